Source: an optimization exercise on an open RTL-to-GDS flow (aim: a short achievable clock period and few clock cycles). Production flows keep margins and buffers that such runs may drop.
The RTL was checked by simulation tests, not by an equivalence proof against the original design.
Runs are listed by start time; runs that overlapped did not see each other's results, and the first one shown may already differ from the original design.
Some runs may be left out. An edit can pass the tests and still lose a function that they never use.
Power figures rest on the tool's default switching activity, not on a simulated workload.

**design/flow/design.v**
```verilog
`default_nettype none
package lc4_isa_pkg;
   typedef logic [15:0] word_t;
   typedef logic [2:0]  reg_sel_t;
   localparam logic [3:0] OP_ARITH = 4'b0001;
   localparam logic [3:0] OP_LOGIC = 4'b0101;
   localparam logic [3:0] OP_LDR   = 4'b0110;
   localparam logic [3:0] OP_STR   = 4'b0111;
   localparam logic [3:0] OP_CONST = 4'b1001;
   typedef logic [2:0] alu_op_e;
   localparam alu_op_e ALU_ADD      = 3'd0;
   localparam alu_op_e ALU_MUL      = 3'd1;
   localparam alu_op_e ALU_SUB      = 3'd2;
   localparam alu_op_e ALU_AND      = 3'd3;
   localparam alu_op_e ALU_OR       = 3'd4;
   localparam alu_op_e ALU_XOR      = 3'd5;
   localparam alu_op_e ALU_PASS_IMM = 3'd6;   
   localparam alu_op_e ALU_ADDR     = 3'd7;   
   typedef struct packed {
      reg_sel_t rs;
      logic     rs_re;
      reg_sel_t rt;
      logic     rt_re;
      reg_sel_t rd;
      logic     rd_we;
      logic     is_load;
      logic     is_store;
      alu_op_e  alu_op;
      word_t    imm;       
      logic     use_imm;   
   } decoded_t;
   localparam decoded_t DEC_NOP = '0;
   typedef logic [1:0] issue_e;
   localparam issue_e ISSUE_BOTH   = 2'd0;
   localparam issue_e ISSUE_A_ONLY = 2'd1;   
   localparam issue_e ISSUE_NONE   = 2'd2;   
   typedef struct packed {
      decoded_t dec;
      word_t    alu_res;   
      word_t    st_data;   
   } x_result_t;
   localparam x_result_t X_NOP = '0;
endpackage
`default_nettype wire
`default_nettype none
import lc4_isa_pkg::*;
module fetch_unit
#(
   parameter logic [15:0] RESET_PC = 16'h8200
) (
   input  wire         gwe,
   input  wire         i_rst_n,
   input  lc4_isa_pkg::issue_e      i_issue,    
   input  lc4_isa_pkg::word_t       i_insn_a,   
   input  lc4_isa_pkg::word_t       i_insn_b,   
   output lc4_isa_pkg::word_t       o_pc,
   output lc4_isa_pkg::word_t       o_d_insn_a,
   output lc4_isa_pkg::word_t       o_d_insn_b
);
   lc4_isa_pkg::word_t pc;
   lc4_isa_pkg::word_t d_a;
   lc4_isa_pkg::word_t d_b;
   always_ff @(posedge gwe or negedge i_rst_n) begin
      if (!i_rst_n) begin
         pc  <= RESET_PC;
         d_a <= '0;   
         d_b <= '0;
      end else begin
         case (i_issue)
            ISSUE_BOTH: begin
               pc  <= pc + 16'd2;
               d_a <= i_insn_a;
               d_b <= i_insn_b;
            end
            ISSUE_A_ONLY: begin
               pc  <= pc + 16'd1;
               d_a <= d_b;
               d_b <= i_insn_a;
            end
            default: begin
               pc  <= pc;   
               d_a <= d_a;
               d_b <= d_b;
            end
         endcase
      end
   end
   assign o_pc       = pc;
   assign o_d_insn_a = d_a;
   assign o_d_insn_b = d_b;
endmodule
`default_nettype wire
`default_nettype none
import lc4_isa_pkg::*;
module lc4_decoder
(
   input  lc4_isa_pkg::word_t      i_insn,
   output lc4_isa_pkg::decoded_t   o_dec
);
   logic [3:0] opc;
   lc4_isa_pkg::alu_op_e rr_alu;    
   logic    rr_ok;
   lc4_isa_pkg::word_t   imm5;
   lc4_isa_pkg::word_t   imm6;
   lc4_isa_pkg::word_t   imm9;
   assign opc  = i_insn[15:12];
   assign imm5 = {{11{i_insn[4]}}, i_insn[4:0]};
   assign imm6 = {{10{i_insn[5]}}, i_insn[5:0]};
   assign imm9 = {{7{i_insn[8]}}, i_insn[8:0]};
   always_comb begin
      rr_ok  = 1'b1;
      rr_alu = ALU_ADD;
      case ({i_insn[14], i_insn[5:3]})
         4'b0_000: rr_alu = ALU_ADD;
         4'b0_001: rr_alu = ALU_MUL;
         4'b0_010: rr_alu = ALU_SUB;
         4'b1_000: rr_alu = ALU_AND;
         4'b1_010: rr_alu = ALU_OR;
         4'b1_011: rr_alu = ALU_XOR;
         default:  rr_ok  = 1'b0;   
      endcase
   end
   always_comb begin
      o_dec = DEC_NOP;
      case (opc)
         OP_ARITH, OP_LOGIC: begin
            if (opc == OP_ARITH && i_insn[5]) begin   
               o_dec.rs      = i_insn[8:6];
               o_dec.rs_re   = 1'b1;
               o_dec.rd      = i_insn[11:9];
               o_dec.rd_we   = 1'b1;
               o_dec.imm     = imm5;
               o_dec.use_imm = 1'b1;
            end else if (rr_ok) begin
               o_dec.rs     = i_insn[8:6];
               o_dec.rs_re  = 1'b1;
               o_dec.rt     = i_insn[2:0];
               o_dec.rt_re  = 1'b1;
               o_dec.rd     = i_insn[11:9];
               o_dec.rd_we  = 1'b1;
               o_dec.alu_op = rr_alu;
            end
         end
         OP_LDR: begin
            o_dec.rs      = i_insn[8:6];
            o_dec.rs_re   = 1'b1;
            o_dec.rd      = i_insn[11:9];
            o_dec.rd_we   = 1'b1;
            o_dec.is_load = 1'b1;
            o_dec.alu_op  = ALU_ADDR;
            o_dec.imm     = imm6;
            o_dec.use_imm = 1'b1;
         end
         OP_STR: begin
            o_dec.rs       = i_insn[8:6];
            o_dec.rs_re    = 1'b1;
            o_dec.rt       = i_insn[11:9];   
            o_dec.rt_re    = 1'b1;
            o_dec.is_store = 1'b1;
            o_dec.alu_op   = ALU_ADDR;
            o_dec.imm      = imm6;
            o_dec.use_imm  = 1'b1;
         end
         OP_CONST: begin
            o_dec.rd      = i_insn[11:9];
            o_dec.rd_we   = 1'b1;
            o_dec.alu_op  = ALU_PASS_IMM;
            o_dec.imm     = imm9;
            o_dec.use_imm = 1'b1;
         end
         default: o_dec = DEC_NOP;
      endcase
   end
endmodule
`default_nettype wire
`default_nettype none
import lc4_isa_pkg::*;
module lc4_regfile2w
(
   input  wire           gwe,
   input  wire           i_rst_n,
   input  wire [11:0]    i_rsel,     
   output logic [63:0]   o_rdata,    
   input  lc4_isa_pkg::reg_sel_t      i_wsel_a,
   input  lc4_isa_pkg::reg_sel_t      i_wsel_b,
   input  wire           i_we_a,
   input  wire           i_we_b,
   input  lc4_isa_pkg::word_t         i_wdata_a,
   input  lc4_isa_pkg::word_t         i_wdata_b
);
   lc4_isa_pkg::word_t regs [0:7];
   always_ff @(posedge gwe or negedge i_rst_n) begin
      if (!i_rst_n) begin
         for (int i = 0; i < 8; i++) begin
            regs[i] <= '0;
         end
      end else begin
         if (i_we_a) regs[i_wsel_a] <= i_wdata_a;
         if (i_we_b) regs[i_wsel_b] <= i_wdata_b;   
      end
   end
   always_comb begin
      for (int p = 0; p < 4; p++) begin
         if (i_we_b && i_wsel_b == i_rsel[3*p +: 3]) begin
            o_rdata[16*p +: 16] = i_wdata_b;
         end else if (i_we_a && i_wsel_a == i_rsel[3*p +: 3]) begin
            o_rdata[16*p +: 16] = i_wdata_a;
         end else begin
            o_rdata[16*p +: 16] = regs[i_rsel[3*p +: 3]];
         end
      end
   end
endmodule
`default_nettype wire
`default_nettype none
import lc4_isa_pkg::*;
module issue_ctrl
(
   input  wire           gwe,
   input  wire           i_rst_n,
   input  lc4_isa_pkg::word_t         i_d_insn_a,
   input  lc4_isa_pkg::word_t         i_d_insn_b,
   input  lc4_isa_pkg::decoded_t      i_x_dec_a,    
   input  lc4_isa_pkg::decoded_t      i_x_dec_b,
   output lc4_isa_pkg::issue_e        o_issue,
   output lc4_isa_pkg::decoded_t      o_x_dec_a,
   output lc4_isa_pkg::decoded_t      o_x_dec_b,
   output lc4_isa_pkg::word_t         o_x_rs_a,
   output lc4_isa_pkg::word_t         o_x_rt_a,
   output lc4_isa_pkg::word_t         o_x_rs_b,
   output lc4_isa_pkg::word_t         o_x_rt_b,
   input  lc4_isa_pkg::reg_sel_t      i_w_rd_a,
   input  wire           i_w_we_a,
   input  lc4_isa_pkg::word_t         i_w_data_a,
   input  lc4_isa_pkg::reg_sel_t      i_w_rd_b,
   input  wire           i_w_we_b,
   input  lc4_isa_pkg::word_t         i_w_data_b
);
   lc4_isa_pkg::decoded_t    dec_a;
   lc4_isa_pkg::decoded_t    dec_b;
   logic [11:0] rsel;
   logic [63:0] rdata;
   logic        lu_a;
   logic        lu_b;
   logic        ab_dep;
   logic        mem_a;
   logic        mem_b;
   function automatic logic load_use(input lc4_isa_pkg::decoded_t d, input lc4_isa_pkg::decoded_t x);
      load_use = x.is_load &&
                 ((d.rs_re && d.rs == x.rd) || (d.rt_re && !d.is_store && d.rt == x.rd));
   endfunction
   lc4_decoder u_dec_a (.i_insn(i_d_insn_a), .o_dec(dec_a));
   lc4_decoder u_dec_b (.i_insn(i_d_insn_b), .o_dec(dec_b));
   assign rsel = {dec_b.rt, dec_b.rs, dec_a.rt, dec_a.rs};
   lc4_regfile2w u_rf (
      .gwe       (gwe),
      .i_rst_n   (i_rst_n),
      .i_rsel    (rsel),
      .o_rdata   (rdata),
      .i_wsel_a  (i_w_rd_a),
      .i_wsel_b  (i_w_rd_b),
      .i_we_a    (i_w_we_a),
      .i_we_b    (i_w_we_b),
      .i_wdata_a (i_w_data_a),
      .i_wdata_b (i_w_data_b)
   );
   assign lu_a   = load_use(dec_a, i_x_dec_a) || load_use(dec_a, i_x_dec_b);
   assign lu_b   = load_use(dec_b, i_x_dec_a) || load_use(dec_b, i_x_dec_b);
   assign ab_dep = dec_a.rd_we &&
                   ((dec_b.rs_re && dec_b.rs == dec_a.rd) ||
                    (dec_b.rt_re && !dec_b.is_store && dec_b.rt == dec_a.rd));
   assign mem_a  = dec_a.is_load || dec_a.is_store;
   assign mem_b  = dec_b.is_load || dec_b.is_store;
   always_comb begin
      if (lu_a) begin
         o_issue = ISSUE_NONE;
      end else if (ab_dep || lu_b || (mem_a && mem_b)) begin
         o_issue = ISSUE_A_ONLY;   
      end else begin
         o_issue = ISSUE_BOTH;
      end
   end
   always_ff @(posedge gwe or negedge i_rst_n) begin
      if (!i_rst_n) begin
         o_x_dec_a <= DEC_NOP;
         o_x_dec_b <= DEC_NOP;
      end else begin
         o_x_dec_a <= (o_issue == ISSUE_NONE) ? DEC_NOP : dec_a;   
         o_x_dec_b <= (o_issue == ISSUE_BOTH) ? dec_b : DEC_NOP;
      end
   end
   always_ff @(posedge gwe) begin
      o_x_rs_a <= rdata[15:0];
      o_x_rt_a <= rdata[31:16];
      o_x_rs_b <= rdata[47:32];
      o_x_rt_b <= rdata[63:48];
   end
endmodule
`default_nettype wire
`default_nettype none
import lc4_isa_pkg::*;
module exec_stage
(
   input  lc4_isa_pkg::decoded_t      i_x_dec_a,
   input  lc4_isa_pkg::decoded_t      i_x_dec_b,
   input  lc4_isa_pkg::word_t         i_x_rs_a,
   input  lc4_isa_pkg::word_t         i_x_rt_a,
   input  lc4_isa_pkg::word_t         i_x_rs_b,
   input  lc4_isa_pkg::word_t         i_x_rt_b,
   input  lc4_isa_pkg::reg_sel_t      i_m_rd_a,
   input  wire           i_m_we_a,
   input  lc4_isa_pkg::word_t         i_m_res_a,
   input  lc4_isa_pkg::reg_sel_t      i_m_rd_b,
   input  wire           i_m_we_b,
   input  lc4_isa_pkg::word_t         i_m_res_b,
   input  lc4_isa_pkg::reg_sel_t      i_w_rd_a,
   input  wire           i_w_we_a,
   input  lc4_isa_pkg::word_t         i_w_data_a,
   input  lc4_isa_pkg::reg_sel_t      i_w_rd_b,
   input  wire           i_w_we_b,
   input  lc4_isa_pkg::word_t         i_w_data_b,
   output lc4_isa_pkg::x_result_t     o_res_a,
   output lc4_isa_pkg::x_result_t     o_res_b
);
   logic [11:0] op_sel;   
   logic [63:0] op_rf;
   logic [63:0] op_val;
   function automatic lc4_isa_pkg::word_t alu(input lc4_isa_pkg::decoded_t d, input lc4_isa_pkg::word_t rs, input lc4_isa_pkg::word_t rt);
      lc4_isa_pkg::word_t b;
      b = d.use_imm ? d.imm : rt;
      case (d.alu_op)
         ALU_ADD,
         ALU_ADDR:     alu = rs + b;
         ALU_MUL:      alu = rs * b;   
         ALU_SUB:      alu = rs - b;
         ALU_AND:      alu = rs & b;
         ALU_OR:       alu = rs | b;
         ALU_XOR:      alu = rs ^ b;
         ALU_PASS_IMM: alu = d.imm;
         default:      alu = '0;
      endcase
   endfunction
   assign op_sel = {i_x_dec_b.rt, i_x_dec_b.rs, i_x_dec_a.rt, i_x_dec_a.rs};
   assign op_rf  = {i_x_rt_b, i_x_rs_b, i_x_rt_a, i_x_rs_a};
   always_comb begin
      for (int i = 0; i < 4; i++) begin
         if (i_m_we_b && i_m_rd_b == op_sel[3*i +: 3]) begin
            op_val[16*i +: 16] = i_m_res_b;
         end else if (i_m_we_a && i_m_rd_a == op_sel[3*i +: 3]) begin
            op_val[16*i +: 16] = i_m_res_a;
         end else if (i_w_we_b && i_w_rd_b == op_sel[3*i +: 3]) begin
            op_val[16*i +: 16] = i_w_data_b;
         end else if (i_w_we_a && i_w_rd_a == op_sel[3*i +: 3]) begin
            op_val[16*i +: 16] = i_w_data_a;
         end else begin
            op_val[16*i +: 16] = op_rf[16*i +: 16];   
         end
      end
   end
   assign o_res_a.dec     = i_x_dec_a;
   assign o_res_a.alu_res = alu(i_x_dec_a, op_val[15:0], op_val[31:16]);
   assign o_res_a.st_data = op_val[31:16];
   assign o_res_b.dec     = i_x_dec_b;
   assign o_res_b.alu_res = alu(i_x_dec_b, op_val[47:32], op_val[63:48]);
   assign o_res_b.st_data = op_val[63:48];
endmodule
`default_nettype wire
`default_nettype none
import lc4_isa_pkg::*;
module mem_wb_stage
(
   input  wire            gwe,
   input  wire            i_rst_n,
   input  lc4_isa_pkg::x_result_t      i_res_a,
   input  lc4_isa_pkg::x_result_t      i_res_b,
   output lc4_isa_pkg::word_t          o_dmem_addr,
   output logic           o_dmem_we,
   output lc4_isa_pkg::word_t          o_dmem_towrite,
   input  lc4_isa_pkg::word_t          i_dmem_data,
   output lc4_isa_pkg::reg_sel_t       o_m_rd_a,
   output logic           o_m_we_a,
   output lc4_isa_pkg::word_t          o_m_res_a,
   output lc4_isa_pkg::reg_sel_t       o_m_rd_b,
   output logic           o_m_we_b,
   output lc4_isa_pkg::word_t          o_m_res_b,
   output lc4_isa_pkg::reg_sel_t       o_w_rd_a,
   output logic           o_w_we_a,
   output lc4_isa_pkg::word_t          o_w_data_a,
   output lc4_isa_pkg::reg_sel_t       o_w_rd_b,
   output logic           o_w_we_b,
   output lc4_isa_pkg::word_t          o_w_data_b
);
   lc4_isa_pkg::x_result_t m_a;
   lc4_isa_pkg::x_result_t m_b;
   lc4_isa_pkg::decoded_t  w_dec_a;
   lc4_isa_pkg::decoded_t  w_dec_b;
   lc4_isa_pkg::word_t     w_res_a;
   lc4_isa_pkg::word_t     w_res_b;
   lc4_isa_pkg::word_t     w_ld;      
   logic      mem_a;
   logic      mem_b;
   lc4_isa_pkg::reg_sel_t  st_rt;
   lc4_isa_pkg::word_t     st_data;
   always_ff @(posedge gwe or negedge i_rst_n) begin
      if (!i_rst_n) begin
         m_a     <= X_NOP;
         m_b     <= X_NOP;
         w_dec_a <= DEC_NOP;
         w_dec_b <= DEC_NOP;
      end else begin
         m_a     <= i_res_a;
         m_b     <= i_res_b;
         w_dec_a <= m_a.dec;
         w_dec_b <= m_b.dec;
      end
   end
   always_ff @(posedge gwe) begin
      w_res_a <= m_a.alu_res;
      w_res_b <= m_b.alu_res;
      w_ld    <= i_dmem_data;
   end
   assign mem_a = m_a.dec.is_load || m_a.dec.is_store;
   assign mem_b = m_b.dec.is_load || m_b.dec.is_store;
   always_comb begin
      st_rt   = m_a.dec.is_store ? m_a.dec.rt : m_b.dec.rt;
      st_data = m_a.dec.is_store ? m_a.st_data : m_b.st_data;
      if (w_dec_b.rd_we && w_dec_b.rd == st_rt) begin
         if (w_dec_b.is_load) st_data = w_ld;
      end else if (w_dec_a.rd_we && w_dec_a.rd == st_rt && w_dec_a.is_load) begin
         st_data = w_ld;
      end
      if (m_b.dec.is_store && m_a.dec.rd_we && m_a.dec.rd == st_rt) begin
         st_data = m_a.alu_res;   
      end
   end
   assign o_dmem_addr    = mem_a ? m_a.alu_res : mem_b ? m_b.alu_res : '0;
   assign o_dmem_we      = m_a.dec.is_store || m_b.dec.is_store;
   assign o_dmem_towrite = st_data;
   assign o_m_rd_a   = m_a.dec.rd;
   assign o_m_we_a   = m_a.dec.rd_we;
   assign o_m_res_a  = m_a.alu_res;
   assign o_m_rd_b   = m_b.dec.rd;
   assign o_m_we_b   = m_b.dec.rd_we;
   assign o_m_res_b  = m_b.alu_res;
   assign o_w_rd_a   = w_dec_a.rd;
   assign o_w_we_a   = w_dec_a.rd_we;
   assign o_w_data_a = w_dec_a.is_load ? w_ld : w_res_a;
   assign o_w_rd_b   = w_dec_b.rd;
   assign o_w_we_b   = w_dec_b.rd_we;
   assign o_w_data_b = w_dec_b.is_load ? w_ld : w_res_b;
endmodule
`default_nettype wire
`default_nettype none
import lc4_isa_pkg::*;
module lc4_superscalar
#(
   parameter logic [15:0] RESET_PC = 16'h8200
) (
   input  wire        gwe,
   input  wire        i_rst_n,
   output wire [15:0] o_cur_pc,         
   input  wire [15:0] i_insn_a,
   input  wire [15:0] i_insn_b,
   output wire [15:0] o_dmem_addr,
   input  wire [15:0] i_dmem_data,
   output wire        o_dmem_we,
   output wire [15:0] o_dmem_towrite
);
   lc4_isa_pkg::issue_e    issue;
   lc4_isa_pkg::word_t     d_insn_a;
   lc4_isa_pkg::word_t     d_insn_b;
   lc4_isa_pkg::decoded_t  x_dec_a;
   lc4_isa_pkg::decoded_t  x_dec_b;
   lc4_isa_pkg::word_t     x_rs_a;
   lc4_isa_pkg::word_t     x_rt_a;
   lc4_isa_pkg::word_t     x_rs_b;
   lc4_isa_pkg::word_t     x_rt_b;
   lc4_isa_pkg::x_result_t res_a;
   lc4_isa_pkg::x_result_t res_b;
   lc4_isa_pkg::reg_sel_t  m_rd_a;
   logic      m_we_a;
   lc4_isa_pkg::word_t     m_res_a;
   lc4_isa_pkg::reg_sel_t  m_rd_b;
   logic      m_we_b;
   lc4_isa_pkg::word_t     m_res_b;
   lc4_isa_pkg::reg_sel_t  w_rd_a;
   logic      w_we_a;
   lc4_isa_pkg::word_t     w_data_a;
   lc4_isa_pkg::reg_sel_t  w_rd_b;
   logic      w_we_b;
   lc4_isa_pkg::word_t     w_data_b;
   fetch_unit #(.RESET_PC(RESET_PC)) u_fetch (
      .gwe        (gwe),
      .i_rst_n    (i_rst_n),
      .i_issue    (issue),
      .i_insn_a   (i_insn_a),
      .i_insn_b   (i_insn_b),
      .o_pc       (o_cur_pc),
      .o_d_insn_a (d_insn_a),
      .o_d_insn_b (d_insn_b)
   );
   issue_ctrl u_issue (
      .gwe        (gwe),
      .i_rst_n    (i_rst_n),
      .i_d_insn_a (d_insn_a),
      .i_d_insn_b (d_insn_b),
      .i_x_dec_a  (res_a.dec),   
      .i_x_dec_b  (res_b.dec),
      .o_issue    (issue),
      .o_x_dec_a  (x_dec_a),
      .o_x_dec_b  (x_dec_b),
      .o_x_rs_a   (x_rs_a),
      .o_x_rt_a   (x_rt_a),
      .o_x_rs_b   (x_rs_b),
      .o_x_rt_b   (x_rt_b),
      .i_w_rd_a   (w_rd_a),
      .i_w_we_a   (w_we_a),
      .i_w_data_a (w_data_a),
      .i_w_rd_b   (w_rd_b),
      .i_w_we_b   (w_we_b),
      .i_w_data_b (w_data_b)
   );
   exec_stage u_exec (
      .i_x_dec_a  (x_dec_a),
      .i_x_dec_b  (x_dec_b),
      .i_x_rs_a   (x_rs_a),
      .i_x_rt_a   (x_rt_a),
      .i_x_rs_b   (x_rs_b),
      .i_x_rt_b   (x_rt_b),
      .i_m_rd_a   (m_rd_a),
      .i_m_we_a   (m_we_a),
      .i_m_res_a  (m_res_a),
      .i_m_rd_b   (m_rd_b),
      .i_m_we_b   (m_we_b),
      .i_m_res_b  (m_res_b),
      .i_w_rd_a   (w_rd_a),
      .i_w_we_a   (w_we_a),
      .i_w_data_a (w_data_a),
      .i_w_rd_b   (w_rd_b),
      .i_w_we_b   (w_we_b),
      .i_w_data_b (w_data_b),
      .o_res_a    (res_a),
      .o_res_b    (res_b)
   );
   mem_wb_stage u_mem_wb (
      .gwe            (gwe),
      .i_rst_n        (i_rst_n),
      .i_res_a        (res_a),
      .i_res_b        (res_b),
      .o_dmem_addr    (o_dmem_addr),
      .o_dmem_we      (o_dmem_we),
      .o_dmem_towrite (o_dmem_towrite),
      .i_dmem_data    (i_dmem_data),
      .o_m_rd_a       (m_rd_a),
      .o_m_we_a       (m_we_a),
      .o_m_res_a      (m_res_a),
      .o_m_rd_b       (m_rd_b),
      .o_m_we_b       (m_we_b),
      .o_m_res_b      (m_res_b),
      .o_w_rd_a       (w_rd_a),
      .o_w_we_a       (w_we_a),
      .o_w_data_a     (w_data_a),
      .o_w_rd_b       (w_rd_b),
      .o_w_we_b       (w_we_b),
      .o_w_data_b     (w_data_b)
   );
endmodule
`default_nettype wire
```
**design/flow/run.sh**
```bash
#!/bin/bash
# synth_recipe.tcl (not shown) runs the flow's synth.tcl, then flattens the netlist and writes it again
# the make line also repeats each setting of config.mk as NAME=value (left out here)
make -C /OpenROAD-flow-scripts/flow DESIGN_CONFIG=/design/flow/config.mk WORK_HOME=/design/flow/orfs CLKGATE_MAP_FILE= SYNTH_SCRIPT=/design/flow/synth_recipe.tcl finish
```
**design/flow/config.mk**
```make
export PLATFORM = sky130hd
export DESIGN_NAME = lc4_superscalar
export DESIGN_NICKNAME = lc4_superscalar
export VERILOG_FILES = /design/flow/design.v
export SDC_FILE = /design/flow/constraint.sdc
export NUM_CORES = 4
export LEC_CHECK = 0
export CAP_MARGIN = 20
export CORE_MARGIN = 2
export CORE_UTILIZATION = 40
export PLACE_DENSITY = 0.6
export SLEW_MARGIN = 20
```
**design/flow/constraint.sdc**
```tcl
create_clock -name core_clock -period 9.0 [get_ports {gwe}]
set_input_delay 1.8000 -clock core_clock [delete_from_list [all_inputs] [get_ports {gwe}]]
set_output_delay 1.8000 -clock core_clock [all_outputs]
set_load 0.01 [all_outputs]
```
==> flow_metrics.py, run 1 <==
metrics = {
    "critical_path": {
        "critPathCaptureType": "register",
        "arrival_ns": 8.85,
        "reg2reg_from": "u_mem_wb.w_dec_a[23]$_DFF_PN0_",
        "required_ns": 9.50,
        "worstSetupPathType": "register to register",
        "cpPeakStageDelay_ns": 0.81,
        "cp_max_fo": 15,
        "crit_top_cell": "fa_1",
        "crit_start": "u_mem_wb.w_dec_a[23]$_DFF_PN0_",
        "crit_path_top_delay_cell": "dfrtp_1",
        "crit_path_start_kind": "register",
    },
    "die": {
        "start_util": 0.402,
        "die-area_um2": 96100,
        "dieHeight_um": 310,
        "die_w_um": 310,
        "core_area_um2": 93000,
        "ioPinCount": 99,
        "fp-row-count": 112,
    },
    "synthesis": {
        "syn-cell-area_um2": 37400,
        "synth.distinct_cells": 99,
        "synth_cells": 4753,
        "synth_seq_area_share": 0.272,
        "synth_nets": 5161,
        "ys_seq_elements": 430,
        "synthDominantCellAreaShare": 0.211,
        "synth_edf_count": 0,
        "synth_area_leader_cell": "dfrtp_1",
        "ys_async_sr_fraction": 0.740,
        "synth_flop_cell": "dfrtp_1",
        "syn_avg_cell_area_um2": 7.88,
        "yosysWarnings": 7,
        "yosys-top-cells-area": "dfrtp_1 21%, fa_1 8.7%, nand2_1 8.0%, ha_1 6.5%, dfxtp_1 6.0%",
    },
    "placed_design": {
        "hpwlAfterDp_um": 113000,
        "io_buffers": 98,
        "place_ws_ns": 0.605,
        "place_congestion": 1.01,
        "place_area_um2": 39900,
    },
    "finish": {
        "fin_nets": 5120,
        "drive_above_1_share": 0.0894,
        "area_delta_synth_final_pct": 11.7,
        "final_cell_area_um2": 41800,
        "fillerInstances": 9273,
        "antenna_cells": 0,
    },
    "drt": {
        "drtPass1Iterations": 6,
        "drt-total-wl_um": 154000,
        "vias_per_cell": 5.99,
        "drc": 0,
        "route.vias.total": 36000,
        "wl_per_cell_um": 25.6,
        "final_antenna_net_count": 0,
        "drt_iter0_drc": 4702,
    },
    "cts": {
        "clk_latency_ns": 0.67,
        "clkTransAtPathRegs_ns": 0.07,
        "clock_path_buffers": 3,
        "cts_tree": "built",
        "cts_num_sinks": 430,
        "cts_root_buf": "clkbuf_16",
        "htreeDepth": 2,
        "numCtsBuffers": 52,
    },
    "sta": {
        "hold_violations": 0,
        "tightest_slew_ns": 1.18,
        "slew_violations": 0,
        "slew_headroom": 0.211,
        "finClkSkew_ns": 0.0531,
        "min_period_over_period": 0.928,
        "fin_ws_ns": 0.651,
        "rsz0062_at_grt": "no",
        "setup_tns_ns": 0,
        "final_period_minus_worst_setup_slack_ns": 8.35,
        "setup_viol": 0,
        "fmax_ghz": 0.120,
    },
    "run": {
        "max-cap-violations": 0,
    },
    "grt": {
        "grt_pass1_vias": 34600,
        "grt_pass1_wl_um": 228000,
        "antenna_found_initial": 3,
        "grt_max_degree": 162,
        "grt-ovfl-total": 0,
        "grt_usage": 0.317,
    },
    "hold_path": {
        "min_from": "u_issue.o_x_dec_b[20]$_DFF_PN0_",
        "min_path_type": "register to register",
    },
    "outcome": {
        "outcome": "finished clean",
    },
}
## cells in the final DEF, fill, tap and decap left out, types with 32 or more instances in the layout
master	instances
a21oi_1	285
a22oi_1	32
a31oi_1	77
buf_4	149
clkbuf_16	58
clkdlybuf4s50_1	97
dfrtp_1	314
dfxtp_1	112
fa_1	162
ha_1	196
inv_1	335
mux2_2	52
mux2i_1	95
nand2_1	796
nand3_1	93
nor2_1	498
nor3_1	46
o21ai_0	436
o22ai_1	36
xnor2_1	182
xor2_1	55
## cells in the mapped netlist (43+ instances only)
cell and instances:
a21oi_1 286, a31oi_1 78, buf_2 43, clkbuf_1 252, dfrtp_1 316, dfxtp_1 112, fa_1 162, ha_1 196
inv_1 335, mux2_2 52, mux2i_1 98, nand2_1 796, nand3_1 93, nor2_1 506, nor3_1 55, o21ai_0 437
xnor2_1 182, xor2_1 55
## repair_timing
item	in CTS	in global routing
endpoints found under the setup margin	0	1
setup buffers	0	0
hold buffers	0	0
hold endpoints to repair	0	0
gates resized for setup	0	1
## path summary, 6_finish.rpt
check                                              to  cells after the start  slack (ns)
setup / recovery           u_mem_wb.m_b[31]$_DFF_PN0_                     26        0.65
hold / removal             u_mem_wb.m_b[52]$_DFF_PN0_                      0        0.35
setup reg to reg           u_mem_wb.m_b[31]$_DFF_PN0_                     26        0.65
hold reg to reg            u_mem_wb.m_b[52]$_DFF_PN0_                      0        0.35
max in group asynchronous  u_mem_wb.m_a[26]$_DFF_PN0_                      2        6.33
min in group asynchronous   u_fetch.pc[2]$_DFFE_PN0P_                      1        1.17
## state kept, by name, indices dropped and copies added (netlist names), 25 cells and up
name,cells
u_mem_wb.m_b,41
u_issue.o_x_dec_b,25
u_issue.u_rf.regs,128
u_issue.o_x_dec_a,25
u_mem_wb.m_a,41
## cell families (layout without fill, tap and decap cells)
| kind of cell | count (synthesis) | count (layout) | share of synthesized area |
|---|---|---|---|
| XOR/XNOR | 246 | 246 | 0.0600 |
| AO/OA/AOI/OAI | 1213 | 1213 | 0.203 |
| buffers and inverters | 697 | 697 | 0.0745 |
| multiplexers | 170 | 170 | 0.0533 |
| flip-flops | 430 | 430 | 0.272 |
| AND/OR/NAND/NOR | 1639 | 1639 | 0.184 |
| adder cells (fa/ha/maj) | 358 | 358 | 0.152 |
## metrics by stage
stage	util	hold WS (ns)	cells
2_1_floorplan	-	0.331	4753
6_report	0.450	0.349	6007
4_1_cts	0.449	0.350	6006
3_5_place_dp	0.429	0.336	5911
5_1_grt	0.450	0.358	6007
3_3_place_gp	0.429	0.332	5911
## cell type report
cell class                 count  area [um2]  share of cell area
clock buffer                  67        1550              0.0369
clock inverter                28         343             0.00819
inverter                     353        1330              0.0318
multi-input combinational   3626       24700               0.590
sequential                   430       10200               0.244
tap                         1254        1570              0.0375
timing repair buffer         249        2140              0.0513
## metal layers
metal / track usage / vias up / wire length, um
li1: - / 16100 / -
met1: 0.437 / 17400 / 64300
met2: 0.482 / 2039 / 66400
met3: 0.0613 / 427 / 15500
met4: 0.140 / 4 / 7680
met5: 0 / - / 27
## critical path, delay by kind of cell, from the launching register on
family / cells / cell delay (ns)
compound gates: 9 / 2.60
xor+xnor: 3 / 0.54
fa+ha+maj: 7 / 2.86
buf+inv: 4 / 0.53
flops: 1 / 0.81
simple gates: 3 / 0.82
Testbench counts, summed over its fixed seeds: cycles 15,471.
Power of run 1 is left out: the tool's default activity adds up to more than one toggle a clock period on the data nets, which glitch-free logic cannot reach.
==> inputs of run 2 (changes only) <==
==> design/flow/design.v (replaced) <==
`default_nettype none
package lc4_isa_pkg;
   typedef logic [15:0] word_t;
   typedef logic [2:0]  reg_sel_t;
   localparam logic [3:0] OP_ARITH = 4'b0001;
   localparam logic [3:0] OP_LOGIC = 4'b0101;
   localparam logic [3:0] OP_LDR   = 4'b0110;
   localparam logic [3:0] OP_STR   = 4'b0111;
   localparam logic [3:0] OP_CONST = 4'b1001;
endpackage
`default_nettype wire
`default_nettype none
module lc4_decoder
(
   input  wire [15:0] i_insn,
   output wire [2:0]  o_rs,        
   output wire [2:0]  o_rt,        
   output wire [2:0]  o_st,        
   output wire [2:0]  o_rd,
   output logic       o_rs_alu,    
   output logic       o_rt_re,     
   output logic       o_rd_we,
   output logic       o_ld,
   output logic       o_st_op,
   output logic       o_mul,
   output logic       o_zero_a,    
   output logic       o_use_imm,   
   output logic [4:0] o_op,        
   output wire [15:0] o_imm,
   output wire [15:0] o_imm6
);
   wire [3:0] opc = i_insn[15:12];
   assign o_rs   = i_insn[8:6];
   assign o_rt   = i_insn[2:0];
   assign o_st   = i_insn[11:9];
   assign o_rd   = i_insn[11:9];
   assign o_imm  = (opc == 4'b1001) ? {{7{i_insn[8]}}, i_insn[8:0]} : {{11{i_insn[4]}}, i_insn[4:0]};
   assign o_imm6 = {{10{i_insn[5]}}, i_insn[5:0]};
   always_comb begin
      o_rs_alu  = 1'b0;
      o_rt_re   = 1'b0;
      o_rd_we   = 1'b0;
      o_ld      = 1'b0;
      o_st_op   = 1'b0;
      o_mul     = 1'b0;
      o_zero_a  = 1'b0;
      o_use_imm = 1'b0;
      o_op      = 5'b00001;
      case (opc)
         4'b0001: begin
            if (i_insn[5]) begin   
               o_rs_alu  = 1'b1;
               o_rd_we   = 1'b1;
               o_use_imm = 1'b1;
            end else if (i_insn[4:3] != 2'b11 && i_insn[5:3] != 3'b011) begin
               o_rs_alu = 1'b1;
               o_rt_re  = 1'b1;
               o_rd_we  = 1'b1;
               o_mul    = (i_insn[5:3] == 3'b001);
               o_op     = (i_insn[5:3] == 3'b010) ? 5'b00010 : 5'b00001;
            end
         end
         4'b0101: begin
            if (i_insn[5:3] == 3'b000 || i_insn[5:3] == 3'b010 || i_insn[5:3] == 3'b011) begin
               o_rs_alu = 1'b1;
               o_rt_re  = 1'b1;
               o_rd_we  = 1'b1;
               o_op     = (i_insn[5:3] == 3'b000) ? 5'b00100 :
                          (i_insn[5:3] == 3'b010) ? 5'b01000 : 5'b10000;
            end
         end
         4'b0110: begin
            o_rd_we = 1'b1;
            o_ld    = 1'b1;
         end
         4'b0111: begin
            o_st_op = 1'b1;
         end
         4'b1001: begin
            o_rd_we   = 1'b1;
            o_zero_a  = 1'b1;
            o_use_imm = 1'b1;
         end
         default: ;
      endcase
   end
endmodule
`default_nettype wire
`default_nettype none
module mul_s1
(
   input  wire [15:0] i_a,
   input  wire [15:0] i_b,
   output wire [63:0] o_rows
);
   function automatic [31:0] csa(input [15:0] x, input [15:0] y, input [15:0] z);
      logic [15:0] s, c;
      s = x ^ y ^ z;
      c = (x & y) | (x & z) | (y & z);
      csa = {c[14:0], 1'b0, s};
   endfunction
   logic [15:0] pp [0:15];
   always_comb begin
      for (int i = 0; i < 16; i++) pp[i] = i_b[i] ? (i_a << i) : 16'h0000;
   end
   wire [31:0] l1_0 = csa(pp[0],  pp[1],  pp[2]);
   wire [31:0] l1_1 = csa(pp[3],  pp[4],  pp[5]);
   wire [31:0] l1_2 = csa(pp[6],  pp[7],  pp[8]);
   wire [31:0] l1_3 = csa(pp[9],  pp[10], pp[11]);
   wire [31:0] l1_4 = csa(pp[12], pp[13], pp[14]);
   wire [31:0] l2_0 = csa(l1_0[15:0],  l1_0[31:16], l1_1[15:0]);
   wire [31:0] l2_1 = csa(l1_1[31:16], l1_2[15:0],  l1_2[31:16]);
   wire [31:0] l2_2 = csa(l1_3[15:0],  l1_3[31:16], l1_4[15:0]);
   wire [31:0] l3_0 = csa(l2_0[15:0],  l2_0[31:16], l2_1[15:0]);
   wire [31:0] l3_1 = csa(l2_1[31:16], l2_2[15:0],  l2_2[31:16]);
   wire [31:0] l4_0 = csa(l3_0[15:0],  l3_0[31:16], l3_1[15:0]);
   wire [31:0] l4_1 = csa(l3_1[31:16], l1_4[31:16], pp[15]);
   assign o_rows = {l4_1, l4_0};
endmodule
module mul_s2
(
   input  wire [63:0] i_rows,
   output wire [15:0] o_p
);
   function automatic [31:0] csa(input [15:0] x, input [15:0] y, input [15:0] z);
      logic [15:0] s, c;
      s = x ^ y ^ z;
      c = (x & y) | (x & z) | (y & z);
      csa = {c[14:0], 1'b0, s};
   endfunction
   wire [31:0] l5 = csa(i_rows[15:0], i_rows[31:16], i_rows[47:32]);
   wire [31:0] l6 = csa(l5[15:0], l5[31:16], i_rows[63:48]);
   assign o_p = l6[15:0] + l6[31:16];
endmodule
`default_nettype wire
`default_nettype none
module lc4_superscalar
#(
   parameter logic [15:0] RESET_PC = 16'h8200
) (
   input  wire        gwe,
   input  wire        i_rst_n,
   output wire [15:0] o_cur_pc,         
   input  wire [15:0] i_insn_a,
   input  wire [15:0] i_insn_b,
   output wire [15:0] o_dmem_addr,
   input  wire [15:0] i_dmem_data,
   output wire        o_dmem_we,
   output wire [15:0] o_dmem_towrite
);
   logic [15:0] pc;
   logic [15:0] d_a, d_b;
   logic [15:0] rf [0:7];
   logic        xa_we, xb_we, xa_mul, xb_mul, xa_ld, xb_ld;
   logic [2:0]  xa_rd, xb_rd;
   logic [4:0]  xa_op, xb_op;
   logic [15:0] xa_s, xa_t, xb_s, xb_t;
   logic [4:0]  xa_ss, xa_ts, xb_ss, xb_ts;   
   logic        ma_we, mb_we, ma_mul, mb_mul;
   logic [2:0]  ma_rd, mb_rd;
   logic [15:0] ma_res, mb_res;
   logic [63:0] ma_rows, mb_rows;
   logic        wa_we, wb_we;
   logic [2:0]  wa_rd, wb_rd;
   logic [15:0] wa_res, wb_res;
   logic [15:0] dm_addr, dm_wdata;
   logic        dm_we;
   wire [2:0]  a_rs, a_rt, a_sd, a_rd, b_rs, b_rt, b_sd, b_rd;
   logic       a_rs_alu, a_rt_re, a_we, a_ld, a_st, a_mul, a_zero, a_imm_en;
   logic       b_rs_alu, b_rt_re, b_we, b_ld, b_st, b_mul, b_zero, b_imm_en;
   logic [4:0] a_op, b_op;
   wire [15:0] a_imm, a_imm6, b_imm, b_imm6;
   lc4_decoder u_dec_a (
      .i_insn(d_a), .o_rs(a_rs), .o_rt(a_rt), .o_st(a_sd), .o_rd(a_rd),
      .o_rs_alu(a_rs_alu), .o_rt_re(a_rt_re), .o_rd_we(a_we), .o_ld(a_ld),
      .o_st_op(a_st), .o_mul(a_mul), .o_zero_a(a_zero), .o_use_imm(a_imm_en),
      .o_op(a_op), .o_imm(a_imm), .o_imm6(a_imm6)
   );
   lc4_decoder u_dec_b (
      .i_insn(d_b), .o_rs(b_rs), .o_rt(b_rt), .o_st(b_sd), .o_rd(b_rd),
      .o_rs_alu(b_rs_alu), .o_rt_re(b_rt_re), .o_rd_we(b_we), .o_ld(b_ld),
      .o_st_op(b_st), .o_mul(b_mul), .o_zero_a(b_zero), .o_use_imm(b_imm_en),
      .o_op(b_op), .o_imm(b_imm), .o_imm6(b_imm6)
   );
   wire a_mem = a_ld | a_st;
   wire b_mem = b_ld | b_st;
   function automatic logic hit(input logic we, input logic [2:0] rd, input logic [2:0] r);
      hit = we && (rd == r);
   endfunction
   function automatic logic mul_x(input logic [2:0] r);
      mul_x = hit(xa_we & xa_mul, xa_rd, r) | hit(xb_we & xb_mul, xb_rd, r);
   endfunction
   function automatic logic any_x(input logic [2:0] r);
      any_x = hit(xa_we, xa_rd, r) | hit(xb_we, xb_rd, r);
   endfunction
   function automatic logic mul_m(input logic [2:0] r);
      mul_m = hit(ma_we & ma_mul, ma_rd, r) | hit(mb_we & mb_mul, mb_rd, r);
   endfunction
   wire haz_a = (a_rs_alu & mul_x(a_rs)) | (a_rt_re & mul_x(a_rt)) |
                (a_mem & (any_x(a_rs) | mul_m(a_rs))) | (a_st & mul_x(a_sd));
   wire haz_b = (b_rs_alu & mul_x(b_rs)) | (b_rt_re & mul_x(b_rt)) |
                (b_mem & (any_x(b_rs) | mul_m(b_rs))) | (b_st & mul_x(b_sd));
   wire ab    = a_we & ((((b_rs_alu | b_mem) & (b_rs == a_rd))) |
                        (b_rt_re & (b_rt == a_rd)) | (b_st & (b_sd == a_rd)));
   wire iss_a = ~haz_a;
   wire iss_b = iss_a & ~haz_b & ~ab & ~(a_mem & b_mem);
   always_ff @(posedge gwe or negedge i_rst_n) begin
      if (!i_rst_n) begin
         pc  <= RESET_PC;
         d_a <= '0;
         d_b <= '0;
      end else if (iss_b) begin
         pc  <= pc + 16'd2;
         d_a <= i_insn_a;
         d_b <= i_insn_b;
      end else if (iss_a) begin
         pc  <= pc + 16'd1;
         d_a <= d_b;
         d_b <= i_insn_a;
      end
   end
   assign o_cur_pc = pc;
   function automatic logic [4:0] bsel(input logic use_it, input logic [2:0] r);
      logic m_b, m_a, w_b, w_a;
      m_b = use_it & hit(xb_we, xb_rd, r);
      m_a = use_it & ~m_b & hit(xa_we, xa_rd, r);
      w_b = use_it & ~m_b & ~m_a & hit(mb_we, mb_rd, r);
      w_a = use_it & ~m_b & ~m_a & ~w_b & hit(ma_we, ma_rd, r);
      bsel = {~(m_b | m_a | w_b | w_a), w_a, w_b, m_a, m_b};
   endfunction
   always_ff @(posedge gwe or negedge i_rst_n) begin
      if (!i_rst_n) begin
         xa_we  <= 1'b0;
         xb_we  <= 1'b0;
         xa_mul <= 1'b0;
         xb_mul <= 1'b0;
         xa_ld  <= 1'b0;
         xb_ld  <= 1'b0;
      end else begin
         xa_we  <= iss_a & a_we;
         xb_we  <= iss_b & b_we;
         xa_mul <= iss_a & a_mul;
         xb_mul <= iss_b & b_mul;
         xa_ld  <= iss_a & a_ld;
         xb_ld  <= iss_b & b_ld;
      end
   end
   always_ff @(posedge gwe) begin
      xa_rd <= a_rd;
      xb_rd <= b_rd;
      xa_op <= a_op;
      xb_op <= b_op;
      xa_s  <= a_zero ? 16'h0000 : rf[a_rs];
      xa_t  <= a_imm_en ? a_imm : rf[a_rt];
      xb_s  <= b_zero ? 16'h0000 : rf[b_rs];
      xb_t  <= b_imm_en ? b_imm : rf[b_rt];
      xa_ss <= bsel(a_rs_alu, a_rs);
      xa_ts <= bsel(a_rt_re, a_rt);
      xb_ss <= bsel(b_rs_alu, b_rs);
      xb_ts <= bsel(b_rt_re, b_rt);
   end
   function automatic logic [15:0] byp(input logic [4:0] s, input logic [15:0] v);
      byp = ({16{s[0]}} & mb_res) | ({16{s[1]}} & ma_res) |
            ({16{s[2]}} & wb_res) | ({16{s[3]}} & wa_res) | ({16{s[4]}} & v);
   endfunction
   function automatic logic [15:0] alu(input logic [4:0] op, input logic [15:0] s, input logic [15:0] t);
      alu = ({16{op[0]}} & (s + t)) | ({16{op[1]}} & (s - t)) | ({16{op[2]}} & (s & t)) |
            ({16{op[3]}} & (s | t)) | ({16{op[4]}} & (s ^ t));
   endfunction
   wire [15:0] xa_sv = byp(xa_ss, xa_s);
   wire [15:0] xa_tv = byp(xa_ts, xa_t);
   wire [15:0] xb_sv = byp(xb_ss, xb_s);
   wire [15:0] xb_tv = byp(xb_ts, xb_t);
   wire [15:0] xa_res = xa_ld ? i_dmem_data : alu(xa_op, xa_sv, xa_tv);
   wire [15:0] xb_res = xb_ld ? i_dmem_data : alu(xb_op, xb_sv, xb_tv);
   wire [63:0] xa_rows, xb_rows;
   mul_s1 u_mul1_a (.i_a(xa_sv), .i_b(xa_tv), .o_rows(xa_rows));
   mul_s1 u_mul1_b (.i_a(xb_sv), .i_b(xb_tv), .o_rows(xb_rows));
   always_ff @(posedge gwe or negedge i_rst_n) begin
      if (!i_rst_n) begin
         ma_we  <= 1'b0;
         mb_we  <= 1'b0;
         ma_mul <= 1'b0;
         mb_mul <= 1'b0;
      end else begin
         ma_we  <= xa_we;
         mb_we  <= xb_we;
         ma_mul <= xa_mul;
         mb_mul <= xb_mul;
      end
   end
   always_ff @(posedge gwe) begin
      ma_rd   <= xa_rd;
      mb_rd   <= xb_rd;
      ma_res  <= xa_res;
      mb_res  <= xb_res;
      ma_rows <= xa_rows;
      mb_rows <= xb_rows;
   end
   wire [15:0] ma_prod, mb_prod;
   mul_s2 u_mul2_a (.i_rows(ma_rows), .o_p(ma_prod));
   mul_s2 u_mul2_b (.i_rows(mb_rows), .o_p(mb_prod));
   wire [15:0] ma_fin = ma_mul ? ma_prod : ma_res;
   wire [15:0] mb_fin = mb_mul ? mb_prod : mb_res;
   always_ff @(posedge gwe or negedge i_rst_n) begin
      if (!i_rst_n) begin
         for (int i = 0; i < 8; i++) rf[i] <= 16'h0000;
      end else begin
         if (ma_we) rf[ma_rd] <= ma_fin;
         if (mb_we) rf[mb_rd] <= mb_fin;   
      end
   end
   always_ff @(posedge gwe or negedge i_rst_n) begin
      if (!i_rst_n) begin
         wa_we <= 1'b0;
         wb_we <= 1'b0;
      end else begin
         wa_we <= ma_we;
         wb_we <= mb_we;
      end
   end
   always_ff @(posedge gwe) begin
      wa_rd  <= ma_rd;
      wb_rd  <= mb_rd;
      wa_res <= ma_fin;
      wb_res <= mb_fin;
   end
   wire        mem_b   = ~a_mem;
   wire [2:0]  mw_rs   = mem_b ? b_rs : a_rs;
   wire [2:0]  mw_sd   = mem_b ? b_sd : a_sd;
   wire [15:0] mw_imm6 = mem_b ? b_imm6 : a_imm6;
   wire [15:0] mw_base = hit(mb_we, mb_rd, mw_rs) ? mb_res :
                         hit(ma_we, ma_rd, mw_rs) ? ma_res : rf[mw_rs];
   wire [15:0] mw_data = hit(xb_we, xb_rd, mw_sd) ? xb_res :
                         hit(xa_we, xa_rd, mw_sd) ? xa_res :
                         hit(mb_we, mb_rd, mw_sd) ? mb_fin :
                         hit(ma_we, ma_rd, mw_sd) ? ma_fin : rf[mw_sd];
   always_ff @(posedge gwe or negedge i_rst_n) begin
      if (!i_rst_n) begin
         dm_we <= 1'b0;
      end else begin
         dm_we <= (iss_a & a_st) | (iss_b & b_st);
      end
   end
   always_ff @(posedge gwe) begin
      dm_addr  <= mw_base + mw_imm6;
      dm_wdata <= mw_data;
   end
   assign o_dmem_addr    = dm_addr;
   assign o_dmem_we      = dm_we;
   assign o_dmem_towrite = dm_wdata;
endmodule
`default_nettype wire
==> run 2 against run 1 <==
Largest cell class unchanged. Utilization shrank 0.16 points. Cell count shrank 1.8%. Worst hold slack better by 0.085 ns. First-iteration DRC count up 16%. Sequential cell count grew 27. Global-route usage increased by 0.75 points. Maximum frequency is 34% higher. Critical path type unchanged. Clock skew decreased by 0.0049 ns. Synthesized area up 1.7%. Final area rose by 1.4%. Setup slack improved by 2.1 ns.
==> flow_metrics.py, run 2 <==
metrics = {
    "die": {
        "core_area_um2": 94700,
        "fp-row-count": 113,
        "dieHeight_um": 313,
        "ioPinCount": 99,
        "start_util": 0.402,
        "die_w_um": 313,
        "die-area_um2": 97700,
    },
    "synthesis": {
        "yosysWarnings": 6,
        "yosys-top-cells-area": "dfxtp_1 14%, dfrtp_1 12%, fa_1 9.1%, ha_1 6.3%, nand2_1 4.9%",
        "synth_seq_area_share": 0.265,
        "ys_seq_elements": 457,
        "syn_avg_cell_area_um2": 8.20,
        "synth_edf_count": 0,
        "syn-cell-area_um2": 38100,
        "ys_async_sr_fraction": 0.409,
        "synth.distinct_cells": 91,
        "synth_commonest_cells": "498 x nand2_1, 498 x nor2_1, 374 x inv_1, 367 x o21ai_0, 297 x a21oi_1",
        "synth_cells": 4643,
        "synth_nets": 5058,
        "synth_area_leader_cell": "dfxtp_1",
        "synthDominantCellAreaShare": 0.142,
        "synth_flop_cell": "dfxtp_1",
    },
    "drt": {
        "drt_iter0_drc": 5459,
        "drtPass1Iterations": 10,
        "vias_per_cell": 6.27,
        "route.vias.total": 37000,
        "final_antenna_net_count": 0,
        "drc": 0,
        "wl_per_cell_um": 27.3,
        "drt-total-wl_um": 161000,
    },
    "run": {
        "max-cap-violations": 0,
    },
    "critical_path": {
        "cpPeakStageDelay_ns": 0.86,
        "r2r_setup_slack_ns": 2.78,
        "cp_max_fo": 26,
        "crit_path_start_kind": "register",
        "reg2reg_from": "d_a[14]$_DFFE_PN0P_",
        "path_cells": "nand3b_1 -> mux2_2 -> xnor2_1 -> and4_1 -> buf_4 -> or3_1 -> a31oi_1 -> ha_1 -> fa_1 -> a21o_1 -> a21oi_1 -> o21bai_1 -> a31o_2 -> a41oi_1 -> a211oi_1 -> and4_1 -> or3_1",
        "rr_worst_depth": 17,
        "reg2reg_to": "dm_addr[14]$_DFF_P_",
        "critPathCaptureType": "register",
        "worst_path_dominant_cell_family": "simple AND/OR/NAND/NOR gates",
        "worstSetupPathType": "register to register",
        "crit_path_top_delay_cell": "mux2_2",
        "required_ns": 9.55,
        "arrival_ns": 6.77,
        "critPathBufInv": 1,
    },
    "sta": {
        "slew_violations": 0,
        "tightest_slew_ns": 1.24,
        "finClkSkew_ns": 0.0482,
        "slew_headroom": 0.174,
        "setup_viol": 0,
        "final_period_minus_worst_setup_slack_ns": 6.22,
        "min_period_over_period": 0.691,
        "fmax_ghz": 0.161,
        "hold_violations": 0,
        "setup_tns_ns": 0,
        "rsz0062_at_grt": "no",
    },
    "grt": {
        "grt-ovfl-total": 0,
        "antenna_found_initial": 5,
        "grt_pass1_wl_um": 239000,
        "grt_usage": 0.324,
        "grt_pass1_vias": 35000,
        "grt_max_degree": 85,
    },
    "cts": {
        "cts_num_sinks": 457,
        "clock_path_buffers": 3,
        "post_cts_resized": 0,
        "cts_setup_buffers": 0,
        "cts_root_buf": "clkbuf_16",
        "clkTransAtPathRegs_ns": 0.07,
        "cts_hold_buffers": 0,
        "clk_latency_ns": 0.69,
        "cts_tree": "built",
        "htreeDepth": 2,
        "numCtsBuffers": 54,
    },
    "finish": {
        "seqCellArea_um2": 10100,
        "fin_nets": 5004,
        "drive_above_1_share": 0.0880,
        "largest_reg_flops": 128,
        "mostFrequentLayoutCell": "nand2_1",
        "area_delta_synth_final_pct": 11.4,
        "mostFrequentLayoutCells": "497 x nand2_1, 493 x nor2_1, 374 x inv_1",
        "final_cell_area_um2": 42400,
        "regMostFlops": "rf",
        "multi_input_area_um2": 25400,
        "fillerInstances": 9413,
        "largestRegisters": "rf: 128 flops, ma_rows: 34 flops, mb_rows: 34 flops",
    },
    "placed_design": {
        "io_buffers": 98,
        "hpwlAfterDp_um": 120000,
        "place_congestion": 1.00,
        "place_area_um2": 40400,
    },
    "hold_path": {
        "min_path_type": "register to register",
        "hold-path-endpoint": "mb_mul$_DFF_PN0_",
        "hold_path_depth": 0,
        "min_from": "xb_mul$_DFF_PN0_",
    },
    "power": {
        "powerDensity_nw_per_um2": 397,
        "p_total_mw": 16.8,
        "leakagePower_nw": 17.6,
        "ir_drop_uv": 192,
    },
    "outcome": {
        "outcome": "finished clean",
    },
}
[run 2: cell count changes after synthesis, moves of 35 or more]
| cell | before | now |
|---|---|---|
| inv_1 | 335 | 374 |
| a222oi_1 | 11 | 62 |
| dfrtp_1 | 316 | 185 |
| nand2_1 | 796 | 498 |
| o21ai_0 | 437 | 367 |
| dfxtp_1 | 112 | 270 |
| mux2i_1 | 98 | 155 |
| xnor2_1 | 182 | 133 |
| o211ai_1 | 22 | 57 |
| a221oi_1 | 27 | 95 |
[run 2: kinds of logic after synthesis]
kind of cell / count (synthesis) / synth area share
simple gates: 1384 / 0.162
compound gates: 1283 / 0.223
buf+inv: 710 / 0.0720
flops: 457 / 0.265
fa+ha+maj: 365 / 0.154
mux: 247 / 0.0786
xor+xnor: 197 / 0.0453
[run 2: per-stage QoR]
stage / utilization / worst slack (ns) / std cells / hold WS (ns)
5_1_grt: 0.448 / 2.53 / 5900 / 0.458
2_1_floorplan: - / 4.35 / 4643 / 0.326
6_report: 0.448 / 2.78 / 5901 / 0.434
4_1_cts: 0.448 / 2.85 / 5898 / 0.428
3_3_place_gp: 0.427 / 3.02 / 5796 / 0.398
3_5_place_dp: 0.427 / 2.91 / 5796 / 0.412
[run 2: routing by layer]
| metal | vias up | wire (um) | track usage | share of wire |
|---|---|---|---|---|
| met5 | - | 23 | 0 | 0.00014 |
| met4 | 4 | 8370 | 0.149 | 0.052 |
| met3 | 376 | 17700 | 0.0756 | 0.11 |
| met2 | 2192 | 68300 | 0.482 | 0.42 |
| met1 | 18200 | 66700 | 0.446 | 0.41 |
| li1 | 16300 | - | - | - |
[run 2: worst max path at each step]
| stage | slack (ns) | start | cells past startpoint | to |
|---|---|---|---|---|
| global placement | 3.02 | d_a[14]$_DFFE_PN0P_ | 17 | dm_addr[14]$_DFF_P_ |
| finish | 2.78 | d_a[14]$_DFFE_PN0P_ | 17 | dm_addr[14]$_DFF_P_ |
| global route | 2.53 | d_a[14]$_DFFE_PN0P_ | 16 | dm_addr[15]$_DFF_P_ |
| detailed placement | 2.91 | d_a[14]$_DFFE_PN0P_ | 17 | dm_addr[14]$_DFF_P_ |
| CTS | 2.85 | d_a[14]$_DFFE_PN0P_ | 17 | dm_addr[14]$_DFF_P_ |
| floorplan | 4.35 | d_a[14]$_DFFE_PN0P_ | 20 | dm_addr[14]$_DFF_P_ |
[run 2: area by class of cell]
class / count / area share
multi-input cells: 3476 / 0.600
diodes: 1 / 0.0000590
flip-flops and latches: 457 / 0.238
clock buffers: 67 / 0.0349
repair buffers: 223 / 0.0452
well taps: 1265 / 0.0373
inverters: 377 / 0.0333
clock inverters: 35 / 0.0118
[run 2: power breakdown]
part	leakage (nW)	internal, mW	switching (mW)
clock network	0.953	1.44	1.01
logic	12.1	3.96	5.98
registers	4.54	2.92	1.52
Testbench counts for the RTL of run 2, summed over its fixed seeds: cycles 15,089.
==> inputs of run 3 (changes only) <==
--- a/design/flow/config.mk
+++ b/design/flow/config.mk
@@ -7,2 +7,3 @@
 export LEC_CHECK = 0
+export ABC_CLOCK_PERIOD_IN_PS = 3000
 export CAP_MARGIN = 20
@@ -11,2 +12,4 @@
 export PLACE_DENSITY = 0.6
+export SETUP_SLACK_MARGIN = 5
 export SLEW_MARGIN = 20
+export TNS_END_PERCENT = 100
==> run 3 against run 2 <==
Clock power increased by 3%. Synthesized area did not move. Utilization increased by 4.1 points. Largest cell class unchanged.
==> flow_metrics.py, run 3 <==
metrics = {
    "outcome": {
        "outcome": "finished clean",
    },
    "cts": {
        "numCtsBuffers": 55,
        "clk_latency_ns": 0.68,
        "cts_num_sinks": 457,
        "htreeDepth": 2,
        "cts_tree": "built",
        "clkTransAtPathRegs_ns": 0.06,
        "clock_path_buffers": 3,
        "cts_root_buf": "clkbuf_16",
    },
    "synthesis": {
        "syn_avg_cell_area_um2": 8.20,
        "synth_flop_cell": "dfxtp_1",
        "synth_seq_area_share": 0.265,
        "yosysWarnings": 6,
        "synth_commonest_cells": "498 x nand2_1, 498 x nor2_1, 374 x inv_1, 367 x o21ai_0, 297 x a21oi_1",
        "synth.distinct_cells": 91,
        "synth_nets": 5058,
        "synth_edf_count": 0,
        "synth_area_leader_cell": "dfxtp_1",
        "ys_async_sr_fraction": 0.409,
        "syn-cell-area_um2": 38100,
        "yosys-top-cells-area": "dfxtp_1 14%, dfrtp_1 12%, fa_1 9.1%, ha_1 6.3%, nand2_1 4.9%",
        "ys_seq_elements": 457,
        "synth_cells": 4643,
        "synthDominantCellAreaShare": 0.142,
    },
    "drt": {
        "drc": 0,
        "wl_per_cell_um": 27.6,
        "route.vias.total": 38300,
        "final_antenna_net_count": 0,
        "drt_iter0_drc": 5920,
        "vias_per_cell": 6.24,
        "drt-total-wl_um": 169000,
        "drtPass1Iterations": 12,
    },
    "finish": {
        "largestRegisters": "rf: 128 flops, ma_rows: 34 flops, mb_rows: 34 flops",
        "antenna_cells": 0,
        "area_delta_synth_final_pct": 21.6,
        "drive_above_1_share": 0.179,
        "regMostFlops": "rf",
        "mostFrequentLayoutCell": "nand2_1",
        "final_cells": 6127,
        "mostFrequentLayoutCells": "497 x nand2_1, 472 x nor2_1, 355 x o21ai_0",
        "fin_util": 0.489,
        "largest_reg_flops": 128,
        "fin_nets": 5231,
    },
    "die": {
        "ioPinCount": 99,
        "start_util": 0.402,
        "dieHeight_um": 313,
        "core_area_um2": 94700,
        "fp-row-count": 113,
        "die_w_um": 313,
        "die-area_um2": 97700,
    },
    "sta": {
        "hold_violations": 0,
        "min_period_over_period": 0.480,
        "setup_tns_ns": 0,
        "fin_ws_ns": 4.68,
        "hold_ws_ns": 0.422,
        "slew_violations": 0,
        "setup_viol": 0,
        "final_period_minus_worst_setup_slack_ns": 4.32,
        "tightest_slew_ns": 1.14,
        "fmax_ghz": 0.231,
        "rsz0062_at_grt": "yes",
        "finClkSkew_ns": 0.0432,
        "slew_headroom": 0.241,
    },
    "power": {
        "leakagePower_nw": 19.2,
        "powerDensity_nw_per_um2": 400,
        "ir_drop_uv": 223,
    },
    "placed_design": {
        "place_congestion": 1.02,
        "hpwlAfterDp_um": 119000,
        "place_ws_ns": 3.49,
        "io_buffers": 98,
        "dp_cells": 5796,
    },
    "grt": {
        "grt_usage": 0.335,
        "grt_pass1_vias": 35900,
        "antenna_found_initial": 5,
        "grt-ovfl-total": 0,
        "grt_max_degree": 79,
        "grt_pass1_wl_um": 246000,
    },
    "hold_path": {
        "min_path_type": "register to register",
    },
    "critical_path": {
        "r2r_setup_slack_ns": 4.68,
        "worstSetupPathType": "register to register",
        "arrival_ns": 4.86,
        "critPathCapture": "dm_addr[14]$_DFF_P_",
        "rr_worst_depth": 19,
        "cp_max_fo": 6,
        "reg2reg_to": "dm_addr[14]$_DFF_P_",
        "reg2reg_from": "d_a[13]$_DFFE_PN0P_",
        "required_ns": 9.54,
        "critPathCaptureType": "register",
        "crit_start": "d_a[13]$_DFFE_PN0P_",
        "crit_path_start_kind": "register",
    },
    "run": {
        "max-cap-violations": 0,
    },
}
## run 3: cell counts after synthesis
Identical to the previous run, type by type.
## run 3: per-layer routing
layer	GRT usage	vias to the layer above	wire length, um
li1	-	16800	-
met1	0.444	18400	67200
met2	0.498	2501	71400
met3	0.0896	547	19300
met4	0.176	2	11300
met5	0	-	15
## run 3: worst min path at each step
stage	slack [ns]	depth (start not counted)	end	startpoint
final	0.42	0	mb_mul$_DFF_PN0_	xb_mul$_DFF_PN0_
after global routing	0.43	0	mb_mul$_DFF_PN0_	xb_mul$_DFF_PN0_
after CTS	0.41	0	mb_mul$_DFF_PN0_	xb_mul$_DFF_PN0_
after detailed placement	0.40	0	mb_mul$_DFF_PN0_	xb_mul$_DFF_PN0_
after global placement	0.40	0	mb_mul$_DFF_PN0_	xb_mul$_DFF_PN0_
after floorplan	0.33	0	ma_rd[0]$_DFF_P_	xa_rd[0]$_DFF_P_
## run 3: where the power goes
group | switching (mW) | leakage, nW | internal, mW
sequential | 1.53 | 4.55 | 2.94
clock | 1.01 | 1.00 | 1.54
combinational | 6.60 | 13.7 | 4.92
total | 9.14 | 19.2 | 9.40
## run 3: cell families after synthesis
kind of cell    after synthesis  share of synthesized area
simple gates               1384                      0.162
fa+ha+maj                   365                      0.154
compound gates             1283                      0.223
mux                         247                     0.0786
xor+xnor                    197                     0.0453
flops                       457                      0.265
buf+inv                     710                     0.0720
## run 3: metrics by stage
stage          power, mW  cell area [um2]
2_1_floorplan       10.3            38500
3_3_place_gp        14.1            40600
3_5_place_dp        14.1            40600
4_1_cts             17.4            44600
5_1_grt             19.7            46300
6_report            18.5            46300
## run 3: repair_timing
item,4_1_cts,5_1_grt
pin swaps,70,145
resized for setup,171,242
hold buffers,0,0
gates cloned,11,3
setup buffers,118,96
setup endpoints to repair,88,67
## run 3: cell type report
cell class	count	area (um2)
fillers	9011	48400
multi-input cells	3480	26700
flip-flops and latches	457	10200
repair buffers	445	4360
well taps	1265	1580
clock buffers	68	1540
inverters	377	1430
clock inverters	35	520
## run 3: worst max-delay path, cell delays in order, from the launching register on
cell and delay [ns]:
dfrtp_2 0.44, nand3b_1 0.11, buf_4 0.13, buf_12 0.14, mux2i_4 0.27, buf_12 0.16, xnor2_4 0.09, or4b_4 0.62
buf_6 0.17, a31oi_4 0.20, ha_4 0.17, fa_2 0.20, a21o_1 0.14, a21oi_2 0.06, o21bai_1 0.19, a31o_2 0.20
a41oi_2 0.11, a211oi_2 0.33, nor4_1 0.08, or3_1 0.37
==> inputs of run 4 (changes only) <==
--- a/design/flow/design.v
+++ b/design/flow/design.v
@@ -15,25 +15,15 @@
    input  wire [15:0] i_insn,
-   output wire [2:0]  o_rs,        
-   output wire [2:0]  o_rt,        
-   output wire [2:0]  o_st,        
-   output wire [2:0]  o_rd,
-   output logic       o_rs_alu,    
-   output logic       o_rt_re,     
-   output logic       o_rd_we,
-   output logic       o_ld,
-   output logic       o_st_op,
-   output logic       o_mul,
-   output logic       o_zero_a,    
-   output logic       o_use_imm,   
-   output logic [4:0] o_op,        
-   output wire [15:0] o_imm,
-   output wire [15:0] o_imm6
+   output wire [12:0] o_flags
 );
+   logic       o_rs_alu;    
+   logic       o_rt_re;     
+   logic       o_rd_we;
+   logic       o_ld;
+   logic       o_st_op;
+   logic       o_mul;
+   logic       o_zero_a;    
+   logic       o_use_imm;   
+   logic [4:0] o_op;        
    wire [3:0] opc = i_insn[15:12];
-   assign o_rs   = i_insn[8:6];
-   assign o_rt   = i_insn[2:0];
-   assign o_st   = i_insn[11:9];
-   assign o_rd   = i_insn[11:9];
-   assign o_imm  = (opc == 4'b1001) ? {{7{i_insn[8]}}, i_insn[8:0]} : {{11{i_insn[4]}}, i_insn[4:0]};
-   assign o_imm6 = {{10{i_insn[5]}}, i_insn[5:0]};
+   assign o_flags = {o_op, o_use_imm, o_zero_a, o_mul, o_st_op, o_ld, o_rd_we, o_rt_re, o_rs_alu};
    always_comb begin
@@ -101,19 +91,25 @@
    endfunction
-   logic [15:0] pp [0:15];
+   logic [15:0] row [0:7];
+   logic [15:0] negs;
+   logic [16:0] bx;
+   logic        neg, one, two;
+   logic [15:0] x;
    always_comb begin
-      for (int i = 0; i < 16; i++) pp[i] = i_b[i] ? (i_a << i) : 16'h0000;
+      bx   = {i_b, 1'b0};
+      negs = 16'h0000;
+      for (int i = 0; i < 8; i++) begin
+         neg = bx[2*i+2];
+         one = bx[2*i+1] ^ bx[2*i];
+         two = (bx[2*i+2] & ~bx[2*i+1] & ~bx[2*i]) | (~bx[2*i+2] & bx[2*i+1] & bx[2*i]);
+         x   = ({16{one}} & i_a) | ({16{two}} & {i_a[14:0], 1'b0});
+         row[i]      = ({16{neg}} ^ x) << (2*i);
+         negs[2*i]   = neg;
+      end
    end
-   wire [31:0] l1_0 = csa(pp[0],  pp[1],  pp[2]);
-   wire [31:0] l1_1 = csa(pp[3],  pp[4],  pp[5]);
-   wire [31:0] l1_2 = csa(pp[6],  pp[7],  pp[8]);
-   wire [31:0] l1_3 = csa(pp[9],  pp[10], pp[11]);
-   wire [31:0] l1_4 = csa(pp[12], pp[13], pp[14]);
+   wire [31:0] l1_0 = csa(row[0], row[1], row[2]);
+   wire [31:0] l1_1 = csa(row[3], row[4], row[5]);
+   wire [31:0] l1_2 = csa(row[6], row[7], negs);
    wire [31:0] l2_0 = csa(l1_0[15:0],  l1_0[31:16], l1_1[15:0]);
    wire [31:0] l2_1 = csa(l1_1[31:16], l1_2[15:0],  l1_2[31:16]);
-   wire [31:0] l2_2 = csa(l1_3[15:0],  l1_3[31:16], l1_4[15:0]);
-   wire [31:0] l3_0 = csa(l2_0[15:0],  l2_0[31:16], l2_1[15:0]);
-   wire [31:0] l3_1 = csa(l2_1[31:16], l2_2[15:0],  l2_2[31:16]);
-   wire [31:0] l4_0 = csa(l3_0[15:0],  l3_0[31:16], l3_1[15:0]);
-   wire [31:0] l4_1 = csa(l3_1[31:16], l1_4[31:16], pp[15]);
-   assign o_rows = {l4_1, l4_0};
+   assign o_rows = {l2_1, l2_0};
 endmodule
@@ -130,5 +126,5 @@
    endfunction
-   wire [31:0] l5 = csa(i_rows[15:0], i_rows[31:16], i_rows[47:32]);
-   wire [31:0] l6 = csa(l5[15:0], l5[31:16], i_rows[63:48]);
-   assign o_p = l6[15:0] + l6[31:16];
+   wire [31:0] l3 = csa(i_rows[15:0], i_rows[31:16], i_rows[47:32]);
+   wire [31:0] l4 = csa(l3[15:0], l3[31:16], i_rows[63:48]);
+   assign o_p = l4[15:0] + l4[31:16];
 endmodule
@@ -152,2 +148,3 @@
    logic [15:0] d_a, d_b;
+   logic [12:0] f_a, f_b;        
    logic [15:0] rf [0:7];
@@ -158,2 +155,4 @@
    logic [4:0]  xa_ss, xa_ts, xb_ss, xb_ts;   
+   logic [15:0] ya_s, ya_t, yb_s, yb_t;
+   logic [4:0]  ya_ss, ya_ts, yb_ss, yb_ts;
    logic        ma_we, mb_we, ma_mul, mb_mul;
@@ -167,21 +166,16 @@
    logic        dm_we;
-   wire [2:0]  a_rs, a_rt, a_sd, a_rd, b_rs, b_rt, b_sd, b_rd;
-   logic       a_rs_alu, a_rt_re, a_we, a_ld, a_st, a_mul, a_zero, a_imm_en;
-   logic       b_rs_alu, b_rt_re, b_we, b_ld, b_st, b_mul, b_zero, b_imm_en;
-   logic [4:0] a_op, b_op;
-   wire [15:0] a_imm, a_imm6, b_imm, b_imm6;
-   lc4_decoder u_dec_a (
-      .i_insn(d_a), .o_rs(a_rs), .o_rt(a_rt), .o_st(a_sd), .o_rd(a_rd),
-      .o_rs_alu(a_rs_alu), .o_rt_re(a_rt_re), .o_rd_we(a_we), .o_ld(a_ld),
-      .o_st_op(a_st), .o_mul(a_mul), .o_zero_a(a_zero), .o_use_imm(a_imm_en),
-      .o_op(a_op), .o_imm(a_imm), .o_imm6(a_imm6)
-   );
-   lc4_decoder u_dec_b (
-      .i_insn(d_b), .o_rs(b_rs), .o_rt(b_rt), .o_st(b_sd), .o_rd(b_rd),
-      .o_rs_alu(b_rs_alu), .o_rt_re(b_rt_re), .o_rd_we(b_we), .o_ld(b_ld),
-      .o_st_op(b_st), .o_mul(b_mul), .o_zero_a(b_zero), .o_use_imm(b_imm_en),
-      .o_op(b_op), .o_imm(b_imm), .o_imm6(b_imm6)
-   );
+   wire [2:0]  a_rs = d_a[8:6], a_rt = d_a[2:0], a_rd = d_a[11:9], a_sd = d_a[11:9];
+   wire [2:0]  b_rs = d_b[8:6], b_rt = d_b[2:0], b_rd = d_b[11:9], b_sd = d_b[11:9];
+   wire        a_rs_alu = f_a[0], a_rt_re = f_a[1], a_we = f_a[2], a_ld = f_a[3];
+   wire        a_st = f_a[4], a_mul = f_a[5], a_zero = f_a[6], a_imm_en = f_a[7];
+   wire [4:0]  a_op = f_a[12:8];
+   wire        b_rs_alu = f_b[0], b_rt_re = f_b[1], b_we = f_b[2], b_ld = f_b[3];
+   wire        b_st = f_b[4], b_mul = f_b[5], b_zero = f_b[6], b_imm_en = f_b[7];
+   wire [4:0]  b_op = f_b[12:8];
    wire a_mem = a_ld | a_st;
    wire b_mem = b_ld | b_st;
+   wire [15:0] a_imm  = a_zero ? {{7{d_a[8]}}, d_a[8:0]} : {{11{d_a[4]}}, d_a[4:0]};
+   wire [15:0] b_imm  = b_zero ? {{7{d_b[8]}}, d_b[8:0]} : {{11{d_b[4]}}, d_b[4:0]};
+   wire [15:0] a_imm6 = {{10{d_a[5]}}, d_a[5:0]};
+   wire [15:0] b_imm6 = {{10{d_b[5]}}, d_b[5:0]};
    function automatic logic hit(input logic we, input logic [2:0] rd, input logic [2:0] r);
@@ -204,4 +198,12 @@
                         (b_rt_re & (b_rt == a_rd)) | (b_st & (b_sd == a_rd)));
+   wire war   = b_we & ((((a_rs_alu | a_mem) & (a_rs == b_rd))) |
+                        (a_rt_re & (a_rt == b_rd)) | (a_st & (a_sd == b_rd)));
+   wire waw   = b_we & a_we & (a_rd == b_rd);
    wire iss_a = ~haz_a;
-   wire iss_b = iss_a & ~haz_b & ~ab & ~(a_mem & b_mem);
+   wire b_ok  = ~haz_b & ~ab & ~(a_mem & b_mem);
+   wire iss_b = iss_a & b_ok;                    
+   wire gb    = b_ok & (iss_a | (~war & ~waw));  
+   wire [12:0] fi_a, fi_b;
+   lc4_decoder u_dec_a (.i_insn(i_insn_a), .o_flags(fi_a));
+   lc4_decoder u_dec_b (.i_insn(i_insn_b), .o_flags(fi_b));
    always_ff @(posedge gwe or negedge i_rst_n) begin
@@ -211,2 +213,4 @@
          d_b <= '0;
+         f_a <= '0;
+         f_b <= '0;
       end else if (iss_b) begin
@@ -215,2 +219,4 @@
          d_b <= i_insn_b;
+         f_a <= fi_a;
+         f_b <= fi_b;
       end else if (iss_a) begin
@@ -219,2 +225,8 @@
          d_b <= i_insn_a;
+         f_a <= f_b;
+         f_b <= fi_a;
+      end else if (gb) begin
+         pc  <= pc + 16'd1;
+         d_b <= i_insn_a;
+         f_b <= fi_a;
       end
@@ -230,2 +242,6 @@
    endfunction
+   wire [15:0] rf_as = rf[a_rs];
+   wire [15:0] rf_at = rf[a_rt];
+   wire [15:0] rf_bs = rf[b_rs];
+   wire [15:0] rf_bt = rf[b_rt];
    always_ff @(posedge gwe or negedge i_rst_n) begin
@@ -240,7 +256,7 @@
          xa_we  <= iss_a & a_we;
-         xb_we  <= iss_b & b_we;
+         xb_we  <= gb & b_we;
          xa_mul <= iss_a & a_mul;
-         xb_mul <= iss_b & b_mul;
+         xb_mul <= gb & b_mul;
          xa_ld  <= iss_a & a_ld;
-         xb_ld  <= iss_b & b_ld;
+         xb_ld  <= gb & b_ld;
       end
@@ -252,6 +268,6 @@
       xb_op <= b_op;
-      xa_s  <= a_zero ? 16'h0000 : rf[a_rs];
-      xa_t  <= a_imm_en ? a_imm : rf[a_rt];
-      xb_s  <= b_zero ? 16'h0000 : rf[b_rs];
-      xb_t  <= b_imm_en ? b_imm : rf[b_rt];
+      xa_s  <= a_zero ? 16'h0000 : rf_as;
+      xa_t  <= a_imm_en ? a_imm : rf_at;
+      xb_s  <= b_zero ? 16'h0000 : rf_bs;
+      xb_t  <= b_imm_en ? b_imm : rf_bt;
       xa_ss <= bsel(a_rs_alu, a_rs);
@@ -261,2 +277,16 @@
    end
+   always_ff @(posedge gwe) begin
+      if (iss_a & a_mul) begin
+         ya_s  <= rf_as;
+         ya_t  <= rf_at;
+         ya_ss <= bsel(1'b1, a_rs);
+         ya_ts <= bsel(1'b1, a_rt);
+      end
+      if (gb & b_mul) begin
+         yb_s  <= rf_bs;
+         yb_t  <= rf_bt;
+         yb_ss <= bsel(1'b1, b_rs);
+         yb_ts <= bsel(1'b1, b_rt);
+      end
+   end
    function automatic logic [15:0] byp(input logic [4:0] s, input logic [15:0] v);
@@ -269,11 +299,7 @@
    endfunction
-   wire [15:0] xa_sv = byp(xa_ss, xa_s);
-   wire [15:0] xa_tv = byp(xa_ts, xa_t);
-   wire [15:0] xb_sv = byp(xb_ss, xb_s);
-   wire [15:0] xb_tv = byp(xb_ts, xb_t);
-   wire [15:0] xa_res = xa_ld ? i_dmem_data : alu(xa_op, xa_sv, xa_tv);
-   wire [15:0] xb_res = xb_ld ? i_dmem_data : alu(xb_op, xb_sv, xb_tv);
+   wire [15:0] xa_res = xa_ld ? i_dmem_data : alu(xa_op, byp(xa_ss, xa_s), byp(xa_ts, xa_t));
+   wire [15:0] xb_res = xb_ld ? i_dmem_data : alu(xb_op, byp(xb_ss, xb_s), byp(xb_ts, xb_t));
    wire [63:0] xa_rows, xb_rows;
-   mul_s1 u_mul1_a (.i_a(xa_sv), .i_b(xa_tv), .o_rows(xa_rows));
-   mul_s1 u_mul1_b (.i_a(xb_sv), .i_b(xb_tv), .o_rows(xb_rows));
+   mul_s1 u_mul1_a (.i_a(byp(ya_ss, ya_s)), .i_b(byp(ya_ts, ya_t)), .o_rows(xa_rows));
+   mul_s1 u_mul1_b (.i_a(byp(yb_ss, yb_s)), .i_b(byp(yb_ts, yb_t)), .o_rows(xb_rows));
    always_ff @(posedge gwe or negedge i_rst_n) begin
@@ -292,8 +318,8 @@
    always_ff @(posedge gwe) begin
-      ma_rd   <= xa_rd;
-      mb_rd   <= xb_rd;
-      ma_res  <= xa_res;
-      mb_res  <= xb_res;
-      ma_rows <= xa_rows;
-      mb_rows <= xb_rows;
+      ma_rd  <= xa_rd;
+      mb_rd  <= xb_rd;
+      ma_res <= xa_res;
+      mb_res <= xb_res;
+      if (xa_mul) ma_rows <= xa_rows;
+      if (xb_mul) mb_rows <= xb_rows;
    end
@@ -327,8 +353,12 @@
    end
-   wire        mem_b   = ~a_mem;
-   wire [2:0]  mw_rs   = mem_b ? b_rs : a_rs;
-   wire [2:0]  mw_sd   = mem_b ? b_sd : a_sd;
-   wire [15:0] mw_imm6 = mem_b ? b_imm6 : a_imm6;
-   wire [15:0] mw_base = hit(mb_we, mb_rd, mw_rs) ? mb_res :
-                         hit(ma_we, ma_rd, mw_rs) ? ma_res : rf[mw_rs];
+   function automatic logic [15:0] agu(input logic [2:0] r, input logic [15:0] rfv, input logic [15:0] off);
+      logic [15:0] s_rf, s_ma, s_mb;
+      s_rf = rfv + off;
+      s_ma = ma_res + off;
+      s_mb = mb_res + off;
+      agu = hit(mb_we, mb_rd, r) ? s_mb : hit(ma_we, ma_rd, r) ? s_ma : s_rf;
+   endfunction
+   wire [15:0] agu_a = agu(a_rs, rf_as, a_imm6);
+   wire [15:0] agu_b = agu(b_rs, rf_bs, b_imm6);
+   wire [2:0]  mw_sd   = a_mem ? a_sd : b_sd;
    wire [15:0] mw_data = hit(xb_we, xb_rd, mw_sd) ? xb_res :
@@ -341,3 +371,3 @@
       end else begin
-         dm_we <= (iss_a & a_st) | (iss_b & b_st);
+         dm_we <= (iss_a & a_st) | (gb & b_st);
       end
@@ -345,3 +375,3 @@
    always_ff @(posedge gwe) begin
-      dm_addr  <= mw_base + mw_imm6;
+      dm_addr  <= a_mem ? agu_a : agu_b;
       dm_wdata <= mw_data;
==> run 4 against run 3 <==
Still clean. Register-to-register slack gained 0.08 ns. Synthesized cell count increased by 26%. Combinational power about the same. Die area up 23%. Clock skew decreased by 0.0078 ns. Sequential power up 28%. Clock power is 24% higher. Critical endpoint unchanged. Largest cell class unchanged. Largest power group unchanged. Highest routed layer unchanged.
==> flow_metrics.py, run 4 <==
metrics = {
    "outcome": {
        "outcome": "finished clean",
    },
    "placed_design": {
        "hpwlAfterDp_um": 170000,
        "place_ws_ns": 3.62,
        "place_congestion": 1.04,
        "io_buffers": 98,
    },
    "finish": {
        "mostFrequentLayoutCell": "nand2_1",
        "mostFrequentLayoutCells": "794 x nand2_1, 431 x a21oi_1, 389 x nor2_1",
        "largest_reg_flops": 128,
        "fin_util": 0.462,
        "regMostFlops": "rf",
        "area_delta_synth_final_pct": 14.3,
        "drive_above_1_share": 0.127,
        "fin_nets": 6035,
        "largestRegisters": "rf: 128 flops, ma_rows: 44 flops, mb_rows: 44 flops",
    },
    "power": {
        "leakagePower_nw": 20.7,
        "ir_drop_uv": 183,
        "p_total_mw": 20.5,
        "powerDensity_nw_per_um2": 380,
    },
    "synthesis": {
        "ys_async_sr_fraction": 0.354,
        "synth_seq_area_share": 0.304,
        "yosysWarnings": 6,
        "syn_avg_cell_area_um2": 8.07,
        "synth.most_common_cell": "nand2_1",
        "ys_seq_elements": 579,
        "synthDominantCellAreaShare": 0.110,
        "synth_flop_cell": "dfrtp_1",
        "yosys-top-cells-area": "edfxtp_1 11%, dfrtp_1 11%, dfxtp_1 8.6%, nand2_1 6.3%, ha_1 5.3%",
        "synth_commonest_cells": "797 x nand2_1, 473 x clkbuf_1, 453 x a21oi_1, 402 x nor2_1, 383 x o21ai_0",
        "synth_area_leader_cell": "edfxtp_1",
        "synth_cells": 5840,
        "synth_edf_count": 172,
        "synth_nets": 6170,
        "synth.distinct_cells": 101,
        "syn-cell-area_um2": 47100,
    },
    "grt": {
        "antenna_found_initial": 20,
        "grt_usage": 0.378,
        "grt_pass1_wl_um": 332000,
        "grt-ovfl-total": 0,
        "grt_max_degree": 117,
        "grt_pass1_vias": 44500,
    },
    "drt": {
        "route.vias.total": 49300,
        "final_antenna_net_count": 0,
        "drt-total-wl_um": 239000,
        "wl_per_cell_um": 32.7,
        "drtPass1Iterations": 12,
        "vias_per_cell": 6.75,
        "drt_iter0_drc": 7302,
        "drc": 0,
    },
    "cts": {
        "cts_tree": "built",
        "cts_root_buf": "clkbuf_16",
        "numCtsBuffers": 73,
        "clkTransAtPathRegs_ns": 0.06,
        "clock_path_buffers": 3,
        "htreeDepth": 3,
        "clk_latency_ns": 0.69,
        "cts_num_sinks": 579,
    },
    "sta": {
        "finClkSkew_ns": 0.0354,
        "hold_violations": 0,
        "min_period_over_period": 0.471,
        "rsz0062_at_grt": "yes",
        "slew_violations": 0,
        "setup_tns_ns": 0,
        "fmax_ghz": 0.236,
        "fin_ws_ns": 4.76,
        "setup_viol": 0,
        "tightest_slew_ns": 1.18,
        "slew_headroom": 0.210,
        "final_period_minus_worst_setup_slack_ns": 4.24,
    },
    "critical_path": {
        "arrival_ns": 4.78,
        "rr_worst_depth": 15,
        "cp_max_fo": 6,
        "r2r_setup_slack_ns": 4.76,
        "crit_path_start_kind": "register",
        "critPathCaptureType": "register",
        "reg2reg_from": "d_a[8]$_DFFE_PN0P_",
        "cpPeakStageDelay_ns": 0.55,
        "path_cells": "bufbuf_16 -> nand2b_1 -> nor2_1 -> a211o_1 -> a21oi_1 -> nand2_1 -> a31oi_1 -> ha_1 -> and2_1 -> o21ai_0 -> o31ai_2 -> or4_1 -> a31oi_1 -> xor2_1 -> o21ai_1",
        "crit_path_top_delay_cell": "dfrtp_4",
        "worstSetupPathType": "register to register",
        "reg2reg_to": "dm_addr[14]$_DFF_P_",
        "crit_top_cell": "a31oi_1",
        "required_ns": 9.53,
    },
    "die": {
        "die-area_um2": 121000,
        "fp-row-count": 125,
        "dieHeight_um": 347,
        "core_area_um2": 117000,
        "start_util": 0.404,
        "die_w_um": 347,
        "ioPinCount": 99,
    },
    "hold_path": {
        "hold-path-endpoint": "xa_op[3]$_DFF_P_",
        "hold_path_depth": 0,
        "min_from": "f_a[11]$_DFFE_PN0P_",
        "min_path_type": "register to register",
    },
    "run": {
        "max-cap-violations": 0,
    },
}
## run 4: cell types whose count changed after synthesis, sizes merged, moves of 91 or more
| cell | previous run | this run |
|---|---|---|
| a21oi | 297 | 453 |
| inv | 374 | 236 |
| fa | 173 | 82 |
| a22oi | 43 | 176 |
| clkbuf | 262 | 475 |
| nand2 | 498 | 797 |
| edfxtp | 0 | 172 |
| nor2 | 498 | 404 |
## run 4: logic make-up after synthesis
| kind of cell | synth area share |
|---|---|
| AND/OR/NAND/NOR | 0.186 |
| AO/OA/AOI/OAI | 0.253 |
| buffers and inverters | 0.0664 |
| flip-flops | 0.304 |
| adder cells (fa/ha/maj) | 0.0895 |
| multiplexers | 0.0578 |
| XOR/XNOR | 0.0428 |
## run 4: area by class of cell
cell class | count | area [um2]
inverter | 239 | 915
fill | 11300 | 62700
antenna | 15 | 37.5
clock buffer | 91 | 2030
sequential | 579 | 14400
timing repair buffer | 353 | 3240
multi-input combinational | 4456 | 30800
tap | 1524 | 1910
timing repair inverter | 3 | 17.5
clock inverter | 45 | 502
## run 4: metal layers
metal,vias up,global-route usage,part of all wire
li1,21100,-,-
met4,6,0.239,0.076
met5,-,0.00320,0.00017
met2,3425,0.569,0.43
met3,846,0.102,0.11
met1,23900,0.477,0.38
## run 4: power breakdown
group	internal, mW	switching [mW]
sequential	3.75	1.97
combinational	4.38	7.19
clock	1.85	1.31
## run 4: stage by stage
stage                     instance area (um2)  instances  hold WS (ns)
after global placement                  48900       7011         0.360
final                                   53800       7305         0.367
after CTS                               52400       7203         0.368
after global routing                    53800       7292         0.394
after detailed placement                48900       7011         0.363
after floorplan                         47200       5840         0.326
## run 4: worst max-delay path: cells and delay by family, from the launching register on
kind | cells | cell delay [ns]
AND/OR/NAND/NOR | 5 | 1.04
adder cells (fa/ha/maj) | 1 | 0.33
AO/OA/AOI/OAI | 7 | 1.70
XOR/XNOR | 1 | 0.17
buffers and inverters | 1 | 0.31
flip-flops | 1 | 0.55
## run 4: repair_timing
item | in CTS | in global routing
pin swaps | 21 | 50
gates resized for setup | 122 | 145
endpoints found under the hold margin | 0 | 0
setup buffers | 45 | 77
endpoints found under the setup margin | 129 | 126
hold buffers | 0 | 0
gates cloned | 11 | 6
## run 4: how the worst max path moves through the flow
stage                                       to  depth (start not counted)             startpoint
after global placement     dm_addr[14]$_DFF_P_                         16     d_a[8]$_DFFE_PN0P_
after floorplan            dm_addr[14]$_DFF_P_                         17     d_a[8]$_DFFE_PN0P_
after CTS                 dm_wdata[14]$_DFF_P_                         12  ma_rows[13]$_DFFE_PP_
after detailed placement   dm_addr[15]$_DFF_P_                         17     d_a[7]$_DFFE_PN0P_
final                      dm_addr[14]$_DFF_P_                         15     d_a[8]$_DFFE_PN0P_
after global routing       dm_addr[14]$_DFF_P_                         14       ma_rd[2]$_DFF_P_
Testbench counts for the RTL of run 4, summed over its fixed seeds: cycles 14,983.
==> inputs of run 5 (changes only) <==
==> design/flow/flow/run.sh (new file) <==
#!/bin/bash
# The standard layout (standard.sh: ORFS synthesis to final layout)
# with timing repair aimed at a period below the constraint: repair_timing
# keeps working on paths until their slack is at least SETUP_SLACK_MARGIN.
# Everything else, the constraints included, is as in the standard flow.
set -euo pipefail
MARGIN=6.0
bash standard.sh SETUP_SLACK_MARGIN=$MARGIN finish > run_standard.log 2>&1
==> design/flow/standard.sh (new file) <==
#!/bin/bash
# synth_recipe.tcl (not shown) runs the flow's synth.tcl, then flattens the netlist and writes it again
# the make line also repeats each setting of config.mk as NAME=value (left out here)
make -C /OpenROAD-flow-scripts/flow DESIGN_CONFIG=/design/flow/config.mk WORK_HOME=/design/flow/orfs CLKGATE_MAP_FILE= SYNTH_SCRIPT=/design/flow/synth_recipe.tcl "${@:-finish}"
--- a/design/flow/config.mk
+++ b/design/flow/config.mk
@@ -12,3 +12,2 @@
 export PLACE_DENSITY = 0.6
-export SETUP_SLACK_MARGIN = 5
 export SLEW_MARGIN = 20
removed: design/flow/run.sh
==> run 5 against run 4 <==
Global-route usage rose by 2.8 points. Synthesized cell count unchanged. First-iteration DRC count up 48%. Wire length increased by 10%. Via count increased by 13%. Register-to-register slack about the same. Cell count rose by 8.9%. Maximum frequency decreased by 0.24%. Sequential power fell by 2%. Synthesized area stayed put. Utilization rose by 9.6 points. Worst hold slack better by 0.0082 ns. Highest routed layer unchanged.
==> flow_metrics.py, run 5 <==
metrics = {
    "outcome": {
        "outcome": "finished clean",
    },
    "finish": {
        "regMostFlops": "rf",
        "mostFrequentLayoutCell": "nand2_1",
        "mostFrequentLayoutCells": "744 x nand2_1, 578 x buf_4, 362 x a21oi_1",
        "fillerInstances": 9956,
        "fin_nets": 6688,
        "fin_util": 0.558,
        "drive_above_1_share": 0.329,
        "largestRegisters": "rf: 128 flops, ma_rows: 44 flops, mb_rows: 44 flops",
        "largest_reg_flops": 128,
        "area_delta_synth_final_pct": 38.1,
    },
    "run": {
        "max-cap-violations": 0,
    },
    "grt": {
        "grt_pass1_vias": 49400,
        "antenna_found_initial": 22,
        "grt_max_degree": 77,
        "grt_usage": 0.406,
        "grt-ovfl-total": 0,
        "grt_pass1_wl_um": 359000,
    },
    "synthesis": {
        "synth_cells": 5840,
        "synth.most_common_cell": "nand2_1",
        "syn_avg_cell_area_um2": 8.07,
        "ys_seq_elements": 579,
        "synth_seq_area_share": 0.304,
        "synth_commonest_cells": "797 x nand2_1, 473 x clkbuf_1, 453 x a21oi_1, 402 x nor2_1, 383 x o21ai_0",
        "ys_async_sr_fraction": 0.354,
        "syn-cell-area_um2": 47100,
        "synth.distinct_cells": 101,
        "synth_nets": 6170,
        "synth_area_leader_cell": "edfxtp_1",
        "synth_flop_cell": "dfrtp_1",
        "yosys-top-cells-area": "edfxtp_1 11%, dfrtp_1 11%, dfxtp_1 8.6%, nand2_1 6.3%, ha_1 5.3%",
        "synthDominantCellAreaShare": 0.110,
        "synth_edf_count": 172,
        "yosysWarnings": 6,
    },
    "sta": {
        "setup_tns_ns": 0,
        "min_period_over_period": 0.473,
        "fmax_ghz": 0.235,
        "rsz0062_at_grt": "yes",
        "slew_violations": 0,
        "slew_headroom": 0.196,
        "finClkSkew_ns": 0.0360,
        "tightest_slew_ns": 1.20,
        "hold_violations": 0,
        "setup_viol": 0,
        "final_period_minus_worst_setup_slack_ns": 4.25,
    },
    "power": {
        "powerDensity_nw_per_um2": 379,
        "pwr-share-clk": 0.119,
        "power_frac_comb": 0.653,
        "p_sw_frac": 0.502,
        "switching_power_mw": 12.4,
        "seq_power_share": 0.229,
        "leakagePower_nw": 25.5,
        "ir_drop_uv": 182,
        "p_int_mw": 12.3,
    },
    "placed_design": {
        "place_congestion": 1.09,
        "io_buffers": 98,
        "hpwlAfterDp_um": 162000,
    },
    "drt": {
        "wl_per_cell_um": 33.1,
        "vias_per_cell": 6.99,
        "drc": 0,
        "drt-total-wl_um": 264000,
        "route.vias.total": 55600,
        "drtPass1Iterations": 22,
        "drt_iter0_drc": 10800,
        "final_antenna_net_count": 0,
    },
    "die": {
        "fp-row-count": 125,
        "die_w_um": 347,
        "die-area_um2": 121000,
        "ioPinCount": 99,
        "start_util": 0.404,
        "dieHeight_um": 347,
        "core_area_um2": 117000,
    },
    "critical_path": {
        "r2r_setup_slack_ns": 4.75,
        "crit_path_start_kind": "register",
        "crit_path_top_delay_cell": "dfrtp_4",
        "crit_top_cell": "buf_12",
        "critPathCaptureType": "register",
        "worstSetupPathType": "register to register",
        "path_cells": "buf_12 -> buf_12 -> and3_4 -> a211oi_2 -> a31oi_2 -> o22ai_4 -> nor2_1 -> a21oi_1 -> a21oi_2 -> fa_2 -> a21o_1 -> a211o_1 -> a2111oi_4 -> o31ai_2 -> or4_1 -> a31oi_1 -> xor2_1 -> o21ai_1",
        "cp_max_fo": 10,
        "worst_path_dominant_cell_family": "compound AO/OA/AOI/OAI gates",
        "critPathBufInv": 2,
        "cpPeakStageDelay_ns": 0.53,
        "required_ns": 9.55,
        "arrival_ns": 4.80,
    },
    "cts": {
        "clkTransAtPathRegs_ns": 0.06,
        "cts_tree": "built",
        "numCtsBuffers": 71,
        "clk_latency_ns": 0.68,
        "cts_hold_buffers": 0,
        "clock_path_buffers": 3,
        "cts_root_buf": "clkbuf_16",
        "htreeDepth": 3,
        "cts_num_sinks": 579,
    },
    "hold_path": {
        "min_path_type": "register to register",
    },
}
-- run 5: kinds of logic (layout without fill, tap and decap cells) --
logic type | after synthesis | in the layout | share of synthesized area
AND/OR/NAND/NOR | 1876 | 1900 | 0.186
AO/OA/AOI/OAI | 1822 | 1823 | 0.253
buffers and inverters | 812 | 1358 | 0.0664
flip-flops | 579 | 579 | 0.304
adder cells (fa/ha/maj) | 290 | 290 | 0.0895
multiplexers | 231 | 231 | 0.0578
XOR/XNOR | 230 | 230 | 0.0428
other | 0 | 23 | 0
-- run 5: final cells by class --
cell class	count	area (um2)	share of cell area
Antenna cell	23	57.6	0.000885
Clock buffer	98	2030	0.0312
Clock inverter	28	262	0.00402
Inverter	239	1010	0.0155
Multi-Input combinational cell	4474	35100	0.539
Sequential cell	579	14500	0.224
Tap cell	1524	1910	0.0293
Timing Repair Buffer	983	10100	0.155
Timing Repair inverter	10	92.6	0.00142
-- run 5: metrics by stage --
step	hold slack [ns]	cells	power (mW)	cell area, um2	setup slack (ns)
final	0.375	7958	24.6	65100	4.75
after global routing	0.390	7938	25.1	65000	4.67
after CTS	0.371	7724	21.8	60800	4.76
after detailed placement	0.365	7013	16.1	49200	3.75
after global placement	0.357	7012	15.9	49200	3.85
after floorplan	0.326	5840	11.7	47800	4.91
-- run 5: power by group through the flow --
stage	sequential, mW	combinational, mW	clock, mW
global route	5.49	16.6	3.02
floorplan	4.26	7.42	0
global placement	5.40	10.5	0
finish	5.63	16.1	2.93
CTS	5.35	13.6	2.92
detailed placement	5.38	10.7	0
-- run 5: metal layers --
metal | global-route usage | vias to the layer above | share of wire
li1 | - | 22500 | -
met1 | 0.485 | 26500 | 0.34
met2 | 0.585 | 4918 | 0.40
met3 | 0.164 | 1722 | 0.15
met4 | 0.296 | 14 | 0.10
met5 | 0.00440 | - | 0.00063
-- run 5: timing repair --
item | 4_1_cts | 5_1_grt
setup endpoints to repair | 444 | 360
resized for setup | 1242 | 595
gates cloned | 65 | 13
setup buffers | 520 | 198
pin swaps | 366 | 322
-- run 5: final timing paths --
kind                                startpoint                  end  cells past startpoint
max reg2reg                 d_a[7]$_DFFE_PN0P_  dm_addr[14]$_DFF_P_                     18
min reg2reg                f_a[11]$_DFFE_PN0P_     xa_op[3]$_DFF_P_                      0
max                         d_a[7]$_DFFE_PN0P_  dm_addr[14]$_DFF_P_                     18
max in group asynchronous              i_rst_n   rf[4][2]$_DFF_PN0_                      2
min in group asynchronous              i_rst_n    pc[3]$_DFFE_PN0P_                      1
min                        f_a[11]$_DFFE_PN0P_     xa_op[3]$_DFF_P_                      0
==> inputs of run 6 (changes only) <==
--- a/design/flow/design.v
+++ b/design/flow/design.v
@@ -15,3 +15,4 @@
    input  wire [15:0] i_insn,
-   output wire [12:0] o_flags
+   output wire [12:0] o_flags,
+   output wire [31:0] o_masks
 );
@@ -28,2 +29,9 @@
    assign o_flags = {o_op, o_use_imm, o_zero_a, o_mul, o_st_op, o_ld, o_rd_we, o_rt_re, o_rs_alu};
+   wire [7:0] rs1h = 8'd1 << i_insn[8:6];
+   wire [7:0] rt1h = 8'd1 << i_insn[2:0];
+   wire [7:0] rd1h = 8'd1 << i_insn[11:9];
+   assign o_masks = {{8{o_rd_we}} & rd1h,
+                     {8{o_st_op}} & rd1h,
+                     {8{o_ld | o_st_op}} & rs1h,
+                     ({8{o_rs_alu}} & rs1h) | ({8{o_rt_re}} & rt1h)};
    always_comb begin
@@ -147,5 +155,6 @@
    logic [15:0] pc;
-   logic [15:0] d_a, d_b;
-   logic [12:0] f_a, f_b;        
-   logic [15:0] rf [0:7];
+   logic [15:0] w   [0:2];       
+   logic [12:0] wf  [0:2];       
+   logic [31:0] wm  [0:2];       
+   logic [15:0] rf  [0:7];
    logic        xa_we, xb_we, xa_mul, xb_mul, xa_ld, xb_ld;
@@ -166,16 +175,2 @@
    logic        dm_we;
-   wire [2:0]  a_rs = d_a[8:6], a_rt = d_a[2:0], a_rd = d_a[11:9], a_sd = d_a[11:9];
-   wire [2:0]  b_rs = d_b[8:6], b_rt = d_b[2:0], b_rd = d_b[11:9], b_sd = d_b[11:9];
-   wire        a_rs_alu = f_a[0], a_rt_re = f_a[1], a_we = f_a[2], a_ld = f_a[3];
-   wire        a_st = f_a[4], a_mul = f_a[5], a_zero = f_a[6], a_imm_en = f_a[7];
-   wire [4:0]  a_op = f_a[12:8];
-   wire        b_rs_alu = f_b[0], b_rt_re = f_b[1], b_we = f_b[2], b_ld = f_b[3];
-   wire        b_st = f_b[4], b_mul = f_b[5], b_zero = f_b[6], b_imm_en = f_b[7];
-   wire [4:0]  b_op = f_b[12:8];
-   wire a_mem = a_ld | a_st;
-   wire b_mem = b_ld | b_st;
-   wire [15:0] a_imm  = a_zero ? {{7{d_a[8]}}, d_a[8:0]} : {{11{d_a[4]}}, d_a[4:0]};
-   wire [15:0] b_imm  = b_zero ? {{7{d_b[8]}}, d_b[8:0]} : {{11{d_b[4]}}, d_b[4:0]};
-   wire [15:0] a_imm6 = {{10{d_a[5]}}, d_a[5:0]};
-   wire [15:0] b_imm6 = {{10{d_b[5]}}, d_b[5:0]};
    function automatic logic hit(input logic we, input logic [2:0] rd, input logic [2:0] r);
@@ -183,50 +178,148 @@
    endfunction
-   function automatic logic mul_x(input logic [2:0] r);
-      mul_x = hit(xa_we & xa_mul, xa_rd, r) | hit(xb_we & xb_mul, xb_rd, r);
+   logic [7:0] h_alu, h_base, h_st;
+   function automatic logic [4:0] bsel(input logic use_it, input logic [2:0] r);
+      logic m_b, m_a, w_b, w_a;
+      m_b = use_it & hit(xb_we, xb_rd, r);
+      m_a = use_it & ~m_b & hit(xa_we, xa_rd, r);
+      w_b = use_it & ~m_b & ~m_a & hit(mb_we, mb_rd, r);
+      w_a = use_it & ~m_b & ~m_a & ~w_b & hit(ma_we, ma_rd, r);
+      bsel = {~(m_b | m_a | w_b | w_a), w_a, w_b, m_a, m_b};
    endfunction
-   function automatic logic any_x(input logic [2:0] r);
-      any_x = hit(xa_we, xa_rd, r) | hit(xb_we, xb_rd, r);
+   function automatic logic [6:0] add6(input logic [5:0] x, input logic [5:0] y);
+      logic [5:0] g, p, g1, p1, g2, p2, g3;
+      g = x & y;
+      p = x ^ y;
+      g1 = g | (p & {g[4:0], 1'b0});
+      p1 = p & {p[4:0], 1'b1};
+      g2 = g1 | (p1 & {g1[3:0], 2'b00});
+      p2 = p1 & {p1[3:0], 2'b11};
+      g3 = g2 | (p2 & {g2[1:0], 4'b0000});
+      add6 = {g3[5], p ^ {g3[4:0], 1'b0}};
    endfunction
-   function automatic logic mul_m(input logic [2:0] r);
-      mul_m = hit(ma_we & ma_mul, ma_rd, r) | hit(mb_we & mb_mul, mb_rd, r);
+   function automatic logic [15:0] addoff(input logic [15:0] base, input logic [5:0] off);
+      logic [6:0] lo;
+      logic       up, dn;
+      lo = add6(base[5:0], off);
+      up = lo[6] & ~off[5];
+      dn = ~lo[6] & off[5];
+      addoff[5:0]  = lo[5:0];
+      addoff[15:6] = ({10{up}} & (base[15:6] + 10'd1)) | ({10{dn}} & (base[15:6] - 10'd1)) |
+                     ({10{~up & ~dn}} & base[15:6]);
+   endfunction
+   function automatic logic [15:0] agu(input logic [2:0] r, input logic [15:0] rfv, input logic [5:0] off);
+      logic [15:0] s_rf, s_ma, s_mb;
+      logic        sel_ma, sel_mb;
+      s_rf = addoff(rfv, off);
+      s_ma = addoff(ma_res, off);
+      s_mb = addoff(mb_res, off);
+      sel_mb = hit(mb_we, mb_rd, r);
+      sel_ma = ~sel_mb & hit(ma_we, ma_rd, r);
+      agu = ({16{sel_mb}} & s_mb) | ({16{sel_ma}} & s_ma) | ({16{~sel_mb & ~sel_ma}} & s_rf);
    endfunction
-   wire haz_a = (a_rs_alu & mul_x(a_rs)) | (a_rt_re & mul_x(a_rt)) |
-                (a_mem & (any_x(a_rs) | mul_m(a_rs))) | (a_st & mul_x(a_sd));
-   wire haz_b = (b_rs_alu & mul_x(b_rs)) | (b_rt_re & mul_x(b_rt)) |
-                (b_mem & (any_x(b_rs) | mul_m(b_rs))) | (b_st & mul_x(b_sd));
-   wire ab    = a_we & ((((b_rs_alu | b_mem) & (b_rs == a_rd))) |
-                        (b_rt_re & (b_rt == a_rd)) | (b_st & (b_sd == a_rd)));
-   wire war   = b_we & ((((a_rs_alu | a_mem) & (a_rs == b_rd))) |
-                        (a_rt_re & (a_rt == b_rd)) | (a_st & (a_sd == b_rd)));
-   wire waw   = b_we & a_we & (a_rd == b_rd);
-   wire iss_a = ~haz_a;
-   wire b_ok  = ~haz_b & ~ab & ~(a_mem & b_mem);
-   wire iss_b = iss_a & b_ok;                    
-   wire gb    = b_ok & (iss_a | (~war & ~waw));  
+   logic [2:0]  e_rs   [0:2];
+   logic [2:0]  e_rt   [0:2];
+   logic [2:0]  e_rd   [0:2];    
+   logic        e_rsa  [0:2];    
+   logic        e_rsr  [0:2];    
+   logic        e_rtr  [0:2];
+   logic        e_we   [0:2];
+   logic        e_ld   [0:2];
+   logic        e_st   [0:2];
+   logic        e_mem  [0:2];
+   logic        e_mul  [0:2];
+   logic        e_zero [0:2];
+   logic        e_imme [0:2];
+   logic [4:0]  e_op   [0:2];
+   logic [15:0] e_imm  [0:2];
+   logic [15:0] e_rfs  [0:2];
+   logic [15:0] e_rft  [0:2];
+   logic [15:0] e_agu  [0:2];
+   logic [4:0]  e_ss   [0:2];
+   logic [4:0]  e_ts   [0:2];
+   logic [4:0]  e_ms   [0:2];    
+   logic [4:0]  e_mt   [0:2];
+   logic        e_ok   [0:2];    
+   always_comb begin
+      for (int i = 0; i < 3; i++) begin
+         e_rs[i]   = w[i][8:6];
+         e_rt[i]   = w[i][2:0];
+         e_rd[i]   = w[i][11:9];
+         e_rsa[i]  = wf[i][0];
+         e_rtr[i]  = wf[i][1];
+         e_we[i]   = wf[i][2];
+         e_ld[i]   = wf[i][3];
+         e_st[i]   = wf[i][4];
+         e_mul[i]  = wf[i][5];
+         e_zero[i] = wf[i][6];
+         e_imme[i] = wf[i][7];
+         e_op[i]   = wf[i][12:8];
+         e_mem[i]  = wf[i][3] | wf[i][4];
+         e_rsr[i]  = wf[i][0] | wf[i][3] | wf[i][4];
+         e_imm[i]  = wf[i][6] ? {{7{w[i][8]}}, w[i][8:0]} : {{11{w[i][4]}}, w[i][4:0]};
+         e_rfs[i]  = rf[e_rs[i]];
+         e_rft[i]  = rf[e_rt[i]];
+         e_agu[i]  = agu(e_rs[i], e_rfs[i], w[i][5:0]);
+         e_ss[i]   = bsel(e_rsa[i], e_rs[i]);
+         e_ts[i]   = bsel(e_rtr[i], e_rt[i]);
+         e_ms[i]   = bsel(1'b1, e_rs[i]);
+         e_mt[i]   = bsel(1'b1, e_rt[i]);
+         e_ok[i]   = ~|((wm[i][7:0] & h_alu) | (wm[i][15:8] & h_base) | (wm[i][23:16] & h_st));
+      end
+   end
+   function automatic logic raw(input int o, input int y);   
+      raw = |(wm[o][31:24] & (wm[y][7:0] | wm[y][15:8] | wm[y][23:16]));
+   endfunction
+   function automatic logic wx(input int o, input int y);    
+      wx = |(wm[y][31:24] & (wm[o][7:0] | wm[o][15:8] | wm[o][23:16] | wm[o][31:24]));
+   endfunction
+   wire is0 = e_ok[0];
+   wire is1 = e_ok[1] & ~raw(0, 1) & ~(e_mem[0] & e_mem[1]) & (is0 | ~wx(0, 1));
+   wire is2 = e_ok[2] & ~(is0 & is1) & ~raw(0, 2) & ~raw(1, 2) &
+              ~(e_mem[2] & (e_mem[0] | e_mem[1])) &
+              (is0 | ~wx(0, 2)) & (is1 | ~wx(1, 2));
+   wire ga  = is0 | is1;
+   wire a1  = ~is0;
+   wire gb  = (is0 & is1) | is2;
+   wire b2  = is2;
    wire [12:0] fi_a, fi_b;
-   lc4_decoder u_dec_a (.i_insn(i_insn_a), .o_flags(fi_a));
-   lc4_decoder u_dec_b (.i_insn(i_insn_b), .o_flags(fi_b));
+   wire [31:0] mi_a, mi_b;
+   lc4_decoder u_dec_a (.i_insn(i_insn_a), .o_flags(fi_a), .o_masks(mi_a));
+   lc4_decoder u_dec_b (.i_insn(i_insn_b), .o_flags(fi_b), .o_masks(mi_b));
+   wire two = ga & gb;
+   wire one = ga ^ gb;
+   wire [15:0] pc_1 = pc + 16'd1;
+   wire [15:0] pc_2 = pc + 16'd2;
    always_ff @(posedge gwe or negedge i_rst_n) begin
       if (!i_rst_n) begin
-         pc  <= RESET_PC;
-         d_a <= '0;
-         d_b <= '0;
-         f_a <= '0;
-         f_b <= '0;
-      end else if (iss_b) begin
-         pc  <= pc + 16'd2;
-         d_a <= i_insn_a;
-         d_b <= i_insn_b;
-         f_a <= fi_a;
-         f_b <= fi_b;
-      end else if (iss_a) begin
-         pc  <= pc + 16'd1;
-         d_a <= d_b;
-         d_b <= i_insn_a;
-         f_a <= f_b;
-         f_b <= fi_a;
-      end else if (gb) begin
-         pc  <= pc + 16'd1;
-         d_b <= i_insn_a;
-         f_b <= fi_a;
+         pc <= RESET_PC;
+         for (int i = 0; i < 3; i++) begin
+            w[i]  <= '0;
+            wf[i] <= '0;
+            wm[i] <= '0;
+         end
+      end else begin
+         pc <= ({16{two}} & pc_2) | ({16{one}} & pc_1) | ({16{~two & ~one}} & pc);
+         if (is0) begin
+            w[0]  <= is1 ? w[2]  : w[1];
+            wf[0] <= is1 ? wf[2] : wf[1];
+            wm[0] <= is1 ? wm[2] : wm[1];
+         end
+         if (two) begin
+            w[1]  <= i_insn_a;
+            wf[1] <= fi_a;
+            wm[1] <= mi_a;
+         end else if (is0 | is1) begin
+            w[1]  <= w[2];
+            wf[1] <= wf[2];
+            wm[1] <= wm[2];
+         end
+         if (two) begin
+            w[2]  <= i_insn_b;
+            wf[2] <= fi_b;
+            wm[2] <= mi_b;
+         end else if (one) begin
+            w[2]  <= i_insn_a;
+            wf[2] <= fi_a;
+            wm[2] <= mi_a;
+         end
       end
@@ -234,14 +327,2 @@
    assign o_cur_pc = pc;
-   function automatic logic [4:0] bsel(input logic use_it, input logic [2:0] r);
-      logic m_b, m_a, w_b, w_a;
-      m_b = use_it & hit(xb_we, xb_rd, r);
-      m_a = use_it & ~m_b & hit(xa_we, xa_rd, r);
-      w_b = use_it & ~m_b & ~m_a & hit(mb_we, mb_rd, r);
-      w_a = use_it & ~m_b & ~m_a & ~w_b & hit(ma_we, ma_rd, r);
-      bsel = {~(m_b | m_a | w_b | w_a), w_a, w_b, m_a, m_b};
-   endfunction
-   wire [15:0] rf_as = rf[a_rs];
-   wire [15:0] rf_at = rf[a_rt];
-   wire [15:0] rf_bs = rf[b_rs];
-   wire [15:0] rf_bt = rf[b_rt];
    always_ff @(posedge gwe or negedge i_rst_n) begin
@@ -255,8 +336,8 @@
       end else begin
-         xa_we  <= iss_a & a_we;
-         xb_we  <= gb & b_we;
-         xa_mul <= iss_a & a_mul;
-         xb_mul <= gb & b_mul;
-         xa_ld  <= iss_a & a_ld;
-         xb_ld  <= gb & b_ld;
+         xa_we  <= ga & (a1 ? e_we[1]  : e_we[0]);
+         xb_we  <= gb & (b2 ? e_we[2]  : e_we[1]);
+         xa_mul <= ga & (a1 ? e_mul[1] : e_mul[0]);
+         xb_mul <= gb & (b2 ? e_mul[2] : e_mul[1]);
+         xa_ld  <= ga & (a1 ? e_ld[1]  : e_ld[0]);
+         xb_ld  <= gb & (b2 ? e_ld[2]  : e_ld[1]);
       end
@@ -264,28 +345,41 @@
    always_ff @(posedge gwe) begin
-      xa_rd <= a_rd;
-      xb_rd <= b_rd;
-      xa_op <= a_op;
-      xb_op <= b_op;
-      xa_s  <= a_zero ? 16'h0000 : rf_as;
-      xa_t  <= a_imm_en ? a_imm : rf_at;
-      xb_s  <= b_zero ? 16'h0000 : rf_bs;
-      xb_t  <= b_imm_en ? b_imm : rf_bt;
-      xa_ss <= bsel(a_rs_alu, a_rs);
-      xa_ts <= bsel(a_rt_re, a_rt);
-      xb_ss <= bsel(b_rs_alu, b_rs);
-      xb_ts <= bsel(b_rt_re, b_rt);
+      xa_rd <= a1 ? e_rd[1] : e_rd[0];
+      xb_rd <= b2 ? e_rd[2] : e_rd[1];
+      xa_op <= a1 ? e_op[1] : e_op[0];
+      xb_op <= b2 ? e_op[2] : e_op[1];
+      xa_s  <= a1 ? (e_zero[1] ? 16'h0000 : e_rfs[1]) : (e_zero[0] ? 16'h0000 : e_rfs[0]);
+      xb_s  <= b2 ? (e_zero[2] ? 16'h0000 : e_rfs[2]) : (e_zero[1] ? 16'h0000 : e_rfs[1]);
+      xa_t  <= a1 ? (e_imme[1] ? e_imm[1] : e_rft[1]) : (e_imme[0] ? e_imm[0] : e_rft[0]);
+      xb_t  <= b2 ? (e_imme[2] ? e_imm[2] : e_rft[2]) : (e_imme[1] ? e_imm[1] : e_rft[1]);
+      xa_ss <= a1 ? e_ss[1] : e_ss[0];
+      xb_ss <= b2 ? e_ss[2] : e_ss[1];
+      xa_ts <= a1 ? e_ts[1] : e_ts[0];
+      xb_ts <= b2 ? e_ts[2] : e_ts[1];
+   end
+   wire [7:0] na_wm = a1 ? wm[1][31:24] : wm[0][31:24];
+   wire [7:0] nb_wm = b2 ? wm[2][31:24] : wm[1][31:24];
+   wire       na_mu = a1 ? e_mul[1] : e_mul[0];
+   wire       nb_mu = b2 ? e_mul[2] : e_mul[1];
+   wire [7:0] n_mx  = ({8{ga & na_mu}} & na_wm) | ({8{gb & nb_mu}} & nb_wm);
+   wire [7:0] n_ax  = ({8{ga}} & na_wm) | ({8{gb}} & nb_wm);
+   always_ff @(posedge gwe or negedge i_rst_n) begin
+      if (!i_rst_n) begin
+         h_alu  <= '0;
+         h_base <= '0;
+         h_st   <= '0;
+      end else begin
+         h_alu  <= n_mx;
+         h_base <= n_ax | h_alu;
+         h_st   <= n_mx | h_alu;
+      end
    end
    always_ff @(posedge gwe) begin
-      if (iss_a & a_mul) begin
-         ya_s  <= rf_as;
-         ya_t  <= rf_at;
-         ya_ss <= bsel(1'b1, a_rs);
-         ya_ts <= bsel(1'b1, a_rt);
-      end
-      if (gb & b_mul) begin
-         yb_s  <= rf_bs;
-         yb_t  <= rf_bt;
-         yb_ss <= bsel(1'b1, b_rs);
-         yb_ts <= bsel(1'b1, b_rt);
-      end
+      ya_s  <= a1 ? e_rfs[1] : e_rfs[0];
+      ya_t  <= a1 ? e_rft[1] : e_rft[0];
+      ya_ss <= a1 ? e_ms[1]  : e_ms[0];
+      ya_ts <= a1 ? e_mt[1]  : e_mt[0];
+      yb_s  <= b2 ? e_rfs[2] : e_rfs[1];
+      yb_t  <= b2 ? e_rft[2] : e_rft[1];
+      yb_ss <= b2 ? e_ms[2]  : e_ms[1];
+      yb_ts <= b2 ? e_mt[2]  : e_mt[1];
    end
@@ -353,16 +447,9 @@
    end
-   function automatic logic [15:0] agu(input logic [2:0] r, input logic [15:0] rfv, input logic [15:0] off);
-      logic [15:0] s_rf, s_ma, s_mb;
-      s_rf = rfv + off;
-      s_ma = ma_res + off;
-      s_mb = mb_res + off;
-      agu = hit(mb_we, mb_rd, r) ? s_mb : hit(ma_we, ma_rd, r) ? s_ma : s_rf;
-   endfunction
-   wire [15:0] agu_a = agu(a_rs, rf_as, a_imm6);
-   wire [15:0] agu_b = agu(b_rs, rf_bs, b_imm6);
-   wire [2:0]  mw_sd   = a_mem ? a_sd : b_sd;
+   wire [1:0]  om      = e_mem[0] ? 2'd0 : e_mem[1] ? 2'd1 : 2'd2;
+   wire [2:0]  mw_sd   = (om == 2'd0) ? e_rd[0] : (om == 2'd1) ? e_rd[1] : e_rd[2];
+   wire [15:0] mw_addr = (om == 2'd0) ? e_agu[0] : (om == 2'd1) ? e_agu[1] : e_agu[2];
    wire [15:0] mw_data = hit(xb_we, xb_rd, mw_sd) ? xb_res :
                          hit(xa_we, xa_rd, mw_sd) ? xa_res :
-                         hit(mb_we, mb_rd, mw_sd) ? mb_fin :
-                         hit(ma_we, ma_rd, mw_sd) ? ma_fin : rf[mw_sd];
+                         hit(mb_we, mb_rd, mw_sd) ? mb_res :
+                         hit(ma_we, ma_rd, mw_sd) ? ma_res : rf[mw_sd];
    always_ff @(posedge gwe or negedge i_rst_n) begin
@@ -371,3 +458,3 @@
       end else begin
-         dm_we <= (iss_a & a_st) | (gb & b_st);
+         dm_we <= (is0 & e_st[0]) | (is1 & e_st[1]) | (is2 & e_st[2]);
       end
@@ -375,3 +462,3 @@
    always_ff @(posedge gwe) begin
-      dm_addr  <= a_mem ? agu_a : agu_b;
+      dm_addr  <= mw_addr;
       dm_wdata <= mw_data;
==> run 6 against run 5 <==
Still clean on timing, DRC and antenna. Synthesized area rose by 29%. First-iteration DRC count increased by 18%. Via count increased by 29%. Maximum frequency increased by 0.62%. Register-to-register slack better by 0.03 ns. Die area rose by 29%. Global-route usage increased by 3.7 points. Final area rose by 30%. Critical path depth fell by 2. Wire length grew 39%. Setup slack improved by 0.026 ns. Sequential share of layout area fell by 1.7 points. Critical endpoint is now dm_addr[12]$_DFF_P_. Highest routed layer unchanged.
==> flow_metrics.py, run 6 <==
metrics = {
    "drt": {
        "drt_iter0_drc": 12800,
        "route.vias.total": 72000,
        "drc": 0,
        "drt-total-wl_um": 366000,
        "drtPass1Iterations": 15,
        "vias_per_cell": 7.02,
        "final_antenna_net_count": 0,
        "wl_per_cell_um": 35.7,
    },
    "cts": {
        "htreeDepth": 3,
        "clk_latency_ns": 0.80,
        "cts_num_sinks": 724,
        "cts_tree": "built",
        "numCtsBuffers": 89,
        "clock_path_buffers": 3,
        "cts_root_buf": "clkbuf_16",
        "clkTransAtPathRegs_ns": 0.06,
    },
    "grt": {
        "grt_usage": 0.443,
        "grt_pass1_vias": 66700,
        "use_met3": 0.173,
        "grt-ovfl-total": 0,
        "grt_use_met1": 0.534,
        "grt_pass1_wl_um": 502000,
        "busiest_layer": "met2",
        "antenna_found_initial": 19,
        "grt_use_met2": 0.624,
        "grt_max_degree": 133,
    },
    "sta": {
        "rsz0062_at_grt": "yes",
        "tightest_slew_ns": 1.20,
        "fmax_ghz": 0.237,
        "hold_violations": 0,
        "finClkSkew_ns": 0.0660,
        "min_period_over_period": 0.470,
        "slew_violations": 0,
        "setup_viol": 0,
        "setup_tns_ns": 0,
        "slew_headroom": 0.202,
        "final_period_minus_worst_setup_slack_ns": 4.23,
    },
    "synthesis": {
        "ys_async_sr_fraction": 0.483,
        "synth_nets": 8040,
        "syn_avg_cell_area_um2": 7.95,
        "syn-cell-area_um2": 60800,
        "yosysWarnings": 32,
        "synth_flop_cell": "dfrtp_1",
        "synthDominantCellAreaShare": 0.143,
        "synth.distinct_cells": 106,
        "ys_seq_elements": 724,
        "yosys-top-cells-area": "dfrtp_1 14%, dfxtp_1 9.4%, nand2_1 6.6%, ha_1 5.2%, o21ai_0 4.6%",
        "synth_cells": 7649,
        "synth_edf_count": 88,
        "synth.most_common_cell": "nand2_1",
        "synth_seq_area_share": 0.282,
        "synth_commonest_cells": "1070 x nand2_1, 588 x clkbuf_1, 561 x o21ai_0, 514 x nor2_1, 452 x a21oi_1",
        "synth_area_leader_cell": "dfrtp_1",
    },
    "die": {
        "die_w_um": 394,
        "fp-row-count": 143,
        "core_area_um2": 152000,
        "start_util": 0.401,
        "dieHeight_um": 394,
        "ioPinCount": 99,
        "die-area_um2": 155000,
    },
    "critical_path": {
        "required_ns": 9.64,
        "cpPeakStageDelay_ns": 0.54,
        "path_cells": "buf_12 -> inv_1 -> nand2_1 -> a221oi_1 -> a221oi_1 -> nor2_2 -> ha_1 -> inv_1 -> o21bai_1 -> a21o_1 -> ha_4 -> buf_4 -> buf_6 -> a222oi_1 -> o221ai_1 -> a211o_1",
        "reg2reg_to": "dm_addr[12]$_DFF_P_",
        "crit_path_top_delay_cell": "nor2_2",
        "rr_worst_depth": 16,
        "worstSetupPathType": "register to register",
        "cp_max_fo": 8,
        "r2r_setup_slack_ns": 4.77,
        "crit_path_start_kind": "register",
        "critPathCaptureType": "register",
        "arrival_ns": 4.86,
        "reg2reg_from": "w[0][7]$_DFFE_PN0N_",
    },
    "hold_path": {
        "min_path_type": "register to register",
        "hold_path_depth": 2,
        "hold-path-endpoint": "xa_we$_DFF_PN0_",
        "min_from": "wf[0][2]$_DFFE_PN0N_",
    },
    "placed_design": {
        "hpwlAfterDp_um": 229000,
        "io_buffers": 98,
        "place_congestion": 1.07,
    },
    "finish": {
        "regMostFlops": "rf",
        "fillerInstances": 13100,
        "mostFrequentLayoutCell": "nand2_1",
        "largest_reg_flops": 128,
        "fin_nets": 8531,
        "drive_above_1_share": 0.324,
        "largestRegisters": "rf: 128 flops, wm: 96 flops",
        "mostFrequentLayoutCells": "986 x nand2_1, 578 x buf_4, 423 x nor2_1",
        "area_delta_synth_final_pct": 38.6,
    },
    "run": {
        "max-cap-violations": 0,
    },
    "outcome": {
        "outcome": "finished clean",
    },
}
-- run 6: cell count changes in the layout (fill, tap and decap cells not counted), sizes merged, moves of 99 or more --
| cell | delta |
|---|---|
| o22ai | +103 |
| mux2i | +99 |
| nor2 | +107 |
| nand2 | +274 |
| o21ai | +170 |
| buf | +136 |
| dfrtp | +145 |
-- run 6: stage by stage --
stage	cells	instance area [um2]	hold slack, ns	worst slack, ns	utilization
4_1_cts	10100	79700	0.509	4.86	0.526
3_5_place_dp	9194	64000	0.495	2.97	0.423
3_3_place_gp	9194	64000	0.496	3.01	0.422
2_1_floorplan	7649	63100	0.329	4.98	-
6_report	10300	84300	0.524	4.77	0.557
5_1_grt	10300	84300	0.570	4.76	0.556
-- run 6: worst max path at each step --
stage	start	end	slack (ns)	cells after the start
after global routing	w[0][6]$_DFFE_PN0N_	dm_addr[10]$_DFF_P_	4.76	17
after detailed placement	h_base[5]$_DFF_PN0_	wf[2][10]$_DFFE_PN0P_	2.97	14
after global placement	h_base[5]$_DFF_PN0_	wf[2][10]$_DFFE_PN0P_	3.01	14
after floorplan	w[0][8]$_DFFE_PN0N_	dm_addr[10]$_DFF_P_	4.98	21
final	w[0][7]$_DFFE_PN0N_	dm_addr[12]$_DFF_P_	4.77	16
after CTS	w[0][6]$_DFFE_PN0N_	dm_addr[10]$_DFF_P_	4.86	17
-- run 6: logic make-up after synthesis --
logic type | after synthesis | synth area share
multiplexers | 374 | 0.0733
adder cells (fa/ha/maj) | 342 | 0.0813
buffers and inverters | 1061 | 0.0691
AO/OA/AOI/OAI | 2466 | 0.272
AND/OR/NAND/NOR | 2371 | 0.178
flip-flops | 724 | 0.282
XOR/XNOR | 311 | 0.0448
-- run 6: what timing repair did --
item / in CTS / in global routing
pin swaps: 458 / 351
setup buffers: 616 / 163
endpoints found under the setup margin: 598 / 589
hold buffers: 0 / 0
resized for setup: 1592 / 650
gates cloned: 88 / 16
-- run 6: worst max-delay path: cells and delay by family, from the launching register on --
kind	cells	cell delay [ns]
adder cells (fa/ha/maj)	2	0.63
flip-flops	1	0.43
AND/OR/NAND/NOR	2	0.64
AO/OA/AOI/OAI	7	1.55
buffers and inverters	5	0.86
-- run 6: layout make-up --
class	instances	area, um2	area share
multi-input cells	5890	47100	0.558
flip-flops and latches	724	17400	0.207
repair buffers	1114	12800	0.152
clock buffers	129	2650	0.0314
well taps	2030	2540	0.0301
inverters	317	1260	0.0150
clock inverters	36	444	0.00527
repair inverters	4	61.3	0.000727
diodes	18	45.0	0.000534
-- run 6: routing by layer --
metal  up-vias  part of all wire
li1      29200                 -
met1     34500              0.35
met2      6296              0.40
met3      1995              0.14
met4        16              0.11
met5         -           0.00061
Testbench counts for the RTL of run 6, summed over its fixed seeds: cycles 14,250.
Power of run 6 is not shown: default switching activity piles up to over one toggle a cycle in this logic, so the estimate is an artifact.
==> inputs of run 7 (changes only) <==
==> design/flow/design.v (replaced) <==
`default_nettype none
package lc4_isa_pkg;
   typedef logic [15:0] word_t;
   typedef logic [2:0]  reg_sel_t;
   localparam logic [3:0] OP_ARITH = 4'b0001;
   localparam logic [3:0] OP_LOGIC = 4'b0101;
   localparam logic [3:0] OP_LDR   = 4'b0110;
   localparam logic [3:0] OP_STR   = 4'b0111;
   localparam logic [3:0] OP_CONST = 4'b1001;
endpackage
`default_nettype wire
`default_nettype none
module lc4_decoder
(
   input  wire [15:0] i_insn,
   output wire [12:0] o_flags,
   output wire [31:0] o_masks
);
   logic       o_rs_alu;    
   logic       o_rt_re;     
   logic       o_rd_we;
   logic       o_ld;
   logic       o_st_op;
   logic       o_mul;
   logic       o_zero_a;    
   logic       o_use_imm;   
   logic [4:0] o_op;        
   wire [3:0] opc = i_insn[15:12];
   assign o_flags = {o_op, o_use_imm, o_zero_a, o_mul, o_st_op, o_ld, o_rd_we, o_rt_re, o_rs_alu};
   wire [7:0] rs1h = 8'd1 << i_insn[8:6];
   wire [7:0] rt1h = 8'd1 << i_insn[2:0];
   wire [7:0] rd1h = 8'd1 << i_insn[11:9];
   assign o_masks = {{8{o_rd_we}} & rd1h,
                     {8{o_st_op}} & rd1h,
                     {8{o_ld | o_st_op}} & rs1h,
                     ({8{o_rs_alu}} & rs1h) | ({8{o_rt_re}} & rt1h)};
   always_comb begin
      o_rs_alu  = 1'b0;
      o_rt_re   = 1'b0;
      o_rd_we   = 1'b0;
      o_ld      = 1'b0;
      o_st_op   = 1'b0;
      o_mul     = 1'b0;
      o_zero_a  = 1'b0;
      o_use_imm = 1'b0;
      o_op      = 5'b00001;
      case (opc)
         4'b0001: begin
            if (i_insn[5]) begin   
               o_rs_alu  = 1'b1;
               o_rd_we   = 1'b1;
               o_use_imm = 1'b1;
            end else if (i_insn[4:3] != 2'b11 && i_insn[5:3] != 3'b011) begin
               o_rs_alu = 1'b1;
               o_rt_re  = 1'b1;
               o_rd_we  = 1'b1;
               o_mul    = (i_insn[5:3] == 3'b001);
               o_op     = (i_insn[5:3] == 3'b010) ? 5'b00010 : 5'b00001;
            end
         end
         4'b0101: begin
            if (i_insn[5:3] == 3'b000 || i_insn[5:3] == 3'b010 || i_insn[5:3] == 3'b011) begin
               o_rs_alu = 1'b1;
               o_rt_re  = 1'b1;
               o_rd_we  = 1'b1;
               o_op     = (i_insn[5:3] == 3'b000) ? 5'b00100 :
                          (i_insn[5:3] == 3'b010) ? 5'b01000 : 5'b10000;
            end
         end
         4'b0110: begin
            o_rd_we = 1'b1;
            o_ld    = 1'b1;
         end
         4'b0111: begin
            o_st_op = 1'b1;
         end
         4'b1001: begin
            o_rd_we   = 1'b1;
            o_zero_a  = 1'b1;
            o_use_imm = 1'b1;
         end
         default: ;
      endcase
   end
endmodule
`default_nettype wire
`default_nettype none
module mul_s1
(
   input  wire [15:0] i_a,
   input  wire [15:0] i_b,
   output wire [63:0] o_rows
);
   function automatic [31:0] csa(input [15:0] x, input [15:0] y, input [15:0] z);
      logic [15:0] s, c;
      s = x ^ y ^ z;
      c = (x & y) | (x & z) | (y & z);
      csa = {c[14:0], 1'b0, s};
   endfunction
   logic [15:0] row [0:7];
   logic [15:0] negs;
   logic [16:0] bx;
   logic        neg, one, two;
   logic [15:0] x;
   always_comb begin
      bx   = {i_b, 1'b0};
      negs = 16'h0000;
      for (int i = 0; i < 8; i++) begin
         neg = bx[2*i+2];
         one = bx[2*i+1] ^ bx[2*i];
         two = (bx[2*i+2] & ~bx[2*i+1] & ~bx[2*i]) | (~bx[2*i+2] & bx[2*i+1] & bx[2*i]);
         x   = ({16{one}} & i_a) | ({16{two}} & {i_a[14:0], 1'b0});
         row[i]      = ({16{neg}} ^ x) << (2*i);
         negs[2*i]   = neg;
      end
   end
   wire [31:0] l1_0 = csa(row[0], row[1], row[2]);
   wire [31:0] l1_1 = csa(row[3], row[4], row[5]);
   wire [31:0] l1_2 = csa(row[6], row[7], negs);
   wire [31:0] l2_0 = csa(l1_0[15:0],  l1_0[31:16], l1_1[15:0]);
   wire [31:0] l2_1 = csa(l1_1[31:16], l1_2[15:0],  l1_2[31:16]);
   assign o_rows = {l2_1, l2_0};
endmodule
module mul_s2
(
   input  wire [63:0] i_rows,
   output wire [15:0] o_p
);
   function automatic logic [15:0] ladd(input logic [15:0] x, input logic [15:0] z);
      logic [15:0] g, tp, h, tt, hn, tn;
      g  = x & z;
      tp = x | z;
      h  = g | {g[14:0], 1'b0};
      tt = {tp[14:0], 1'b1} & {tp[13:0], 2'b11};
      for (int d = 2; d < 16; d = d * 2) begin
         for (int i = 0; i < 16; i++) begin
            if (i >= d) begin
               hn[i] = h[i] | (tt[i] & h[i - d]);
               tn[i] = tt[i] & tt[i - d];
            end else begin
               hn[i] = h[i];
               tn[i] = tt[i];
            end
         end
         h  = hn;
         tt = tn;
      end
      ladd = (x ^ z) ^ {tp[14:0] & h[14:0], 1'b0};
   endfunction
   function automatic [31:0] csa(input [15:0] x, input [15:0] y, input [15:0] z);
      logic [15:0] s, c;
      s = x ^ y ^ z;
      c = (x & y) | (x & z) | (y & z);
      csa = {c[14:0], 1'b0, s};
   endfunction
   wire [31:0] l3 = csa(i_rows[15:0], i_rows[31:16], i_rows[47:32]);
   wire [31:0] l4 = csa(l3[15:0], l3[31:16], i_rows[63:48]);
   assign o_p = ladd(l4[15:0], l4[31:16]);
endmodule
`default_nettype wire
`default_nettype none
module lc4_superscalar
#(
   parameter logic [15:0] RESET_PC = 16'h8200
) (
   input  wire        gwe,
   input  wire        i_rst_n,
   output wire [15:0] o_cur_pc,         
   input  wire [15:0] i_insn_a,
   input  wire [15:0] i_insn_b,
   output wire [15:0] o_dmem_addr,
   input  wire [15:0] i_dmem_data,
   output wire        o_dmem_we,
   output wire [15:0] o_dmem_towrite
);
   localparam int N  = 3;           
   localparam int NS = 2 * N + 1;   
   logic [15:0] pc;
   logic [15:0] w   [0:N-1];     
   logic [12:0] wf  [0:N-1];     
   logic [31:0] wm  [0:N-1];     
   logic [15:0] rf  [0:7];
   logic          x_we  [0:N-1];
   logic          x_ld  [0:N-1];
   logic          x_mul [0:N-1];
   logic [2:0]    x_rd  [0:N-1];
   logic [4:0]    x_op  [0:N-1];
   logic [15:0]   x_s   [0:N-1];
   logic [15:0]   x_t   [0:N-1];
   logic [NS-1:0] x_ss  [0:N-1];    
   logic [NS-1:0] x_ts  [0:N-1];
   logic          y_v;
   logic [15:0]   y_s, y_t;
   logic [NS-1:0] y_ss, y_ts;
   logic          m_we  [0:N-1];
   logic          m_mul [0:N-1];
   logic [2:0]    m_rd  [0:N-1];
   logic [15:0]   m_res [0:N-1];
   logic [63:0]   m_rows;
   logic          r_we  [0:N-1];
   logic [2:0]    r_rd  [0:N-1];
   logic [15:0]   r_res [0:N-1];
   logic [15:0] dm_addr, dm_wdata;
   logic        dm_we;
   logic [7:0] h_alu, h_base, h_st, h_ax;
   function automatic logic hit(input logic we, input logic [2:0] rd, input logic [2:0] r);
      hit = we && (rd == r);
   endfunction
   function automatic logic [NS-1:0] bsel(input logic use_it, input logic [2:0] r);
      logic [NS-1:0] s;
      logic          found;
      s     = '0;
      found = ~use_it;
      for (int k = N - 1; k >= 0; k--) begin
         s[k]  = ~found & hit(x_we[k], x_rd[k], r);
         found = found | s[k];
      end
      for (int k = N - 1; k >= 0; k--) begin
         s[N + k] = ~found & hit(m_we[k], m_rd[k], r);
         found    = found | s[N + k];
      end
      s[2 * N] = ~found | ~use_it;
      bsel = s;
   endfunction
   function automatic logic [15:0] byp(input logic [NS-1:0] s, input logic [15:0] v);
      logic [15:0] o;
      o = {16{s[2 * N]}} & v;
      for (int k = 0; k < N; k++) begin
         o = o | ({16{s[k]}} & m_res[k]) | ({16{s[N + k]}} & r_res[k]);
      end
      byp = o;
   endfunction
   function automatic logic [15:0] ladd(input logic [15:0] x, input logic [15:0] z, input logic ci);
      logic [16:0] xx, zz, g, tp, h, tt, hn, tn;
      xx = {x, ci};
      zz = {z, ci};
      g  = xx & zz;
      tp = xx | zz;
      h  = g | {g[15:0], 1'b0};
      tt = {tp[15:0], 1'b1} & {tp[14:0], 2'b11};
      for (int d = 2; d < 17; d = d * 2) begin
         for (int i = 0; i < 17; i++) begin
            if (i >= d) begin
               hn[i] = h[i] | (tt[i] & h[i - d]);
               tn[i] = tt[i] & tt[i - d];
            end else begin
               hn[i] = h[i];
               tn[i] = tt[i];
            end
         end
         h  = hn;
         tt = tn;
      end
      ladd = (x ^ z) ^ (tp[15:0] & h[15:0]);
   endfunction
   function automatic logic [15:0] alu(input logic [4:0] op, input logic [15:0] s, input logic [15:0] t);
      alu = ({16{op[0]}} & ladd(s, t, 1'b0)) | ({16{op[1]}} & ladd(s, ~t, 1'b1)) |
            ({16{op[2]}} & (s & t)) | ({16{op[3]}} & (s | t)) | ({16{op[4]}} & (s ^ t));
   endfunction
   logic [2:0]  e_rs   [0:N-1];
   logic [2:0]  e_rt   [0:N-1];
   logic [2:0]  e_rd   [0:N-1];    
   logic        e_rsa  [0:N-1];    
   logic        e_rtr  [0:N-1];    
   logic        e_we   [0:N-1];
   logic        e_ld   [0:N-1];
   logic        e_st   [0:N-1];
   logic        e_mem  [0:N-1];
   logic        e_mul  [0:N-1];
   logic        e_zero [0:N-1];
   logic        e_imme [0:N-1];
   logic [4:0]  e_op   [0:N-1];
   logic [15:0] e_imm  [0:N-1];
   logic [15:0] e_rfs  [0:N-1];
   logic [15:0] e_rft  [0:N-1];
   logic [15:0] e_agu  [0:N-1];
   logic        e_ok   [0:N-1];    
   logic        e_om   [0:N-1];    
   logic        e_ou   [0:N-1];    
   logic        is     [0:N-1];    
   function automatic logic raw(input int o, input int y);   
      raw = |(wm[o][31:24] & (wm[y][7:0] | wm[y][15:8] | wm[y][23:16]));
   endfunction
   function automatic logic wx(input int o, input int y);    
      wx = |(wm[y][31:24] & (wm[o][7:0] | wm[o][15:8] | wm[o][23:16] | wm[o][31:24]));
   endfunction
   always_comb begin
      logic        mem_before, mul_before, ok;
      logic [15:0] e_base;
      mem_before = 1'b0;
      mul_before = 1'b0;
      for (int i = 0; i < N; i++) begin
         e_rs[i]   = w[i][8:6];
         e_rt[i]   = w[i][2:0];
         e_rd[i]   = w[i][11:9];
         e_rsa[i]  = wf[i][0];
         e_rtr[i]  = wf[i][1];
         e_we[i]   = wf[i][2];
         e_ld[i]   = wf[i][3];
         e_st[i]   = wf[i][4];
         e_mul[i]  = wf[i][5];
         e_zero[i] = wf[i][6];
         e_imme[i] = wf[i][7];
         e_op[i]   = wf[i][12:8];
         e_mem[i]  = wf[i][3] | wf[i][4];
         e_imm[i]  = wf[i][6] ? {{7{w[i][8]}}, w[i][8:0]} : {{11{w[i][4]}}, w[i][4:0]};
         e_rfs[i]  = rf[e_rs[i]];
         e_rft[i]  = rf[e_rt[i]];
         e_base    = '0;
         for (int r = 0; r < 8; r++) e_base = e_base | ({16{wm[i][8 + r]}} & rf[r]);
         e_agu[i]  = ladd(e_base, {{10{w[i][5]}}, w[i][5:0]}, 1'b0);
         e_ok[i]   = ~|((wm[i][7:0] & h_alu) | (wm[i][15:8] & h_base) | (wm[i][23:16] & h_st));
         e_om[i]   = e_mem[i] & ~mem_before;
         e_ou[i]   = e_mul[i] & ~mul_before;
         mem_before = mem_before | e_mem[i];
         mul_before = mul_before | e_mul[i];
      end
      for (int i = 0; i < N; i++) begin
         ok = e_ok[i] & (~e_mem[i] | e_om[i]) & (~e_mul[i] | e_ou[i]);
         for (int j = 0; j < i; j++) begin
            ok = ok & ~raw(j, i) & (is[j] | ~wx(j, i));
         end
         is[i] = ok;
      end
   end
   wire [12:0] fi_a, fi_b;
   wire [31:0] mi_a, mi_b;
   lc4_decoder u_dec_a (.i_insn(i_insn_a), .o_flags(fi_a), .o_masks(mi_a));
   lc4_decoder u_dec_b (.i_insn(i_insn_b), .o_flags(fi_b), .o_masks(mi_b));
   logic [15:0] nw  [0:N-1];
   logic [12:0] nwf [0:N-1];
   logic [31:0] nwm [0:N-1];
   logic [1:0]  nfetch;
   always_comb begin
      int left;
      left = 0;
      for (int p = 0; p < N; p++) begin
         nw[p]  = '0;
         nwf[p] = '0;
         nwm[p] = '0;
      end
      for (int k = 0; k < N; k++) begin
         for (int p = 0; p <= k; p++) begin
            if (!is[k] && left == p) begin
               nw[p]  = w[k];
               nwf[p] = wf[k];
               nwm[p] = wm[k];
            end
         end
         if (!is[k]) left = left + 1;
      end
      for (int p = 0; p < N; p++) begin
         if (left == p) begin
            nw[p]  = i_insn_a;
            nwf[p] = fi_a;
            nwm[p] = mi_a;
         end
         if (left + 1 == p) begin
            nw[p]  = i_insn_b;
            nwf[p] = fi_b;
            nwm[p] = mi_b;
         end
      end
      nfetch = (left <= N - 2) ? 2'd2 : (left == N - 1) ? 2'd1 : 2'd0;
   end
   wire [15:0] pc_1 = pc + 16'd1;
   wire [15:0] pc_2 = pc + 16'd2;
   always_ff @(posedge gwe or negedge i_rst_n) begin
      if (!i_rst_n) begin
         pc <= RESET_PC;
         for (int i = 0; i < N; i++) begin
            w[i]  <= '0;
            wf[i] <= '0;
            wm[i] <= '0;
         end
      end else begin
         pc <= ({16{nfetch == 2'd2}} & pc_2) | ({16{nfetch == 2'd1}} & pc_1) |
               ({16{nfetch == 2'd0}} & pc);
         for (int i = 0; i < N; i++) begin
            w[i]  <= nw[i];
            wf[i] <= nwf[i];
            wm[i] <= nwm[i];
         end
      end
   end
   assign o_cur_pc = pc;
   always_ff @(posedge gwe or negedge i_rst_n) begin
      if (!i_rst_n) begin
         for (int i = 0; i < N; i++) begin
            x_we[i]  <= 1'b0;
            x_ld[i]  <= 1'b0;
            x_mul[i] <= 1'b0;
         end
         y_v <= 1'b0;
      end else begin
         for (int i = 0; i < N; i++) begin
            x_we[i]  <= is[i] & e_we[i];
            x_ld[i]  <= is[i] & e_ld[i];
            x_mul[i] <= is[i] & e_mul[i];
         end
         y_v <= n_mu;
      end
   end
   always_ff @(posedge gwe) begin
      for (int i = 0; i < N; i++) begin
         x_rd[i] <= e_rd[i];
         x_op[i] <= e_op[i];
         x_s[i]  <= e_zero[i] ? 16'h0000 : e_rfs[i];
         x_t[i]  <= e_imme[i] ? e_imm[i] : e_rft[i];
         x_ss[i] <= bsel(e_rsa[i], e_rs[i]);
         x_ts[i] <= bsel(e_rtr[i], e_rt[i]);
      end
   end
   always_ff @(posedge gwe) begin
      logic [15:0]   s, t;
      logic [NS-1:0] ss, ts;
      s  = '0;
      t  = '0;
      ss = '0;
      ts = '0;
      for (int i = 0; i < N; i++) begin
         s  = s  | ({16{e_ou[i]}} & e_rfs[i]);
         t  = t  | ({16{e_ou[i]}} & e_rft[i]);
         ss = ss | ({NS{e_ou[i]}} & bsel(1'b1, e_rs[i]));
         ts = ts | ({NS{e_ou[i]}} & bsel(1'b1, e_rt[i]));
      end
      y_s  <= s;
      y_t  <= t;
      y_ss <= ss;
      y_ts <= ts;
   end
   logic [7:0] n_mx, n_ax;
   logic       n_mu;
   always_comb begin
      n_mx = '0;
      n_ax = '0;
      n_mu = 1'b0;
      for (int i = 0; i < N; i++) begin
         n_mu = n_mu | (is[i] & e_mul[i]);
         n_ax = n_ax | ({8{is[i]}} & wm[i][31:24]);
         n_mx = n_mx | ({8{is[i] & e_mul[i]}} & wm[i][31:24]);
      end
   end
   always_ff @(posedge gwe or negedge i_rst_n) begin
      if (!i_rst_n) begin
         h_alu  <= '0;
         h_base <= '0;
         h_st   <= '0;
         h_ax   <= '0;
      end else begin
         h_alu  <= n_mx;
         h_base <= n_ax | h_ax;
         h_st   <= n_mx | h_alu;
         h_ax   <= n_ax;
      end
   end
   logic [15:0] x_res [0:N-1];
   always_comb begin
      for (int i = 0; i < N; i++) begin
         x_res[i] = x_ld[i] ? i_dmem_data : alu(x_op[i], byp(x_ss[i], x_s[i]), byp(x_ts[i], x_t[i]));
      end
   end
   wire [63:0] x_rows;
   mul_s1 u_mul1 (.i_a(byp(y_ss, y_s)), .i_b(byp(y_ts, y_t)), .o_rows(x_rows));
   always_ff @(posedge gwe or negedge i_rst_n) begin
      if (!i_rst_n) begin
         for (int i = 0; i < N; i++) begin
            m_we[i]  <= 1'b0;
            m_mul[i] <= 1'b0;
         end
      end else begin
         for (int i = 0; i < N; i++) begin
            m_we[i]  <= x_we[i];
            m_mul[i] <= x_mul[i];
         end
      end
   end
   always_ff @(posedge gwe) begin
      for (int i = 0; i < N; i++) begin
         m_rd[i]  <= x_rd[i];
         m_res[i] <= x_res[i];
      end
      if (y_v) m_rows <= x_rows;
   end
   wire [15:0] m_prod;
   mul_s2 u_mul2 (.i_rows(m_rows), .o_p(m_prod));
   logic [15:0] m_fin [0:N-1];
   always_comb begin
      for (int i = 0; i < N; i++) m_fin[i] = m_mul[i] ? m_prod : m_res[i];
   end
   always_ff @(posedge gwe or negedge i_rst_n) begin
      if (!i_rst_n) begin
         for (int r = 0; r < 8; r++) rf[r] <= 16'h0000;
      end else begin
         for (int i = 0; i < N; i++) begin
            if (m_we[i]) rf[m_rd[i]] <= m_fin[i];   
         end
      end
   end
   always_ff @(posedge gwe or negedge i_rst_n) begin
      if (!i_rst_n) begin
         for (int i = 0; i < N; i++) r_we[i] <= 1'b0;
      end else begin
         for (int i = 0; i < N; i++) r_we[i] <= m_we[i];
      end
   end
   always_ff @(posedge gwe) begin
      for (int i = 0; i < N; i++) begin
         r_rd[i]  <= m_rd[i];
         r_res[i] <= m_fin[i];
      end
   end
   logic [2:0]  mw_sd;
   logic [15:0] mw_addr;
   logic        mw_st;
   always_comb begin
      mw_sd   = '0;
      mw_addr = '0;
      mw_st   = 1'b0;
      for (int i = 0; i < N; i++) begin
         mw_sd   = mw_sd   | ({3{e_om[i]}} & e_rd[i]);
         mw_addr = mw_addr | ({16{e_om[i]}} & e_agu[i]);
         mw_st   = mw_st   | (is[i] & e_st[i]);
      end
   end
   logic [15:0] mw_data;
   always_comb begin
      logic found, sel;
      mw_data = '0;
      found   = 1'b0;
      for (int k = N - 1; k >= 0; k--) begin
         sel     = ~found & hit(x_we[k], x_rd[k], mw_sd);
         mw_data = mw_data | ({16{sel}} & x_res[k]);
         found   = found | sel;
      end
      for (int k = N - 1; k >= 0; k--) begin
         sel     = ~found & hit(m_we[k], m_rd[k], mw_sd);
         mw_data = mw_data | ({16{sel}} & m_res[k]);
         found   = found | sel;
      end
      mw_data = mw_data | ({16{~found}} & rf[mw_sd]);
   end
   always_ff @(posedge gwe or negedge i_rst_n) begin
      if (!i_rst_n) begin
         dm_we <= 1'b0;
      end else begin
         dm_we <= mw_st;
      end
   end
   always_ff @(posedge gwe) begin
      dm_addr  <= mw_addr;
      dm_wdata <= mw_data;
   end
   assign o_dmem_addr    = dm_addr;
   assign o_dmem_we      = dm_we;
   assign o_dmem_towrite = dm_wdata;
endmodule
`default_nettype wire
--- a/design/flow/flow/run.sh
+++ b/design/flow/flow/run.sh
@@ -6,3 +6,3 @@
 set -euo pipefail
-MARGIN=6.0
+MARGIN=5.6
 bash standard.sh SETUP_SLACK_MARGIN=$MARGIN finish > run_standard.log 2>&1
==> run 7 against run 6 <==
Still clean. Via count rose by 6.1%. Sequential share of layout area rose by 1.3 points. Maximum frequency rose by 2.5%. Setup slack improved by 0.10 ns. Wire length rose by 10%. Clock-buffer cell count fell by 2. First-iteration DRC count rose by 20%. Non-clock buffer count fell by 221. Global-route usage rose by 3.8 points. Synthesized area rose by 2.0%. Synthesized cell count rose by 2.2%. Critical path depth fell by 3. Highest routed layer unchanged.
==> flow_metrics.py, run 7 <==
metrics = {
    "outcome": {
        "outcome": "finished clean",
    },
    "cts": {
        "cts_hold_buffers": 0,
        "cts_root_buf": "clkbuf_16",
        "clk_latency_ns": 0.78,
        "clock_path_buffers": 3,
        "numCtsBuffers": 92,
        "htreeDepth": 3,
        "cts_tree": "built",
        "clkTransAtPathRegs_ns": 0.07,
        "cts_num_sinks": 753,
    },
    "drt": {
        "wl_per_cell_um": 39.8,
        "final_antenna_net_count": 0,
        "drt-total-wl_um": 403000,
        "route.vias.total": 76400,
        "drc": 0,
        "drtPass1Iterations": 14,
        "vias_per_cell": 7.54,
        "drt_iter0_drc": 15400,
    },
    "grt": {
        "grt_usage": 0.481,
        "grt_pass1_wl_um": 546000,
        "grt_pass1_vias": 69400,
        "grt_max_degree": 167,
        "antenna_found_initial": 48,
        "grt-ovfl-total": 0,
    },
    "synthesis": {
        "synth_commonest_cells": "694 x clkbuf_1, 643 x nor2_1, 593 x nand2_1, 582 x a22oi_1, 475 x o21ai_0",
        "ys_async_sr_fraction": 0.483,
        "syn-cell-area_um2": 62000,
        "synth.most_common_cell": "clkbuf_1",
        "synth.distinct_cells": 110,
        "ys_seq_elements": 753,
        "synth_seq_area_share": 0.279,
        "synth_nets": 8206,
        "yosys-top-cells-area": "dfrtp_1 15%, dfxtp_1 11%, a22oi_1 7.0%, ha_1 5.9%, clkbuf_1 4.2%",
        "synthDominantCellAreaShare": 0.146,
        "synth_cells": 7819,
        "yosysWarnings": 51,
        "syn_avg_cell_area_um2": 7.93,
        "synth_flop_cell": "dfrtp_1",
        "synth_edf_count": 44,
        "synth_area_leader_cell": "dfrtp_1",
    },
    "critical_path": {
        "cpPeakStageDelay_ns": 0.74,
        "crit_top_cell": "a221o_1",
        "crit_path_top_delay_cell": "nor3b_2",
        "required_ns": 9.68,
        "crit_path_start_kind": "register",
        "worstSetupPathType": "register to register",
        "reg2reg_to": "dm_wdata[11]$_DFF_P_",
        "r2r_setup_slack_ns": 4.88,
        "critPathCaptureType": "register",
        "rr_worst_depth": 13,
        "worst_path_dominant_cell_family": "simple AND/OR/NAND/NOR gates",
        "arrival_ns": 4.81,
        "reg2reg_from": "wf[2][4]$_DFFE_PN0P_",
        "path_cells": "nor2_1 -> nor3_4 -> buf_8 -> a221oi_1 -> a221oi_4 -> buf_4 -> nor2_1 -> nor4bb_2 -> buf_4 -> nor3b_2 -> a221o_1 -> a221o_1 -> a221o_1",
        "cp_max_fo": 12,
        "critPathBufInv": 3,
    },
    "finish": {
        "regMostFlops": "rf",
        "fillerInstances": 14000,
        "seqCellArea_um2": 17700,
        "largestRegisters": "rf: 128 flops, wm: 96 flops",
        "area_delta_synth_final_pct": 29.8,
        "multi_input_area_um2": 45100,
        "fin_nets": 8364,
        "mostFrequentLayoutCells": "580 x nor2_1, 573 x nand2_1, 552 x a22oi_1",
        "mostFrequentLayoutCell": "nor2_1",
        "largest_reg_flops": 128,
        "drive_above_1_share": 0.248,
    },
    "hold_path": {
        "hold-path-endpoint": "x_op[0][2]$_DFF_P_",
        "min_from": "wf[0][10]$_DFFE_PN0P_",
        "hold_path_depth": 0,
        "min_path_type": "register to register",
    },
    "placed_design": {
        "hpwlAfterDp_um": 260000,
        "place_congestion": 1.12,
        "io_buffers": 98,
    },
    "sta": {
        "rsz0062_at_grt": "yes",
        "fmax_ghz": 0.242,
        "slew_violations": 0,
        "setup_tns_ns": 0,
        "slew_headroom": 0.0780,
        "min_period_over_period": 0.458,
        "finClkSkew_ns": 0.0516,
        "tightest_slew_ns": 1.38,
        "setup_viol": 0,
        "hold_violations": 0,
        "final_period_minus_worst_setup_slack_ns": 4.12,
        "hold_ws_ns": 0.371,
    },
    "die": {
        "die_w_um": 398,
        "die-area_um2": 158000,
        "fp-row-count": 144,
        "dieHeight_um": 398,
        "core_area_um2": 154000,
        "start_util": 0.403,
        "ioPinCount": 99,
    },
    "run": {
        "max-cap-violations": 0,
    },
}
## run 7: cell count changes after synthesis, sizes merged, moves of 69 or more
| cell | delta |
|---|---|
| nand2 | -477 |
| a22oi | +365 |
| nor2 | +131 |
| a222oi | +127 |
| nand3 | +116 |
| clkbuf | +115 |
| a211oi | +100 |
| mux2i | -99 |
| o21ai | -89 |
| nor3 | +69 |
## run 7: timing repair
item                                   in CTS  in global routing
gates cloned                               59                 13
endpoints found under the hold margin       0                  0
pin swaps                                 319                358
resized for setup                        1107                600
setup buffers                             299                161
setup endpoints to repair                 413                393
## run 7: through the flow
stage | cell area (um2) | cells | utilization | setup slack, ns
3_3_place_gp | 64600 | 9388 | 0.419 | 2.72
3_5_place_dp | 64600 | 9391 | 0.419 | 2.54
4_1_cts | 76100 | 9923 | 0.494 | 5.09
2_1_floorplan | 62200 | 7819 | - | 5.45
5_1_grt | 80500 | 10100 | 0.523 | 4.94
6_report | 80600 | 10100 | 0.523 | 4.88
## run 7: worst max path at each step
stage                                startpoint  depth (start not counted)               endpoint  slack, ns
after global routing       wm[1][4]$_DFFE_PN0P_                         16   wf[2][1]$_DFFE_PN0P_       4.94
final                      wf[2][4]$_DFFE_PN0P_                         13   dm_wdata[11]$_DFF_P_       4.88
after global placement    wm[0][13]$_DFFE_PN0P_                         11  wm[1][25]$_DFFE_PN0P_       2.72
after detailed placement  wm[0][13]$_DFFE_PN0P_                         11  wm[1][17]$_DFFE_PN0P_       2.54
after CTS                   r_res[2][4]$_DFF_P_                         15   dm_wdata[11]$_DFF_P_       5.09
after floorplan              x_ss[1][3]$_DFF_P_                         16   dm_wdata[10]$_DFF_P_       5.45
## run 7: kinds of logic after synthesis
kind of cell / after synthesis / share of synthesized area
AO/OA/AOI/OAI: 2811 / 0.319
XOR/XNOR: 295 / 0.0416
adder cells (fa/ha/maj): 349 / 0.0750
buffers and inverters: 1227 / 0.0754
flip-flops: 753 / 0.279
multiplexers: 241 / 0.0492
AND/OR/NAND/NOR: 2143 / 0.161
## run 7: area by class of cell
class,instances,area share
Multi-Input combinational cell,5853,0.560
Sequential cell,753,0.220
Timing Repair Buffer,893,0.127
Clock buffer,127,0.0336
Tap cell,2044,0.0317
Inverter,382,0.0187
Clock inverter,47,0.00789
Antenna cell,31,0.000963
Timing Repair inverter,2,0.000295
## run 7: worst reg2reg max path, stage by stage, from the launching register on
cell and delay (ns):
dfrtp_1 0.51, nor2_1 0.51, nor3_4 0.10, buf_8 0.19
a221oi_1 0.53, a221oi_4 0.06, buf_4 0.22, nor2_1 0.10
nor4bb_2 0.33, buf_4 0.30, nor3b_2 0.75, a221o_1 0.23
a221o_1 0.13, a221o_1 0.10
## run 7: per-layer routing
layer | wire [um] | vias to the layer above | track usage
met2 | 155000 | 7394 | 0.657
met4 | 45500 | 62 | 0.395
met1 | 137000 | 36500 | 0.551
li1 | - | 29700 | -
met3 | 64500 | 2714 | 0.248
met5 | 1220 | - | 0.0406
Testbench counts for the RTL of run 7, summed over its fixed seeds: cycles 13,700.
Power of run 7 is left out for the same reason.
==> inputs of run 8 (changes only) <==
==> design/flow/run.sh (new file) <==
#!/bin/bash
# synth_recipe.tcl (not shown) runs the flow's synth.tcl, then flattens the netlist and writes it again
# the make line also repeats each setting of config.mk as NAME=value (left out here)
make -C /OpenROAD-flow-scripts/flow DESIGN_CONFIG=/design/flow/config.mk WORK_HOME=/design/flow/orfs CLKGATE_MAP_FILE= SYNTH_SCRIPT=/design/flow/synth_recipe.tcl finish
--- a/design/flow/config.mk
+++ b/design/flow/config.mk
@@ -12,2 +12,3 @@
 export PLACE_DENSITY = 0.6
+export SETUP_SLACK_MARGIN = 5
 export SLEW_MARGIN = 20
removed: design/flow/flow/run.sh
removed: design/flow/standard.sh
==> run 8 against run 7 <==
Synthesized cell count is the same. Clock skew is 0.0099 ns higher. Sequential share of layout area grew 2.9 points. Register-to-register slack worse by 0.11 ns. Critical path depth decreased by 7. Wire length fell by 7.3%. Cell count fell by 4.0%. Die area stayed put. Synthesized area unchanged. Sequential cell count unchanged. Clock-buffer cell count down 1. Critical endpoint is now x_t[2][5]$_DFF_P_.
==> flow_metrics.py, run 8 <==
metrics = {
    "outcome": {
        "outcome": "finished clean",
    },
    "synthesis": {
        "ys_async_sr_fraction": 0.483,
        "ys_seq_elements": 753,
        "synth.most_common_cell": "clkbuf_1",
        "muxShareOfSynthArea": 0.0492,
        "synth_area_leader_cell": "dfrtp_1",
        "synth_seq_area_share": 0.279,
        "synth.distinct_cells": 110,
        "syn_avg_cell_area_um2": 7.93,
        "synthDominantCellAreaShare": 0.146,
        "synth_cells": 7819,
        "synth_flop_cell": "dfrtp_1",
        "yosysWarnings": 51,
        "synthAdderAreaFrac": 0.0750,
        "synth_comb_area_leader": "compound AO/OA/AOI/OAI gates",
        "synth-simple-area-share": 0.161,
        "synth-compound-area-share": 0.319,
        "syn-cell-area_um2": 62000,
        "synth_edf_count": 44,
        "yosys-top-cells-area": "dfrtp_1 15%, dfxtp_1 11%, a22oi_1 7.0%, ha_1 5.9%, clkbuf_1 4.2%",
        "synth_commonest_cells": "694 x clkbuf_1, 643 x nor2_1, 593 x nand2_1, 582 x a22oi_1, 475 x o21ai_0",
        "synth-xor-area-share": 0.0416,
        "synth_nets": 8206,
    },
    "cts": {
        "cts_num_sinks": 753,
        "htreeDepth": 3,
        "cts_tree": "built",
        "cts_root_buf": "clkbuf_16",
        "clock_path_buffers": 3,
        "numCtsBuffers": 93,
        "clkTransAtPathRegs_ns": 0.07,
        "clk_latency_ns": 0.80,
    },
    "finish": {
        "area_delta_synth_final_pct": 13.9,
        "largestRegisters": "rf: 128 flops, wm: 96 flops",
        "mostFrequentLayoutCells": "631 x nor2_1, 590 x nand2_1, 577 x a22oi_1",
        "fin_nets": 7957,
        "seqCellArea_um2": 17600,
        "final_cell_area_um2": 70700,
        "drive_above_1_share": 0.135,
        "regMostFlops": "rf",
        "largest_reg_flops": 128,
        "fillerInstances": 15000,
        "mostFrequentLayoutCell": "nor2_1",
        "multi_input_area_um2": 41300,
    },
    "critical_path": {
        "crit_path_start_kind": "register",
        "worstSetupPathType": "register to register",
        "critPathCaptureType": "register",
        "arrival_ns": 4.82,
        "cp_max_fo": 39,
        "required_ns": 9.59,
        "rr_worst_depth": 6,
        "r2r_setup_slack_ns": 4.77,
    },
    "sta": {
        "fmax_ghz": 0.236,
        "setup_tns_ns": 0,
        "slew_headroom": 0.0954,
        "fin_ws_ns": 4.77,
        "tightest_slew_ns": 1.36,
        "setup_viol": 0,
        "min_period_over_period": 0.470,
        "final_period_minus_worst_setup_slack_ns": 4.23,
        "finClkSkew_ns": 0.0615,
        "hold_violations": 0,
        "rsz0062_at_grt": "yes",
        "slew_violations": 0,
    },
    "grt": {
        "grt-ovfl-total": 0,
        "grt_max_degree": 132,
        "grt_usage": 0.451,
        "antenna_found_initial": 36,
        "grt_pass1_vias": 65400,
        "grt_pass1_wl_um": 514000,
    },
    "run": {
        "max-cap-violations": 0,
    },
    "drt": {
        "route.vias.total": 71800,
        "met2_length_um": 149000,
        "drt_iter0_drc": 13500,
        "met1Wirelength_um": 134000,
        "met3_length_um": 53800,
        "wl_per_cell_um": 38.4,
        "drt-total-wl_um": 374000,
        "highest-signal-layer": "met5",
        "drc": 0,
        "final_antenna_net_count": 0,
        "drtPass1Iterations": 15,
        "vias_per_cell": 7.39,
    },
    "placed_design": {
        "hpwlAfterDp_um": 264000,
        "place_ws_ns": 3.01,
        "place_congestion": 1.11,
        "io_buffers": 98,
        "place_area_um2": 64600,
    },
    "die": {
        "core_area_um2": 154000,
        "ioPinCount": 99,
        "dieHeight_um": 398,
        "die_w_um": 398,
        "start_util": 0.403,
        "die-area_um2": 158000,
        "fp-row-count": 144,
    },
    "hold_path": {
        "hold_path_depth": 0,
        "min_path_type": "register to register",
    },
}
run 8: cell count changes in the layout (fill, tap and decap cells not counted), moves of 35 or more:
cell	delta
a21oi_1	+48
buf_12	-95
buf_4	-146
buf_6	-85
clkdlybuf4s50_1	+50
ha_1	+35
nor2_1	+51
nor2_4	-41
nor3_1	+36
o21ai_0	+130
o21ai_1	-98
run 8: cell type report:
cell class              count  area share
clock buffers             126      0.0374
repair inverters            1   0.0000708
well taps                2044      0.0362
multi-input cells        5844       0.584
flip-flops and latches    753       0.248
inverters                 382      0.0207
repair buffers            495      0.0642
clock inverters            48     0.00844
diodes                     30     0.00106
run 8: final timing paths:
kind / startpoint / endpoint
worst max-delay path: w[2][0]$_DFFE_PN0P_ / x_t[2][5]$_DFF_P_
worst min-delay path: wf[0][9]$_DFFE_PN0P_ / x_op[0][1]$_DFF_P_
worst max register to register: w[2][0]$_DFFE_PN0P_ / x_t[2][5]$_DFF_P_
worst min register to register: wf[0][9]$_DFFE_PN0P_ / x_op[0][1]$_DFF_P_
max in group asynchronous: i_rst_n / rf[6][4]$_DFF_PN0_
min in group asynchronous: i_rst_n / wm[2][26]$_DFFE_PN0P_
run 8: worst max-delay path, stage by stage (launching register included):
cell     delay, ns
dfrtp_2       0.62
buf_4         0.41
nand2_1       0.56
o22ai_1       0.14
o21ai_0       0.93
o21ai_0       0.71
mux2i_1       0.62
run 8: metal layers:
metal | up-vias | track usage
met5 | - | 0.0242
met4 | 43 | 0.338
met2 | 6320 | 0.633
met3 | 2021 | 0.193
li1 | 28900 | -
met1 | 34600 | 0.542
run 8: logic make-up (layout without fill, tap and decap cells):
| logic type | count (synthesis) | count (layout) |
|---|---|---|
| buffers and inverters | 1227 | 1052 |
| AO/OA/AOI/OAI | 2811 | 2813 |
| adder cells (fa/ha/maj) | 349 | 349 |
| flip-flops | 753 | 753 |
| multiplexers | 241 | 241 |
| other | 0 | 30 |
| AND/OR/NAND/NOR | 2143 | 2146 |
| XOR/XNOR | 295 | 295 |
run 8: through the flow:
step                hold WS, ns  std cells  utilization
CTS                       0.377       9619        0.449
finish                    0.375       9723        0.459
global route              0.390       9697        0.458
floorplan                 0.326       7819            -
detailed placement        0.359       9393        0.419
global placement          0.357       9393        0.419
run 8: timing repair:
item | in CTS | in global routing
gates resized for setup | 249 | 185
hold buffers | 0 | 0
gates cloned | 9 | 6
pin swaps | 50 | 79
setup buffers | 43 | 65
setup endpoints to repair | 279 | 238
Power of run 8 is left out for the same reason.

## static timing again, ports no longer ideal
How much do the figures lean on ideal ports? The routed layouts below were timed once more, with nothing changed but the port constraints.
Step 1 assumes that a clkbuf_16 drives the clock port and a buf_2 every other input.
Step 2 adds t to the input delays and takes it off the output delays; t is the mean of the earliest and latest rising clock arrival at the registers after step 1. Input paths then give back, and output paths get back, about the clock's delay inside the block.
Three values: no drivers, after step 1, after step 2; two values: the first two.
| run | shift t [ns] | setup WS [ns] | slew at the worst register clock pin (ns) | pins driven straight from the clock port |
|---|---|---|---|---|
| run 1 | 0.715 | 0.651 / 0.650 / 0.650 | 0.07 / 0.07 | 1 |
| run 2 | 0.734 | 2.778 / 2.778 / 2.778 | 0.08 / 0.08 | 1 |
| run 3 | 0.725 | 4.678 / 4.678 / 4.678 | 0.07 / 0.07 | 1 |
| run 4 | 0.753 | 4.757 / 4.757 / 4.757 | 0.07 / 0.07 | 1 |
| run 5 | 0.747 | 4.747 / 4.747 / 4.747 | 0.07 / 0.07 | 1 |
| run 6 | 0.852 | 4.773 / 4.773 / 4.433 | 0.08 / 0.08 | 1 |
| run 7 | 0.841 | 4.876 / 4.876 / 4.434 | 0.08 / 0.08 | 1 |
| run 8 | 0.849 | 4.770 / 4.770 / 4.290 | 0.09 / 0.09 | 1 |
After both steps every run listed still meets setup and hold. For run 8, which loses most, drivers alone change the setup slack by 0.000 ns; drivers and shift together by -0.480 ns.
